Source: an optimization exercise on an open RTL-to-GDS flow (aim: small area). Production flows keep margins and buffers that such runs may drop. Where RTL was checked, it was by simulation tests only, not by an equivalence proof against the original. Runs are listed by start time; runs that overlapped did not see each other's results, and the first one shown may already differ from the original design. The series may have gaps, and a smaller design here may also do less where the tests do not look. The RTL of runs 15 to 18 was laid out without a check of its function. The flow treats the clock pin as an ideal source, which a real chip does not have. Power and IR drop assume default switching activity.

==> design.v <==
package edge_pkg;
    localparam int FRAME_W      = 16;
    localparam int FRAME_H      = 8;
    localparam int FRAME_PIXELS = FRAME_W * FRAME_H;
    localparam int ADDR_W       = $clog2(FRAME_PIXELS);
    localparam int EDGE_TH = 24;
    typedef struct packed {
        logic [7:0] r;
        logic [7:0] g;
        logic [7:0] b;
    } rgb_t;
    typedef struct packed {
        logic              we;
        logic [ADDR_W-1:0] addr;
        rgb_t              rgb;
    } pixel_wr_t;
    typedef struct packed {
        logic valid;
        logic first;   
        rgb_t rgb;
    } pixel_stream_t;
    typedef struct packed {
        logic valid;
        logic last;    
        logic edge_bit;
    } edge_stream_t;
endpackage
`timescale 1ns/1ns
module edge_top (
    input  logic       clk,
    input  logic       reset,
    input  logic       i_byte_valid,
    input  logic [7:0] i_byte,
    output logic       o_out_valid,
    output logic [7:0] o_out_byte,
    output logic       o_frame_done
);
    logic [1:0] phase;    
    logic [6:0] pix;      
    logic [9:0] acc;      
    logic [7:0] prev;     
    wire ph_b = phase[1];
    wire ph_g = phase[0];
    wire bw   = i_byte_valid && ph_b;            
    wire [9:0] sum  = acc + {2'b00, i_byte};
    wire [7:0] grey = sum[9:2];
    wire       e    = (grey > prev) ? ((grey - prev) > 8'd24) : ((prev - grey) > 8'd24);
    always_ff @(posedge clk) begin
        if (reset) begin
            phase <= 2'd0;
            pix   <= '0;
        end else if (i_byte_valid) begin
            phase <= ph_b ? 2'd0 : phase + 2'd1;
            if (ph_b)
                pix <= pix + 7'd1;
        end
    end
    always_ff @(posedge clk) begin
        if (i_byte_valid) begin
            if (ph_b)
                prev <= grey;
            else if (ph_g)
                acc <= acc + {1'b0, i_byte, 1'b0};
            else
                acc <= {2'b00, i_byte};
        end
    end
    logic [7:0] rc;
    logic [7:0] out_sr;
    wire        rd     = rc[7];
    wire        active = |rc;
    wire        e0     = bw && (pix == 7'd127);
    always_ff @(posedge clk) begin
        if (reset)
            rc <= '0;
        else if (e0)
            rc <= 8'd124;
        else if (active)
            rc <= rc + 8'd1;
    end
    always_ff @(posedge clk) begin
        if (reset)
            o_out_valid <= 1'b0;
        else
            o_out_valid <= rd && (rc[2:0] == 3'd7);
    end
    assign o_frame_done = o_out_valid && !active;
    assign o_out_byte   = out_sr;
    logic x1, x2;
    logic [4:0] s0;
    always_ff @(posedge clk) begin
        if (bw && pix == 7'd1)
            x1 <= e;
        if (bw && pix == 7'd2)
            x2 <= e;
    end
    wire wcol0 = (pix[3:0] == 4'd0);
    wire rcol0 = (rc[3:0] == 4'd0);
    wire w0 = bw && (pix[6:3] == 4'd0) && (pix[2] || (pix[1] && pix[0]));
    wire r0 = rd && (rc[6:3] == 4'd0) && (rc[2] || (rc[1] && rc[0]));
    always_ff @(posedge clk) begin
        if (w0 || r0)
            s0 <= {e, s0[4:1]};
    end
    logic [15:0] lsb;
    assign lsb[0] = (rc[2:0] == 3'd1) ? x1 : (rc[2:0] == 3'd2) ? x2 : s0[0];
    genvar k;
    generate
        for (k = 1; k < 16; k++) begin : g_slot
            localparam int W = (k % 2) ? 8 : 7;
            logic [W-1:0] s;
            wire wk = bw && (pix[6:3] == k) && !wcol0;
            wire rk = rd && (rc[6:3] == k) && !rcol0;
            always_ff @(posedge clk) begin
                if (wk || rk)
                    s <= {e, s[W-1:1]};
            end
            assign lsb[k] = s[0];
        end
    endgenerate
    wire ser = !rcol0 && lsb[rc[6:3]];
    always_ff @(posedge clk)
        out_sr <= {ser, out_sr[7:1]};
endmodule
==> run.sh <==
#!/bin/bash
# synth_recipe.tcl (not shown) runs the flow's synth.tcl, then flattens the netlist and writes it again
# the make line also repeats each setting of config.mk as NAME=value (left out here)
make -C /OpenROAD-flow-scripts/flow DESIGN_CONFIG=/design/flow/config.mk WORK_HOME=/design/flow/orfs CLKGATE_MAP_FILE= SYNTH_SCRIPT=/design/flow/synth_recipe.tcl finish
==> config.mk <==
export PLATFORM = sky130hd
export DESIGN_NAME = edge_top
export DESIGN_NICKNAME = edge_top
export VERILOG_FILES = /design/flow/design.v
export SDC_FILE = /design/flow/constraint.sdc
export NUM_CORES = 4
export LEC_CHECK = 0
export CAP_MARGIN = 20
export CORE_MARGIN = 2
export CORE_UTILIZATION = 40
export SLEW_MARGIN = 20
==> constraint.sdc <==
create_clock -name core_clock -period 10.0 [get_ports {clk}]
set_input_delay 2.0000 -clock core_clock [delete_from_list [all_inputs] [get_ports {clk}]]
set_output_delay 2.0000 -clock core_clock [all_outputs]
set_load 0.01 [all_outputs]
==> results of run 1 <==
## where the power goes
group          switching [mW]  internal, mW  total, mW
Clock                   0.264         0.344      0.608
Combinational           0.119        0.0935      0.212
Sequential            0.00774         0.754      0.761
## worst max-delay path by stage
stage,slack [ns],startpoint,end,depth (start not counted)
global route,3.81,i_byte[2],g_slot[2].s[6]$_DFFE_PP_,17
global placement,3.90,i_byte[2],g_slot[13].s[7]$_DFFE_PP_,17
finish,4.10,i_byte[2],x1$_DFFE_PP_,17
CTS,4.13,i_byte[2],g_slot[2].s[6]$_DFFE_PP_,17
detailed placement,3.71,i_byte[2],g_slot[13].s[7]$_DFFE_PP_,17
floorplan,4.17,i_byte[2],g_slot[10].s[6]$_DFFE_PP_,15
## per-layer routing
metal	GRT usage [%]	part of all wire (%)
met1	17.5	47
met2	22.3	48
met3	4.21	3.6
met4	5.44	1.4
met5	0	0
## placed cells by master, fill, tap and decap left out, types with 5 or more instances in the layout
cell and instances:
a21o_1 6, a21oi_1 29, and2_1 6, clkbuf_16 17, clkdlybuf4s50_1 20, dfxtp_1 26
edfxtp_1 138, ha_1 39, inv_1 41, mux4_2 5, nand2_1 20, nand3_1 11
nand3b_1 6, nor2_1 22, nor2b_1 7, nor3_1 8, o21ai_0 21, o22ai_1 15
or2_2 5, or3_1 5, xnor2_1 17, xor2_1 7
## cell families after synthesis
kind of cell,after synthesis,synth area share (%)
DFF,164,66.8
adders and majority gates,41,7.56
AOI/OAI and AO/OA,97,8.67
and+or+nand+nor,115,9.08
muxes,8,2.09
buffers and inverters,53,2.85
xor gates and xnor gates,24,3.01
## cell type report
class	count	share of cell area (%)
Timing Repair Buffer	21	2.60
Multi-Input combinational cell	285	26.7
Sequential cell	164	58.4
Clock buffer	17	5.32
Inverter	42	1.97
Clock inverter	13	1.57
Tap cell	225	3.52
## sequential cells by signal, indices dropped and copies added, names as in the netlist
register,flops
g_slot.s,113
acc,10
rc,8
phase,2
x2,1
prev,8
s0,5
pix,7
o_out_valid,1
out_sr,8
x1,1
## critical path: cells and delay by family
| family | cells | cell delay (ns) |
|---|---|---|
| xor+xnor | 1 | 0.13 |
| fa+ha+maj | 2 | 0.75 |
| compound gates | 8 | 1.68 |
| simple gates | 4 | 0.80 |
| buf+inv | 2 | 0.69 |
## through the flow
step / area, um2 / hold WS [ns] / util [%]
after global placement: 7440 / 0.338 / 43.3
after CTS: 7990 / 0.351 / 46.5
after floorplan: 6990 / 0.382 / -
after global routing: 7990 / 0.355 / 46.5
final: 7990 / 0.349 / 46.5
after detailed placement: 7440 / 0.337 / 43.3
==> summary.txt, run 1 <==
Vias in the first global route = 3873
Sequential cell area fraction in the yosys report = 66.8%
Post-CTS Resized = 0
Core Footprint = 17200 um2
Final hold vios = 0
Final setup violation count = 0
Nets = 583
GRT Total Usage = 13.8%
Worst Hold Class = reg -> reg
Total I/O pin count = 21
Cells after DPL = 737
Finished Layout Cells = 767
CTS Buffer Depth = 2
Dpl ws = 3.71 ns
Fmax = 0.170 GHz
Mapped Area = 6990 um2
Total grt overflow = 0
CP peak stage delay = 0.46 ns
Cell mode on critical path = ha_1
Largest net degree at the start of global routing = 19
Worst-path cell chain = clkdlybuf4s50_1 > ha_1 > a21oi_1 > a21o_1 > a31oi_1 > or2_2 > and2_1 > nor2_1 > xnor2_1 > ha_1 > nand4_1 > o32a_1 > o31ai_1 > o21ai_0 > a211oi_1 > o32ai_2 > buf_4
ANT cells = 0
Final setup margin = 4.10 ns
Share of cells above drive strength 1 = 10.1%
Synth Instances = 502
Root Driver = clkbuf_16
Slew headroom = 32.4%
Most frequent cell after synthesis = edfxtp_1
Post-layout min period = 5.90 ns
Die X = 136 um
Filler cell count = 1563
Post-synth top area share = 59.3%
Final GP Congestion = 0.798
Sequential cell area = 4660 um2
Hold wc startpoint = out_sr[5]$_DFF_P_
WHS Path Cells = 0
Iter 0 DRT Violations = 278
Reg2reg end = x1$_DFFE_PP_
Power Density = 198 nW/um2
Crit. End Element = flop
Area added between synthesis and finish = 14.4%
H-tree Lvls = 4
Area leader, netlist = edfxtp_1
Standard-cell rows = 48
Largest fanout on the critical path = 18
Reg2reg setup slack = 5.73 ns
Maximum vdd drop = 0.206 mV
Drt pass-1 iters = 5
Post-CTS setup buffer count = 0
Post-synth cell types = 54
Syn Nets = 554
Hold endpoint = out_sr[4]$_DFF_P_
MaxCap Viol Count = 0
Vias = 3920
FF-to-FF path depth = 16
CP Launch Type = primary input
Yosys reg bits = 164
Number of synthesized flops with an enable pin = 138
DRC viols = 0
Fraction of registers with async set/reset = 0%
Static Leak = 2.75 nW
RSZ-0062 raised after global routing = no
Critical path class = in -> reg
Final ANT Viol Nets = 0
Num CTS Buffers = 17
Final wirelength = 11800 um
Half-perimeter wire length after placement = 8160 um
TritonCTS clock tree = done
Initial antenna violation count = 0
Worst skew pair latency = 0.42 ns
Setup TNS = 0 ns
Synth top cells by count = edfxtp_1 (138), inv_1 (41), ha_1 (39)
Port bufs = 20
First-pass GRT wire length = 19600 um
Die height = 136 um
Effective utilization at floorplan = 40.7%
Clock Sinks = 164
Vias/cell = 5.11
Tightest Pin Transition = 1.01 ns
Avg WL per Cell = 15.4 um
Largest cells by area after synthesis = edfxtp_1 (59%), dfxtp_1 (7.4%), ha_1 (7.0%), inv_1 (2.2%), xnor2_1 (2.1%)
Skew final = 0.00923 ns
WP data arrival = 6.04 ns
Ys flop type = edfxtp_1
Area of the multi-input gates = 2130 um2
Worst EP required = 10.15 ns
Hold_buf cts = 0
Slew Limit Fails = 0
CTS clk-pin slew, worst paths = 0.06 ns
Tot Pwr = 1.58 mW
Run status = timing/DRC/antenna clean
Worst r2r src = acc[2]$_DFFE_PP_
Post-Syn Area per Cell = 13.9 um2
Yosys warns = 1
Slowest cell on the critical path = clkdlybuf4s50_1
Die ar. = 18500 um2
Final Cycle Share = 59.0%
==> run 2, diff against run 1 <==
--- a/design.v
+++ b/design.v
@@ -43,7 +43,25 @@
     wire ph_g = phase[0];
     wire bw   = i_byte_valid && ph_b;            
-    wire [9:0] sum  = acc + {2'b00, i_byte};
+    function automatic logic [10:0] radd10(input logic [9:0] a, input logic [9:0] b, input logic ci);
+        logic [10:0] r;
+        logic c;
+        c = ci;
+        for (int i = 0; i < 10; i++) begin
+            r[i] = a[i] ^ b[i] ^ c;
+            c    = (a[i] & b[i]) | (a[i] & c) | (b[i] & c);
+        end
+        r[10] = c;
+        radd10 = r;
+    endfunction
+    wire        ph_r  = !phase[1] && !phase[0];
+    wire        take  = i_byte_valid;
+    wire [9:0]  add_a = (take && ph_r) ? 10'd0 : acc;
+    wire [9:0]  add_b = !take ? 10'd0 : ph_g ? {1'b0, i_byte, 1'b0} : {2'b00, i_byte};
+    wire [10:0] sum_f = radd10(add_a, add_b, 1'b0);
+    wire [9:0]  sum   = sum_f[9:0];
     wire [7:0] grey = sum[9:2];
-    wire       e    = (grey > prev) ? ((grey - prev) > 8'd24) : ((prev - grey) > 8'd24);
+    wire [10:0] d_f = radd10({2'b00, grey}, {2'b11, ~prev}, 1'b1);
+    wire [8:0]  d   = d_f[8:0];
+    wire       e    = d[8] ? (d[7:0] < 8'd232) : (d[7:0] > 8'd24);
     always_ff @(posedge clk) begin
         if (reset) begin
@@ -57,12 +75,7 @@
     end
     always_ff @(posedge clk) begin
-        if (i_byte_valid) begin
-            if (ph_b)
-                prev <= grey;
-            else if (ph_g)
-                acc <= acc + {1'b0, i_byte, 1'b0};
-            else
-                acc <= {2'b00, i_byte};
-        end
+        acc <= sum;
+        if (bw)
+            prev <= grey;
     end
     logic [7:0] rc;
@@ -88,5 +101,8 @@
     assign o_out_byte   = out_sr;
     logic x1, x2;
-    logic [4:0] s0;
+    logic [4:0] s0a;
+    logic [7:0] s0b;
+    wire wv = bw && (pix[3:0] != 4'd0);
+    wire rv = rd && (rc[3:0] != 4'd0);
     always_ff @(posedge clk) begin
         if (bw && pix == 7'd1)
@@ -95,29 +111,31 @@
             x2 <= e;
     end
-    wire wcol0 = (pix[3:0] == 4'd0);
-    wire rcol0 = (rc[3:0] == 4'd0);
-    wire w0 = bw && (pix[6:3] == 4'd0) && (pix[2] || (pix[1] && pix[0]));
-    wire r0 = rd && (rc[6:3] == 4'd0) && (rc[2] || (rc[1] && rc[0]));
+    wire w0a = bw && (pix[6:3] == 4'd0) && (pix[2] || (pix[1] && pix[0]));
+    wire r0a = rd && (rc[6:3] == 4'd0) && (rc[2] || (rc[1] && rc[0]));
+    wire w0b = bw && (pix[6:3] == 4'd1);
+    wire r0b = rd && (rc[6:3] == 4'd1);
     always_ff @(posedge clk) begin
-        if (w0 || r0)
-            s0 <= {e, s0[4:1]};
+        if (w0a || r0a)
+            s0a <= {e, s0a[4:1]};
+        if (w0b || r0b)
+            s0b <= {e, s0b[7:1]};
     end
-    logic [15:0] lsb;
-    assign lsb[0] = (rc[2:0] == 3'd1) ? x1 : (rc[2:0] == 3'd2) ? x2 : s0[0];
+    logic [7:0] lsb;
+    assign lsb[0] = rc[3] ? s0b[0] :
+                    (rc[2:0] == 3'd1) ? x1 : (rc[2:0] == 3'd2) ? x2 : s0a[0];
     genvar k;
     generate
-        for (k = 1; k < 16; k++) begin : g_slot
-            localparam int W = (k % 2) ? 8 : 7;
-            logic [W-1:0] s;
-            wire wk = bw && (pix[6:3] == k) && !wcol0;
-            wire rk = rd && (rc[6:3] == k) && !rcol0;
+        for (k = 1; k < 8; k++) begin : g_row
+            logic [14:0] s;
+            wire wk = wv && (pix[6:4] == k);
+            wire rk = rv && (rc[6:4] == k);
             always_ff @(posedge clk) begin
                 if (wk || rk)
-                    s <= {e, s[W-1:1]};
+                    s <= {e, s[14:1]};
             end
             assign lsb[k] = s[0];
         end
     endgenerate
-    wire ser = !rcol0 && lsb[rc[6:3]];
+    wire ser = (rc[3:0] != 4'd0) && lsb[rc[6:4]];
     always_ff @(posedge clk)
         out_sr <= {ser, out_sr[7:1]};
==> flow/run.sh (new file) <==
#!/bin/bash
# Standard ORFS layout (standard.sh) with two changes: port buffers use the
# smallest buffer, and CTS uses small clock buffers and inserts no dummy loads.
# make's output goes to flow_make.log; each ORFS step logs under orfs/logs.
set -euo pipefail
bash standard.sh \
  "BUFFER_PORTS_ARGS=-buffer_cell sky130_fd_sc_hd__buf_1" \
  "CTS_ARGS=-sink_clustering_enable -repair_clock_nets -dont_use_dummy_load -buf_list sky130_fd_sc_hd__clkbuf_8 -sink_clustering_size 12" \
  finish > flow_make.log 2>&1
==> standard.sh (new file) <==
#!/bin/bash
# synth_recipe.tcl (not shown) runs the flow's synth.tcl, then flattens the netlist and writes it again
# the make line also repeats each setting of config.mk as NAME=value (left out here)
make -C /OpenROAD-flow-scripts/flow DESIGN_CONFIG=/design/flow/config.mk WORK_HOME=/design/flow/orfs CLKGATE_MAP_FILE= SYNTH_SCRIPT=/design/flow/synth_recipe.tcl "${@:-finish}"
--- a/config.mk
+++ b/config.mk
@@ -8,4 +8,5 @@
 export CAP_MARGIN = 20
 export CORE_MARGIN = 2
-export CORE_UTILIZATION = 40
+export CORE_UTILIZATION = 70
+export PLACE_DENSITY = 0.8
 export SLEW_MARGIN = 20
removed: run.sh
==> run 2 against run 1 <==
Global-route usage up 6.9 points. First-iteration DRC count decreased by 36%. Via count down 25%. Critical path type unchanged.
==> summary.txt, run 2 <==
Run status = timing/DRC/antenna clean
Yosys reg bits = 164
Num CTS Buffers = 17
H-tree Lvls = 4
Mapped Area = 6030 um2
Root Driver = clkbuf_8
Post-Syn Area per Cell = 16.2 um2
Fraction of registers with async set/reset = 0%
Synth top cells by count = edfxtp_1 (128), dfxtp_1 (36), nand2_1 (36)
Worst EP required = 10.07 ns
Most frequent cell after synthesis = edfxtp_1
Synth Instances = 373
First-pass GRT wire length = 14700 um
Number of stages on the worst setup path = 20
Critical path class = in -> reg
Half-perimeter wire length after placement = 5860 um
Largest net degree at the start of global routing = 19
Commonest non-fill, non-tap cell in the layout = edfxtp_1
Worst Hold Class = reg -> reg
Power Density = 198 nW/um2
Initial antenna violation count = 0
Port bufs = 20
Share of cells above drive strength 1 = 10.0%
Area leader, netlist = edfxtp_1
DRC viols = 0
Filler cell count = 457
Crit. End Element = flop
Most frequent cells in the layout = edfxtp_1 (128), nand2_1 (36), dfxtp_1 (36)
Largest regs = g_row.s x105, acc x10
Worst path top cell family by delay = adder cells
Post-synth top area share = 63.7%
Yosys warns = 1
Post-layout min period = 8.00 ns
Drt pass-1 iters = 4
Final Util = 78.1%
Worst skew pair latency = 0.42 ns
Dpl ws = 1.50 ns
CP Launch Type = primary input
Die height = 96.8 um
Total grt overflow = 0
FF-to-FF path depth = 19
Slowest cell on the critical path = o22ai_1
GRT Total Usage = 20.7%
Hold_buf cts = 0
Tot Pwr = 1.28 mW
CP peak stage delay = 0.69 ns
Core Footprint = 8300 um2
Vias = 2928
Post-CTS Resized = 0
Post-synth cell types = 41
Nets = 450
RSZ-0062 raised after global routing = no
Largest cells by area after synthesis = edfxtp_1 (64%), dfxtp_1 (12%), fa_1 (4.0%), ha_1 (3.3%), nand2_1 (2.2%)
Largest family of logic cells by synthesized area = adder cells
Final GP Congestion = 0.777
Iter 0 DRT Violations = 178
Setup TNS = 0 ns
Effective utilization at floorplan = 72.7%
Worst-path cell chain = buf_1 > or3b_2 > and2_1 > ha_1 > inv_1 > fa_1 > fa_1 > fa_1 > fa_1 > fa_1 > fa_1 > fa_1 > fa_1 > inv_1 > ha_1 > or2_2 > fa_1 > nand3b_1 > a21oi_1 > o22ai_1
Reg2reg end = x1$_DFFE_PP_
Final Cycle Share = 80.0%
Slew headroom = 40.7%
Worst r2r src = phase[0]$_SDFFE_PP0P_
Maximum vdd drop = 0.145 mV
Worst setup endpoint = x1$_DFFE_PP_
Max reg flops = 105
Static Leak = 2.18 nW
TritonCTS clock tree = done
MaxCap Viol Count = 0
Post-CTS setup buffer count = 0
Number of synthesized flops with an enable pin = 128
Die X = 96.8 um
Ys flop type = edfxtp_1
Standard-cell rows = 33
Mux cell area share after synthesis = 2.39%
Die ar. = 9370 um2
Slew Limit Fails = 0
Final setup margin = 2.00 ns
Total I/O pin count = 21
Fmax = 0.125 GHz
Final wirelength = 8680 um
CTS Buffer Depth = 2
Syn Nets = 412
Largest Register = g_row.s
Final ANT Viol Nets = 0
Final setup violation count = 0
Avg WL per Cell = 16.9 um
Area added between synthesis and finish = 7.53%
Tightest Pin Transition = 0.889 ns
Sequential cell area fraction in the yosys report = 75.7%
Post-synthesis xor/xnor area fraction = 1.60%
CP startpoint = i_byte_valid
Final hold vios = 0
WP data arrival = 8.07 ns
Cell mode on critical path = fa_1
Skew final = 0.0276 ns
Clock Sinks = 164
CTS clk-pin slew, worst paths = 0.08 ns
Adder-cell share of the synthesized area = 7.30%
Vias/cell = 5.70
WP buf/inv = 3
ANT cells = 0
Reg2reg setup slack = 3.31 ns
Simple-gate share of the synthesized area = 7.28%
Largest fanout on the critical path = 15
Vias in the first global route = 3020
Compound-Gate Fraction of Synth Area = 3.49%
## run 2: cell types whose count changed after synthesis, sizes merged, moves of 8 or more
cell and change:
dfxtp +10, o21ai -17, xnor2 -12, inv -17, o22ai -8, a21oi -13
nand2 +15, fa +10, ha -23, edfxtp -10
## run 2: cells by family after synthesis
kind of cell | after synthesis
compound gates | 35
xor+xnor | 11
fa+ha+maj | 28
buf+inv | 32
flops | 164
mux | 12
simple gates | 91
## run 2: final cells by class
cell class	count	area, um2	area share, %
Clock buffer	17	234	3.61
Inverter	24	90.1	1.39
Multi-Input combinational cell	177	1340	20.6
Sequential cell	164	4560	70.4
Tap cell	105	131	2.03
Timing Repair Buffer	27	128	1.97
## run 2: worst min-delay path by stage
stage | from | endpoint | slack, ns | cells past startpoint
finish | out_sr[4]$_DFF_P_ | out_sr[3]$_DFF_P_ | 0.34 | 0
CTS | out_sr[4]$_DFF_P_ | out_sr[3]$_DFF_P_ | 0.34 | 0
detailed placement | out_sr[6]$_DFF_P_ | out_sr[5]$_DFF_P_ | 0.34 | 0
global route | out_sr[4]$_DFF_P_ | out_sr[3]$_DFF_P_ | 0.35 | 0
floorplan | out_sr[1]$_DFF_P_ | out_sr[0]$_DFF_P_ | 0.38 | 0
global placement | out_sr[1]$_DFF_P_ | out_sr[0]$_DFF_P_ | 0.34 | 0
## run 2: stage by stage
step | std cells | cell area [um2] | hold WS (ns)
finish | 514 | 6480 | 0.338
global route | 514 | 6480 | 0.347
CTS | 514 | 6480 | 0.340
detailed placement | 497 | 6250 | 0.343
global placement | 497 | 6250 | 0.338
floorplan | 373 | 6030 | 0.382
## run 2: power by group
part,switching [mW],internal (mW),total [mW]
clock,0.184,0.150,0.334
sequential,0.00996,0.769,0.779
combinational,0.101,0.0707,0.171
## run 2: per-layer routing
layer / track usage (%) / share of wire, % / vias up
li1: - / - / 1405
met1: 27.6 / 45 / 1437
met5: 0 / 0 / -
met4: 9.32 / 1.9 / 0
met2: 32.7 / 50 / 71
met3: 5.27 / 3.4 / 15
==> run 3, diff against run 2 <==
==> flow/run.sh (replaced) <==
#!/bin/bash
# The standard ORFS layout (standard.sh) with these changes:
#  - port buffers use the smallest buffer (buf_1);
#  - CTS builds its tree from clkbuf_4 (root clkbuf_8) and adds no dummy loads;
#  - after CTS, fixclk.tcl upsizes any clock buffer whose flip-flop clock pins
#    would see a slew over LIMIT_PS (placement parasitics), then legalises.
# Each tool's output goes to a log file of its own in this folder.
set -euo pipefail
ARGS=(
  "BUFFER_PORTS_ARGS=-buffer_cell sky130_fd_sc_hd__buf_1"
  "CTS_ARGS=-sink_clustering_enable -repair_clock_nets -dont_use_dummy_load -root_buf sky130_fd_sc_hd__clkbuf_8 -buf_list sky130_fd_sc_hd__clkbuf_4"
)
bash standard.sh "${ARGS[@]}" cts > make_cts.log 2>&1
R=orfs/results/sky130hd/edge_top/base
PLATFORM_DIR="$FLOW_HOME/platforms/sky130hd" ODB="$R/4_1_cts.odb" SDC="$R/4_cts.sdc" \
  LIMIT_PS=115 DRYRUN=0 openroad -no_init -exit flow/fixclk.tcl > fixclk.log 2>&1
bash standard.sh "${ARGS[@]}" finish > make_finish.log 2>&1
==> flow/fixclk.tcl (new file) <==
# Upsize clock buffers whose flip-flop sinks would see a slow clock slew.
# Usage: openroad fixclk.tcl with env ODB (in/out), LIMIT_PS, DRYRUN
set P $::env(PLATFORM_DIR)
read_lef $P/lef/sky130_fd_sc_hd.tlef
read_lef $P/lef/sky130_fd_sc_hd_merged.lef
read_liberty $P/lib/sky130_fd_sc_hd__tt_025C_1v80.lib
read_db $::env(ODB)
read_sdc $::env(SDC)
source $P/setRC.tcl
set_propagated_clock [all_clocks]
set limit [expr {$::env(LIMIT_PS) * 1e-12}]
set next {sky130_fd_sc_hd__clkbuf_1 sky130_fd_sc_hd__clkbuf_2 sky130_fd_sc_hd__clkbuf_2 sky130_fd_sc_hd__clkbuf_4 sky130_fd_sc_hd__clkbuf_4 sky130_fd_sc_hd__clkbuf_8 sky130_fd_sc_hd__clkbuf_8 sky130_fd_sc_hd__clkbuf_16}
proc worst_sink_slew {buf} {
  set w 0
  set o [get_pins -of_objects $buf -filter "direction==output"]
  foreach p [get_pins -of_objects [get_nets -of_objects $o] -filter "direction==input"] {
    foreach edge {rise fall} { foreach mm {max min} {
      set s [sta::time_ui_sta [get_property $p slew_${mm}_$edge]]
      if {$s > $w} {set w $s}
    }}
  }
  return $w
}
for {set iter 0} {$iter < 4} {incr iter} {
  estimate_parasitics -placement
  set changed 0
  foreach b [get_cells -filter "ref_name=~sky130_fd_sc_hd__clkbuf_*"] {
    set w [worst_sink_slew $b]
    set ref [get_property $b ref_name]
    puts [format "iter %d %s %s sink_slew=%.1f ps" $iter [get_full_name $b] $ref [expr {$w*1e12}]]
    if {$w > $limit && [dict exists $next $ref] && !$::env(DRYRUN)} {
      replace_cell [get_full_name $b] [dict get $next $ref]
      puts "  -> [dict get $next $ref]"
      incr changed
    }
  }
  if {!$changed} break
}
if {!$::env(DRYRUN)} {
  detailed_placement
  check_placement
  write_db $::env(ODB)
}
--- a/config.mk
+++ b/config.mk
@@ -8,5 +8,4 @@
 export CAP_MARGIN = 20
 export CORE_MARGIN = 2
-export CORE_UTILIZATION = 70
-export PLACE_DENSITY = 0.8
+export CORE_UTILIZATION = 40
 export SLEW_MARGIN = 20
==> run 3 against run 2 <==
Flip-flop and latch count did not move. Count of clock-buffer cells in the layout did not move. Combinational power fell by 2%. Hold slack improved by 0.018 ns. Worst setup slack got worse by 0.037 ns. Largest power group unchanged. Sequential power barely moved. Critical path type unchanged.
==> summary.txt, run 3 <==
Initial antenna violation count = 0
CTS clk-pin slew, worst paths = 0.10 ns
Worst Hold Class = reg -> reg
Slew Limit Fails = 0
Die ar. = 16100 um2
Final ANT Viol Nets = 0
Port bufs = 20
Post-layout min period = 8.04 ns
Effective utilization at floorplan = 41.2%
Final hold vios = 0
Post-CTS setup buffer count = 0
Largest Register = g_row.s
Hold_buf cts = 0
Vias/cell = 4.83
Maximum vdd drop = 0.118 mV
Crit. End Element = flop
Setup TNS = 0 ns
Root Driver = clkbuf_8
Number of synthesized flops with an enable pin = 128
Half-perimeter wire length after placement = 5620 um
GRT Total Usage = 11.5%
WP data arrival = 8.08 ns
H-tree Lvls = 4
Sw power = 0.288 mW
ANT cells = 0
Final GP Congestion = 0.792
Fraction of registers with async set/reset = 0%
Pint = 0.944 mW
CTS Buffer Depth = 2
Area added between synthesis and finish = 8.01%
WHS = 0.356 ns
Switching Fraction = 23.4%
Nets = 450
Slew headroom = 47.9%
Critical path class = in -> reg
Post-synth top area share = 63.7%
Fmax = 0.124 GHz
Ys flop type = edfxtp_1
Total I/O pin count = 21
Most frequent cells in the layout = edfxtp_1 (128), nand2_1 (36), dfxtp_1 (36)
Part of the power in the clock network = 23.3%
Largest net degree at the start of global routing = 19
Filler cell count = 1293
MaxCap Viol Count = 0
Skew final = 0.0333 ns
RSZ-0062 raised after global routing = no
DRC viols = 0
Final setup violation count = 0
Most frequent cell after synthesis = edfxtp_1
Worst skew pair latency = 0.37 ns
Post-synth cell types = 41
Core Footprint = 14600 um2
Iter 0 DRT Violations = 180
Post-CTS Resized = 0
Sequential Power Share = 63.1%
Sequential cell area fraction in the yosys report = 75.7%
CP Launch Type = primary input
Area leader, netlist = edfxtp_1
Largest cells by area after synthesis = edfxtp_1 (64%), dfxtp_1 (12%), fa_1 (4.0%), ha_1 (3.3%), nand2_1 (2.2%)
Largest regs = g_row.s x105, acc x10
Synth top cells by count = edfxtp_1 (128), dfxtp_1 (36), nand2_1 (36)
Avg WL per Cell = 14.1 um
Vias in the first global route = 2965
Run status = timing/DRC/antenna clean
Power Density = 189 nW/um2
Worst EP required = 10.04 ns
Syn Nets = 412
TritonCTS clock tree = done
Final Cycle Share = 80.4%
Die X = 127 um
Vias = 2866
Clock Sinks = 164
Post-Syn Area per Cell = 16.2 um2
Die height = 127 um
Commonest non-fill, non-tap cell in the layout = edfxtp_1
Drt pass-1 iters = 5
Max reg flops = 105
Mapped Area = 6030 um2
Static Leak = 2.15 nW
Share of cells above drive strength 1 = 10.0%
First-pass GRT wire length = 14300 um
Synth Instances = 373
Combinational share of power = 13.5%
Num CTS Buffers = 17
Final wirelength = 8350 um
Tot Pwr = 1.23 mW
Standard-cell rows = 44
Tightest Pin Transition = 0.782 ns
Largest fanout on the critical path = 15
Yosys warns = 1
Total grt overflow = 0
Yosys reg bits = 164
## run 3: cell counts after synthesis
No cell type changed its count.
## run 3: layer usage
layer | part of all wire (%) | global-route usage [%]
met5 | 0 | 0
met3 | 3.7 | 4.22
met4 | 1.7 | 4.85
met1 | 50 | 15.1
met2 | 44 | 17.3
## run 3: area by class of cell
class                   count  area [um2]  share of cell area, %
multi-input cells         177        1340                   20.5
inverters                  24        90.1                   1.38
flip-flops and latches    164        4560                   70.1
repair buffers             27         128                   1.96
clock buffers              17         164                   2.52
well taps                 184         230                   3.53
## run 3: final timing paths
path	from	end	slack, ns	cells past startpoint
hold / removal	out_sr[7]$_DFF_P_	out_sr[6]$_DFF_P_	0.36	0
setup reg to reg	phase[0]$_SDFFE_PP0P_	g_row[4].s[14]$_DFFE_PP_	3.33	19
setup / recovery	i_byte_valid	g_row[4].s[14]$_DFFE_PP_	1.96	20
hold reg to reg	out_sr[7]$_DFF_P_	out_sr[6]$_DFF_P_	0.36	0
## run 3: cell families (layout without fill, tap and decap cells)
kind of cell,after synthesis,in the layout,synth area share (%)
AOI/OAI and AO/OA,35,35,3.49
xor gates and xnor gates,11,11,1.60
adders and majority gates,28,28,7.30
buffers and inverters,32,68,2.26
DFF,164,164,75.7
muxes,12,12,2.39
and+or+nand+nor,91,91,7.28
## run 3: power groups by stage
| stage | Combinational (mW) | Clock, mW | Sequential, mW |
|---|---|---|---|
| 6_report | 0.167 | 0.288 | 0.778 |
| 4_1_cts | 0.174 | 0.279 | 0.779 |
| 3_5_place_dp | 0.174 | 0 | 0.794 |
| 3_3_place_gp | 0.167 | 0 | 0.794 |
| 2_1_floorplan | 0.132 | 0 | 0.792 |
| 5_1_grt | 0.202 | 0.333 | 0.780 |
## run 3: metrics by stage
step / util [%] / cell area, um2 / setup slack [ns] / instances
floorplan: - / 6030 / 2.30 / 373
global placement: 43.4 / 6350 / 1.76 / 576
detailed placement: 43.4 / 6350 / 1.44 / 576
CTS: 44.3 / 6480 / 1.92 / 593
global route: 44.5 / 6510 / 1.50 / 593
finish: 44.5 / 6510 / 1.96 / 593
## run 3: worst max-delay path, stage by stage
cell and delay [ns]:
buf_1 0.25, or3b_2 0.41, and2_1 0.17, ha_1 0.14
inv_1 0.05, fa_1 0.37, fa_1 0.39, fa_1 0.38
fa_1 0.39, fa_1 0.39, fa_1 0.39, fa_1 0.41
fa_1 0.52, inv_1 0.07, ha_1 0.18, or2_2 0.30
fa_1 0.52, nand3b_1 0.12, a21oi_1 0.05, o22ai_1 0.58
==> run 4, diff against run 3 <==
--- a/flow/run.sh
+++ b/flow/run.sh
@@ -14,4 +14,4 @@
 R=orfs/results/sky130hd/edge_top/base
 PLATFORM_DIR="$FLOW_HOME/platforms/sky130hd" ODB="$R/4_1_cts.odb" SDC="$R/4_cts.sdc" \
-  LIMIT_PS=115 DRYRUN=0 openroad -no_init -exit flow/fixclk.tcl > fixclk.log 2>&1
+  LIMIT_PS=122 DRYRUN=0 openroad -no_init -exit flow/fixclk.tcl > fixclk.log 2>&1
 bash standard.sh "${ARGS[@]}" finish > make_finish.log 2>&1
--- a/flow/fixclk.tcl
+++ b/flow/fixclk.tcl
@@ -1,3 +1,4 @@
-# Upsize clock buffers whose flip-flop sinks would see a slow clock slew.
+# Upsize clock buffers whose flip-flop clock pins would see a slow slew.
+# Only buffers that drive flip-flop clock pins are considered.
 # Usage: openroad fixclk.tcl with env ODB (in/out), LIMIT_PS, DRYRUN
 set P $::env(PLATFORM_DIR)
@@ -14,5 +15,6 @@
   set w 0
   set o [get_pins -of_objects $buf -filter "direction==output"]
-  foreach p [get_pins -of_objects [get_nets -of_objects $o] -filter "direction==input"] {
+  set ffpins [get_pins -of_objects [get_nets -of_objects $o] -filter "direction==input&&is_clock"]
+  foreach p $ffpins {
     foreach edge {rise fall} { foreach mm {max min} {
       set s [sta::time_ui_sta [get_property $p slew_${mm}_$edge]]
==> run 4 against run 3 <==
Clock power is 5% lower. Global-route usage about the same. Worst setup slack better by 0.049 ns. Via count hardly changed.
==> summary.txt, run 4 <==
Run status = timing/DRC/antenna clean
Tot Pwr = 1.22 mW
Post-DP Area = 6350 um2
Yosys reg bits = 164
Tightest Pin Transition = 0.784 ns
Clock Sinks = 164
Power Density = 187 nW/um2
Die X = 127 um
DRC viols = 0
MaxCap Viol Count = 0
Largest Register = g_row.s
M1 GR Usage = 15.0%
Slowest cell on the critical path = o22ai_1
First-pass GRT wire length = 14300 um
Fmax = 0.125 GHz
Max reg flops = 105
ANT cells = 0
Synth top cells by count = edfxtp_1 (128), dfxtp_1 (36), nand2_1 (36)
Cell mode on critical path = fa_1
Skew final = 0.0343 ns
Die height = 127 um
Initial antenna violation count = 0
Finished Layout Cells = 593
Num CTS Buffers = 17
Synth Instances = 373
Die ar. = 16100 um2
WP data arrival = 8.08 ns
Vias/cell = 4.83
Critical path class = in -> reg
Most frequent cells in the layout = edfxtp_1 (128), nand2_1 (36), dfxtp_1 (36)
Area added between synthesis and finish = 7.72%
Largest cells by area after synthesis = edfxtp_1 (64%), dfxtp_1 (12%), fa_1 (4.0%), ha_1 (3.3%), nand2_1 (2.2%)
Total grt overflow = 0
Post-CTS Resized = 0
Reg2reg setup slack = 3.33 ns
WP buf/inv = 3
Yosys warns = 1
Worst Hold Class = reg -> reg
Drt pass-1 iters = 4
Total I/O pin count = 21
Half-perimeter wire length after placement = 5620 um
Post-layout min period = 7.99 ns
Commonest non-fill, non-tap cell in the layout = edfxtp_1
Slew Limit Fails = 0
Post-Syn Area per Cell = 16.2 um2
Slew headroom = 47.7%
Worst r2r src = phase[0]$_SDFFE_PP0P_
CTS Buffer Depth = 2
Vias = 2864
Maximum vdd drop = 0.118 mV
Final ANT Viol Nets = 0
Final GP Congestion = 0.792
Crit. End Element = flop
Post-synth top area share = 63.7%
Vias in the first global route = 2968
FF-to-FF path depth = 19
Syn Nets = 412
Port bufs = 20
Cells after DPL = 576
Share of cells above drive strength 1 = 10.0%
CP peak stage delay = 0.58 ns
Reg2reg end = g_row[4].s[14]$_DFFE_PP_
Hold_buf cts = 0
Post-synth cell types = 41
Mapped Area = 6030 um2
Final setup violation count = 0
Worst-path cell chain = buf_1 > or3b_2 > and2_1 > ha_1 > inv_1 > fa_1 > fa_1 > fa_1 > fa_1 > fa_1 > fa_1 > fa_1 > fa_1 > inv_1 > ha_1 > or2_2 > fa_1 > nand3b_1 > a21oi_1 > o22ai_1
RSZ-0062 raised after global routing = no
Largest fanout on the critical path = 15
Nets = 450
Standard-cell rows = 44
CTS clk-pin slew, worst paths = 0.10 ns
Setup TNS = 0 ns
Largest net degree at the start of global routing = 19
Avg WL per Cell = 14.0 um
M3 GR Usage = 4.22%
Area leader, netlist = edfxtp_1
Static Leak = 2.14 nW
Ys flop type = edfxtp_1
WHS Path Cells = 0
CP Launch Type = primary input
Most frequent cell after synthesis = edfxtp_1
Hold wc startpoint = out_sr[7]$_DFF_P_
M2 GR Usage = 17.4%
GRT Total Usage = 11.5%
H-tree Lvls = 4
Largest regs = g_row.s x105, acc x10
Root Driver = clkbuf_8
Worst skew pair latency = 0.42 ns
Core Footprint = 14600 um2
Hold endpoint = out_sr[6]$_DFF_P_
Busiest grt layer = met2
Effective utilization at floorplan = 41.2%
Iter 0 DRT Violations = 183
Final wirelength = 8320 um
Finished layout cell area = 6500 um2
Worst EP required = 10.09 ns
TritonCTS clock tree = done
Sequential cell area fraction in the yosys report = 75.7%
Fraction of registers with async set/reset = 0%
Worst path top cell family by delay = adder cells
Final Cycle Share = 79.9%
Number of synthesized flops with an enable pin = 128
Post-CTS setup buffer count = 0
Final hold vios = 0
Final Util = 44.4%
==> run 4: cell counts after synthesis <==
No cell type changed its count.
==> run 4: cell type report <==
type	instances	area [um2]
clock buffers	17	146
multi-input cells	177	1340
repair buffers	27	128
inverters	24	90.1
fillers	1297	8150
flip-flops and latches	164	4560
well taps	184	230
==> run 4: worst max path at each step <==
| stage | from | end | slack [ns] | depth (start not counted) |
|---|---|---|---|---|
| floorplan | i_byte_valid | g_row[1].s[14]$_DFFE_PP_ | 2.30 | 20 |
| global placement | i_byte_valid | g_row[2].s[14]$_DFFE_PP_ | 1.76 | 20 |
| detailed placement | i_byte_valid | g_row[4].s[14]$_DFFE_PP_ | 1.44 | 20 |
| CTS | i_byte_valid | g_row[3].s[14]$_DFFE_PP_ | 1.92 | 20 |
| global route | i_byte_valid | g_row[2].s[14]$_DFFE_PP_ | 1.56 | 20 |
| finish | i_byte_valid | g_row[4].s[14]$_DFFE_PP_ | 2.01 | 20 |
==> run 4: power breakdown <==
| group | switching, mW | internal, mW | total, mW |
|---|---|---|---|
| combinational | 0.0968 | 0.0702 | 0.167 |
| sequential | 0.00966 | 0.768 | 0.778 |
| clock | 0.180 | 0.0921 | 0.273 |
==> run 4: kinds of logic after synthesis <==
group	share of synthesized area [%]
AND/OR/NAND/NOR	7.28
multiplexers	2.39
AO/OA/AOI/OAI	3.49
XOR/XNOR	1.60
flip-flops	75.7
buffers and inverters	2.26
adder cells (fa/ha/maj)	7.30
==> run 4: routing by layer <==
metal | vias to the layer above | share of wire [%]
met2 | 35 | 45
met3 | 14 | 3.4
li1 | 1409 | -
met5 | - | 0
met1 | 1406 | 50
met4 | 0 | 1.7
==> run 4: worst reg2reg max path, stage by stage, from the launching register on <==
cell and delay (ns):
dfxtp_1 0.59, or3b_2 0.33, and2_1 0.17, ha_1 0.14, inv_1 0.05, fa_1 0.37, fa_1 0.39, fa_1 0.38
fa_1 0.39, fa_1 0.39, fa_1 0.39, fa_1 0.41, fa_1 0.52, inv_1 0.07, ha_1 0.18, or2_2 0.30
fa_1 0.52, nand3b_1 0.12, a21oi_1 0.05, o22ai_1 0.58
==> run 4: metrics by stage <==
step,setup slack [ns],hold WS [ns]
3_3_place_gp,1.76,0.338
4_1_cts,1.92,0.361
2_1_floorplan,2.30,0.382
3_5_place_dp,1.44,0.342
6_report,2.01,0.356
5_1_grt,1.56,0.366
==> run 5, diff against run 4 <==
--- a/config.mk
+++ b/config.mk
@@ -6,6 +6,6 @@
 export NUM_CORES = 4
 export LEC_CHECK = 0
-export CAP_MARGIN = 20
+export CAP_MARGIN = 0
 export CORE_MARGIN = 2
 export CORE_UTILIZATION = 40
-export SLEW_MARGIN = 20
+export SLEW_MARGIN = 0
==> run 5 against run 4 <==
Via count did not move. Cell area stayed put. Largest power group unchanged. Non-clock buffer count did not move. Core utilization did not move. Sequential power is essentially flat. Worst setup slack is the same. Flip-flop and latch count stayed put. Still clean on timing, DRC and antenna. Hold slack stayed put. Power unchanged.
==> summary.txt, run 5 <==
Pint = 0.931 mW
Largest regs = g_row.s x105, acc x10
Half-perimeter wire length after placement = 5620 um
Worst-path cell chain = buf_1 > or3b_2 > and2_1 > ha_1 > inv_1 > fa_1 > fa_1 > fa_1 > fa_1 > fa_1 > fa_1 > fa_1 > fa_1 > inv_1 > ha_1 > or2_2 > fa_1 > nand3b_1 > a21oi_1 > o22ai_1
Switching Fraction = 23.6%
Total I/O pin count = 21
Total grt overflow = 0
Commonest non-fill, non-tap cell in the layout = edfxtp_1
Slew headroom = 47.7%
Cell mode on critical path = fa_1
Clock Sinks = 164
Die height = 127 um
Initial antenna violation count = 0
Die ar. = 16100 um2
Port bufs = 20
Iter 0 DRT Violations = 183
Run status = timing/DRC/antenna clean
Tightest Pin Transition = 0.784 ns
Largest Register = g_row.s
ANT cells = 0
Worst skew pair latency = 0.42 ns
Share of cells above drive strength 1 = 10.0%
RSZ-0062 raised after global routing = no
Yosys warns = 1
Slowest cell on the critical path = o22ai_1
Critical path class = in -> reg
Root Driver = clkbuf_8
CP peak stage delay = 0.58 ns
Syn Nets = 412
Die X = 127 um
Post-layout min period = 7.99 ns
CTS Buffer Depth = 2
Fmax = 0.125 GHz
Mapped Area = 6030 um2
Effective utilization at floorplan = 41.2%
Final setup violation count = 0
Number of synthesized flops with an enable pin = 128
Largest fanout on the critical path = 15
Post-CTS Resized = 0
Static Leak = 2.14 nW
First-pass GRT wire length = 14300 um
Vias in the first global route = 2968
Setup TNS = 0 ns
Sequential cell area = 4560 um2
Post-synth cell types = 41
Synth Instances = 373
Part of the power in the clock network = 22.4%
Finished layout cell area = 6500 um2
Area leader, netlist = edfxtp_1
Post-synth top area share = 63.7%
Final wirelength = 8320 um
Largest net degree at the start of global routing = 19
Yosys reg bits = 164
GRT Total Usage = 11.5%
Nets = 450
Crit. End Element = flop
CTS clk-pin slew, worst paths = 0.10 ns
Largest cells by area after synthesis = edfxtp_1 (64%), dfxtp_1 (12%), fa_1 (4.0%), ha_1 (3.3%), nand2_1 (2.2%)
H-tree Lvls = 4
Drt pass-1 iters = 4
Final ANT Viol Nets = 0
Fraction of registers with async set/reset = 0%
Post-Syn Area per Cell = 16.2 um2
Num CTS Buffers = 17
Worst Hold Class = reg -> reg
WP buf/inv = 3
Ys flop type = edfxtp_1
Final Cycle Share = 79.9%
Area added between synthesis and finish = 7.72%
Power Density = 187 nW/um2
Hold wc startpoint = out_sr[7]$_DFF_P_
Final setup margin = 2.01 ns
Standard-cell rows = 44
Worst r2r src = phase[0]$_SDFFE_PP0P_
Area of the multi-input gates = 1340 um2
Vias/cell = 4.83
MaxCap Viol Count = 0
Sequential Power Share = 63.9%
Skew final = 0.0343 ns
Avg WL per Cell = 14.0 um
WP data arrival = 8.08 ns
Most frequent cells in the layout = edfxtp_1 (128), nand2_1 (36), dfxtp_1 (36)
Synth top cells by count = edfxtp_1 (128), dfxtp_1 (36), nand2_1 (36)
Slew Limit Fails = 0
Most frequent cell after synthesis = edfxtp_1
TritonCTS clock tree = done
Hold_buf cts = 0
Final GP Congestion = 0.792
Maximum vdd drop = 0.118 mV
Worst EP required = 10.09 ns
Sw power = 0.287 mW
Filler cell count = 1297
Sequential cell area fraction in the yosys report = 75.7%
Worst path top cell family by delay = adder cells
Vias = 2864
Post-DP Area = 6350 um2
Core Footprint = 14600 um2
DRC viols = 0
Combinational share of power = 13.7%
Post-CTS setup buffer count = 0
Dpl ws = 1.44 ns
CP startpoint = i_byte_valid
Final hold vios = 0
CP Launch Type = primary input
Max reg flops = 105
[run 5: cell counts after synthesis]
Identical to the previous run, type by type.
[run 5: kinds of logic (layout without fill, tap and decap cells)]
logic type,Yosys count,after routing,synth area share (%)
xor gates and xnor gates,11,11,1.60
and+or+nand+nor,91,91,7.28
muxes,12,12,2.39
adders and majority gates,28,28,7.30
DFF,164,164,75.7
buffers and inverters,32,68,2.26
AOI/OAI and AO/OA,35,35,3.49
[run 5: worst register-to-register path: stages (launching register included)]
cell,delay [ns]
dfxtp_1,0.59
or3b_2,0.33
and2_1,0.17
ha_1,0.14
inv_1,0.05
fa_1,0.37
fa_1,0.39
fa_1,0.38
fa_1,0.39
fa_1,0.39
fa_1,0.39
fa_1,0.41
fa_1,0.52
inv_1,0.07
ha_1,0.18
or2_2,0.30
fa_1,0.52
nand3b_1,0.12
a21oi_1,0.05
o22ai_1,0.58
[run 5: cell type report]
class | count | share of cell area [%]
clock buffers | 17 | 2.25
well taps | 184 | 3.54
flip-flops and latches | 164 | 70.3
repair buffers | 27 | 1.96
multi-input cells | 177 | 20.6
inverters | 24 | 1.39
[run 5: power by group through the flow]
| stage | Sequential [mW] | Clock, mW | Combinational, mW |
|---|---|---|---|
| after floorplan | 0.792 | 0 | 0.132 |
| after global placement | 0.794 | 0 | 0.167 |
| after detailed placement | 0.794 | 0 | 0.174 |
| after CTS | 0.779 | 0.279 | 0.174 |
| after global routing | 0.780 | 0.317 | 0.202 |
| final | 0.778 | 0.273 | 0.167 |
[run 5: worst paths after layout]
kind,endpoint,slack (ns),cells past startpoint
worst max register to register,g_row[4].s[14]$_DFFE_PP_,3.33,19
worst min-delay path,out_sr[6]$_DFF_P_,0.36,0
worst min register to register,out_sr[6]$_DFF_P_,0.36,0
worst max-delay path,g_row[4].s[14]$_DFFE_PP_,2.01,20
[run 5: stage by stage]
| step | total power, mW | hold WS, ns | instances | util [%] |
|---|---|---|---|---|
| floorplan | 0.924 | 0.382 | 373 | - |
| global placement | 0.961 | 0.338 | 576 | 43.4 |
| detailed placement | 0.968 | 0.342 | 576 | 43.4 |
| CTS | 1.23 | 0.361 | 593 | 44.3 |
| global route | 1.30 | 0.366 | 593 | 44.4 |
| finish | 1.22 | 0.356 | 593 | 44.4 |
[run 5: metal layers]
metal	vias to the layer above	share of wire [%]	global-route usage, %	wire [um]
met5	-	0	0	0
met4	0	1.7	4.85	145
met3	14	3.4	4.22	287
met2	35	45	17.4	3720
met1	1406	50	15.0	4160
li1	1409	-	-	-
==> run 6, diff against run 5 <==
--- a/config.mk
+++ b/config.mk
@@ -6,6 +6,7 @@
 export NUM_CORES = 4
 export LEC_CHECK = 0
-export CAP_MARGIN = 0
+export CAP_MARGIN = 20
 export CORE_MARGIN = 2
-export CORE_UTILIZATION = 40
-export SLEW_MARGIN = 0
+export CORE_UTILIZATION = 65
+export PLACE_DENSITY = 0.75
+export SLEW_MARGIN = 20
==> run 6 against run 5 <==
Via count rose by 1.8%. Still clean on timing, DRC and antenna. Critical path depth did not move. Non-clock buffer count did not move. Largest power group unchanged. Wire length fell by 0.96%. Worst setup slack got worse by 0.073 ns. First-iteration DRC count fell by 60%. Cell area fell by 1.2%. Synthesized cell count did not move. Highest routed layer unchanged. Final cell count fell by 12%. Critical endpoint is now x2$_DFFE_PP_.
==> summary.txt, run 6 <==
WP data arrival = 8.12 ns
Vias = 2915
Cell mode on critical path = fa_1
Number of synthesized flops with an enable pin = 128
Vias in the first global route = 2904
Setup TNS = 0 ns
Slew Limit Fails = 0
Standard-cell rows = 35
Vias/cell = 5.61
Maximum vdd drop = 0.145 mV
Num CTS Buffers = 17
Share of cells above drive strength 1 = 10.0%
Yosys reg bits = 164
Final setup margin = 1.94 ns
Largest net degree at the start of global routing = 19
Clock Sinks = 164
Ys flop type = edfxtp_1
Initial antenna violation count = 0
TritonCTS clock tree = done
Avg WL per Cell = 15.8 um
DRC viols = 0
Static Leak = 2.15 nW
Power Density = 192 nW/um2
Max reg flops = 105
Final ANT Viol Nets = 0
Largest Register = g_row.s
Effective utilization at floorplan = 66.2%
Synth top cells by count = edfxtp_1 (128), dfxtp_1 (36), nand2_1 (36)
Final setup violation count = 0
Yosys warns = 1
Die X = 100 um
Final GP Congestion = 0.786
CTS clk-pin slew, worst paths = 0.10 ns
Crit. End Element = flop
Sequential cell area fraction in the yosys report = 75.7%
Area leader, netlist = edfxtp_1
Largest cells by area after synthesis = edfxtp_1 (64%), dfxtp_1 (12%), fa_1 (4.0%), ha_1 (3.3%), nand2_1 (2.2%)
Largest fanout on the critical path = 15
Slew headroom = 43.2%
MaxCap Viol Count = 0
Nets = 450
WHS = 0.349 ns
Slowest cell on the critical path = o22ai_1
Final Util = 70.5%
Worst skew pair latency = 0.41 ns
First-pass GRT wire length = 13700 um
Post-synth cell types = 41
Post-Syn Area per Cell = 16.2 um2
Worst EP required = 10.06 ns
Post-CTS Resized = 0
Fmax = 0.124 GHz
Final Cycle Share = 80.6%
Final wirelength = 8240 um
Skew final = 0.0445 ns
GRT Total Usage = 18.2%
Worst-path cell chain = buf_1 > or3b_2 > and2_1 > ha_1 > inv_1 > fa_1 > fa_1 > fa_1 > fa_1 > fa_1 > fa_1 > fa_1 > fa_1 > inv_1 > ha_1 > or2_2 > fa_1 > nand3b_1 > a21oi_1 > o22ai_1
Most frequent cell after synthesis = edfxtp_1
Post-CTS setup buffer count = 0
Fraction of registers with async set/reset = 0%
Worst Hold Class = reg -> reg
RSZ-0062 raised after global routing = no
Drt pass-1 iters = 4
Port bufs = 20
Root Driver = clkbuf_8
Mapped Area = 6030 um2
Post-synth top area share = 63.7%
Final hold vios = 0
Post-layout min period = 8.06 ns
H-tree Lvls = 4
CP peak stage delay = 0.67 ns
Syn Nets = 412
CTS Buffer Depth = 2
Most frequent cells in the layout = edfxtp_1 (128), nand2_1 (36), dfxtp_1 (36)
Core Footprint = 9110 um2
Total I/O pin count = 21
CP Launch Type = primary input
Iter 0 DRT Violations = 74
Post-DP Area = 6260 um2
Die height = 100 um
Die ar. = 10100 um2
ANT cells = 0
Half-perimeter wire length after placement = 5500 um
Synth Instances = 373
Largest regs = g_row.s x105, acc x10
Commonest non-fill, non-tap cell in the layout = edfxtp_1
Area added between synthesis and finish = 6.41%
Critical path class = in -> reg
Dpl ws = 1.55 ns
Run status = timing/DRC/antenna clean
Hold_buf cts = 0
Total grt overflow = 0
Tightest Pin Transition = 0.851 ns
Finished layout cell area = 6420 um2
run 6: cell count changes in the layout (fill, tap and decap cells not counted):
cell,previous run,this run
clkbuf_8,3,5
clkbuf_4,14,12
run 6: cell type report:
class | count | area, um2
Timing Repair Buffer | 27 | 128
Tap cell | 111 | 139
Fill cell | 631 | 2690
Clock buffer | 17 | 159
Sequential cell | 164 | 4560
Multi-Input combinational cell | 177 | 1340
Inverter | 24 | 90.1
run 6: final timing paths:
path	startpoint	end	slack (ns)	depth (start not counted)
worst max-delay path	i_byte_valid	x2$_DFFE_PP_	1.94	20
worst max register to register	phase[0]$_SDFFE_PP0P_	x2$_DFFE_PP_	3.25	19
worst min register to register	out_sr[6]$_DFF_P_	out_sr[5]$_DFF_P_	0.35	0
worst min-delay path	out_sr[6]$_DFF_P_	out_sr[5]$_DFF_P_	0.35	0
run 6: worst max-delay path, delay by kind of cell:
kind            cells  cell delay [ns]
simple gates        4             1.00
buf+inv             3             0.36
compound gates      2             0.72
fa+ha+maj          11             4.05
run 6: layer usage:
layer	vias up	share of wire (%)	global-route usage (%)	wire [um]
met1	1453	48	25.1	3960
met5	-	0	0	0
met2	50	48	28.2	3930
met4	0	0.76	5.16	63
met3	6	3.5	6.20	285
li1	1406	-	-	-
run 6: logic make-up (layout without fill, tap and decap cells):
group | count (synthesis) | after routing | synth area share [%]
and+or+nand+nor | 91 | 91 | 7.28
adders and majority gates | 28 | 28 | 7.30
DFF | 164 | 164 | 75.7
buffers and inverters | 32 | 68 | 2.26
xor gates and xnor gates | 11 | 11 | 1.60
muxes | 12 | 12 | 2.39
AOI/OAI and AO/OA | 35 | 35 | 3.49
run 6: through the flow:
stage	power, mW	std cells
2_1_floorplan	0.924	373
3_3_place_gp	0.957	503
3_5_place_dp	0.969	503
4_1_cts	1.23	520
5_1_grt	1.30	520
6_report	1.23	520
run 6: report_power, final:
| part | total [mW] | internal (mW) | switching (mW) |
|---|---|---|---|
| logic | 0.175 | 0.0714 | 0.103 |
| registers | 0.778 | 0.768 | 0.00974 |
| clock network | 0.282 | 0.101 | 0.181 |
| total | 1.23 | 0.940 | 0.294 |
==> run 7, diff against run 6 <==
--- a/flow/run.sh
+++ b/flow/run.sh
@@ -8,4 +8,5 @@
 set -euo pipefail
 ARGS=(
+  "GPL_KEEP_OVERFLOW=0"
   "BUFFER_PORTS_ARGS=-buffer_cell sky130_fd_sc_hd__buf_1"
   "CTS_ARGS=-sink_clustering_enable -repair_clock_nets -dont_use_dummy_load -root_buf sky130_fd_sc_hd__clkbuf_8 -buf_list sky130_fd_sc_hd__clkbuf_4"
--- a/config.mk
+++ b/config.mk
@@ -6,7 +6,6 @@
 export NUM_CORES = 4
 export LEC_CHECK = 0
-export CAP_MARGIN = 20
+export CAP_MARGIN = 0
 export CORE_MARGIN = 2
-export CORE_UTILIZATION = 65
-export PLACE_DENSITY = 0.75
-export SLEW_MARGIN = 20
+export CORE_UTILIZATION = 40
+export SLEW_MARGIN = 0
==> run 7 against run 6 <==
Still clean. Sequential share of layout area is 0.80 points lower. Via count fell by 0.93%. Combinational power about the same. Register-to-register slack improved by 0.13 ns. Hold slack gained 0.0059 ns. Synthesized area is the same. First-iteration DRC count increased to 3.0 times the previous value. Global-route usage down 6.6 points. Die area increased by 60%. Largest cell class unchanged. Largest power group unchanged.
==> summary.txt, run 7 <==
CP Launch Type = primary input
Initial antenna violation count = 0
Die ar. = 16100 um2
Nets = 445
Half-perimeter wire length after placement = 5830 um
Reg2reg setup slack = 3.38 ns
Core Footprint = 14600 um2
Number of synthesized flops with an enable pin = 128
Drt pass-1 iters = 4
Final Util = 44.3%
Root Driver = clkbuf_8
Num CTS Buffers = 17
Final ANT Viol Nets = 0
Synth top cells by count = edfxtp_1 (128), dfxtp_1 (36), nand2_1 (36)
Sequential cell area fraction in the yosys report = 75.7%
Standard-cell rows = 44
FF-to-FF path depth = 19
DRC viols = 0
Most frequent cell after synthesis = edfxtp_1
H-tree Lvls = 4
GRT Total Usage = 11.6%
Most frequent cells in the layout = edfxtp_1 (128), nand2_1 (36), dfxtp_1 (36)
Largest Register = g_row.s
Iter 0 DRT Violations = 224
Post-CTS Resized = 0
Final setup violation count = 0
Final Cycle Share = 79.2%
Largest net degree at the start of global routing = 19
WP buf/inv = 3
Fraction of registers with async set/reset = 0%
Skew final = 0.0307 ns
Die height = 127 um
Ys flop type = edfxtp_1
M2 GR Usage = 17.3%
Busiest grt layer = met2
Syn Nets = 412
Final GP Congestion = 0.795
Cell mode on critical path = fa_1
First-pass GRT wire length = 14400 um
Tightest Pin Transition = 0.874 ns
TritonCTS clock tree = done
Mapped Area = 6030 um2
Final wirelength = 8680 um
Worst path top cell family by delay = adder cells
Power Density = 189 nW/um2
Hold wc startpoint = out_sr[6]$_DFF_P_
Synth Instances = 373
Total I/O pin count = 21
Largest cells by area after synthesis = edfxtp_1 (64%), dfxtp_1 (12%), fa_1 (4.0%), ha_1 (3.3%), nand2_1 (2.2%)
Slew headroom = 41.7%
Largest regs = g_row.s x105, acc x10
ANT cells = 0
Worst skew pair latency = 0.43 ns
Fmax = 0.126 GHz
Reg2reg end = g_row[4].s[14]$_DFFE_PP_
WHS Path Cells = 0
Area leader, netlist = edfxtp_1
Hold_buf cts = 0
Slowest cell on the critical path = o22ai_1
Final hold vios = 0
Max reg flops = 105
RSZ-0062 raised after global routing = no
Share of cells above drive strength 1 = 10.1%
M3 GR Usage = 4.47%
Post-synth cell types = 41
Run status = timing/DRC/antenna clean
Vias in the first global route = 2957
Filler cell count = 1302
Hold endpoint = out_sr[5]$_DFF_P_
Area added between synthesis and finish = 7.61%
Effective utilization at floorplan = 41.2%
CTS Buffer Depth = 2
CP peak stage delay = 0.56 ns
Total grt overflow = 0
Commonest non-fill, non-tap cell in the layout = edfxtp_1
Post-Syn Area per Cell = 16.2 um2
Post-layout min period = 7.92 ns
Static Leak = 2.12 nW
Post-synth top area share = 63.7%
Worst r2r src = phase[0]$_SDFFE_PP0P_
MaxCap Viol Count = 0
Largest fanout on the critical path = 15
Clock Sinks = 164
Vias/cell = 4.91
Maximum vdd drop = 0.113 mV
WP data arrival = 8.03 ns
Die X = 127 um
Avg WL per Cell = 14.8 um
Crit. End Element = flop
Worst-path cell chain = buf_1 > or3b_2 > and2_1 > ha_1 > inv_1 > fa_1 > fa_1 > fa_1 > fa_1 > fa_1 > fa_1 > fa_1 > fa_1 > inv_1 > ha_1 > or2_2 > fa_1 > nand3b_1 > a21oi_1 > o22ai_1
Critical path class = in -> reg
Port bufs = 20
Worst EP required = 10.10 ns
Vias = 2888
M1 GR Usage = 15.3%
Slew Limit Fails = 0
Worst Hold Class = reg -> reg
Setup TNS = 0 ns
Yosys warns = 1
Post-CTS setup buffer count = 0
CTS clk-pin slew, worst paths = 0.09 ns
Yosys reg bits = 164
run 7: final cells by class:
cell class                 count  area [um2]  area share [%]
tap                          184         230            3.55
multi-input combinational    177        1370            21.1
timing repair buffer          22        90.1            1.39
inverter                      24        90.1            1.39
sequential                   164        4560            70.3
clock buffer                  17         146            2.26
run 7: worst max path at each step:
stage | slack (ns) | cells after the start | from | endpoint
after detailed placement | 1.57 | 20 | i_byte_valid | x1$_DFFE_PP_
after CTS | 2.01 | 20 | i_byte_valid | g_row[4].s[14]$_DFFE_PP_
after global placement | 1.78 | 20 | i_byte_valid | g_row[2].s[14]$_DFFE_PP_
after global routing | 1.67 | 20 | i_byte_valid | g_row[4].s[14]$_DFFE_PP_
final | 2.08 | 20 | i_byte_valid | g_row[4].s[14]$_DFFE_PP_
after floorplan | 2.30 | 20 | i_byte_valid | g_row[1].s[14]$_DFFE_PP_
run 7: report_power, final:
| part | internal, mW | switching, mW | leakage [nW] | total, mW |
|---|---|---|---|---|
| Sequential | 0.768 | 0.0101 | 1.44 | 0.778 |
| Clock | 0.0921 | 0.183 | 0.0860 | 0.275 |
| Combinational | 0.0712 | 0.101 | 0.589 | 0.172 |
| Total | 0.932 | 0.294 | 2.12 | 1.23 |
run 7: cells by family (layout without fill, tap and decap cells):
| family | after synthesis | in the layout | synth area share [%] |
|---|---|---|---|
| compound gates | 35 | 35 | 3.49 |
| xor+xnor | 11 | 11 | 1.60 |
| fa+ha+maj | 28 | 28 | 7.30 |
| buf+inv | 32 | 63 | 2.26 |
| flops | 164 | 164 | 75.7 |
| mux | 12 | 12 | 2.39 |
| simple gates | 91 | 91 | 7.28 |
run 7: worst register-to-register path, cell delays in order (launching register included):
cell      delay [ns]
dfxtp_1         0.60
or3b_2          0.33
and2_1          0.16
ha_1            0.14
inv_1           0.05
fa_1            0.37
fa_1            0.39
fa_1            0.38
fa_1            0.40
fa_1            0.40
fa_1            0.40
fa_1            0.39
fa_1            0.51
inv_1           0.07
ha_1            0.18
or2_2           0.31
fa_1            0.51
nand3b_1        0.11
a21oi_1         0.04
o22ai_1         0.56
run 7: per-stage QoR:
stage / instances / hold WS, ns / worst slack (ns) / area, um2 / power [mW]
2_1_floorplan: 373 / 0.382 / 2.30 / 6030 / 0.924
3_3_place_gp: 569 / 0.338 / 1.78 / 6290 / 0.960
3_5_place_dp: 571 / 0.342 / 1.57 / 6320 / 0.971
4_1_cts: 588 / 0.360 / 2.01 / 6460 / 1.24
5_1_grt: 588 / 0.365 / 1.67 / 6490 / 1.30
6_report: 588 / 0.355 / 2.08 / 6490 / 1.23
run 7: routing by layer:
metal	vias up	share of wire [%]
met1	1435	49
li1	1400	-
met2	42	45
met3	11	3.7
met4	0	1.7
met5	-	0
==> run 8, diff against run 7 <==
--- a/config.mk
+++ b/config.mk
@@ -6,6 +6,6 @@
 export NUM_CORES = 4
 export LEC_CHECK = 0
-export CAP_MARGIN = 0
+export CAP_MARGIN = 20
 export CORE_MARGIN = 2
 export CORE_UTILIZATION = 40
-export SLEW_MARGIN = 0
+export SLEW_MARGIN = 20
==> run 8 against run 7 <==
Still clean. Die area stayed put. First-iteration DRC count is 15% higher. Sequential power hardly changed. Critical path depth stayed put. Final cell count is 0.34% higher. Maximum frequency hardly changed. Synthesized area stayed put. Via count is 0.10% higher. Critical path type unchanged. Largest cell class unchanged.
==> summary.txt, run 8 <==
Combinational share of power = 14.1%
Post-CTS setup buffer count = 0
Post-synth top area share = 63.7%
CTS Buffer Depth = 2
Total I/O pin count = 21
Post-DP Area = 6390 um2
Switching Fraction = 24.0%
Critical path class = in -> reg
Syn Nets = 412
Avg WL per Cell = 14.8 um
Vias/cell = 4.90
Final ANT Viol Nets = 0
Worst r2r src = phase[0]$_SDFFE_PP0P_
Ys flop type = edfxtp_1
Part of the power in the clock network = 22.2%
MaxCap Viol Count = 0
CTS clk-pin slew, worst paths = 0.11 ns
GRT Total Usage = 11.8%
Slew Limit Fails = 0
Sequential Power Share = 63.7%
Setup TNS = 0 ns
Effective utilization at floorplan = 41.2%
Largest Register = g_row.s
Post-synth cell types = 41
Die height = 127 um
Num CTS Buffers = 17
Finished Layout Cells = 590
Hold_buf cts = 0
Drt pass-1 iters = 4
First-pass GRT wire length = 14700 um
Reg2reg setup slack = 3.39 ns
Half-perimeter wire length after placement = 5920 um
Final GP Congestion = 0.795
Port bufs = 20
Most frequent cells in the layout = edfxtp_1 (128), nand2_1 (36), dfxtp_1 (36)
Dpl ws = 1.55 ns
Nets = 447
Iter 0 DRT Violations = 258
CP Launch Type = primary input
Run status = timing/DRC/antenna clean
Worst setup endpoint = x1$_DFFE_PP_
Final setup violation count = 0
Final hold vios = 0
Skew final = 0.0372 ns
Initial antenna violation count = 0
RSZ-0062 raised after global routing = no
Standard-cell rows = 44
Fmax = 0.126 GHz
Yosys reg bits = 164
CP startpoint = i_byte_valid
Tightest Pin Transition = 0.855 ns
Post-Syn Area per Cell = 16.2 um2
Die ar. = 16100 um2
H-tree Lvls = 4
Largest cells by area after synthesis = edfxtp_1 (64%), dfxtp_1 (12%), fa_1 (4.0%), ha_1 (3.3%), nand2_1 (2.2%)
Synth top cells by count = edfxtp_1 (128), dfxtp_1 (36), nand2_1 (36)
WP data arrival = 8.03 ns
Total grt overflow = 0
Synth Instances = 373
Crit. End Element = flop
Worst skew pair latency = 0.41 ns
Core Footprint = 14600 um2
Maximum vdd drop = 0.115 mV
DRC viols = 0
Cells after DPL = 573
Sequential cell area fraction in the yosys report = 75.7%
Reg2reg end = x1$_DFFE_PP_
Largest regs = g_row.s x105, acc x10
Share of cells above drive strength 1 = 10.8%
Worst EP required = 10.10 ns
Die X = 127 um
Final setup margin = 2.07 ns
Final wirelength = 8740 um
Worst Hold Class = reg -> reg
Largest fanout on the critical path = 15
Finished layout cell area = 6530 um2
Sw power = 0.294 mW
Mapped Area = 6030 um2
Filler cell count = 1279
Max reg flops = 105
Post-layout min period = 7.93 ns
Pint = 0.928 mW
Commonest non-fill, non-tap cell in the layout = edfxtp_1
Largest net degree at the start of global routing = 19
Slew headroom = 43.0%
Power Density = 187 nW/um2
Vias = 2891
Number of synthesized flops with an enable pin = 128
TritonCTS clock tree = done
Clock Sinks = 164
Area of the multi-input gates = 1390 um2
Root Driver = clkbuf_8
Final Util = 44.6%
Yosys warns = 1
Most frequent cell after synthesis = edfxtp_1
Sequential cell area = 4560 um2
Vias in the first global route = 3045
Post-CTS Resized = 0
Area added between synthesis and finish = 8.30%
ANT cells = 0
Final Cycle Share = 79.3%
FF-to-FF path depth = 19
Fraction of registers with async set/reset = 0%
Static Leak = 2.13 nW
Area leader, netlist = edfxtp_1
## run 8: cell families after synthesis
| family | after synthesis | synth area share, % |
|---|---|---|
| XOR/XNOR | 11 | 1.60 |
| AO/OA/AOI/OAI | 35 | 3.49 |
| flip-flops | 164 | 75.7 |
| AND/OR/NAND/NOR | 91 | 7.28 |
| adder cells (fa/ha/maj) | 28 | 7.30 |
| buffers and inverters | 32 | 2.26 |
| multiplexers | 12 | 2.39 |
## run 8: metrics by stage
step	total power, mW	hold WS (ns)
after floorplan	0.924	0.382
after global placement	0.960	0.338
after detailed placement	0.971	0.341
after CTS	1.23	0.361
after global routing	1.29	0.365
final	1.22	0.357
## run 8: layout make-up
type                    count  share of cell area (%)
inverters                  24                    1.38
multi-input cells         177                    21.2
flip-flops and latches    164                    69.9
clock buffers              17                    2.15
well taps                 184                    3.52
repair buffers             24                    1.84
## run 8: worst min path at each step
stage | start | end | slack, ns | cells past startpoint
floorplan | out_sr[1]$_DFF_P_ | out_sr[0]$_DFF_P_ | 0.38 | 0
global placement | out_sr[6]$_DFF_P_ | out_sr[5]$_DFF_P_ | 0.34 | 0
detailed placement | out_sr[5]$_DFF_P_ | out_sr[4]$_DFF_P_ | 0.34 | 0
CTS | out_sr[5]$_DFF_P_ | out_sr[4]$_DFF_P_ | 0.36 | 0
global route | out_sr[5]$_DFF_P_ | out_sr[4]$_DFF_P_ | 0.37 | 0
finish | out_sr[7]$_DFF_P_ | out_sr[6]$_DFF_P_ | 0.36 | 0
## run 8: per-layer routing
layer / up-vias / global-route usage [%] / routed length, um
met5: - / 0 / 0
met4: 0 / 3.62 / 94
met3: 6 / 4.64 / 305
met2: 36 / 18.1 / 3970
met1: 1443 / 15.7 / 4370
li1: 1406 / - / -
## run 8: power by group through the flow
| stage | combinational, mW | clock, mW | sequential (mW) |
|---|---|---|---|
| 2_1_floorplan | 0.132 | 0 | 0.792 |
| 3_3_place_gp | 0.166 | 0 | 0.794 |
| 5_1_grt | 0.201 | 0.311 | 0.781 |
| 6_report | 0.172 | 0.271 | 0.778 |
| 3_5_place_dp | 0.177 | 0 | 0.794 |
| 4_1_cts | 0.177 | 0.279 | 0.779 |
## run 8: worst max-delay path, cell delays in order
cell and delay (ns):
buf_1 0.24, or3b_2 0.40, and2_1 0.16, ha_1 0.14, inv_1 0.05, fa_1 0.37
fa_1 0.39, fa_1 0.38, fa_1 0.40, fa_1 0.40, fa_1 0.41, fa_1 0.39
fa_1 0.52, inv_1 0.07, ha_1 0.18, or2_2 0.30, fa_1 0.51, nand3b_1 0.11
a21oi_1 0.04, o22ai_1 0.55
==> run 9, diff against run 8 <==
--- a/flow/run.sh
+++ b/flow/run.sh
@@ -1,4 +1,7 @@
 #!/bin/bash
 # The standard ORFS layout (standard.sh) with these changes:
+#  - synthesis is the standard flow's (synth_recipe.tcl, the same passes and register
+#    mapping), but abc maps the logic with an area-oriented script
+#    (flow/abc_area.script) through flow/synth.tcl;
 #  - port buffers use the smallest buffer (buf_1);
 #  - CTS builds its tree from clkbuf_4 (root clkbuf_8) and adds no dummy loads;
@@ -7,6 +10,7 @@
 # Each tool's output goes to a log file of its own in this folder.
 set -euo pipefail
+export MY_ABC_SCRIPT="$PWD/flow/abc_area.script"
 ARGS=(
-  "GPL_KEEP_OVERFLOW=0"
+  "SYNTH_SCRIPT=$PWD/flow/synth.tcl"
   "BUFFER_PORTS_ARGS=-buffer_cell sky130_fd_sc_hd__buf_1"
   "CTS_ARGS=-sink_clustering_enable -repair_clock_nets -dont_use_dummy_load -root_buf sky130_fd_sc_hd__clkbuf_8 -buf_list sky130_fd_sc_hd__clkbuf_4"
==> flow/abc_area.script (new file) <==
&get -n
&st
&syn2
&syn2
&dch
&nf -a
&put
topo
dnsize -c
==> flow/synth.tcl (new file) <==
proc synth {args} { yosys synth -nofsm -noshare {*}$args }
proc abc {args} {
  set i [lsearch -exact $args -script]
  if {$i >= 0 && [info exists ::env(MY_ABC_SCRIPT)]} { lset args [expr {$i+1}] $::env(MY_ABC_SCRIPT) }
  yosys abc {*}$args
}
source $::env(SCRIPTS_DIR)/synth.tcl
# left out here: clear keep_hierarchy, flatten, clean up, hide names made inside functions, write 1_2_yosys.v
==> run 9 against run 8 <==
Largest power group unchanged. Still clean on timing, DRC and antenna. Highest routed layer unchanged. Sequential power grew 0.6%. Global-route usage down 0.12 points. Cell area down 2.2%. Final cell count fell by 1.9%. Largest cell class unchanged.
==> summary.txt, run 9 <==
Vias = 2839
Final hold vios = 0
Reg2reg end = g_row[4].s[14]$_DFFE_PP_
FF-to-FF path depth = 19
Run status = timing/DRC/antenna clean
Filler cell count = 1288
Crit. End Element = flop
Num CTS Buffers = 17
Post-CTS Resized = 0
Total grt overflow = 0
Iter 0 DRT Violations = 177
Worst Hold Class = reg -> reg
Fmax = 0.122 GHz
Worst r2r src = phase[0]$_SDFFE_PP0P_
Worst path top cell family by delay = adder cells
TritonCTS clock tree = done
Skew final = 0.0370 ns
Final GP Congestion = 0.776
Vias in the first global route = 2877
Slew headroom = 36.3%
Die X = 125 um
ANT cells = 0
Most frequent cell after synthesis = edfxtp_1
Fraction of registers with async set/reset = 0%
Compound-Gate Fraction of Synth Area = 4.43%
MaxCap Viol Count = 0
Yosys warns = 1
Final setup violation count = 0
Post-synthesis xor/xnor area fraction = 1.64%
Avg WL per Cell = 14.5 um
WP buf/inv = 3
CP Launch Type = primary input
GRT Total Usage = 11.7%
First-pass GRT wire length = 14300 um
Reg2reg setup slack = 3.26 ns
Total I/O pin count = 21
Largest fanout on the critical path = 11
Final Cycle Share = 81.9%
Post-CTS setup buffer count = 0
Number of synthesized flops with an enable pin = 128
Slew Limit Fails = 0
Yosys reg bits = 164
Number of stages on the worst setup path = 20
Die height = 125 um
Power Density = 193 nW/um2
Most frequent cells in the layout = edfxtp_1 (128), dfxtp_1 (36), clkinv_1 (25), nor2_1 (25), nand2_1 (23)
Final wirelength = 8410 um
Core Footprint = 14400 um2
Sequential cell area fraction in the yosys report = 77.7%
Post-synth cell types = 34
Simple-gate share of the synthesized area = 6.37%
Effective utilization at floorplan = 40.7%
Worst skew pair latency = 0.41 ns
Critical path class = in -> reg
Mux cell area share after synthesis = 0.724%
Commonest non-fill, non-tap cell in the layout = edfxtp_1
Drt pass-1 iters = 4
Initial antenna violation count = 0
Hold_buf cts = 0
Max reg flops = 105
Area leader, netlist = edfxtp_1
Post-layout min period = 8.19 ns
WHS Path Cells = 0
Nets = 436
Largest family of logic cells by synthesized area = adder cells
H-tree Lvls = 4
WP data arrival = 8.25 ns
Slowest cell on the critical path = a21oi_1
Sequential cell area = 4560 um2
Static Leak = 2.05 nW
Post-Syn Area per Cell = 16.7 um2
Share of cells above drive strength 1 = 6.08%
Largest Register = g_row.s
Root Driver = clkbuf_8
Standard-cell rows = 44
RSZ-0062 raised after global routing = no
Setup TNS = 0 ns
Final ANT Viol Nets = 0
Port bufs = 20
Worst setup endpoint = g_row[4].s[14]$_DFFE_PP_
Vias/cell = 4.90
Die ar. = 15700 um2
Tightest Pin Transition = 0.947 ns
CP startpoint = i_byte_valid
Clock Sinks = 164
CTS Buffer Depth = 2
Final Util = 44.3%
Cell mode on critical path = fa_1
Adder-cell share of the synthesized area = 7.50%
Post-DP Area = 6230 um2
CTS clk-pin slew, worst paths = 0.11 ns
Largest net degree at the start of global routing = 17
Finished layout cell area = 6390 um2
Area of the multi-input gates = 1230 um2
Mapped Area = 5870 um2
Post-synth top area share = 65.5%
Largest regs = g_row.s x105, acc x10
DRC viols = 0
Maximum vdd drop = 0.0612 mV
Synth Instances = 352
Half-perimeter wire length after placement = 5630 um
Worst EP required = 10.06 ns
Ys flop type = edfxtp_1
Largest cells by area after synthesis = edfxtp_1 (65%), dfxtp_1 (12%), fa_1 (4.1%), ha_1 (3.4%), clkinv_1 (1.6%)
Area added between synthesis and finish = 8.78%
Syn Nets = 391
CP peak stage delay = 0.73 ns
Worst-path cell chain = buf_1 > nor2b_1 > nand2b_1 > and2_0 > ha_1 > clkinv_1 > fa_1 > fa_1 > fa_1 > fa_1 > fa_1 > fa_1 > fa_1 > fa_1 > clkinv_1 > ha_1 > or2_0 > fa_1 > and4b_1 > a21oi_1
Synth top cells by count = edfxtp_1 (128), dfxtp_1 (36), clkinv_1 (25), nor2_1 (25), nand2_1 (23)
## run 9: cell count changes in the layout (fill, tap and decap cells not counted), moves of 3 or more
cell,previous run,this run
o22ai_1,1,8
and2_0,0,3
or2_2,3,0
nand2_1,36,23
a22oi_1,0,7
buf_6,4,0
clkinv_1,0,25
buf_4,0,6
nor2_1,17,25
inv_1,24,0
mux2_2,9,0
a21oi_1,16,10
o22ai_2,6,0
## run 9: cell type report
| class | count | share of cell area (%) |
|---|---|---|
| Clock buffer | 17 | 2.29 |
| Inverter | 25 | 1.47 |
| Multi-Input combinational cell | 163 | 19.3 |
| Sequential cell | 164 | 71.5 |
| Tap cell | 184 | 3.60 |
| Timing Repair Buffer | 26 | 1.88 |
## run 9: kinds of logic (layout without fill, tap and decap cells)
logic type | after synthesis | after routing
flops | 164 | 164
compound gates | 40 | 40
xor+xnor | 11 | 11
buf+inv | 25 | 68
fa+ha+maj | 28 | 28
mux | 4 | 4
simple gates | 80 | 80
## run 9: routing by layer
layer,vias to the layer above,wire (um),global-route usage (%)
met5,-,0,0
met2,39,3800,17.8
met3,10,296,4.02
li1,1364,-,-
met1,1426,4210,15.7
met4,0,102,4.31
## run 9: how the worst min path moves through the flow
stage | from | to | slack [ns]
3_3_place_gp | out_sr[3]$_DFF_P_ | out_sr[2]$_DFF_P_ | 0.33
2_1_floorplan | out_sr[1]$_DFF_P_ | out_sr[0]$_DFF_P_ | 0.38
3_5_place_dp | out_sr[3]$_DFF_P_ | out_sr[2]$_DFF_P_ | 0.34
5_1_grt | out_sr[3]$_DFF_P_ | out_sr[2]$_DFF_P_ | 0.37
4_1_cts | out_sr[3]$_DFF_P_ | out_sr[2]$_DFF_P_ | 0.36
6_report | out_sr[3]$_DFF_P_ | out_sr[2]$_DFF_P_ | 0.36
## run 9: through the flow
step	worst slack (ns)	instances	hold WS, ns	total power, mW
2_1_floorplan	2.26	352	0.382	0.925
3_3_place_gp	1.60	562	0.335	0.975
3_5_place_dp	1.29	562	0.339	0.982
4_1_cts	1.68	579	0.360	1.25
5_1_grt	1.34	579	0.371	1.32
6_report	1.81	579	0.357	1.23
## run 9: power breakdown
group          total, mW  switching [mW]  internal [mW]
logic              0.177           0.108         0.0691
clock network      0.275           0.183         0.0922
registers          0.783          0.0111          0.771
total               1.23           0.302          0.933
==> run 10, diff against run 9 <==
==> flow/abc_area.script (replaced) <==
&get -n
&st
&syn2
&dch
&nf -a -R 1000
&put
topo
dnsize -c
==> run 10 against run 9 <==
Still clean. Highest routed layer unchanged. Die area down 0.17%. Combinational power about the same. Power down 0.32%. Core utilization down 0.11 points. Via count down 0.74%. Count of clock-buffer cells in the layout unchanged. Non-clock buffer count up 1. Final cell count up 0.35%. Sequential power about the same. First-iteration DRC count down 9.6%. Flip-flop and latch count unchanged.
==> summary.txt, run 10 <==
Vias in the first global route = 2845
Tightest Pin Transition = 0.899 ns
Initial antenna violation count = 0
Final GP Congestion = 0.766
Syn Nets = 392
Final setup margin = 1.82 ns
Nets = 438
Post-synth cell types = 33
Half-perimeter wire length after placement = 5530 um
DRC viols = 0
Final Cycle Share = 81.8%
Sequential cell area fraction in the yosys report = 77.9%
WP data arrival = 8.24 ns
Area added between synthesis and finish = 8.69%
Post-CTS Resized = 0
Largest fanout on the critical path = 11
WHS Path Cells = 0
Ys flop type = edfxtp_1
Total I/O pin count = 21
Final ANT Viol Nets = 0
Crit. End Element = flop
Max reg flops = 105
Dpl ws = 1.26 ns
Worst-path cell chain = buf_1 > nor2b_1 > nand2b_1 > and2_0 > ha_1 > clkinv_1 > fa_1 > fa_1 > fa_1 > fa_1 > fa_1 > fa_1 > fa_1 > fa_1 > clkinv_1 > ha_1 > or2_0 > fa_1 > and4b_1 > a21oi_1
Synth top cells by count = edfxtp_1 (128), dfxtp_1 (36), nor2_1 (27)
TritonCTS clock tree = done
First-pass GRT wire length = 14200 um
Yosys warns = 1
Filler cell count = 1282
Post-synth top area share = 65.6%
Hold wc startpoint = out_sr[1]$_DFF_P_
Worst skew pair latency = 0.41 ns
Most frequent cell after synthesis = edfxtp_1
CTS Buffer Depth = 2
Drt pass-1 iters = 5
Die height = 125 um
Mapped Area = 5860 um2
CP Launch Type = primary input
FF-to-FF path depth = 19
Worst EP required = 10.06 ns
Final wirelength = 8250 um
Post-Syn Area per Cell = 16.6 um2
Critical path class = in -> reg
Slew headroom = 40.1%
Power Density = 193 nW/um2
Slowest cell on the critical path = a21oi_1
Final hold vios = 0
Maximum vdd drop = 0.0713 mV
Effective utilization at floorplan = 40.6%
Run status = timing/DRC/antenna clean
CTS clk-pin slew, worst paths = 0.08 ns
Static Leak = 2.05 nW
Post-layout min period = 8.18 ns
Worst Hold Class = reg -> reg
Total grt overflow = 0
Num CTS Buffers = 17
Vias/cell = 4.85
Avg WL per Cell = 14.2 um
Port bufs = 20
Largest Register = g_row.s
Largest net degree at the start of global routing = 17
Hold_buf cts = 0
Root Driver = clkbuf_8
Setup TNS = 0 ns
Slew Limit Fails = 0
Area leader, netlist = edfxtp_1
Fmax = 0.122 GHz
Final setup violation count = 0
Final Util = 44.2%
Cell mode on critical path = fa_1
Reg2reg setup slack = 3.24 ns
Die X = 125 um
Skew final = 0.0326 ns
Fraction of registers with async set/reset = 0%
Vias = 2818
Share of cells above drive strength 1 = 6.30%
Synth Instances = 353
H-tree Lvls = 4
Most frequent cells in the layout = edfxtp_1 (128), dfxtp_1 (36), nor2_1 (27)
Worst r2r src = phase[0]$_SDFFE_PP0P_
Standard-cell rows = 44
CP peak stage delay = 0.71 ns
Commonest non-fill, non-tap cell in the layout = edfxtp_1
ANT cells = 0
Iter 0 DRT Violations = 160
RSZ-0062 raised after global routing = no
GRT Total Usage = 11.7%
Core Footprint = 14400 um2
Clock Sinks = 164
Yosys reg bits = 164
MaxCap Viol Count = 0
Largest regs = g_row.s x105, acc x10
Die ar. = 15600 um2
Largest cells by area after synthesis = edfxtp_1 (66%), dfxtp_1 (12%), fa_1 (4.1%), ha_1 (3.4%), nor2_1 (1.7%)
Hold endpoint = out_sr[0]$_DFF_P_
Reg2reg end = s0b[7]$_DFFE_PP_
Post-CTS setup buffer count = 0
Number of synthesized flops with an enable pin = 128
==> run 10: power breakdown <==
part           switching (mW)  leakage [nW]  internal [mW]
clock                   0.176        0.0860         0.0921
combinational           0.108         0.519         0.0710
sequential             0.0101          1.44          0.774
==> run 10: worst max-delay path by stage <==
stage | slack (ns) | start | to
floorplan | 2.28 | i_byte_valid | g_row[1].s[14]$_DFFE_PP_
global placement | 1.65 | i_byte_valid | g_row[2].s[14]$_DFFE_PP_
detailed placement | 1.26 | i_byte_valid | g_row[2].s[14]$_DFFE_PP_
CTS | 1.72 | i_byte_valid | g_row[1].s[14]$_DFFE_PP_
global route | 1.24 | i_byte_valid | s0b[7]$_DFFE_PP_
finish | 1.82 | i_byte_valid | s0b[7]$_DFFE_PP_
==> run 10: through the flow <==
stage,hold WS (ns),area (um2),instances,total power [mW]
after floorplan,0.382,5860,353,0.929
after global placement,0.338,6220,564,0.973
after detailed placement,0.344,6220,564,0.984
after CTS,0.360,6360,581,1.25
after global routing,0.372,6370,581,1.31
final,0.355,6370,581,1.23
==> run 10: logic make-up (layout without fill, tap and decap cells) <==
logic type,count (synthesis),count (layout),synth area share [%]
AO/OA/AOI/OAI,39,39,4.33
XOR/XNOR,13,13,1.94
adder cells (fa/ha/maj),28,28,7.51
buffers and inverters,25,69,1.60
flip-flops,164,164,77.9
multiplexers,1,1,0.171
AND/OR/NAND/NOR,83,83,6.57
==> run 10: area by class of cell <==
cell class / count / area, um2 / area share (%)
flip-flops and latches: 164 / 4560 / 71.6
inverters: 25 / 93.8 / 1.47
multi-input cells: 164 / 1210 / 19.0
repair buffers: 27 / 128 / 2.00
clock buffers: 17 / 146 / 2.30
well taps: 184 / 230 / 3.61
==> run 10: layer usage <==
metal  share of wire [%]  wire (um)  vias up  global-route usage, %
li1                    -          -     1371                      -
met4                 1.8        151        0                   4.90
met1                  47       3900     1394                   14.7
met2                  47       3920       40                   18.1
met3                 3.4        277       13                   4.92
met5                   0          0        -                      0
==> run 10: worst max-delay path, delay by kind of cell <==
kind,cells,cell delay [ns]
AND/OR/NAND/NOR,5,1.14
adder cells (fa/ha/maj),11,4.10
buffers and inverters,3,0.28
AO/OA/AOI/OAI,1,0.71
==> run 11, diff against run 10 <==
--- a/design.v
+++ b/design.v
@@ -82,9 +82,9 @@
     logic [7:0] out_sr;
     wire        rd     = rc[7];
-    wire        active = |rc;
+    wire        active = (rc != 8'd1);
     wire        e0     = bw && (pix == 7'd127);
     always_ff @(posedge clk) begin
         if (reset)
-            rc <= '0;
+            rc <= 8'd1;
         else if (e0)
             rc <= 8'd124;
@@ -92,11 +92,6 @@
             rc <= rc + 8'd1;
     end
-    always_ff @(posedge clk) begin
-        if (reset)
-            o_out_valid <= 1'b0;
-        else
-            o_out_valid <= rd && (rc[2:0] == 3'd7);
-    end
-    assign o_frame_done = o_out_valid && !active;
+    assign o_frame_done = (rc == 8'd0);
+    assign o_out_valid  = o_frame_done || (rc[7] && rc[2:0] == 3'd0 && rc[6:3] != 4'd0);
     assign o_out_byte   = out_sr;
     logic x1, x2;
--- a/flow/run.sh
+++ b/flow/run.sh
@@ -13,4 +13,5 @@
 ARGS=(
   "SYNTH_SCRIPT=$PWD/flow/synth.tcl"
+  "GPL_KEEP_OVERFLOW=0"
   "BUFFER_PORTS_ARGS=-buffer_cell sky130_fd_sc_hd__buf_1"
   "CTS_ARGS=-sink_clustering_enable -repair_clock_nets -dont_use_dummy_load -root_buf sky130_fd_sc_hd__clkbuf_8 -buf_list sky130_fd_sc_hd__clkbuf_4"
==> flow/abc_area.script (replaced) <==
&get -n
&st
&syn2
&dch
&nf -a -R 1000 -p -C 32 -F 8 -A 6
&put
topo
dnsize -c
--- a/config.mk
+++ b/config.mk
@@ -6,6 +6,6 @@
 export NUM_CORES = 4
 export LEC_CHECK = 0
-export CAP_MARGIN = 20
+export CAP_MARGIN = 0
 export CORE_MARGIN = 2
 export CORE_UTILIZATION = 40
-export SLEW_MARGIN = 20
+export SLEW_MARGIN = 0
==> run 11 against run 10 <==
Register-to-register slack better by 0.48 ns. First-iteration DRC count is 44% higher. Maximum frequency up 5.8%. Count of clock-buffer cells in the layout unchanged. Final cell count shrank 1.2%. Power rose by 8.0%. Highest routed layer unchanged. Die area is 0.26% lower. Wire length grew 5.3%. Clock power increased by 4%. Hold slack got worse by 0.035 ns. Worst setup slack improved by 0.44 ns.
==> summary.txt, run 11 <==
CP startpoint = i_byte_valid
Worst Hold Class = reg -> reg
Final ANT Viol Nets = 0
Number of synthesized flops with an enable pin = 128
GRT Total Usage = 12.4%
Final setup margin = 2.27 ns
Post-DP Area = 6180 um2
Fraction of registers with async set/reset = 0%
Reg2reg end = g_row[1].s[14]$_DFFE_PP_
Syn Nets = 389
CTS clk-pin slew, worst paths = 0.11 ns
Nets = 430
Run status = timing/DRC/antenna clean
Die ar. = 15600 um2
CP peak stage delay = 0.52 ns
Effective utilization at floorplan = 40.5%
Most frequent cell after synthesis = edfxtp_1
Hold_buf cts = 0
TritonCTS clock tree = done
Slew headroom = 37.5%
Post-synth top area share = 65.8%
Final setup violation count = 0
FF-to-FF path depth = 18
Worst r2r src = phase[0]$_SDFFE_PP0P_
Worst path top cell family by delay = adder cells
Slew Limit Fails = 0
Largest net degree at the start of global routing = 17
Final GP Congestion = 0.737
Maximum vdd drop = 0.0758 mV
Final Cycle Share = 77.3%
Static Leak = 2.03 nW
Mapped Area = 5850 um2
Cell mode on critical path = fa_1
Power Density = 209 nW/um2
Dpl ws = 1.78 ns
Half-perimeter wire length after placement = 5770 um
Commonest non-fill, non-tap cell in the layout = edfxtp_1
Worst-path cell chain = buf_1 > nor2b_1 > and2_0 > ha_1 > clkinv_1 > fa_1 > fa_1 > fa_1 > fa_1 > fa_1 > fa_1 > fa_1 > fa_1 > clkinv_1 > ha_1 > or2_0 > fa_1 > nand3b_1 > o32a_1
Number of stages on the worst setup path = 19
Worst skew pair latency = 0.42 ns
ANT cells = 0
Final hold vios = 0
Area added between synthesis and finish = 8.71%
Yosys warns = 1
Sequential cell area fraction in the yosys report = 77.7%
Crit. End Element = flop
Total I/O pin count = 21
Vias in the first global route = 2985
DRC viols = 0
Worst EP required = 10.11 ns
Setup TNS = 0 ns
Root Driver = clkbuf_8
Yosys reg bits = 163
Standard-cell rows = 44
Largest Register = g_row.s
Port bufs = 20
Largest cells by area after synthesis = edfxtp_1 (66%), dfxtp_1 (12%), fa_1 (4.1%), ha_1 (3.2%), nor2_1 (1.6%)
Die X = 125 um
Post-Syn Area per Cell = 16.7 um2
Post-CTS setup buffer count = 0
MaxCap Viol Count = 0
Post-layout min period = 7.73 ns
Most frequent cells in the layout = edfxtp_1 (128), dfxtp_1 (35), nor2_1 (25)
Initial antenna violation count = 0
Clock Sinks = 163
Finished layout cell area = 6350 um2
Critical path class = in -> reg
Vias/cell = 4.91
Largest regs = g_row.s x105, acc x10
Largest fanout on the critical path = 11
Avg WL per Cell = 15.1 um
Slowest cell on the critical path = fa_1
Fmax = 0.129 GHz
Post-CTS Resized = 0
Vias = 2817
Die height = 125 um
Reg2reg setup slack = 3.72 ns
WP buf/inv = 3
Ys flop type = edfxtp_1
Tightest Pin Transition = 0.937 ns
Total grt overflow = 0
Final wirelength = 8690 um
Core Footprint = 14400 um2
Drt pass-1 iters = 4
First-pass GRT wire length = 15000 um
RSZ-0062 raised after global routing = no
Max reg flops = 105
Iter 0 DRT Violations = 231
CTS Buffer Depth = 2
Synth Instances = 351
Area leader, netlist = edfxtp_1
WP data arrival = 7.84 ns
Worst setup endpoint = g_row[1].s[14]$_DFFE_PP_
Num CTS Buffers = 17
H-tree Lvls = 4
Post-synth cell types = 36
CP Launch Type = primary input
Skew final = 0.0359 ns
Synth top cells by count = edfxtp_1 (128), dfxtp_1 (35), nor2_1 (25)
Share of cells above drive strength 1 = 6.41%
[run 11: report_power, final]
part | internal (mW) | total (mW) | switching [mW]
logic | 0.0990 | 0.244 | 0.145
clock network | 0.0963 | 0.279 | 0.183
registers | 0.784 | 0.805 | 0.0210
total | 0.980 | 1.33 | 0.349
[run 11: metrics by stage]
| stage | instances | utilization [%] | total power, mW | hold slack [ns] |
|---|---|---|---|---|
| 3_5_place_dp | 557 | 42.8 | 1.07 | 0.335 |
| 3_3_place_gp | 555 | 42.6 | 1.06 | 0.335 |
| 2_1_floorplan | 351 | - | 0.995 | 0.382 |
| 4_1_cts | 574 | 43.8 | 1.34 | 0.350 |
| 5_1_grt | 574 | 44.1 | 1.42 | 0.334 |
| 6_report | 574 | 44.1 | 1.33 | 0.320 |
[run 11: metal layers]
metal	up-vias	track usage [%]	routed length (um)
met3	14	4.12	321
li1	1364	-	-
met2	36	18.0	3960
met5	-	0	0
met4	0	6.01	148
met1	1403	16.7	4260
[run 11: how the worst min path moves through the flow]
stage                            from           endpoint  slack, ns  cells past startpoint
floorplan           out_sr[1]$_DFF_P_  out_sr[0]$_DFF_P_       0.38                      0
global placement    out_sr[6]$_DFF_P_  out_sr[5]$_DFF_P_       0.34                      0
detailed placement  out_sr[6]$_DFF_P_  out_sr[5]$_DFF_P_       0.34                      0
CTS                 out_sr[2]$_DFF_P_  out_sr[1]$_DFF_P_       0.35                      0
global route        out_sr[6]$_DFF_P_  out_sr[5]$_DFF_P_       0.33                      0
finish              out_sr[6]$_DFF_P_  out_sr[5]$_DFF_P_       0.32                      0
[run 11: cell families (layout without fill, tap and decap cells)]
family / count (synthesis) / in the layout / share of synthesized area, %
xor+xnor: 12 / 12 / 1.80
mux: 1 / 1 / 0.171
simple gates: 87 / 87 / 7.17
buf+inv: 22 / 61 / 1.41
flops: 163 / 163 / 77.7
fa+ha+maj: 27 / 27 / 7.32
compound gates: 39 / 39 / 4.39
[run 11: layout make-up]
type	instances	area [um2]
multi-input combinational	166	1250
clock buffer	17	153
tap	184	230
inverter	22	82.6
sequential	163	4540
timing repair buffer	22	90.1
fill	1280	8070
[run 11: worst reg2reg max path: stages (launching register included)]
cell      delay [ns]
dfxtp_1         0.33
nor2b_1         0.46
and2_0          0.22
ha_1            0.16
clkinv_1        0.07
fa_1            0.38
fa_1            0.39
fa_1            0.39
fa_1            0.38
fa_1            0.39
fa_1            0.38
fa_1            0.39
fa_1            0.52
clkinv_1        0.10
ha_1            0.18
or2_0           0.23
fa_1            0.50
nand3b_1        0.08
o32a_1          0.43
==> run 12, diff against run 11 <==
--- a/flow/run.sh
+++ b/flow/run.sh
@@ -13,5 +13,4 @@
 ARGS=(
   "SYNTH_SCRIPT=$PWD/flow/synth.tcl"
-  "GPL_KEEP_OVERFLOW=0"
   "BUFFER_PORTS_ARGS=-buffer_cell sky130_fd_sc_hd__buf_1"
   "CTS_ARGS=-sink_clustering_enable -repair_clock_nets -dont_use_dummy_load -root_buf sky130_fd_sc_hd__clkbuf_8 -buf_list sky130_fd_sc_hd__clkbuf_4"
--- a/config.mk
+++ b/config.mk
@@ -6,6 +6,6 @@
 export NUM_CORES = 4
 export LEC_CHECK = 0
-export CAP_MARGIN = 0
+export CAP_MARGIN = 20
 export CORE_MARGIN = 2
 export CORE_UTILIZATION = 40
-export SLEW_MARGIN = 0
+export SLEW_MARGIN = 20
==> run 12 against run 11 <==
Die area unchanged. Global-route usage decreased by 0.35 points. Core utilization increased by 0.087 points. Final cell count increased by 0.87%. Largest cell class unchanged. Sequential share of layout area decreased by 0.14 points. Highest routed layer unchanged. Flip-flop and latch count unchanged. Synthesized area unchanged. Non-clock buffer count increased by 5. Via count increased by 1.2%. Still clean. Combinational power about the same. Power increased by 0.52%.
==> summary.txt, run 12 <==
Filler cell count = 1298
Fraction of registers with async set/reset = 0%
Vias/cell = 4.92
Max reg flops = 105
Worst-path cell chain = buf_1 > nor2b_1 > nand2b_1 > and2_0 > ha_1 > clkinv_1 > fa_1 > fa_1 > fa_1 > fa_1 > fa_1 > fa_1 > fa_1 > fa_1 > clkinv_1 > ha_1 > or2_0 > fa_1 > nand3b_1 > o32a_1
Area added between synthesis and finish = 8.93%
Total grt overflow = 0
Worst Hold Class = reg -> reg
Total I/O pin count = 21
Sequential cell area fraction in the yosys report = 77.7%
Final GP Congestion = 0.740
Number of synthesized flops with an enable pin = 128
Final Cycle Share = 77.7%
Post-Syn Area per Cell = 16.7 um2
ANT cells = 0
GRT Total Usage = 12.0%
Commonest non-fill, non-tap cell in the layout = edfxtp_1
CTS clk-pin slew, worst paths = 0.08 ns
Post-synth cell types = 36
Worst EP required = 10.09 ns
Core Footprint = 14400 um2
Ys flop type = edfxtp_1
Worst skew pair latency = 0.43 ns
Most frequent cells in the layout = edfxtp_1 (128), dfxtp_1 (35), nor2_1 (25)
Most frequent cell after synthesis = edfxtp_1
Share of cells above drive strength 1 = 6.33%
Port bufs = 20
Post-CTS setup buffer count = 0
Final wirelength = 8570 um
Static Leak = 2.06 nW
Maximum vdd drop = 0.0691 mV
Num CTS Buffers = 17
Hold_buf cts = 0
Tightest Pin Transition = 0.895 ns
Final hold vios = 0
Final ANT Viol Nets = 0
Half-perimeter wire length after placement = 5740 um
Largest cells by area after synthesis = edfxtp_1 (66%), dfxtp_1 (12%), fa_1 (4.1%), ha_1 (3.2%), nor2_1 (1.6%)
First-pass GRT wire length = 14500 um
Largest fanout on the critical path = 11
CP Launch Type = primary input
Synth top cells by count = edfxtp_1 (128), dfxtp_1 (35), nor2_1 (25)
Setup TNS = 0 ns
CTS Buffer Depth = 2
Root Driver = clkbuf_8
Initial antenna violation count = 0
Post-synth top area share = 65.8%
Run status = timing/DRC/antenna clean
Effective utilization at floorplan = 40.5%
TritonCTS clock tree = done
Die X = 125 um
Slew headroom = 39.7%
Yosys reg bits = 163
Post-CTS Resized = 0
Synth Instances = 351
WP buf/inv = 3
MaxCap Viol Count = 0
Final setup violation count = 0
Largest net degree at the start of global routing = 17
DRC viols = 0
Skew final = 0.0329 ns
Nets = 435
Final Util = 44.1%
H-tree Lvls = 4
Crit. End Element = flop
Power Density = 210 nW/um2
Slew Limit Fails = 0
WP data arrival = 7.86 ns
Die ar. = 15600 um2
Post-layout min period = 7.77 ns
Avg WL per Cell = 14.8 um
RSZ-0062 raised after global routing = no
Vias = 2850
Vias in the first global route = 2973
Yosys warns = 1
Slowest cell on the critical path = fa_1
Worst path top cell family by delay = adder cells
Standard-cell rows = 44
Largest regs = g_row.s x105, acc x10
Mapped Area = 5850 um2
Syn Nets = 389
Critical path class = in -> reg
Die height = 125 um
Clock Sinks = 163
CP peak stage delay = 0.52 ns
Area leader, netlist = edfxtp_1
Drt pass-1 iters = 4
Cell mode on critical path = fa_1
Fmax = 0.129 GHz
Largest Register = g_row.s
Iter 0 DRT Violations = 257
run 12: cell counts after synthesis:
Identical to the previous run, type by type.
run 12: area by class of cell:
type | instances | area [um2] | share of cell area, %
Sequential cell | 163 | 4540 | 71.4
Multi-Input combinational cell | 166 | 1220 | 19.2
Tap cell | 184 | 230 | 3.62
Clock buffer | 17 | 159 | 2.50
Timing Repair Buffer | 27 | 128 | 2.00
Inverter | 22 | 82.6 | 1.30
run 12: through the flow:
step / power [mW] / hold WS (ns) / setup WS, ns / area (um2) / std cells
after detailed placement: 1.07 / 0.339 / 1.76 / 6210 / 562
after floorplan: 0.995 / 0.382 / 2.38 / 5850 / 351
after CTS: 1.34 / 0.363 / 2.22 / 6340 / 579
after global routing: 1.43 / 0.363 / 1.88 / 6370 / 579
final: 1.34 / 0.353 / 2.23 / 6370 / 579
after global placement: 1.06 / 0.336 / 2.02 / 6210 / 562
run 12: power by group:
| group | switching, mW | internal (mW) |
|---|---|---|
| registers | 0.0194 | 0.784 |
| clock network | 0.185 | 0.100 |
| logic | 0.148 | 0.0987 |
| total | 0.352 | 0.984 |
run 12: worst paths after layout:
kind,start,slack (ns),end,cells after the start
worst max-delay path,i_byte_valid,2.23,s0b[7]$_DFFE_PP_,20
worst min-delay path,out_sr[3]$_DFF_P_,0.35,out_sr[2]$_DFF_P_,0
worst max register to register,phase[0]$_SDFFE_PP0P_,3.64,s0b[7]$_DFFE_PP_,19
worst min register to register,out_sr[3]$_DFF_P_,0.35,out_sr[2]$_DFF_P_,0
run 12: cell families after synthesis:
group / after synthesis / synth area share [%]
compound gates: 39 / 4.39
mux: 1 / 0.171
fa+ha+maj: 27 / 7.32
flops: 163 / 77.7
simple gates: 87 / 7.17
buf+inv: 22 / 1.41
xor+xnor: 12 / 1.80
run 12: layer usage:
metal | up-vias | global-route usage (%) | share of wire [%]
met2 | 55 | 18.2 | 46
met4 | 0 | 6.60 | 2.3
met5 | - | 0 | 0
met1 | 1406 | 15.4 | 47
li1 | 1371 | - | -
met3 | 18 | 3.78 | 4.3
==> run 13, diff against run 12 <==
--- a/design.v
+++ b/design.v
@@ -63,13 +63,24 @@
     wire [10:0] d_f = radd10({2'b00, grey}, {2'b11, ~prev}, 1'b1);
     wire [8:0]  d   = d_f[8:0];
-    wire       e    = d[8] ? (d[7:0] < 8'd232) : (d[7:0] > 8'd24);
+    wire       ge25  = d[7] | d[6] | d[5] | (d[4] & d[3] & (d[2] | d[1] | d[0]));
+    wire       ge232 = d[7] & d[6] & d[5] & (d[4] | d[3]);
+    wire       e     = d[8] ? !ge232 : ge25;
+    logic [7:0] pix_c;
+    logic [6:0] pix_inc;
+    always_comb begin
+        pix_c[0] = bw;
+        for (int i = 0; i < 7; i++) begin
+            pix_inc[i]  = pix[i] ^ pix_c[i];
+            pix_c[i+1]  = pix[i] & pix_c[i];
+        end
+    end
     always_ff @(posedge clk) begin
         if (reset) begin
             phase <= 2'd0;
             pix   <= '0;
-        end else if (i_byte_valid) begin
-            phase <= ph_b ? 2'd0 : phase + 2'd1;
-            if (ph_b)
-                pix <= pix + 7'd1;
+        end else begin
+            if (i_byte_valid)
+                phase <= ph_b ? 2'd0 : phase + 2'd1;
+            pix <= pix_inc;
         end
     end
@@ -84,4 +95,13 @@
     wire        active = (rc != 8'd1);
     wire        e0     = bw && (pix == 7'd127);
+    logic [8:0] rc_c;
+    logic [7:0] rc_inc;
+    always_comb begin
+        rc_c[0] = active;
+        for (int i = 0; i < 8; i++) begin
+            rc_inc[i]  = rc[i] ^ rc_c[i];
+            rc_c[i+1]  = rc[i] & rc_c[i];
+        end
+    end
     always_ff @(posedge clk) begin
         if (reset)
@@ -89,6 +109,6 @@
         else if (e0)
             rc <= 8'd124;
-        else if (active)
-            rc <= rc + 8'd1;
+        else
+            rc <= rc_inc;
     end
     assign o_frame_done = (rc == 8'd0);
==> run 13 against run 12 <==
Flip-flop and latch count unchanged. Clock skew increased by 0.0027 ns. Hold slack got worse by 0.015 ns. Largest power group unchanged. Clock power about the same. Synthesized area decreased by 1.0%. Global-route usage decreased by 0.77 points. Count of clock-buffer cells in the layout unchanged. Cell area decreased by 0.84%. Power decreased by 0.36%. Sequential share of layout area increased by 0.61 points. Final cell count decreased by 4.3%.
==> summary.txt, run 13 <==
TritonCTS clock tree = done
Largest cells by area after synthesis = edfxtp_1 (66%), dfxtp_1 (12%), fa_1 (4.2%), ha_1 (3.7%), nor2_1 (1.4%)
CTS clk-pin slew, worst paths = 0.11 ns
Number of synthesized flops with an enable pin = 128
Part of the power in the clock network = 21.6%
Combinational share of power = 17.6%
Cell mode on critical path = fa_1
Post-CTS setup buffer count = 0
WHS = 0.337 ns
Post-CTS Resized = 0
Max reg flops = 105
Share of cells above drive strength 1 = 7.49%
CP peak stage delay = 0.72 ns
Post-synth cell types = 33
Die height = 124 um
DRC viols = 0
WP buf/inv = 3
Most frequent cell after synthesis = edfxtp_1
RSZ-0062 raised after global routing = no
Worst EP required = 10.08 ns
Skew final = 0.0355 ns
Total grt overflow = 0
Area added between synthesis and finish = 9.15%
Iter 0 DRT Violations = 152
Cells after DPL = 537
Largest regs = g_row.s x105, acc x10
Nets = 416
Final Cycle Share = 80.5%
Static Leak = 2.05 nW
Port bufs = 20
Largest fanout on the critical path = 11
Die ar. = 15400 um2
ANT cells = 0
Maximum vdd drop = 0.0953 mV
Synth top cells by count = edfxtp_1 (128), dfxtp_1 (35), nor2_1 (21)
Die X = 124 um
Final setup margin = 1.95 ns
Ys flop type = edfxtp_1
Half-perimeter wire length after placement = 5310 um
Vias = 2696
Final GP Congestion = 0.732
CP Launch Type = primary input
Final ANT Viol Nets = 0
Standard-cell rows = 43
Switching Fraction = 25.8%
Finished Layout Cells = 554
Area leader, netlist = edfxtp_1
Worst-path cell chain = buf_1 > nor2b_1 > nand2b_1 > and2_0 > ha_1 > clkinv_1 > fa_1 > fa_1 > fa_1 > fa_1 > fa_1 > fa_1 > fa_1 > fa_1 > clkinv_1 > ha_1 > or2_0 > fa_1 > nor4b_1 > a22oi_1
Commonest non-fill, non-tap cell in the layout = edfxtp_1
Final setup violation count = 0
Post-layout min period = 8.05 ns
First-pass GRT wire length = 13300 um
Pint = 0.988 mW
Yosys reg bits = 163
Num CTS Buffers = 17
Slew Limit Fails = 0
Final wirelength = 7990 um
Root Driver = clkbuf_8
Run status = timing/DRC/antenna clean
Post-Syn Area per Cell = 17.5 um2
Crit. End Element = flop
Vias/cell = 4.87
Sequential Power Share = 60.8%
Drt pass-1 iters = 4
Largest Register = g_row.s
Filler cell count = 1238
CTS Buffer Depth = 2
Setup TNS = 0 ns
Dpl ws = 1.49 ns
Worst Hold Class = reg -> reg
Power Density = 211 nW/um2
Syn Nets = 370
Most frequent cells in the layout = edfxtp_1 (128), dfxtp_1 (35), nor2_1 (21)
Total I/O pin count = 21
Sequential cell area fraction in the yosys report = 78.6%
Largest net degree at the start of global routing = 18
Hold_buf cts = 0
Fraction of registers with async set/reset = 0%
Vias in the first global route = 2764
WP data arrival = 8.13 ns
H-tree Lvls = 4
Effective utilization at floorplan = 41.4%
Mapped Area = 5780 um2
Tightest Pin Transition = 0.885 ns
Slowest cell on the critical path = a22oi_1
MaxCap Viol Count = 0
Final hold vios = 0
Worst path top cell family by delay = adder cells
Synth Instances = 330
Critical path class = in -> reg
Clock Sinks = 163
Core Footprint = 14000 um2
Fmax = 0.124 GHz
Sw power = 0.343 mW
Yosys warns = 1
GRT Total Usage = 11.2%
Worst skew pair latency = 0.43 ns
Avg WL per Cell = 14.4 um
Slew headroom = 41.0%
Initial antenna violation count = 0
Post-synth top area share = 66.5%
## run 13: cell count changes after synthesis, moves of 3 or more
| cell | before | now |
|---|---|---|
| clkinv_1 | 22 | 17 |
| xor2_1 | 8 | 3 |
| and3_1 | 3 | 0 |
| nand2_1 | 23 | 19 |
| nor2b_1 | 1 | 9 |
| nand2b_1 | 9 | 6 |
| nor2_1 | 25 | 21 |
| a21oi_1 | 10 | 5 |
## run 13: metrics by stage
step	instance area, um2	utilization (%)	power (mW)
global placement	6150	44.0	1.05
detailed placement	6150	44.0	1.07
CTS	6280	44.9	1.33
global route	6310	45.1	1.41
floorplan	5780	-	0.990
finish	6310	45.1	1.33
## run 13: layer usage
| metal | GRT usage (%) | up-vias | wire length [um] |
|---|---|---|---|
| li1 | - | 1309 | - |
| met1 | 14.8 | 1333 | 3890 |
| met2 | 16.5 | 44 | 3660 |
| met3 | 4.21 | 10 | 312 |
| met4 | 5.35 | 0 | 125 |
| met5 | 0 | - | 0 |
## run 13: final cells by class
class	count	area (um2)	area share, %
Inverter	17	63.8	1.01
Timing Repair Buffer	27	128	2.02
Clock buffer	17	165	2.62
Multi-Input combinational cell	150	1190	18.8
Tap cell	180	225	3.57
Sequential cell	163	4540	72.0
## run 13: power by group through the flow
stage	clock network, mW	logic [mW]	registers, mW
after global routing	0.327	0.269	0.814
final	0.288	0.234	0.809
after CTS	0.280	0.240	0.810
after floorplan	0	0.164	0.826
after global placement	0	0.227	0.823
after detailed placement	0	0.241	0.824
## run 13: worst paths after layout
check | start | end | slack [ns] | cells after the start
min | out_sr[3]$_DFF_P_ | out_sr[2]$_DFF_P_ | 0.34 | 0
max reg2reg | phase[0]$_SDFFE_PP0P_ | g_row[5].s[14]$_DFFE_PP_ | 3.34 | 19
min reg2reg | out_sr[3]$_DFF_P_ | out_sr[2]$_DFF_P_ | 0.34 | 0
max | i_byte_valid | g_row[5].s[14]$_DFFE_PP_ | 1.95 | 20
## run 13: logic make-up (layout without fill, tap and decap cells)
logic type,after synthesis,after routing,share of synthesized area (%)
DFF,163,163,78.6
and+or+nand+nor,81,81,7.01
AOI/OAI and AO/OA,30,30,3.48
adders and majority gates,29,29,7.83
buffers and inverters,17,61,1.10
xor gates and xnor gates,7,7,1.06
muxes,3,3,0.952
==> run 14, diff against run 13 <==
--- a/flow/run.sh
+++ b/flow/run.sh
@@ -13,4 +13,5 @@
 ARGS=(
   "SYNTH_SCRIPT=$PWD/flow/synth.tcl"
+  "GPL_KEEP_OVERFLOW=0"
   "BUFFER_PORTS_ARGS=-buffer_cell sky130_fd_sc_hd__buf_1"
   "CTS_ARGS=-sink_clustering_enable -repair_clock_nets -dont_use_dummy_load -root_buf sky130_fd_sc_hd__clkbuf_8 -buf_list sky130_fd_sc_hd__clkbuf_4"
--- a/config.mk
+++ b/config.mk
@@ -6,6 +6,6 @@
 export NUM_CORES = 4
 export LEC_CHECK = 0
-export CAP_MARGIN = 20
+export CAP_MARGIN = 0
 export CORE_MARGIN = 2
 export CORE_UTILIZATION = 40
-export SLEW_MARGIN = 20
+export SLEW_MARGIN = 0
==> run 14 against run 13 <==
Still clean on timing, DRC and antenna. Maximum frequency up 0.18%. Clock skew down 0.0059 ns. Sequential share of layout area up 0.34 points. Critical path depth unchanged. Synthesized area unchanged. Hold slack better by 0.012 ns. Via count down 0.52%. Worst setup slack better by 0.014 ns. Flip-flop and latch count unchanged. Critical path type unchanged.
==> summary.txt, run 14 <==
Run status = timing/DRC/antenna clean
Nets = 414
Hold endpoint = out_sr[3]$_DFF_P_
Ys flop type = edfxtp_1
Share of cells above drive strength 1 = 7.53%
Standard-cell rows = 43
Sequential cell area fraction in the yosys report = 78.6%
Maximum vdd drop = 0.103 mV
Final GP Congestion = 0.752
RSZ-0062 raised after global routing = no
Final ANT Viol Nets = 0
Largest fanout on the critical path = 11
Worst EP required = 10.06 ns
Filler cell count = 1263
Vias in the first global route = 2799
Worst r2r src = phase[0]$_SDFFE_PP0P_
Synth Instances = 330
GRT Total Usage = 11.5%
Number of synthesized flops with an enable pin = 128
Worst path top cell family by delay = adder cells
Vias = 2682
Final hold vios = 0
H-tree Lvls = 4
Die height = 124 um
Most frequent cell after synthesis = edfxtp_1
Final setup margin = 1.96 ns
Tightest Pin Transition = 0.858 ns
Port bufs = 20
Fmax = 0.124 GHz
Yosys reg bits = 163
Setup TNS = 0 ns
Root Driver = clkbuf_8
Yosys warns = 1
Drt pass-1 iters = 4
Avg WL per Cell = 14.7 um
Num CTS Buffers = 17
Area leader, netlist = edfxtp_1
Post-Syn Area per Cell = 17.5 um2
CP peak stage delay = 0.53 ns
Static Leak = 2.03 nW
Die X = 124 um
Iter 0 DRT Violations = 144
Mapped Area = 5780 um2
Worst-path cell chain = buf_1 > nor2b_1 > and2_0 > ha_1 > clkinv_1 > fa_1 > fa_1 > fa_1 > fa_1 > fa_1 > fa_1 > fa_1 > fa_1 > clkinv_1 > ha_1 > or2_0 > fa_1 > clkinv_1 > a2111oi_0 > a22oi_1
Post-synth top area share = 66.5%
Commonest non-fill, non-tap cell in the layout = edfxtp_1
Clock Sinks = 163
Dpl ws = 1.54 ns
Skew final = 0.0296 ns
Final Cycle Share = 80.4%
Worst Hold Class = reg -> reg
Synth top cells by count = edfxtp_1 (128), dfxtp_1 (35), nor2_1 (21)
Critical path class = in -> reg
FF-to-FF path depth = 20
ANT cells = 0
Hold_buf cts = 0
Post-CTS setup buffer count = 0
CP Launch Type = primary input
Effective utilization at floorplan = 41.4%
Crit. End Element = flop
CTS Buffer Depth = 2
Syn Nets = 370
Hold wc startpoint = out_sr[4]$_DFF_P_
Post-layout min period = 8.04 ns
Die ar. = 15400 um2
DRC viols = 0
Final wirelength = 8140 um
WP buf/inv = 4
Post-CTS Resized = 0
Max reg flops = 105
Largest cells by area after synthesis = edfxtp_1 (66%), dfxtp_1 (12%), fa_1 (4.2%), ha_1 (3.7%), nor2_1 (1.4%)
Area added between synthesis and finish = 8.63%
First-pass GRT wire length = 13800 um
Vias/cell = 4.86
Detail Route met3 WL = 312 um
Power Density = 209 nW/um2
Slew headroom = 42.8%
Most frequent cells in the layout = edfxtp_1 (128), dfxtp_1 (35), nor2_1 (21)
Total I/O pin count = 21
Reg2reg end = g_row[2].s[14]$_DFFE_PP_
Total grt overflow = 0
Cell mode on critical path = fa_1
Final setup violation count = 0
Reg2reg setup slack = 3.42 ns
Largest Register = g_row.s
Slowest cell on the critical path = fa_1
Post-synth cell types = 33
MaxCap Viol Count = 0
CTS clk-pin slew, worst paths = 0.11 ns
Half-perimeter wire length after placement = 5390 um
Fraction of registers with async set/reset = 0%
Worst skew pair latency = 0.43 ns
WHS Path Cells = 0
Largest net degree at the start of global routing = 18
Largest regs = g_row.s x105, acc x10
Core Footprint = 14000 um2
Initial antenna violation count = 0
TritonCTS clock tree = done
DR WL met2 = 3670 um
Metal-1 WL = 3990 um
Top layer in use = met4
Slew Limit Fails = 0
WP data arrival = 8.10 ns
[run 14: changes by cell type in the layout (fill, tap and decap cells not counted)]
| cell | delta |
|---|---|
| o22ai_2 | +2 |
| o22ai_1 | -2 |
| clkbuf_4 | +4 |
| clkbuf_2 | +1 |
| clkbuf_8 | -4 |
| buf_4 | -3 |
[run 14: layout make-up]
cell class | count | area [um2] | share of cell area (%)
Sequential cell | 163 | 4540 | 72.3
Clock buffer | 17 | 140 | 2.23
Inverter | 17 | 63.8 | 1.02
Timing Repair Buffer | 25 | 110 | 1.75
Tap cell | 180 | 225 | 3.58
Multi-Input combinational cell | 150 | 1200 | 19.1
[run 14: per-stage QoR]
stage	area (um2)	hold slack [ns]	instances	utilization, %	power (mW)
finish	6280	0.350	552	44.9	1.31
global route	6280	0.363	552	44.9	1.39
CTS	6270	0.357	551	44.8	1.33
detailed placement	6130	0.338	534	43.8	1.06
global placement	6080	0.337	530	43.5	1.05
floorplan	5780	0.382	330	-	0.990
[run 14: power by group]
part	switching [mW]	internal, mW	total [mW]
sequential	0.0224	0.785	0.808
combinational	0.135	0.0980	0.233
clock	0.183	0.0878	0.270
[run 14: routing by layer]
metal / global-route usage [%] / vias up
li1: - / 1306
met1: 14.6 / 1317
met2: 17.6 / 42
met3: 4.42 / 17
met4: 5.22 / 0
met5: 0 / -
[run 14: logic make-up after synthesis]
logic type / synth area share [%]
AND/OR/NAND/NOR: 7.01
adder cells (fa/ha/maj): 7.83
multiplexers: 0.952
XOR/XNOR: 1.06
buffers and inverters: 1.10
flip-flops: 78.6
AO/OA/AOI/OAI: 3.48
[run 14: worst register-to-register path: stages (launching register included)]
cell and delay [ns]:
dfxtp_1 0.36, nor2b_1 0.13, nand2b_1 0.28, and2_0 0.18, ha_1 0.15, clkinv_1 0.07
fa_1 0.40, fa_1 0.41, fa_1 0.40, fa_1 0.39, fa_1 0.40, fa_1 0.39
fa_1 0.39, fa_1 0.52, clkinv_1 0.10, ha_1 0.18, or2_0 0.24, fa_1 0.53
clkinv_1 0.06, a2111oi_0 0.32, a22oi_1 0.34
[run 14: worst max-delay path by stage]
stage / end / startpoint / depth (start not counted) / slack [ns]
floorplan: g_row[1].s[14]$_DFFE_PP_ / i_byte_valid / 20 / 2.24
global placement: g_row[4].s[14]$_DFFE_PP_ / i_byte_valid / 20 / 1.78
detailed placement: g_row[2].s[14]$_DFFE_PP_ / i_byte_valid / 20 / 1.54
CTS: g_row[7].s[14]$_DFFE_PP_ / i_byte_valid / 20 / 1.98
global route: g_row[2].s[14]$_DFFE_PP_ / i_byte_valid / 21 / 1.60
finish: g_row[2].s[14]$_DFFE_PP_ / i_byte_valid / 20 / 1.96
==> run 15, diff against run 14 <==
--- a/design.v
+++ b/design.v
@@ -81,5 +81,5 @@
         end else begin
             if (i_byte_valid)
-                phase <= ph_b ? 2'd0 : phase + 2'd1;
+                phase <= {phase[0], !(phase[0] || phase[1])};
             pix <= pix_inc;
         end
==> run 15 against run 14 <==
Cell area grew 0.24%. First-iteration DRC count increased by 4.2%. Core utilization grew 0.11 points. Synthesized area is essentially flat. Sequential share of layout area decreased by 0.17 points. Maximum frequency is 6.8% lower. Register-to-register slack got worse by 0.57 ns. Via count grew 0.67%. Combinational power about the same. Flip-flop and latch count did not move. Largest cell class unchanged.
==> summary.txt, run 15 <==
Initial antenna violation count = 0
Clock Sinks = 163
Crit. End Element = flop
Worst path top cell family by delay = adder cells
Slew Limit Fails = 0
Post-synth top area share = 66.5%
Nets = 412
Post-Syn Area per Cell = 17.5 um2
Vias/cell = 4.91
Vias = 2700
Cell mode on critical path = fa_1
Mapped Area = 5780 um2
Worst Hold Class = reg -> reg
Largest regs = g_row.s x105, acc x10
Static Leak = 2.02 nW
Largest net degree at the start of global routing = 18
Final wirelength = 8180 um
CP Launch Type = primary input
Iter 0 DRT Violations = 150
Slowest cell on the critical path = fa_1
Largest cells by area after synthesis = edfxtp_1 (66%), dfxtp_1 (12%), fa_1 (4.2%), ha_1 (3.7%), nor2_1 (1.3%)
H-tree Lvls = 4
Post-CTS setup buffer count = 0
Die height = 124 um
WP buf/inv = 4
Share of cells above drive strength 1 = 7.84%
Fmax = 0.116 GHz
Dpl ws = 0.880 ns
Final Util = 45.0%
CTS clk-pin slew, worst paths = 0.09 ns
Max reg flops = 105
Maximum vdd drop = 0.105 mV
CTS Buffer Depth = 2
Num CTS Buffers = 17
Worst-path cell chain = buf_1 > nor2b_1 > and2_0 > ha_1 > clkinv_1 > fa_1 > fa_1 > fa_1 > fa_1 > fa_1 > fa_1 > fa_1 > fa_1 > clkinv_1 > ha_1 > or2_0 > fa_1 > clkinv_1 > a2111oi_0 > a22oi_1
Final Cycle Share = 86.3%
Worst EP required = 10.06 ns
Run status = timing/DRC/antenna clean
Root Driver = clkbuf_8
Synth top cells by count = edfxtp_1 (128), dfxtp_1 (35), nor2_1 (20)
ANT cells = 0
Yosys reg bits = 163
Vias in the first global route = 2714
Port bufs = 20
Final setup violation count = 0
Worst skew pair latency = 0.43 ns
Filler cell count = 1245
Post-DP Area = 6130 um2
Hold_buf cts = 0
Total I/O pin count = 21
Slew headroom = 36.1%
GRT Total Usage = 11.6%
Power Density = 209 nW/um2
Number of synthesized flops with an enable pin = 128
Yosys warns = 1
Tightest Pin Transition = 0.959 ns
Most frequent cell after synthesis = edfxtp_1
Final ANT Viol Nets = 0
Largest fanout on the critical path = 11
Skew final = 0.0375 ns
Avg WL per Cell = 14.9 um
Synth Instances = 330
Effective utilization at floorplan = 41.3%
CP peak stage delay = 0.58 ns
Final setup margin = 1.37 ns
Fraction of registers with async set/reset = 0%
Die X = 124 um
Standard-cell rows = 43
RSZ-0062 raised after global routing = no
Drt pass-1 iters = 4
Half-perimeter wire length after placement = 5410 um
Total grt overflow = 0
Final hold vios = 0
Post-synth cell types = 33
First-pass GRT wire length = 13700 um
Sequential cell area fraction in the yosys report = 78.6%
Die ar. = 15400 um2
Core Footprint = 14000 um2
Largest Register = g_row.s
Setup TNS = 0 ns
TritonCTS clock tree = done
Post-CTS Resized = 0
Finished layout cell area = 6300 um2
Area added between synthesis and finish = 8.91%
Critical path class = in -> reg
DRC viols = 0
MaxCap Viol Count = 0
Area leader, netlist = edfxtp_1
Commonest non-fill, non-tap cell in the layout = edfxtp_1
Tot Pwr = 1.32 mW
Final GP Congestion = 0.774
Post-layout min period = 8.63 ns
Most frequent cells in the layout = edfxtp_1 (128), dfxtp_1 (35), nor2_1 (20), buf_1 (20), nand2_1 (19)
Ys flop type = edfxtp_1
Syn Nets = 370
WP data arrival = 8.69 ns
-- run 15: power by group --
part           total [mW]  switching, mW  internal [mW]
registers           0.809         0.0231          0.786
logic               0.234          0.136         0.0988
clock network       0.273          0.181         0.0920
-- run 15: routing by layer --
layer | up-vias | wire length, um | global-route usage (%)
met5 | - | 0 | 0
met4 | 0 | 226 | 6.21
met3 | 16 | 381 | 4.69
met2 | 43 | 3440 | 15.6
met1 | 1336 | 4130 | 16.1
li1 | 1305 | - | -
-- run 15: logic make-up after synthesis --
group	Yosys count	synth area share [%]
and+or+nand+nor	79	6.84
xor gates and xnor gates	6	0.909
muxes	3	0.952
DFF	163	78.6
adders and majority gates	29	7.83
buffers and inverters	17	1.10
AOI/OAI and AO/OA	33	3.79
-- run 15: final timing paths --
path | start | to | cells past startpoint | slack, ns
worst min-delay path | out_sr[1]$_DFF_P_ | out_sr[0]$_DFF_P_ | 0 | 0.36
worst max register to register | phase[0]$_SDFFE_PP0P_ | g_row[3].s[14]$_DFFE_PP_ | 19 | 2.85
worst min register to register | out_sr[1]$_DFF_P_ | out_sr[0]$_DFF_P_ | 0 | 0.36
worst max-delay path | i_byte_valid | g_row[3].s[14]$_DFFE_PP_ | 20 | 1.37
-- run 15: per-stage QoR --
stage,hold WS (ns),std cells
floorplan,0.382,330
global placement,0.339,530
detailed placement,0.339,533
CTS,0.358,550
global route,0.372,550
finish,0.356,550
-- run 15: cell type report --
type | instances | area, um2 | share of cell area [%]
timing repair buffer | 23 | 97.6 | 1.55
clock buffer | 17 | 146 | 2.32
inverter | 17 | 63.8 | 1.01
tap | 180 | 225 | 3.58
multi-input combinational | 150 | 1220 | 19.4
sequential | 163 | 4540 | 72.1
==> run 16, diff against run 15 <==
--- a/config.mk
+++ b/config.mk
@@ -9,3 +9,4 @@
 export CORE_MARGIN = 2
 export CORE_UTILIZATION = 40
+export PLACE_DENSITY = 0.75
 export SLEW_MARGIN = 0
==> run 16 against run 15 <==
Count of clock-buffer cells in the layout unchanged. Cell area rose by 0.14%. Largest power group unchanged. Still clean. Clock power is essentially flat. Register-to-register slack got worse by 0.03 ns. Maximum frequency grew 0.34%. Global-route usage down 0.45 points. Clock skew rose by 0.0024 ns. Flip-flop and latch count unchanged.
==> summary.txt, run 16 <==
Core Footprint = 14000 um2
Iter 0 DRT Violations = 161
Hold wc startpoint = out_sr[6]$_DFF_P_
Nets = 413
Sequential cell area fraction in the yosys report = 78.6%
Initial antenna violation count = 0
MaxCap Viol Count = 0
Tightest Pin Transition = 1.28 ns
H-tree Lvls = 4
CTS Buffer Depth = 2
Commonest non-fill, non-tap cell in the layout = edfxtp_1
FF-to-FF path depth = 20
Switching Fraction = 25.7%
Tot Pwr = 1.32 mW
Final Util = 45.1%
Total I/O pin count = 21
Avg WL per Cell = 14.7 um
Vias in the first global route = 2747
First-pass GRT wire length = 13500 um
Ys flop type = edfxtp_1
Synth Instances = 330
DRC viols = 0
Die height = 124 um
Post-layout min period = 8.60 ns
Post-synth top area share = 66.5%
Area added between synthesis and finish = 9.07%
Vias/cell = 4.90
Filler cell count = 1217
Largest cells by area after synthesis = edfxtp_1 (66%), dfxtp_1 (12%), fa_1 (4.2%), ha_1 (3.7%), nor2_1 (1.3%)
Final Cycle Share = 86.0%
Synth top cells by count = edfxtp_1 (128), dfxtp_1 (35), nor2_1 (20)
Max reg flops = 105
Reg2reg setup slack = 2.82 ns
Most frequent cell after synthesis = edfxtp_1
Standard-cell rows = 43
Syn Nets = 370
Pint = 0.982 mW
Critical path class = in -> reg
Largest regs = g_row.s x105, acc x10
Post-synth cell types = 33
TritonCTS clock tree = done
Mapped Area = 5780 um2
Fmax = 0.116 GHz
Worst-path cell chain = buf_1 > nor2b_1 > and2_0 > ha_1 > clkinv_1 > fa_1 > fa_1 > fa_1 > fa_1 > fa_1 > fa_1 > fa_1 > fa_1 > clkinv_1 > ha_1 > or2_0 > fa_1 > clkinv_1 > a2111oi_0 > a22oi_1
Yosys warns = 1
Sw power = 0.339 mW
Part of the power in the clock network = 20.7%
Hold endpoint = out_sr[5]$_DFF_P_
Final ANT Viol Nets = 0
Clock Sinks = 163
Die ar. = 15400 um2
Port bufs = 20
Cell mode on critical path = fa_1
Skew final = 0.0399 ns
Final wirelength = 8100 um
WP data arrival = 8.67 ns
CP Launch Type = primary input
Number of synthesized flops with an enable pin = 128
Final setup margin = 1.40 ns
Combinational share of power = 18.0%
Vias = 2700
CTS clk-pin slew, worst paths = 0.10 ns
Final setup violation count = 0
Largest Register = g_row.s
Die X = 124 um
Worst EP required = 10.07 ns
WHS = 0.331 ns
Sequential Power Share = 61.2%
Hold_buf cts = 0
Post-Syn Area per Cell = 17.5 um2
Largest fanout on the critical path = 11
Yosys reg bits = 163
Share of cells above drive strength 1 = 7.55%
Setup TNS = 0 ns
ANT cells = 0
Post-CTS setup buffer count = 0
Half-perimeter wire length after placement = 5600 um
Total grt overflow = 0
RSZ-0062 raised after global routing = no
Drt pass-1 iters = 4
Fraction of registers with async set/reset = 0%
Area leader, netlist = edfxtp_1
Post-CTS Resized = 0
GRT Total Usage = 11.2%
Run status = timing/DRC/antenna clean
Maximum vdd drop = 0.130 mV
Final hold vios = 0
Final GP Congestion = 0.797
Static Leak = 2.03 nW
Worst skew pair latency = 0.41 ns
Power Density = 210 nW/um2
Effective utilization at floorplan = 41.3%
Largest net degree at the start of global routing = 18
Most frequent cells in the layout = edfxtp_1 (128), dfxtp_1 (35), nor2_1 (20), buf_1 (20), nand2_1 (19)
CP peak stage delay = 0.58 ns
Slew headroom = 14.2%
Crit. End Element = flop
WHS Path Cells = 0
Reg2reg end = x1$_DFFE_PP_
Slowest cell on the critical path = fa_1
Dpl ws = 0.862 ns
Worst Hold Class = reg -> reg
Slew Limit Fails = 0
Worst r2r src = phase[0]$_SDFFE_PP0P_
Num CTS Buffers = 17
Root Driver = clkbuf_8
[run 16: cell types whose count changed in the layout (fill, tap and decap cells not counted), sizes merged]
| cell | previous run | this run |
|---|---|---|
| buf | 23 | 24 |
[run 16: how the worst max path moves through the flow]
| stage | start | slack [ns] | to | cells after the start |
|---|---|---|---|---|
| 2_1_floorplan | i_byte_valid | 1.59 | g_row[1].s[14]$_DFFE_PP_ | 20 |
| 3_3_place_gp | i_byte_valid | 1.17 | x1$_DFFE_PP_ | 21 |
| 3_5_place_dp | i_byte_valid | 0.86 | x1$_DFFE_PP_ | 21 |
| 4_1_cts | i_byte_valid | 1.30 | x1$_DFFE_PP_ | 21 |
| 5_1_grt | i_byte_valid | 0.92 | x1$_DFFE_PP_ | 21 |
| 6_report | i_byte_valid | 1.40 | x1$_DFFE_PP_ | 20 |
[run 16: worst max-delay path: cells and delay by family]
| family | cells | cell delay, ns |
|---|---|---|
| buffers and inverters | 4 | 0.39 |
| adder cells (fa/ha/maj) | 11 | 4.68 |
| AO/OA/AOI/OAI | 2 | 0.65 |
| AND/OR/NAND/NOR | 3 | 0.96 |
[run 16: area by class of cell]
class,instances,area (um2),share of cell area (%)
flip-flops and latches,163,4540,72.0
multi-input cells,150,1210,19.2
well taps,180,225,3.57
clock buffers,17,153,2.42
repair buffers,24,113,1.79
inverters,17,63.8,1.01
[run 16: power groups by stage]
stage          clock network [mW]  registers (mW)  logic [mW]
3_3_place_gp                    0           0.823       0.223
5_1_grt                     0.313           0.815       0.276
3_5_place_dp                    0           0.824       0.243
4_1_cts                     0.273           0.810       0.243
2_1_floorplan                   0           0.827       0.165
6_report                    0.274           0.809       0.238
[run 16: logic make-up (layout without fill, tap and decap cells)]
logic type                 after synthesis  in the layout  share of synthesized area (%)
xor gates and xnor gates                 6              6                          0.909
AOI/OAI and AO/OA                       33             33                           3.79
buffers and inverters                   17             58                           1.10
adders and majority gates               29             29                           7.83
muxes                                    3              3                          0.952
DFF                                    163            163                           78.6
and+or+nand+nor                         79             79                           6.84
[run 16: routing by layer]
metal  global-route usage, %  part of all wire, %  up-vias
li1                        -                    -     1302
met1                    14.8                   49     1352
met2                    17.2                   46       39
met3                    4.73                  3.9        7
met4                    2.78                 0.91        0
met5                       0                    0        -
[run 16: stage by stage]
step                instances  instance area [um2]
floorplan                 330                 5780
global placement          530                 6080
detailed placement        534                 6140
CTS                       551                 6280
global route              551                 6310
finish                    551                 6310
==> run 17, diff against run 16 <==
--- a/design.v
+++ b/design.v
@@ -94,5 +94,5 @@
     wire        rd     = rc[7];
     wire        active = (rc != 8'd1);
-    wire        e0     = bw && (pix == 7'd127);
+    wire        e0     = pix_c[7];           
     logic [8:0] rc_c;
     logic [7:0] rc_inc;
--- a/config.mk
+++ b/config.mk
@@ -9,4 +9,3 @@
 export CORE_MARGIN = 2
 export CORE_UTILIZATION = 40
-export PLACE_DENSITY = 0.75
 export SLEW_MARGIN = 0
==> run 17 against run 16 <==
Worst setup slack lost 0.039 ns. Via count up 1.3%. First-iteration DRC count grew 38%. Hold slack worse by 0.0084 ns. Sequential power about the same. Highest routed layer unchanged. Critical path type unchanged. Maximum frequency shrank 0.45%. Critical endpoint is now x2$_DFFE_PP_. Wire length grew 3.7%. Synthesized cell count shrank 0.91%. Flip-flop and latch count is the same. Clock power hardly changed. Core utilization hardly changed. Count of clock-buffer cells in the layout unchanged. Largest power group unchanged.
==> summary.txt, run 17 <==
Vias/cell = 4.98
Final ANT Viol Nets = 0
Drt pass-1 iters = 4
Clock Sinks = 163
TritonCTS clock tree = done
Vias in the first global route = 2788
Die X = 124 um
CTS Buffer Depth = 2
Slowest cell on the critical path = fa_1
Static Leak = 2.05 nW
Initial antenna violation count = 0
CP Launch Type = primary input
Root Driver = clkbuf_8
Sequential cell area fraction in the yosys report = 78.6%
H-tree Lvls = 4
Yosys reg bits = 163
CTS clk-pin slew, worst paths = 0.11 ns
Largest cells by area after synthesis = edfxtp_1 (67%), dfxtp_1 (12%), fa_1 (4.2%), ha_1 (3.9%), nor2_1 (1.3%)
Vias = 2735
WP buf/inv = 4
Effective utilization at floorplan = 41.3%
Number of stages on the worst setup path = 21
Post-CTS setup buffer count = 0
Commonest non-fill, non-tap cell in the layout = edfxtp_1
FF-to-FF path depth = 20
Post-synth cell types = 35
GRT Total Usage = 12.5%
Setup TNS = 0 ns
Metal-1 WL = 4140 um
Hold_buf cts = 0
Worst Hold Class = reg -> reg
Fmax = 0.116 GHz
Max reg flops = 105
Port bufs = 20
Ys flop type = edfxtp_1
Post-layout min period = 8.64 ns
Syn Nets = 368
Largest Register = g_row.s
Tightest Pin Transition = 0.890 ns
Final wirelength = 8390 um
Tot Pwr = 1.31 mW
Largest net degree at the start of global routing = 18
Final Cycle Share = 86.4%
Fraction of registers with async set/reset = 0%
DRC viols = 0
DR WL met2 = 3730 um
Mapped Area = 5780 um2
Slew Limit Fails = 0
Number of synthesized flops with an enable pin = 128
Largest fanout on the critical path = 11
WP data arrival = 8.72 ns
First-pass GRT wire length = 13900 um
Post-synth top area share = 66.5%
Nets = 412
Avg WL per Cell = 15.3 um
CP peak stage delay = 0.57 ns
Total grt overflow = 0
Area leader, netlist = edfxtp_1
Iter 0 DRT Violations = 222
RSZ-0062 raised after global routing = no
Core Footprint = 14000 um2
Maximum vdd drop = 0.0832 mV
Worst-path cell chain = buf_1 > nor2b_1 > nand2b_1 > and2_0 > ha_1 > clkinv_1 > fa_1 > fa_1 > fa_1 > fa_1 > fa_1 > fa_1 > fa_1 > fa_1 > clkinv_1 > ha_1 > or2_0 > fa_1 > clkinv_1 > a2111oi_0 > a22oi_1
Standard-cell rows = 43
ANT cells = 0
Share of cells above drive strength 1 = 7.86%
Critical path class = in -> reg
Synth top cells by count = edfxtp_1 (128), dfxtp_1 (35), nor2_1 (20)
WHS = 0.323 ns
Skew final = 0.0346 ns
Run status = timing/DRC/antenna clean
Post-DP Area = 6150 um2
Crit. End Element = flop
Filler cell count = 1256
Post-Syn Area per Cell = 17.7 um2
Worst path top cell family by delay = adder cells
Yosys warns = 1
Die ar. = 15400 um2
Total I/O pin count = 21
Num CTS Buffers = 17
Synth Instances = 327
Dpl ws = 0.805 ns
Cell mode on critical path = fa_1
Worst skew pair latency = 0.42 ns
Final hold vios = 0
Final GP Congestion = 0.771
Most frequent cell after synthesis = edfxtp_1
Finished layout cell area = 6300 um2
WHS Path Cells = 0
Top layer in use = met4
Power Density = 208 nW/um2
MaxCap Viol Count = 0
Detail Route met3 WL = 377 um
Half-perimeter wire length after placement = 5650 um
Final setup margin = 1.36 ns
Die height = 124 um
Most frequent cells in the layout = edfxtp_1 (128), dfxtp_1 (35), nor2_1 (20), buf_1 (20), ha_1 (18)
Post-CTS Resized = 0
Worst EP required = 10.08 ns
Largest regs = g_row.s x105, acc x10
Final setup violation count = 0
Slew headroom = 40.7%
Area added between synthesis and finish = 9.12%
## run 17: changes by cell type in the layout (fill, tap and decap cells not counted), sizes merged, moves of 2 or more
cell	delta
o32ai	+2
o22ai	-2
nand3	+2
nand2b	-2
o21bai	-2
nand2	-2
o21ai	-2
## run 17: worst paths after layout
path / startpoint / endpoint / slack [ns]
max: i_byte_valid / x2$_DFFE_PP_ / 1.36
min: out_sr[2]$_DFF_P_ / out_sr[1]$_DFF_P_ / 0.32
max reg2reg: phase[0]$_SDFFE_PP0P_ / x2$_DFFE_PP_ / 2.82
min reg2reg: out_sr[2]$_DFF_P_ / out_sr[1]$_DFF_P_ / 0.32
## run 17: kinds of logic after synthesis
family	Yosys count	synth area share [%]
adders and majority gates	30	8.06
buffers and inverters	17	1.10
AOI/OAI and AO/OA	30	3.55
xor gates and xnor gates	6	0.909
and+or+nand+nor	78	6.78
DFF	163	78.6
muxes	3	0.953
## run 17: stage by stage
| stage | std cells | utilization (%) |
|---|---|---|
| CTS | 549 | 44.9 |
| detailed placement | 532 | 44.0 |
| floorplan | 327 | - |
| finish | 549 | 45.1 |
| global placement | 527 | 43.5 |
| global route | 549 | 45.1 |
## run 17: routing by layer
layer | vias to the layer above | global-route usage, %
li1 | 1300 | -
met1 | 1356 | 16.6
met2 | 65 | 18.1
met3 | 14 | 4.90
met4 | 0 | 5.55
met5 | - | 0
## run 17: final cells by class
cell class	instances	area, um2	area share, %
Sequential cell	163	4540	72.1
Multi-Input combinational cell	147	1200	19.1
Tap cell	180	225	3.57
Clock buffer	17	146	2.32
Timing Repair Buffer	25	120	1.91
Inverter	17	63.8	1.01
## run 17: worst reg2reg max path, stage by stage, from the launching register on
cell and delay (ns):
dfxtp_1 0.36, nor2b_1 0.14, nand2b_1 0.35, and2_0 0.19, ha_1 0.14, clkinv_1 0.08, fa_1 0.46, fa_1 0.47
fa_1 0.46, fa_1 0.46, fa_1 0.46, fa_1 0.46, fa_1 0.46, fa_1 0.57, clkinv_1 0.11, ha_1 0.19
or2_0 0.24, fa_1 0.54, clkinv_1 0.06, a2111oi_0 0.34, a22oi_1 0.34
## run 17: where the power goes
group / internal (mW) / total (mW) / switching [mW]
Sequential: 0.786 / 0.808 / 0.0218
Combinational: 0.0978 / 0.231 / 0.133
Clock: 0.0921 / 0.273 / 0.181
==> run 18, diff against run 17 <==
--- a/flow/run.sh
+++ b/flow/run.sh
@@ -5,5 +5,5 @@
 #    (flow/abc_area.script) through flow/synth.tcl;
 #  - port buffers use the smallest buffer (buf_1);
-#  - CTS builds its tree from clkbuf_4 (root clkbuf_8) and adds no dummy loads;
+#  - CTS builds its tree from clkbuf_4 (root clkbuf_4) and adds no dummy loads;
 #  - after CTS, fixclk.tcl upsizes any clock buffer whose flip-flop clock pins
 #    would see a slew over LIMIT_PS (placement parasitics), then legalises.
@@ -15,5 +15,5 @@
   "GPL_KEEP_OVERFLOW=0"
   "BUFFER_PORTS_ARGS=-buffer_cell sky130_fd_sc_hd__buf_1"
-  "CTS_ARGS=-sink_clustering_enable -repair_clock_nets -dont_use_dummy_load -root_buf sky130_fd_sc_hd__clkbuf_8 -buf_list sky130_fd_sc_hd__clkbuf_4"
+  "CTS_ARGS=-sink_clustering_enable -repair_clock_nets -dont_use_dummy_load -root_buf sky130_fd_sc_hd__clkbuf_4 -buf_list sky130_fd_sc_hd__clkbuf_4"
 )
 bash standard.sh "${ARGS[@]}" cts > make_cts.log 2>&1
==> run 18 against run 17 <==
Core utilization hardly changed. Clock skew is 0.00061 ns higher. First-iteration DRC count stayed put. Worst setup slack gained 0.11 ns. Sequential power hardly changed. Combinational power is essentially flat. Largest cell class unchanged. Largest power group unchanged. Highest routed layer unchanged.
==> summary.txt, run 18 <==
Num CTS Buffers = 17
Filler cell count = 1258
Largest fanout on the critical path = 11
Port bufs = 20
Drt pass-1 iters = 4
Number of synthesized flops with an enable pin = 128
ANT cells = 0
Mapped Area = 5780 um2
WP data arrival = 8.72 ns
Max reg flops = 105
Vias = 2734
Worst Hold Class = reg -> reg
Most frequent cells in the layout = edfxtp_1 (128), dfxtp_1 (35), nor2_1 (20), buf_1 (20), ha_1 (18)
Effective utilization at floorplan = 41.3%
TritonCTS clock tree = done
Fraction of registers with async set/reset = 0%
Final Cycle Share = 85.2%
CTS clk-pin slew, worst paths = 0.11 ns
Iter 0 DRT Violations = 222
Final Util = 45.0%
Hold_buf cts = 0
Total grt overflow = 0
Largest regs = g_row.s x105, acc x10
Yosys reg bits = 163
Largest cells by area after synthesis = edfxtp_1 (67%), dfxtp_1 (12%), fa_1 (4.2%), ha_1 (3.9%), nor2_1 (1.3%)
Core Footprint = 14000 um2
Worst setup endpoint = x2$_DFFE_PP_
MaxCap Viol Count = 0
First-pass GRT wire length = 13900 um
Post-CTS setup buffer count = 0
Setup TNS = 0 ns
Synth Instances = 327
Final setup margin = 1.48 ns
Run status = timing/DRC/antenna clean
Fmax = 0.117 GHz
Largest Register = g_row.s
Commonest non-fill, non-tap cell in the layout = edfxtp_1
Post-CTS Resized = 0
Area added between synthesis and finish = 9.01%
WHS = 0.321 ns
Die ar. = 15400 um2
Root Driver = clkbuf_4
Avg WL per Cell = 15.3 um
Static Leak = 2.05 nW
Vias/cell = 4.98
Sequential cell area fraction in the yosys report = 78.6%
Final hold vios = 0
Crit. End Element = flop
Most frequent cell after synthesis = edfxtp_1
Reg2reg end = x2$_DFFE_PP_
Post-layout min period = 8.52 ns
CP Launch Type = primary input
Post-synth top area share = 66.5%
Slew Limit Fails = 0
Yosys warns = 1
Power Density = 207 nW/um2
Post-synth cell types = 35
Initial antenna violation count = 0
Ys flop type = edfxtp_1
CP startpoint = i_byte_valid
Final wirelength = 8390 um
Dpl ws = 0.805 ns
Maximum vdd drop = 0.0830 mV
Final GP Congestion = 0.771
Reg2reg setup slack = 2.82 ns
CTS Buffer Depth = 2
Slew headroom = 40.7%
Clock Sinks = 163
Vias in the first global route = 2788
H-tree Lvls = 4
Worst r2r src = phase[0]$_SDFFE_PP0P_
GRT Total Usage = 12.5%
Worst EP required = 10.19 ns
Total I/O pin count = 21
Skew final = 0.0352 ns
Area leader, netlist = edfxtp_1
Standard-cell rows = 43
Post-Syn Area per Cell = 17.7 um2
Nets = 412
Half-perimeter wire length after placement = 5650 um
Synth top cells by count = edfxtp_1 (128), dfxtp_1 (35), nor2_1 (20)
Largest net degree at the start of global routing = 18
Share of cells above drive strength 1 = 7.86%
Tightest Pin Transition = 0.890 ns
Worst skew pair latency = 0.54 ns
Die X = 124 um
DRC viols = 0
Syn Nets = 368
Final setup violation count = 0
RSZ-0062 raised after global routing = no
Critical path class = in -> reg
FF-to-FF path depth = 20
Final ANT Viol Nets = 0
Die height = 124 um
[run 18: area by class of cell]
type	count	area [um2]	area share, %
tap	180	225	3.58
multi-input combinational	147	1200	19.1
timing repair buffer	25	120	1.91
clock buffer	17	140	2.22
inverter	17	63.8	1.01
sequential	163	4540	72.1
[run 18: cells by family (layout without fill, tap and decap cells)]
group                      count (synthesis)  in the layout  share of synthesized area (%)
AOI/OAI and AO/OA                         30             30                           3.55
DFF                                      163            163                           78.6
adders and majority gates                 30             30                           8.06
xor gates and xnor gates                   6              6                          0.909
muxes                                      3              3                          0.953
buffers and inverters                     17             59                           1.10
and+or+nand+nor                           78             78                           6.78
[run 18: where the power goes]
group | total [mW] | switching (mW) | leakage, nW | internal, mW
sequential | 0.808 | 0.0218 | 1.44 | 0.786
clock | 0.267 | 0.181 | 0.0834 | 0.0862
combinational | 0.231 | 0.133 | 0.527 | 0.0978
[run 18: routing by layer]
layer  track usage, %  vias up  wire [um]
met2             18.1       60       3730
met5                0        -          0
met1             16.6     1359       4150
met3             4.90       15        352
met4             5.55        0        158
li1                 -     1300          -
[run 18: through the flow]
step | power, mW | area [um2] | std cells
2_1_floorplan | 0.991 | 5780 | 327
3_3_place_gp | 1.05 | 6080 | 527
3_5_place_dp | 1.06 | 6150 | 532
4_1_cts | 1.32 | 6280 | 549
5_1_grt | 1.40 | 6300 | 549
6_report | 1.31 | 6300 | 549
[run 18: worst min-delay path by stage]
stage | end | slack [ns] | cells past startpoint | from
global route | out_sr[1]$_DFF_P_ | 0.33 | 0 | out_sr[2]$_DFF_P_
CTS | out_sr[5]$_DFF_P_ | 0.37 | 0 | out_sr[6]$_DFF_P_
floorplan | out_sr[0]$_DFF_P_ | 0.38 | 0 | out_sr[1]$_DFF_P_
finish | out_sr[1]$_DFF_P_ | 0.32 | 0 | out_sr[2]$_DFF_P_
detailed placement | out_sr[5]$_DFF_P_ | 0.34 | 0 | out_sr[6]$_DFF_P_
global placement | out_sr[0]$_DFF_P_ | 0.34 | 0 | out_sr[1]$_DFF_P_
[run 18: worst max-delay path, stage by stage]
cell	delay, ns
buf_1	0.11
nor2b_1	0.23
nand2b_1	0.35
and2_0	0.19
ha_1	0.14
clkinv_1	0.08
fa_1	0.46
fa_1	0.47
fa_1	0.46
fa_1	0.46
fa_1	0.46
fa_1	0.46
fa_1	0.46
fa_1	0.57
clkinv_1	0.10
ha_1	0.19
or2_0	0.24
fa_1	0.54
clkinv_1	0.06
a2111oi_0	0.34
a22oi_1	0.34
==> run 19, diff against run 18 <==
--- a/design.v
+++ b/design.v
@@ -81,5 +81,5 @@
         end else begin
             if (i_byte_valid)
-                phase <= {phase[0], !(phase[0] || phase[1])};
+                phase <= ph_b ? 2'd0 : phase + 2'd1;
             pix <= pix_inc;
         end
@@ -94,5 +94,5 @@
     wire        rd     = rc[7];
     wire        active = (rc != 8'd1);
-    wire        e0     = pix_c[7];           
+    wire        e0     = bw && (pix == 7'd127);
     logic [8:0] rc_c;
     logic [7:0] rc_inc;
--- a/flow/run.sh
+++ b/flow/run.sh
@@ -5,5 +5,5 @@
 #    (flow/abc_area.script) through flow/synth.tcl;
 #  - port buffers use the smallest buffer (buf_1);
-#  - CTS builds its tree from clkbuf_4 (root clkbuf_4) and adds no dummy loads;
+#  - CTS builds its tree from clkbuf_4 (root clkbuf_8) and adds no dummy loads;
 #  - after CTS, fixclk.tcl upsizes any clock buffer whose flip-flop clock pins
 #    would see a slew over LIMIT_PS (placement parasitics), then legalises.
@@ -15,5 +15,5 @@
   "GPL_KEEP_OVERFLOW=0"
   "BUFFER_PORTS_ARGS=-buffer_cell sky130_fd_sc_hd__buf_1"
-  "CTS_ARGS=-sink_clustering_enable -repair_clock_nets -dont_use_dummy_load -root_buf sky130_fd_sc_hd__clkbuf_4 -buf_list sky130_fd_sc_hd__clkbuf_4"
+  "CTS_ARGS=-sink_clustering_enable -repair_clock_nets -dont_use_dummy_load -root_buf sky130_fd_sc_hd__clkbuf_8 -buf_list sky130_fd_sc_hd__clkbuf_4"
 )
 bash standard.sh "${ARGS[@]}" cts > make_cts.log 2>&1
--- a/config.mk
+++ b/config.mk
@@ -9,3 +9,5 @@
 export CORE_MARGIN = 2
 export CORE_UTILIZATION = 40
+export GPL_ROUTABILITY_DRIVEN = 0
+export GPL_TIMING_DRIVEN = 0
 export SLEW_MARGIN = 0
==> run 19 against run 18 <==
Still clean. Critical path depth down 1. Register-to-register slack gained 0.39 ns. Flip-flop and latch count unchanged. Hold slack gained 0.035 ns. Critical endpoint is now x1$_DFFE_PP_. Highest routed layer unchanged.
==> summary.txt, run 19 <==
H-tree Lvls = 4
Worst EP required = 10.06 ns
Slowest cell on the critical path = a22oi_1
Compound-Gate Fraction of Synth Area = 3.48%
Crit. End Element = flop
Vias in the first global route = 2753
Worst r2r src = phase[0]$_SDFFE_PP0P_
Tot Pwr = 1.31 mW
Die ar. = 15400 um2
WP buf/inv = 3
CTS clk-pin slew, worst paths = 0.11 ns
Simple-gate share of the synthesized area = 7.01%
Die height = 124 um
Yosys reg bits = 163
Worst-path cell chain = buf_1 > nor2b_1 > nand2b_1 > and2_0 > ha_1 > clkinv_1 > fa_1 > fa_1 > fa_1 > fa_1 > fa_1 > fa_1 > fa_1 > fa_1 > clkinv_1 > ha_1 > or2_0 > fa_1 > nor4b_1 > a22oi_1
Skew final = 0.0334 ns
FF-to-FF path depth = 19
Iter 0 DRT Violations = 258
Power Density = 208 nW/um2
First-pass GRT wire length = 13300 um
Final setup margin = 1.80 ns
Vias = 2665
Mux cell area share after synthesis = 0.952%
Standard-cell rows = 43
Cell mode on critical path = fa_1
Yosys warns = 1
Final Util = 44.9%
Core Footprint = 14000 um2
Pint = 0.969 mW
Post-Syn Area per Cell = 17.5 um2
Total I/O pin count = 21
Post-synth top area share = 66.5%
Sw power = 0.337 mW
Final ANT Viol Nets = 0
Largest net degree at the start of global routing = 18
Commonest non-fill, non-tap cell in the layout = edfxtp_1
DRC viols = 0
Dpl ws = 1.33 ns
CP Launch Type = primary input
Synth Instances = 330
Post-CTS Resized = 0
Total grt overflow = 0
Hold_buf cts = 0
Max reg flops = 105
GRT Total Usage = 11.1%
Num CTS Buffers = 17
Combinational share of power = 17.6%
Worst path top cell family by delay = adder cells
Syn Nets = 370
Post-synthesis xor/xnor area fraction = 1.06%
Area added between synthesis and finish = 8.67%
Post-CTS setup buffer count = 0
Vias/cell = 4.85
Slew Limit Fails = 0
Drt pass-1 iters = 4
Hold endpoint = out_sr[5]$_DFF_P_
Maximum vdd drop = 0.131 mV
Reg2reg setup slack = 3.21 ns
Initial antenna violation count = 0
Post-synth cell types = 33
Largest fanout on the critical path = 11
Final wirelength = 7830 um
Worst Hold Class = reg -> reg
Filler cell count = 1255
Root Driver = clkbuf_8
Nets = 411
Sequential Power Share = 61.7%
Number of synthesized flops with an enable pin = 128
Largest Register = g_row.s
Ys flop type = edfxtp_1
Hold wc startpoint = out_sr[6]$_DFF_P_
Switching Fraction = 25.8%
Port bufs = 20
Half-perimeter wire length after placement = 5030 um
Effective utilization at floorplan = 41.4%
Mapped Area = 5780 um2
Area leader, netlist = edfxtp_1
Part of the power in the clock network = 20.6%
Setup TNS = 0 ns
Tightest Pin Transition = 1.02 ns
Clock Sinks = 163
CTS Buffer Depth = 2
Most frequent cells in the layout = edfxtp_1 (128), dfxtp_1 (35), nor2_1 (21)
Fmax = 0.122 GHz
Die X = 124 um
TritonCTS clock tree = done
Fraction of registers with async set/reset = 0%
WHS = 0.356 ns
Share of cells above drive strength 1 = 7.59%
WP data arrival = 8.26 ns
Critical path class = in -> reg
Most frequent cell after synthesis = edfxtp_1
Avg WL per Cell = 14.3 um
Worst skew pair latency = 0.43 ns
CP peak stage delay = 0.81 ns
Adder-cell share of the synthesized area = 7.83%
Slew headroom = 32.1%
Largest family of logic cells by synthesized area = adder cells
WHS Path Cells = 0
Reg2reg end = x1$_DFFE_PP_
Final hold vios = 0
Static Leak = 2.02 nW
RSZ-0062 raised after global routing = no
Sequential cell area fraction in the yosys report = 78.6%
Largest regs = g_row.s x105, acc x10
Largest cells by area after synthesis = edfxtp_1 (66%), dfxtp_1 (12%), fa_1 (4.2%), ha_1 (3.7%), nor2_1 (1.4%)
ANT cells = 0
Post-layout min period = 8.20 ns
Final setup violation count = 0
Final Cycle Share = 82.0%
Synth top cells by count = edfxtp_1 (128), dfxtp_1 (35), nor2_1 (21)
Run status = timing/DRC/antenna clean
MaxCap Viol Count = 0
-- run 19: cell count changes after synthesis, sizes merged, moves of 2 or more --
cell    delta
a21oi      -2
nand2      +2
nand3      -2
o21bai     +2
o22ai      +3
o32ai      -4
or3        +2
-- run 19: cell type report --
type	count	area, um2	area share [%]
Sequential cell	163	4540	72.3
Multi-Input combinational cell	150	1220	19.4
Tap cell	180	225	3.58
Clock buffer	17	140	2.23
Timing Repair Buffer	22	93.8	1.49
Inverter	17	63.8	1.02
-- run 19: cells by family after synthesis --
logic type	count (synthesis)
buffers and inverters	17
DFF	163
xor gates and xnor gates	7
adders and majority gates	29
muxes	3
AOI/OAI and AO/OA	30
and+or+nand+nor	81
-- run 19: per-layer routing --
layer  wire [um]  global-route usage [%]  vias up
li1            -                       -     1298
met1        4020                    15.2     1312
met2        3320                    15.5       41
met3         328                    4.47       14
met4         165                    5.29        0
met5           0                       0        -
-- run 19: per-stage QoR --
| stage | cells | area [um2] |
|---|---|---|
| final | 549 | 6290 |
| after global routing | 549 | 6290 |
| after CTS | 549 | 6250 |
| after detailed placement | 532 | 6120 |
| after global placement | 530 | 6080 |
| after floorplan | 330 | 5780 |
-- run 19: power groups by stage --
stage | Clock (mW) | Sequential [mW] | Combinational, mW
after floorplan | 0 | 0.826 | 0.164
after global placement | 0 | 0.820 | 0.230
after detailed placement | 0 | 0.823 | 0.235
after CTS | 0.280 | 0.807 | 0.237
after global routing | 0.310 | 0.813 | 0.269
final | 0.270 | 0.806 | 0.230
-- run 19: worst max-delay path by stage --
| stage | startpoint | endpoint | slack (ns) | cells after the start |
|---|---|---|---|---|
| final | i_byte_valid | x1$_DFFE_PP_ | 1.80 | 20 |
| after global routing | i_byte_valid | x2$_DFFE_PP_ | 1.37 | 19 |
| after CTS | i_byte_valid | g_row[7].s[14]$_DFFE_PP_ | 1.76 | 20 |
| after detailed placement | i_byte_valid | g_row[3].s[14]$_DFFE_PP_ | 1.33 | 19 |
| after global placement | i_byte_valid | g_row[3].s[14]$_DFFE_PP_ | 1.38 | 20 |
| after floorplan | i_byte_valid | g_row[1].s[14]$_DFFE_PP_ | 2.24 | 20 |
==> run 20, diff against run 19 <==
--- a/config.mk
+++ b/config.mk
@@ -9,5 +9,4 @@
 export CORE_MARGIN = 2
 export CORE_UTILIZATION = 40
-export GPL_ROUTABILITY_DRIVEN = 0
 export GPL_TIMING_DRIVEN = 0
 export SLEW_MARGIN = 0
==> run 20 against run 19 <==
Still clean on timing, DRC and antenna. Die area did not move. Worst setup slack did not move. Critical path depth did not move. Sequential power barely moved. Clock skew did not move. Power did not move. First-iteration DRC count did not move. Non-clock buffer count did not move. Combinational power barely moved. Final cell count did not move. Global-route usage did not move. Critical path type unchanged. Largest power group unchanged.
==> summary.txt, run 20 <==
Run status = timing/DRC/antenna clean
Standard-cell rows = 43
Max reg flops = 105
CTS Buffer Depth = 2
Synth Instances = 330
Half-perimeter wire length after placement = 5030 um
Post-layout min period = 8.20 ns
Total I/O pin count = 21
CP peak stage delay = 0.81 ns
Most frequent cells in the layout = edfxtp_1 (128), dfxtp_1 (35), nor2_1 (21)
Final hold vios = 0
Worst skew pair latency = 0.43 ns
Dpl ws = 1.33 ns
Die ar. = 15400 um2
Root Driver = clkbuf_8
Worst r2r src = phase[0]$_SDFFE_PP0P_
Number of synthesized flops with an enable pin = 128
Commonest non-fill, non-tap cell in the layout = edfxtp_1
Die height = 124 um
Detail Route met3 WL = 328 um
Final Cycle Share = 82.0%
Port bufs = 20
Largest Register = g_row.s
Area added between synthesis and finish = 8.67%
Metal-1 WL = 4020 um
Nets = 411
Core Footprint = 14000 um2
Final wirelength = 7830 um
Largest fanout on the critical path = 11
Post-synth cell types = 33
Cell mode on critical path = fa_1
Most frequent cell after synthesis = edfxtp_1
Area leader, netlist = edfxtp_1
Vias in the first global route = 2753
Post-synth top area share = 66.5%
Static Leak = 2.02 nW
Share of cells above drive strength 1 = 7.59%
Post-DP Area = 6120 um2
Synth top cells by count = edfxtp_1 (128), dfxtp_1 (35), nor2_1 (21)
Effective utilization at floorplan = 41.4%
Initial antenna violation count = 0
Reg2reg end = x1$_DFFE_PP_
Power Density = 208 nW/um2
Fraction of registers with async set/reset = 0%
Num CTS Buffers = 17
Crit. End Element = flop
RSZ-0062 raised after global routing = no
Slowest cell on the critical path = a22oi_1
Worst EP required = 10.06 ns
Post-Syn Area per Cell = 17.5 um2
Slew Limit Fails = 0
ANT cells = 0
Final ANT Viol Nets = 0
Vias/cell = 4.85
Hold endpoint = out_sr[5]$_DFF_P_
Largest cells by area after synthesis = edfxtp_1 (66%), dfxtp_1 (12%), fa_1 (4.2%), ha_1 (3.7%), nor2_1 (1.4%)
Yosys warns = 1
GRT Total Usage = 11.1%
DRC viols = 0
Finished layout cell area = 6290 um2
Top layer in use = met4
CP Launch Type = primary input
Total grt overflow = 0
Vias = 2665
Final setup violation count = 0
Maximum vdd drop = 0.131 mV
Syn Nets = 370
Tightest Pin Transition = 1.02 ns
WP data arrival = 8.26 ns
H-tree Lvls = 4
MaxCap Viol Count = 0
Hold wc startpoint = out_sr[6]$_DFF_P_
CTS clk-pin slew, worst paths = 0.11 ns
Reg2reg setup slack = 3.21 ns
Yosys reg bits = 163
Tot Pwr = 1.31 mW
TritonCTS clock tree = done
Final GP Congestion = 0.769
First-pass GRT wire length = 13300 um
Final setup margin = 1.80 ns
Worst Hold Class = reg -> reg
Sequential cell area fraction in the yosys report = 78.6%
Drt pass-1 iters = 4
Largest net degree at the start of global routing = 18
Hold_buf cts = 0
Ys flop type = edfxtp_1
Mapped Area = 5780 um2
Critical path class = in -> reg
Iter 0 DRT Violations = 258
Skew final = 0.0334 ns
Worst-path cell chain = buf_1 > nor2b_1 > nand2b_1 > and2_0 > ha_1 > clkinv_1 > fa_1 > fa_1 > fa_1 > fa_1 > fa_1 > fa_1 > fa_1 > fa_1 > clkinv_1 > ha_1 > or2_0 > fa_1 > nor4b_1 > a22oi_1
Post-CTS setup buffer count = 0
Fmax = 0.122 GHz
Clock Sinks = 163
Largest regs = g_row.s x105, acc x10
Avg WL per Cell = 14.3 um
WHS Path Cells = 0
Post-CTS Resized = 0
DR WL met2 = 3320 um
Slew headroom = 32.1%
Setup TNS = 0 ns
Die X = 124 um
FF-to-FF path depth = 19
[run 20: cell counts after synthesis]
No cell type changed its count.
[run 20: critical path, delay by kind of cell]
kind,cells,cell delay (ns)
buffers and inverters,3,0.28
AOI/OAI and AO/OA,1,0.81
adders and majority gates,11,4.13
and+or+nand+nor,5,1.04
[run 20: layer usage]
| layer | GRT usage (%) | up-vias |
|---|---|---|
| li1 | - | 1298 |
| met1 | 15.2 | 1312 |
| met2 | 15.5 | 41 |
| met3 | 4.47 | 14 |
| met4 | 5.29 | 0 |
| met5 | 0 | - |
[run 20: where the power goes]
part | internal (mW) | total (mW) | switching (mW)
registers | 0.785 | 0.806 | 0.0207
logic | 0.0956 | 0.230 | 0.135
clock network | 0.0878 | 0.270 | 0.182
[run 20: cell type report]
type / count / area, um2
Timing Repair Buffer: 22 / 93.8
Clock buffer: 17 / 140
Sequential cell: 163 / 4540
Inverter: 17 / 63.8
Fill cell: 1255 / 7700
Multi-Input combinational cell: 150 / 1220
Tap cell: 180 / 225
[run 20: cell families (layout without fill, tap and decap cells)]
logic type                 Yosys count  count (layout)  share of synthesized area, %
AOI/OAI and AO/OA                   30              30                          3.48
adders and majority gates           29              29                          7.83
muxes                                3               3                         0.952
and+or+nand+nor                     81              81                          7.01
DFF                                163             163                          78.6
xor gates and xnor gates             7               7                          1.06
buffers and inverters               17              56                          1.10
[run 20: worst max path at each step]
stage,slack (ns),start,end
6_report,1.80,i_byte_valid,x1$_DFFE_PP_
4_1_cts,1.76,i_byte_valid,g_row[7].s[14]$_DFFE_PP_
2_1_floorplan,2.24,i_byte_valid,g_row[1].s[14]$_DFFE_PP_
5_1_grt,1.37,i_byte_valid,x2$_DFFE_PP_
3_3_place_gp,1.38,i_byte_valid,g_row[3].s[14]$_DFFE_PP_
3_5_place_dp,1.33,i_byte_valid,g_row[3].s[14]$_DFFE_PP_
[run 20: per-stage QoR]
| step | cells | utilization (%) | hold slack, ns |
|---|---|---|---|
| 3_5_place_dp | 532 | 43.8 | 0.338 |
| 4_1_cts | 549 | 44.7 | 0.359 |
| 2_1_floorplan | 330 | - | 0.382 |
| 3_3_place_gp | 530 | 43.5 | 0.338 |
| 5_1_grt | 549 | 44.9 | 0.371 |
| 6_report | 549 | 44.9 | 0.356 |
==> run 21, diff against run 20 <==
--- a/flow/synth.tcl
+++ b/flow/synth.tcl
@@ -1,2 +1,5 @@
+# synth_recipe.tcl (the standard synthesis) with one change: every abc
+# call uses the script named by MY_ABC_SCRIPT instead of ORFS's. Registers are
+# mapped before abc runs, so they keep the standard synthesis's names and cells.
 proc synth {args} { yosys synth -nofsm -noshare {*}$args }
 proc abc {args} {
--- a/config.mk
+++ b/config.mk
@@ -9,4 +9,3 @@
 export CORE_MARGIN = 2
 export CORE_UTILIZATION = 40
-export GPL_TIMING_DRIVEN = 0
 export SLEW_MARGIN = 0
==> run 21 against run 20 <==
Hold slack worse by 0.0064 ns. Clock skew decreased by 0.0038 ns. Synthesized area did not move. Die area is the same. Critical path depth unchanged. Power rose by 0.38%. Core utilization about the same. Flip-flop and latch count unchanged. Via count rose by 0.64%. Register-to-register slack better by 0.21 ns. Cell area about the same. Critical endpoint is now g_row[2].s[14]$_DFFE_PP_. Largest power group unchanged.
==> summary.txt, run 21 <==
Run status = timing/DRC/antenna clean
Crit. End Element = flop
Power Density = 209 nW/um2
Slew Limit Fails = 0
Num CTS Buffers = 17
Most frequent cells in the layout = edfxtp_1 (128), dfxtp_1 (35), nor2_1 (21)
Effective utilization at floorplan = 41.4%
WP data arrival = 8.10 ns
Setup TNS = 0 ns
Die height = 124 um
MaxCap Viol Count = 0
Largest fanout on the critical path = 11
Drt pass-1 iters = 4
Tightest Pin Transition = 0.858 ns
Ys flop type = edfxtp_1
Post-synth cell types = 33
Synth Instances = 330
Hold_buf cts = 0
Yosys warns = 1
Worst Hold Class = reg -> reg
Die ar. = 15400 um2
Clock Sinks = 163
Root Driver = clkbuf_8
Slew headroom = 42.8%
Post-Syn Area per Cell = 17.5 um2
Max reg flops = 105
Final Util = 44.9%
Mapped Area = 5780 um2
H-tree Lvls = 4
Finished layout cell area = 6280 um2
Critical path class = in -> reg
Initial antenna violation count = 0
Largest Register = g_row.s
Cell mode on critical path = fa_1
Final ANT Viol Nets = 0
Iter 0 DRT Violations = 144
CP Launch Type = primary input
Final wirelength = 8140 um
Standard-cell rows = 43
Nets = 414
Area added between synthesis and finish = 8.63%
Worst skew pair latency = 0.43 ns
Maximum vdd drop = 0.103 mV
Vias/cell = 4.86
Die X = 124 um
Core Footprint = 14000 um2
Post-DP Area = 6130 um2
Sequential cell area fraction in the yosys report = 78.6%
Avg WL per Cell = 14.7 um
TritonCTS clock tree = done
Most frequent cell after synthesis = edfxtp_1
Area leader, netlist = edfxtp_1
Post-CTS setup buffer count = 0
DRC viols = 0
Slowest cell on the critical path = fa_1
Worst EP required = 10.06 ns
Syn Nets = 370
Largest net degree at the start of global routing = 18
Number of synthesized flops with an enable pin = 128
CTS Buffer Depth = 2
Largest cells by area after synthesis = edfxtp_1 (66%), dfxtp_1 (12%), fa_1 (4.2%), ha_1 (3.7%), nor2_1 (1.4%)
Share of cells above drive strength 1 = 7.53%
Post-layout min period = 8.04 ns
Vias = 2682
Final setup margin = 1.96 ns
Skew final = 0.0296 ns
Fraction of registers with async set/reset = 0%
Final GP Congestion = 0.752
Commonest non-fill, non-tap cell in the layout = edfxtp_1
RSZ-0062 raised after global routing = no
Total grt overflow = 0
CTS clk-pin slew, worst paths = 0.11 ns
Final setup violation count = 0
Post-CTS Resized = 0
Vias in the first global route = 2799
Synth top cells by count = edfxtp_1 (128), dfxtp_1 (35), nor2_1 (21)
First-pass GRT wire length = 13800 um
Post-synth top area share = 66.5%
Yosys reg bits = 163
Dpl ws = 1.54 ns
Filler cell count = 1263
Fmax = 0.124 GHz
Total I/O pin count = 21
Half-perimeter wire length after placement = 5390 um
Worst-path cell chain = buf_1 > nor2b_1 > and2_0 > ha_1 > clkinv_1 > fa_1 > fa_1 > fa_1 > fa_1 > fa_1 > fa_1 > fa_1 > fa_1 > clkinv_1 > ha_1 > or2_0 > fa_1 > clkinv_1 > a2111oi_0 > a22oi_1
CP peak stage delay = 0.53 ns
GRT Total Usage = 11.5%
Port bufs = 20
Final Cycle Share = 80.4%
Tot Pwr = 1.31 mW
Final hold vios = 0
Largest regs = g_row.s x105, acc x10
ANT cells = 0
Static Leak = 2.03 nW
## run 21: cell counts after synthesis
Identical to the previous run, type by type.
## run 21: metrics by stage
| stage | std cells | hold WS [ns] |
|---|---|---|
| final | 552 | 0.350 |
| after CTS | 551 | 0.357 |
| after global placement | 530 | 0.337 |
| after floorplan | 330 | 0.382 |
| after detailed placement | 534 | 0.338 |
| after global routing | 552 | 0.363 |
## run 21: final timing paths
| kind | depth (start not counted) | from | to | slack (ns) |
|---|---|---|---|---|
| worst max register to register | 20 | phase[0]$_SDFFE_PP0P_ | g_row[2].s[14]$_DFFE_PP_ | 3.42 |
| worst max-delay path | 20 | i_byte_valid | g_row[2].s[14]$_DFFE_PP_ | 1.96 |
| worst min register to register | 0 | out_sr[4]$_DFF_P_ | out_sr[3]$_DFF_P_ | 0.35 |
| worst min-delay path | 0 | out_sr[4]$_DFF_P_ | out_sr[3]$_DFF_P_ | 0.35 |
## run 21: critical path, delay by kind of cell
family | cells | cell delay, ns
buf+inv | 4 | 0.38
simple gates | 3 | 0.91
compound gates | 2 | 0.66
fa+ha+maj | 11 | 4.16
## run 21: where the power goes
group / leakage, nW / switching (mW) / internal (mW)
registers: 1.44 / 0.0224 / 0.785
clock network: 0.0834 / 0.183 / 0.0878
logic: 0.509 / 0.135 / 0.0980
total: 2.03 / 0.340 / 0.971
## run 21: logic make-up after synthesis
kind of cell               synth area share (%)
DFF                                        78.6
and+or+nand+nor                            7.01
AOI/OAI and AO/OA                          3.48
adders and majority gates                  7.83
buffers and inverters                      1.10
xor gates and xnor gates                   1.06
muxes                                     0.952
## run 21: area by class of cell
cell class,instances,area (um2),share of cell area [%]
Clock buffer,17,140,2.23
Multi-Input combinational cell,150,1200,19.1
Timing Repair Buffer,25,110,1.75
Sequential cell,163,4540,72.3
Inverter,17,63.8,1.02
Tap cell,180,225,3.58
## run 21: routing by layer
| metal | GRT usage [%] | wire [um] | vias to the layer above |
|---|---|---|---|
| met5 | 0 | 0 | - |
| met4 | 5.22 | 163 | 0 |
| met3 | 4.42 | 312 | 17 |
| met2 | 17.6 | 3670 | 42 |
| met1 | 14.6 | 3990 | 1317 |
| li1 | - | - | 1306 |
==> run 22, diff against run 21 <==
--- a/design.v
+++ b/design.v
@@ -63,24 +63,13 @@
     wire [10:0] d_f = radd10({2'b00, grey}, {2'b11, ~prev}, 1'b1);
     wire [8:0]  d   = d_f[8:0];
-    wire       ge25  = d[7] | d[6] | d[5] | (d[4] & d[3] & (d[2] | d[1] | d[0]));
-    wire       ge232 = d[7] & d[6] & d[5] & (d[4] | d[3]);
-    wire       e     = d[8] ? !ge232 : ge25;
-    logic [7:0] pix_c;
-    logic [6:0] pix_inc;
-    always_comb begin
-        pix_c[0] = bw;
-        for (int i = 0; i < 7; i++) begin
-            pix_inc[i]  = pix[i] ^ pix_c[i];
-            pix_c[i+1]  = pix[i] & pix_c[i];
-        end
-    end
+    wire       e    = d[8] ? (d[7:0] < 8'd232) : (d[7:0] > 8'd24);
     always_ff @(posedge clk) begin
         if (reset) begin
             phase <= 2'd0;
             pix   <= '0;
-        end else begin
-            if (i_byte_valid)
-                phase <= ph_b ? 2'd0 : phase + 2'd1;
-            pix <= pix_inc;
+        end else if (i_byte_valid) begin
+            phase <= ph_b ? 2'd0 : phase + 2'd1;
+            if (ph_b)
+                pix <= pix + 7'd1;
         end
     end
@@ -95,13 +84,4 @@
     wire        active = (rc != 8'd1);
     wire        e0     = bw && (pix == 7'd127);
-    logic [8:0] rc_c;
-    logic [7:0] rc_inc;
-    always_comb begin
-        rc_c[0] = active;
-        for (int i = 0; i < 8; i++) begin
-            rc_inc[i]  = rc[i] ^ rc_c[i];
-            rc_c[i+1]  = rc[i] & rc_c[i];
-        end
-    end
     always_ff @(posedge clk) begin
         if (reset)
@@ -109,6 +89,6 @@
         else if (e0)
             rc <= 8'd124;
-        else
-            rc <= rc_inc;
+        else if (active)
+            rc <= rc + 8'd1;
     end
     assign o_frame_done = (rc == 8'd0);
--- a/flow/run.sh
+++ b/flow/run.sh
@@ -2,6 +2,7 @@
 # The standard ORFS layout (standard.sh) with these changes:
 #  - synthesis is the standard flow's (synth_recipe.tcl, the same passes and register
-#    mapping), but abc maps the logic with an area-oriented script
-#    (flow/abc_area.script) through flow/synth.tcl;
+#    mapping), but through flow/synth.tcl only full adders are extracted as
+#    cells and abc maps the logic with an area-oriented script
+#    (flow/abc_area.script);
 #  - port buffers use the smallest buffer (buf_1);
 #  - CTS builds its tree from clkbuf_4 (root clkbuf_8) and adds no dummy loads;
==> flow/synth.tcl (replaced) <==
# synth_recipe.tcl (the standard synthesis) with two changes: extract_fa
# extracts full adders only, and every abc call uses the script named by
# MY_ABC_SCRIPT instead of ORFS's. Registers are mapped before abc runs, so
# they keep the standard synthesis's names and cells.
proc synth {args} { yosys synth -nofsm -noshare {*}$args }
proc abc {args} {
  set i [lsearch -exact $args -script]
  if {$i >= 0 && [info exists ::env(MY_ABC_SCRIPT)]} { lset args [expr {$i+1}] $::env(MY_ABC_SCRIPT) }
  yosys abc {*}$args
}
# Full adders only: half adders are left to abc, which maps them smaller.
proc extract_fa {args} { yosys extract_fa -fa {*}$args }
source $::env(SCRIPTS_DIR)/synth.tcl
# left out here: clear keep_hierarchy, flatten, clean up, hide names made inside functions, write 1_2_yosys.v
==> run 22 against run 21 <==
Clock power hardly changed. Register-to-register slack better by 0.40 ns. Still clean on timing, DRC and antenna. Die area is 2.3% lower. Count of clock-buffer cells in the layout stayed put. Flip-flop and latch count stayed put. Power is 1.7% lower. Sequential share of layout area is 1.7 points higher. Largest cell class unchanged. Synthesized area is 2.3% lower. Clock skew is 0.0035 ns higher. Non-clock buffer count is 3 lower. Final cell count is 0.91% lower. Combinational power is about 10% lower.
==> summary.txt, run 22 <==
Die X = 123 um
Half-perimeter wire length after placement = 5520 um
Die height = 123 um
Yosys reg bits = 163
Root Driver = clkbuf_8
Largest net degree at the start of global routing = 18
Most frequent cell after synthesis = edfxtp_1
Final setup margin = 2.39 ns
M2 GR Usage = 18.8%
Largest regs = g_row.s x105, acc x10
Vias = 2744
Worst Hold Class = reg -> reg
Slew Limit Fails = 0
Post-synth cell types = 33
Combinational share of power = 16.2%
Vias/cell = 5.02
ANT cells = 0
Tightest Pin Transition = 0.951 ns
Sequential cell area fraction in the yosys report = 80.4%
Filler cell count = 1230
Sequential Power Share = 62.8%
DRC viols = 0
Slew headroom = 36.6%
Iter 0 DRT Violations = 265
Port bufs = 20
GRT Total Usage = 12.9%
WP data arrival = 7.71 ns
Final setup violation count = 0
MaxCap Viol Count = 0
Dpl ws = 1.97 ns
Switching Fraction = 25.8%
M1 GR Usage = 17.2%
Pint = 0.957 mW
Worst skew pair latency = 0.42 ns
Standard-cell rows = 43
Mapped Area = 5650 um2
Total I/O pin count = 21
Num CTS Buffers = 17
Nets = 392
Final GP Congestion = 0.818
Share of cells above drive strength 1 = 6.81%
Drt pass-1 iters = 5
Largest cells by area after synthesis = edfxtp_1 (68%), dfxtp_1 (12%), fa_1 (4.3%), nand2_1 (1.5%), xnor2_1 (1.2%)
RSZ-0062 raised after global routing = no
Post-layout min period = 7.61 ns
Power Density = 210 nW/um2
Most frequent cells in the layout = edfxtp_1 (128), dfxtp_1 (35), nand2_1 (23)
Static Leak = 1.85 nW
Busiest grt layer = met2
First-pass GRT wire length = 14200 um
Largest fanout on the critical path = 11
TritonCTS clock tree = done
Die ar. = 15100 um2
Area leader, netlist = edfxtp_1
Number of synthesized flops with an enable pin = 128
Maximum vdd drop = 0.134 mV
Critical path class = in -> reg
Tot Pwr = 1.29 mW
Core Footprint = 13800 um2
Finished Layout Cells = 547
Skew final = 0.0331 ns
Sw power = 0.332 mW
Yosys warns = 1
Area of the multi-input gates = 1100 um2
Area added between synthesis and finish = 8.70%
Commonest non-fill, non-tap cell in the layout = edfxtp_1
Syn Nets = 351
Hold_buf cts = 0
Synth top cells by count = edfxtp_1 (128), dfxtp_1 (35), nand2_1 (23)
Final hold vios = 0
Ys flop type = edfxtp_1
Finished layout cell area = 6140 um2
M3 GR Usage = 5.25%
Max reg flops = 105
Fmax = 0.131 GHz
Cells after DPL = 530
Avg WL per Cell = 15.6 um
Clock Sinks = 163
Post-synth top area share = 68.0%
Post-CTS Resized = 0
Final wirelength = 8520 um
H-tree Lvls = 4
Post-Syn Area per Cell = 17.2 um2
Total grt overflow = 0
Sequential cell area = 4540 um2
Fraction of registers with async set/reset = 0%
Final Cycle Share = 76.1%
Post-CTS setup buffer count = 0
Crit. End Element = flop
Setup TNS = 0 ns
CTS Buffer Depth = 2
Worst EP required = 10.10 ns
WHS = 0.337 ns
CTS clk-pin slew, worst paths = 0.10 ns
Final ANT Viol Nets = 0
Post-DP Area = 5990 um2
Effective utilization at floorplan = 40.9%
Largest Register = g_row.s
Run status = timing/DRC/antenna clean
Vias in the first global route = 2792
Synth Instances = 328
CP Launch Type = primary input
Initial antenna violation count = 0
Part of the power in the clock network = 21.0%
Final Util = 44.4%
[run 22: critical path, cell delays in order]
cell and delay [ns]:
buf_1 0.15, nor2b_1 0.54, nand4_1 0.24, fa_1 0.44, fa_1 0.40, fa_1 0.39
fa_1 0.38, fa_1 0.39, fa_1 0.39, fa_1 0.40, fa_1 0.50, clkinv_1 0.12
nand2_1 0.07, o21ai_0 0.10, fa_1 0.50, clkinv_1 0.07, a2111oi_0 0.31, nand2_1 0.09
o31a_1 0.22
[run 22: final timing paths]
path / cells past startpoint / slack (ns) / endpoint / start
worst max-delay path: 19 / 2.39 / g_row[4].s[14]$_DFFE_PP_ / i_byte_valid
worst min-delay path: 0 / 0.34 / out_sr[5]$_DFF_P_ / out_sr[6]$_DFF_P_
worst max register to register: 18 / 3.82 / g_row[4].s[14]$_DFFE_PP_ / phase[0]$_SDFFE_PP0P_
worst min register to register: 0 / 0.34 / out_sr[5]$_DFF_P_ / out_sr[6]$_DFF_P_
[run 22: metal layers]
layer  up-vias  part of all wire (%)
met4         0                   1.2
li1       1311                     -
met5         -                     0
met2        62                    46
met1      1362                    47
met3         9                   6.1
[run 22: layout make-up]
type	instances	share of cell area [%]
Inverter	12	0.733
Multi-Input combinational cell	153	17.8
Tap cell	180	3.67
Sequential cell	163	74.0
Clock buffer	17	2.28
Timing Repair Buffer	22	1.47
[run 22: power groups by stage]
stage                     clock network (mW)  logic (mW)  registers [mW]
final                                  0.270       0.209           0.810
after global routing                   0.308       0.242           0.816
after CTS                              0.278       0.213           0.810
after detailed placement                   0       0.214           0.825
after global placement                     0       0.204           0.824
after floorplan                            0       0.147           0.828
[run 22: cells by family (layout without fill, tap and decap cells)]
logic type / after synthesis / count (layout) / share of synthesized area (%)
AO/OA/AOI/OAI: 46 / 46 / 5.23
XOR/XNOR: 12 / 12 / 1.86
adder cells (fa/ha/maj): 12 / 12 / 4.25
buffers and inverters: 12 / 51 / 0.797
flip-flops: 163 / 163 / 80.4
AND/OR/NAND/NOR: 83 / 83 / 7.42
==> run 23, diff against run 22 <==
--- a/flow/run.sh
+++ b/flow/run.sh
@@ -6,5 +6,5 @@
 #    (flow/abc_area.script);
 #  - port buffers use the smallest buffer (buf_1);
-#  - CTS builds its tree from clkbuf_4 (root clkbuf_8) and adds no dummy loads;
+#  - CTS builds its tree from clkbuf_4 (root included) and adds no dummy loads;
 #  - after CTS, fixclk.tcl upsizes any clock buffer whose flip-flop clock pins
 #    would see a slew over LIMIT_PS (placement parasitics), then legalises.
@@ -16,5 +16,5 @@
   "GPL_KEEP_OVERFLOW=0"
   "BUFFER_PORTS_ARGS=-buffer_cell sky130_fd_sc_hd__buf_1"
-  "CTS_ARGS=-sink_clustering_enable -repair_clock_nets -dont_use_dummy_load -root_buf sky130_fd_sc_hd__clkbuf_8 -buf_list sky130_fd_sc_hd__clkbuf_4"
+  "CTS_ARGS=-sink_clustering_enable -repair_clock_nets -dont_use_dummy_load -root_buf sky130_fd_sc_hd__clkbuf_4 -buf_list sky130_fd_sc_hd__clkbuf_4"
 )
 bash standard.sh "${ARGS[@]}" cts > make_cts.log 2>&1
==> run 23 against run 22 <==
Highest routed layer unchanged. Clock skew up 0.0087 ns. First-iteration DRC count down 1.5%. Clock power is essentially flat. Hold slack improved by 0.0029 ns. Wire length up 0.27%. Via count did not move. Synthesized cell count unchanged. Combinational power is essentially flat. Largest cell class unchanged. Sequential share of layout area unchanged. Register-to-register slack about the same.
==> summary.txt, run 23 <==
Run status = timing/DRC/antenna clean
Final GP Congestion = 0.818
Ys flop type = edfxtp_1
Syn Nets = 351
Final hold vios = 0
Tightest Pin Transition = 0.952 ns
Detail Route met3 WL = 430 um
TritonCTS clock tree = done
Max reg flops = 105
DRC viols = 0
Slew Limit Fails = 0
Num CTS Buffers = 17
Post-synth cell types = 33
Vias in the first global route = 2794
Fmax = 0.133 GHz
Final ANT Viol Nets = 0
Port bufs = 20
Standard-cell rows = 43
Post-synth top area share = 68.0%
Die height = 123 um
DR WL met2 = 3920 um
ANT cells = 0
Commonest non-fill, non-tap cell in the layout = edfxtp_1
Effective utilization at floorplan = 40.9%
Total I/O pin count = 21
Iter 0 DRT Violations = 261
Synth Instances = 328
Vias = 2744
Worst Hold Class = reg -> reg
Root Driver = clkbuf_4
Yosys reg bits = 163
Core Footprint = 13800 um2
Area leader, netlist = edfxtp_1
Half-perimeter wire length after placement = 5520 um
First-pass GRT wire length = 14200 um
Mapped Area = 5650 um2
Number of synthesized flops with an enable pin = 128
Largest regs = g_row.s x105, acc x10
Die ar. = 15100 um2
Top layer in use = met4
Largest cells by area after synthesis = edfxtp_1 (68%), dfxtp_1 (12%), fa_1 (4.3%), nand2_1 (1.5%), xnor2_1 (1.2%)
Hold_buf cts = 0
Final Cycle Share = 75.0%
Initial antenna violation count = 0
Critical path class = in -> reg
Drt pass-1 iters = 4
Slew headroom = 36.6%
Fraction of registers with async set/reset = 0%
Final setup violation count = 0
Metal-1 WL = 4120 um
Vias/cell = 5.02
Yosys warns = 1
CTS clk-pin slew, worst paths = 0.10 ns
Largest net degree at the start of global routing = 18
Worst EP required = 10.21 ns
Synth top cells by count = edfxtp_1 (128), dfxtp_1 (35), nand2_1 (23)
Static Leak = 1.85 nW
Die X = 123 um
MaxCap Viol Count = 0
Most frequent cell after synthesis = edfxtp_1
GRT Total Usage = 12.9%
Largest fanout on the critical path = 11
Crit. End Element = flop
Total grt overflow = 0
Avg WL per Cell = 15.6 um
Sequential cell area fraction in the yosys report = 80.4%
Worst skew pair latency = 0.53 ns
Post-CTS setup buffer count = 0
Share of cells above drive strength 1 = 6.81%
Nets = 392
Final wirelength = 8550 um
Clock Sinks = 163
Power Density = 210 nW/um2
Largest Register = g_row.s
CTS Buffer Depth = 2
Maximum vdd drop = 0.134 mV
WP data arrival = 7.71 ns
RSZ-0062 raised after global routing = no
H-tree Lvls = 4
Tot Pwr = 1.29 mW
Post-layout min period = 7.50 ns
Most frequent cells in the layout = edfxtp_1 (128), dfxtp_1 (35), nand2_1 (23)
Area added between synthesis and finish = 8.70%
Setup TNS = 0 ns
Post-Syn Area per Cell = 17.2 um2
CP Launch Type = primary input
Post-CTS Resized = 0
Skew final = 0.0418 ns
[run 23: cell counts after synthesis]
No cell type changed its count.
[run 23: per-layer routing]
metal  GRT usage, %  up-vias
li1               -     1310
met1           17.2     1371
met2           18.8       55
met3           5.25        8
met4           5.39        0
met5              0        -
[run 23: area by class of cell]
type / instances / area (um2)
repair buffers: 22 / 90.1
clock buffers: 17 / 140
inverters: 12 / 45.0
flip-flops and latches: 163 / 4540
fillers: 1228 / 7690
well taps: 180 / 225
multi-input cells: 153 / 1100
[run 23: worst max-delay path: stages]
cell       delay, ns
buf_1           0.15
nor2b_1         0.55
a22oi_1         0.22
fa_1            0.46
fa_1            0.40
fa_1            0.39
fa_1            0.38
fa_1            0.39
fa_1            0.39
fa_1            0.40
fa_1            0.50
clkinv_1        0.12
nand2_1         0.07
o21ai_0         0.10
fa_1            0.50
clkinv_1        0.07
a2111oi_0       0.31
nand2_1         0.09
o31a_1          0.22
[run 23: worst paths after layout]
path / slack [ns] / end / startpoint / cells past startpoint
max: 2.50 / g_row[4].s[14]$_DFFE_PP_ / i_byte_valid / 19
min: 0.34 / out_sr[5]$_DFF_P_ / out_sr[6]$_DFF_P_ / 0
max reg2reg: 3.82 / g_row[4].s[14]$_DFFE_PP_ / phase[0]$_SDFFE_PP0P_ / 18
min reg2reg: 0.34 / out_sr[5]$_DFF_P_ / out_sr[6]$_DFF_P_ / 0
[run 23: logic make-up after synthesis]
logic type | after synthesis | synth area share, %
flops | 163 | 80.4
simple gates | 83 | 7.42
compound gates | 46 | 5.23
xor+xnor | 12 | 1.86
buf+inv | 12 | 0.797
fa+ha+maj | 12 | 4.25
[run 23: where the power goes]
part	leakage (nW)	internal (mW)	switching, mW	total, mW
Combinational	0.331	0.0850	0.124	0.209
Clock	0.0834	0.0862	0.184	0.270
Sequential	1.44	0.784	0.0261	0.810
Total	1.85	0.955	0.334	1.29
[run 23: through the flow]
stage | setup WS, ns | cell area [um2] | util, % | hold slack, ns | cells
after floorplan | 2.63 | 5650 | - | 0.382 | 328
after detailed placement | 1.97 | 5990 | 43.3 | 0.341 | 530
after CTS | 2.59 | 6120 | 44.2 | 0.347 | 547
final | 2.50 | 6140 | 44.4 | 0.340 | 547
after global placement | 2.23 | 5950 | 43.0 | 0.336 | 528
after global routing | 2.16 | 6140 | 44.4 | 0.354 | 547
==> run 24, diff against run 23 <==
--- a/flow/run.sh
+++ b/flow/run.sh
@@ -6,5 +6,5 @@
 #    (flow/abc_area.script);
 #  - port buffers use the smallest buffer (buf_1);
-#  - CTS builds its tree from clkbuf_4 (root included) and adds no dummy loads;
+#  - CTS builds its tree from clkbuf_4 (root clkbuf_8) and adds no dummy loads;
 #  - after CTS, fixclk.tcl upsizes any clock buffer whose flip-flop clock pins
 #    would see a slew over LIMIT_PS (placement parasitics), then legalises.
@@ -16,5 +16,5 @@
   "GPL_KEEP_OVERFLOW=0"
   "BUFFER_PORTS_ARGS=-buffer_cell sky130_fd_sc_hd__buf_1"
-  "CTS_ARGS=-sink_clustering_enable -repair_clock_nets -dont_use_dummy_load -root_buf sky130_fd_sc_hd__clkbuf_4 -buf_list sky130_fd_sc_hd__clkbuf_4"
+  "CTS_ARGS=-sink_clustering_enable -repair_clock_nets -dont_use_dummy_load -root_buf sky130_fd_sc_hd__clkbuf_8 -buf_list sky130_fd_sc_hd__clkbuf_4 -sink_clustering_size 12 -sink_clustering_max_diameter 35"
 )
 bash standard.sh "${ARGS[@]}" cts > make_cts.log 2>&1
==> run 24 against run 23 <==
Flip-flop and latch count unchanged. Sequential share of layout area unchanged. Core utilization unchanged. Maximum frequency down 1.5%. Clock power about the same. Worst setup slack worse by 0.12 ns. Via count unchanged. Highest routed layer unchanged.
==> summary.txt, run 24 <==
Post-CTS Resized = 0
Post-Syn Area per Cell = 17.2 um2
Sequential cell area fraction in the yosys report = 80.4%
Reg2reg setup slack = 3.82 ns
Final GP Congestion = 0.818
Half-perimeter wire length after placement = 5520 um
Area added between synthesis and finish = 8.70%
Final setup violation count = 0
Post-layout min period = 7.61 ns
MaxCap Viol Count = 0
Slew headroom = 36.6%
Final wirelength = 8520 um
Clock Sinks = 163
Static Leak = 1.85 nW
Area leader, netlist = edfxtp_1
Most frequent cells in the layout = edfxtp_1 (128), dfxtp_1 (35), nand2_1 (23)
Total I/O pin count = 21
Max reg flops = 105
Tightest Pin Transition = 0.951 ns
Vias in the first global route = 2792
Fraction of registers with async set/reset = 0%
Skew final = 0.0331 ns
Die X = 123 um
Final ANT Viol Nets = 0
ANT cells = 0
Fmax = 0.131 GHz
Post-CTS setup buffer count = 0
Yosys reg bits = 163
First-pass GRT wire length = 14200 um
WP data arrival = 7.71 ns
Largest cells by area after synthesis = edfxtp_1 (68%), dfxtp_1 (12%), fa_1 (4.3%), nand2_1 (1.5%), xnor2_1 (1.2%)
Final Cycle Share = 76.1%
Power Density = 210 nW/um2
Port bufs = 20
Avg WL per Cell = 15.6 um
GRT Total Usage = 12.9%
CTS clk-pin slew, worst paths = 0.10 ns
Commonest non-fill, non-tap cell in the layout = edfxtp_1
Maximum vdd drop = 0.134 mV
Standard-cell rows = 43
Largest Register = g_row.s
CP peak stage delay = 0.54 ns
DRC viols = 0
Worst Hold Class = reg -> reg
Final Util = 44.4%
Slew Limit Fails = 0
Num CTS Buffers = 17
Most frequent cell after synthesis = edfxtp_1
Initial antenna violation count = 0
Post-synth cell types = 33
Drt pass-1 iters = 5
Post-synth top area share = 68.0%
Die ar. = 15100 um2
Setup TNS = 0 ns
Die height = 123 um
Nets = 392
Worst EP required = 10.10 ns
Largest net degree at the start of global routing = 18
Mapped Area = 5650 um2
Final hold vios = 0
Iter 0 DRT Violations = 265
Run status = timing/DRC/antenna clean
H-tree Lvls = 4
Effective utilization at floorplan = 40.9%
Largest regs = g_row.s x105, acc x10
Worst path top cell family by delay = adder cells
Worst skew pair latency = 0.42 ns
Root Driver = clkbuf_8
Vias/cell = 5.02
Worst-path cell chain = buf_1 > nor2b_1 > nand4_1 > fa_1 > fa_1 > fa_1 > fa_1 > fa_1 > fa_1 > fa_1 > fa_1 > clkinv_1 > nand2_1 > o21ai_0 > fa_1 > clkinv_1 > a2111oi_0 > nand2_1 > o31a_1
Critical path class = in -> reg
Cell mode on critical path = fa_1
Number of synthesized flops with an enable pin = 128
Synth top cells by count = edfxtp_1 (128), dfxtp_1 (35), nand2_1 (23)
Share of cells above drive strength 1 = 6.81%
RSZ-0062 raised after global routing = no
TritonCTS clock tree = done
Total grt overflow = 0
Ys flop type = edfxtp_1
Synth Instances = 328
Vias = 2744
CP Launch Type = primary input
Yosys warns = 1
Crit. End Element = flop
WP buf/inv = 3
Syn Nets = 351
CTS Buffer Depth = 2
Largest fanout on the critical path = 11
Core Footprint = 13800 um2
Hold_buf cts = 0
Slowest cell on the critical path = nor2b_1
-- run 24: cell counts in the layout (fill, tap and decap cells not counted) --
No cell type changed its count.
-- run 24: area by class of cell --
cell class                      instances  area, um2
Inverter                               12       45.0
Sequential cell                       163       4540
Multi-Input combinational cell        153       1100
Fill cell                            1230       7690
Clock buffer                           17        140
Timing Repair Buffer                   22       90.1
Tap cell                              180        225
-- run 24: layer usage --
metal,global-route usage (%),vias up,part of all wire (%)
met5,0,-,0
met4,5.17,0,1.2
met3,5.25,9,6.1
met2,18.8,62,46
met1,17.2,1362,47
li1,-,1311,-
-- run 24: path summary, 6_finish.rpt --
| kind | startpoint | to | cells after the start |
|---|---|---|---|
| setup / recovery | i_byte_valid | g_row[4].s[14]$_DFFE_PP_ | 19 |
| hold / removal | out_sr[6]$_DFF_P_ | out_sr[5]$_DFF_P_ | 0 |
| setup reg to reg | phase[0]$_SDFFE_PP0P_ | g_row[4].s[14]$_DFFE_PP_ | 18 |
| hold reg to reg | out_sr[6]$_DFF_P_ | out_sr[5]$_DFF_P_ | 0 |
-- run 24: metrics by stage --
stage | total power, mW | cell area [um2] | hold slack (ns) | worst slack (ns) | instances
final | 1.29 | 6140 | 0.337 | 2.39 | 547
after global routing | 1.37 | 6140 | 0.354 | 2.02 | 547
after CTS | 1.30 | 6120 | 0.346 | 2.46 | 547
after detailed placement | 1.04 | 5990 | 0.341 | 1.97 | 530
after global placement | 1.03 | 5950 | 0.336 | 2.23 | 528
after floorplan | 0.975 | 5650 | 0.382 | 2.63 | 328
-- run 24: where the power goes --
part | switching (mW) | internal, mW
Sequential | 0.0263 | 0.784
Combinational | 0.124 | 0.0849
Clock | 0.182 | 0.0879
-- run 24: cells by family after synthesis --
logic type                 Yosys count  synth area share (%)
and+or+nand+nor                     83                  7.42
adders and majority gates           12                  4.25
buffers and inverters               12                 0.797
AOI/OAI and AO/OA                   46                  5.23
DFF                                163                  80.4
xor gates and xnor gates            12                  1.86
==> run 25, diff against run 24 <==
--- a/flow/run.sh
+++ b/flow/run.sh
@@ -16,5 +16,5 @@
   "GPL_KEEP_OVERFLOW=0"
   "BUFFER_PORTS_ARGS=-buffer_cell sky130_fd_sc_hd__buf_1"
-  "CTS_ARGS=-sink_clustering_enable -repair_clock_nets -dont_use_dummy_load -root_buf sky130_fd_sc_hd__clkbuf_8 -buf_list sky130_fd_sc_hd__clkbuf_4 -sink_clustering_size 12 -sink_clustering_max_diameter 35"
+  "CTS_ARGS=-sink_clustering_enable -repair_clock_nets -dont_use_dummy_load -root_buf sky130_fd_sc_hd__clkbuf_8 -buf_list sky130_fd_sc_hd__clkbuf_8 -sink_clustering_size 20 -sink_clustering_max_diameter 80"
 )
 bash standard.sh "${ARGS[@]}" cts > make_cts.log 2>&1
==> run 25 against run 24 <==
Core utilization rose by 0.68 points. Cell area up 1.5%. Power grew 5.5%. Largest cell class unchanged. Critical endpoint is now g_row[1].s[14]$_DFFE_PP_.
==> summary.txt, run 25 <==
WP buf/inv = 3
Worst path top cell family by delay = adder cells
WHS Path Cells = 0
Nets = 392
Total grt overflow = 0
Drt pass-1 iters = 5
Avg WL per Cell = 15.6 um
Hold wc startpoint = out_sr[6]$_DFF_P_
Worst EP required = 10.13 ns
Slowest cell on the critical path = nor2b_1
Root Driver = clkbuf_8
Slew headroom = 42.1%
Commonest non-fill, non-tap cell in the layout = edfxtp_1
Vias/cell = 4.99
Finished layout cell area = 6230 um2
CP startpoint = i_byte_valid
Worst Hold Class = reg -> reg
Post-synth top area share = 68.0%
Cell mode on critical path = fa_1
Final ANT Viol Nets = 0
Filler cell count = 1217
FF-to-FF path depth = 18
Mapped Area = 5650 um2
Post-DP Area = 5990 um2
Ys flop type = edfxtp_1
Post-synth cell types = 33
Synth top cells by count = edfxtp_1 (128), dfxtp_1 (35), nand2_1 (23)
Metal-1 WL = 4110 um
Top layer in use = met4
RSZ-0062 raised after global routing = no
First-pass GRT wire length = 14200 um
Die height = 123 um
Static Leak = 1.89 nW
Run status = timing/DRC/antenna clean
CP peak stage delay = 0.55 ns
Synth Instances = 328
TritonCTS clock tree = done
Setup TNS = 0 ns
Total I/O pin count = 21
Area added between synthesis and finish = 10.4%
Reg2reg end = g_row[1].s[14]$_DFFE_PP_
Power Density = 218 nW/um2
Maximum vdd drop = 0.117 mV
Effective utilization at floorplan = 40.9%
Sequential cell area fraction in the yosys report = 80.4%
Post-CTS setup buffer count = 0
Hold endpoint = out_sr[5]$_DFF_P_
Number of synthesized flops with an enable pin = 128
Worst r2r src = phase[0]$_SDFFE_PP0P_
Critical path class = in -> reg
Largest net degree at the start of global routing = 18
Port bufs = 20
Post-CTS Resized = 0
Initial antenna violation count = 0
DR WL met2 = 3950 um
Largest Register = g_row.s
CTS clk-pin slew, worst paths = 0.07 ns
Final wirelength = 8520 um
Final Cycle Share = 75.8%
Num CTS Buffers = 17
Die ar. = 15100 um2
Syn Nets = 351
Vias = 2732
Tightest Pin Transition = 0.869 ns
Final Util = 45.1%
Largest regs = g_row.s x105, acc x10
Worst skew pair latency = 0.43 ns
Skew final = 0.0210 ns
Final setup violation count = 0
Largest fanout on the critical path = 11
H-tree Lvls = 4
ANT cells = 0
Largest cells by area after synthesis = edfxtp_1 (68%), dfxtp_1 (12%), fa_1 (4.3%), nand2_1 (1.5%), xnor2_1 (1.2%)
Share of cells above drive strength 1 = 6.81%
Most frequent cells in the layout = edfxtp_1 (128), dfxtp_1 (35), nand2_1 (23)
Final hold vios = 0
Slew Limit Fails = 0
Worst-path cell chain = buf_1 > nor2b_1 > nand4_1 > fa_1 > fa_1 > fa_1 > fa_1 > fa_1 > fa_1 > fa_1 > fa_1 > clkinv_1 > nand2_1 > o21ai_0 > fa_1 > clkinv_1 > a2111oi_0 > nand2_1 > o31a_1
Post-layout min period = 7.58 ns
Area leader, netlist = edfxtp_1
Yosys warns = 1
Fraction of registers with async set/reset = 0%
Crit. End Element = flop
GRT Total Usage = 12.9%
Iter 0 DRT Violations = 261
Fmax = 0.132 GHz
CTS Buffer Depth = 2
Die X = 123 um
Half-perimeter wire length after placement = 5520 um
Detail Route met3 WL = 385 um
DRC viols = 0
Clock Sinks = 163
Final GP Congestion = 0.818
Most frequent cell after synthesis = edfxtp_1
Yosys reg bits = 163
Vias in the first global route = 2786
Reg2reg setup slack = 3.86 ns
Max reg flops = 105
WP data arrival = 7.71 ns
Hold_buf cts = 0
Core Footprint = 13800 um2
MaxCap Viol Count = 0
Standard-cell rows = 43
CP Launch Type = primary input
Post-Syn Area per Cell = 17.2 um2
[run 25: cell counts after synthesis]
Identical to the previous run, type by type.
[run 25: cell families (layout without fill, tap and decap cells)]
family	count (synthesis)	count (layout)	synth area share, %
flops	163	163	80.4
xor+xnor	12	12	1.86
simple gates	83	83	7.42
compound gates	46	46	5.23
buf+inv	12	51	0.797
fa+ha+maj	12	12	4.25
[run 25: how the worst max path moves through the flow]
stage | slack [ns] | cells past startpoint | to
5_1_grt | 2.05 | 19 | x1$_DFFE_PP_
6_report | 2.42 | 19 | g_row[1].s[14]$_DFFE_PP_
2_1_floorplan | 2.63 | 18 | g_row[1].s[14]$_DFFE_PP_
4_1_cts | 2.47 | 19 | g_row[1].s[14]$_DFFE_PP_
3_3_place_gp | 2.23 | 19 | g_row[5].s[14]$_DFFE_PP_
3_5_place_dp | 1.97 | 19 | g_row[5].s[14]$_DFFE_PP_
[run 25: metal layers]
layer  vias up  track usage, %
met4         0            5.82
met2        56            18.6
met5         -               0
li1       1311               -
met3         5            4.97
met1      1360            17.3
[run 25: metrics by stage]
step                hold WS (ns)  worst slack, ns  power (mW)  cells
floorplan                  0.382             2.63       0.975    328
global placement           0.336             2.23        1.03    528
detailed placement         0.341             1.97        1.04    530
CTS                        0.346             2.47        1.38    547
global route               0.355             2.05        1.44    547
finish                     0.345             2.42        1.36    547
[run 25: power by group]
part / internal, mW / leakage [nW] / switching [mW]
Sequential: 0.784 / 1.44 / 0.0263
Combinational: 0.0849 / 0.331 / 0.123
Clock: 0.150 / 0.122 / 0.191
Total: 1.02 / 1.89 / 0.341
[run 25: final cells by class]
type,count,area (um2),share of cell area [%]
Multi-Input combinational cell,153,1100,17.6
Tap cell,180,225,3.61
Timing Repair Buffer,22,90.1,1.44
Clock buffer,17,234,3.75
Inverter,12,45.0,0.722
Sequential cell,163,4540,72.9

==> port drivers added, routing unchanged <==
In the flow no input, the clock included, has a driving cell. The finished layouts below were timed again as built, in two steps.
Step 1: set_driving_cell puts a clkbuf_16 on clk and a buf_2 on each other input, an assumption about the parent block.
Step 2 moves the port delays by t, midway between the first and last clock arrival at a register: inputs arrive t later, outputs are due t later. That takes back most of the time a late clock gives input paths.
Slacks: ideal ports / drivers / drivers and shift; pairs: ideal ports / drivers.
run | t, ns | setup slack, ns | worst setup path at the end | latest minus earliest clock arrival (ns)
run 1 | 0.457 | 4.105 / 4.122 / 3.665 | input to register | 0.010 / 0.010
run 2 | 0.442 | 1.999 / 2.010 / 1.568 | input to register | 0.032 / 0.032
run 3 | 0.388 | 1.962 / 1.981 / 1.593 | input to register | 0.033 / 0.034
run 4 | 0.434 | 2.012 / 2.026 / 1.592 | input to register | 0.035 / 0.036
run 5 | 0.434 | 2.012 / 2.026 / 1.592 | input to register | 0.035 / 0.036
run 6 | 0.422 | 1.939 / 1.949 / 1.527 | input to register | 0.045 / 0.045
run 7 | 0.440 | 2.079 / 2.092 / 1.652 | input to register | 0.037 / 0.036
run 8 | 0.432 | 2.073 / 2.088 / 1.656 | input to register | 0.037 / 0.038
run 9 | 0.425 | 1.813 / 1.828 / 1.402 | input to register | 0.037 / 0.037
run 10 | 0.432 | 1.823 / 1.839 / 1.407 | input to register | 0.033 / 0.033
run 11 | 0.437 | 2.267 / 2.275 / 1.838 | input to register | 0.038 / 0.038
run 12 | 0.443 | 2.234 / 2.245 / 1.802 | input to register | 0.033 / 0.034
run 13 | 0.446 | 1.949 / 1.965 / 1.519 | input to register | 0.036 / 0.036
run 14 | 0.442 | 1.964 / 1.974 / 1.532 | input to register | 0.029 / 0.030
run 15 | 0.443 | 1.373 / 1.387 / 0.944 | input to register | 0.038 / 0.038
run 16 | 0.425 | 1.402 / 1.411 / 0.986 | input to register | 0.040 / 0.040
run 17 | 0.439 | 1.363 / 1.377 / 0.938 | input to register | 0.034 / 0.035
run 18 | 0.549 | 1.477 / 1.489 / 0.940 | input to register | 0.036 / 0.036
run 19 | 0.445 | 1.795 / 1.809 / 1.364 | input to register | 0.034 / 0.033
run 20 | 0.445 | 1.795 / 1.809 / 1.364 | input to register | 0.034 / 0.033
run 21 | 0.442 | 1.964 / 1.974 / 1.532 | input to register | 0.029 / 0.030
run 22 | 0.434 | 2.385 / 2.399 / 1.964 | input to register | 0.033 / 0.033
run 23 | 0.545 | 2.503 / 2.515 / 1.970 | input to register | 0.042 / 0.042
run 24 | 0.434 | 2.385 / 2.399 / 1.964 | input to register | 0.033 / 0.033
run 25 | 0.462 | 2.418 / 2.434 / 1.972 | input to register | 0.025 / 0.025
After both steps every run listed still meets setup and hold. For run 18, which loses most, drivers alone change the setup slack by +0.012 ns; drivers and shift together by -0.537 ns.
